This is an optimization exercise on Yosys and OpenROAD, whose aim is small area, not a production implementation. In this exercise RTL edits were held to simulation tests only and were not proved equivalent to the original. Runs are listed by start time; runs that overlapped did not see each other's results, and the first one shown may already differ from the original design. Some runs may be left out. An edit can pass the tests and still lose a function that they never use. No activity file was given, so power comes from the tool's default toggle rates.

File: design/flow/config.mk
export PLATFORM = sky130hd
export DESIGN_NAME = motion_overlay_chip
export DESIGN_NICKNAME = motion_overlay_chip
export VERILOG_FILES = /design/flow/design.v
export SDC_FILE = /design/flow/constraint.sdc
export NUM_CORES = 4
export LEC_CHECK = 0
export CAP_MARGIN = 20
export CORE_MARGIN = 2
export CORE_UTILIZATION = 40
export SLEW_MARGIN = 20
File: design/flow/run.sh
#!/bin/bash
# synth_recipe.tcl (not shown) runs the flow's synth.tcl, then flattens the netlist and writes it again
# the make line also repeats each setting of config.mk as NAME=value (left out here)
make -C /OpenROAD-flow-scripts/flow DESIGN_CONFIG=/design/flow/config.mk WORK_HOME=/design/flow/orfs CLKGATE_MAP_FILE= SYNTH_SCRIPT=/design/flow/synth_recipe.tcl finish
File: design/flow/design.v
package motion_overlay_pkg;
    localparam int coord_width = 10;
    typedef logic [coord_width-1:0] coord_t;
    typedef struct packed {
        coord_t x;
        coord_t y;
    } point_t;
    typedef struct packed {
        logic   de;
        coord_t x;
        coord_t y;
    } raster_t;
    typedef struct packed {
        logic   valid;
        point_t pos;
    } shot_mark_t;
    localparam int shot_mark_width = 1 + 2 * coord_width;
    typedef logic [15:0] rgb565_t;
    typedef struct packed {
        logic [3:0] r;
        logic [3:0] g;
        logic [3:0] b;
    } rgb444_t;
    localparam int fb_shift = 2;
    localparam int fb_addr_width = $clog2(160 * 120);
    typedef logic [fb_addr_width-1:0] fb_addr_t;
    localparam int ring_inner_sq = 256;
    localparam int ring_outer_sq = 400;
    localparam int cross_half_width = 2;
    localparam int shot_radius_sq = 144;
    localparam logic [3:0] motion_tint = 4'd3;
endpackage
`timescale 1ns/10ps
module centroid_tracker #(
    parameter int H_ACTIVE = 640,
    parameter int V_ACTIVE = 480
) (
    input  logic                        clk,
    input  logic                        reset,
    input  motion_overlay_pkg::raster_t pixel,
    input  logic                        motion_flag,
    output motion_overlay_pkg::point_t  centroid,
    output logic                        motion_valid
);
    logic [31:0] sum_x;
    logic [31:0] sum_y;
    logic [31:0] count;
    logic        active;
    logic        frame_end;
    logic        hit;
    logic [31:0] divisor;
    logic [31:0] quot_x;
    logic [31:0] quot_y;
    assign active = pixel.de && (pixel.x < H_ACTIVE) && (pixel.y < V_ACTIVE);
    assign frame_end = (pixel.x == H_ACTIVE) && (pixel.y == V_ACTIVE);
    assign hit = active && motion_flag;
    assign divisor = (count == 32'd0) ? 32'd1 : count;
    assign quot_x  = sum_x / divisor;
    assign quot_y  = sum_y / divisor;
    always_ff @(posedge clk or posedge reset) begin
        if (reset) begin
            sum_x <= '0;
            sum_y <= '0;
            count <= '0;
        end else if (frame_end) begin
            sum_x <= '0;
            sum_y <= '0;
            count <= '0;
        end else if (hit) begin
            sum_x <= sum_x + 32'(pixel.x);
            sum_y <= sum_y + 32'(pixel.y);
            count <= count + 32'd1;
        end
    end
    always_ff @(posedge clk or posedge reset) begin
        if (reset) begin
            centroid     <= '0;
            motion_valid <= 1'b0;
        end else if (frame_end) begin
            if (count != 32'd0) begin
                centroid.x   <= motion_overlay_pkg::coord_t'(quot_x);
                centroid.y   <= motion_overlay_pkg::coord_t'(quot_y);
                motion_valid <= 1'b1;
            end else begin
                centroid     <= '0;
                motion_valid <= 1'b0;
            end
        end
    end
endmodule
`timescale 1ns/10ps
module shot_recorder #(
    parameter int SHOT_DEPTH = 6
) (
    input  logic                                           clk,
    input  logic                                           reset,
    input  logic                                           shot_btn,
    input  motion_overlay_pkg::point_t                     centroid,
    input  logic                                           motion_valid,
    output logic [SHOT_DEPTH*motion_overlay_pkg::shot_mark_width-1:0] shots
);
    logic       btn_meta;
    logic       btn_sync;
    logic       press;
    logic       record;
    motion_overlay_pkg::shot_mark_t new_mark;
    always_ff @(posedge clk or posedge reset) begin
        if (reset) begin
            btn_meta <= 1'b0;
            btn_sync <= 1'b0;
        end else begin
            btn_meta <= shot_btn;
            btn_sync <= btn_meta;
        end
    end
    assign press = btn_meta & ~btn_sync;
    assign record = press & motion_valid;
    assign new_mark.valid = 1'b1;
    assign new_mark.pos   = centroid;
    always_ff @(posedge clk or posedge reset) begin
        if (reset) begin
            shots <= '0;
        end else if (record) begin
            shots <= {shots[(SHOT_DEPTH-1)*motion_overlay_pkg::shot_mark_width-1:0], new_mark};
        end
    end
endmodule
`timescale 1ns/10ps
module overlay_mixer #(
    parameter int H_ACTIVE   = 640,
    parameter int V_ACTIVE   = 480,
    parameter int SHOT_DEPTH = 6
) (
    input  motion_overlay_pkg::raster_t                    pixel,
    input  logic                                           motion_flag,
    input  motion_overlay_pkg::rgb565_t                    img_data,
    input  motion_overlay_pkg::point_t                     centroid,
    input  logic                                           motion_valid,
    input  logic [SHOT_DEPTH*motion_overlay_pkg::shot_mark_width-1:0] shots,
    output motion_overlay_pkg::fb_addr_t                   fb_addr,
    output motion_overlay_pkg::rgb444_t                    rgb
);
    localparam int fb_cols = H_ACTIVE >> motion_overlay_pkg::fb_shift;
    localparam int dist_width = 2 * motion_overlay_pkg::coord_width + 1;
    typedef logic [dist_width-1:0] dist_t;
    function automatic motion_overlay_pkg::coord_t abs_diff(motion_overlay_pkg::coord_t a, motion_overlay_pkg::coord_t b);
        abs_diff = (a > b) ? (a - b) : (b - a);
    endfunction
    function automatic dist_t dist_sq(motion_overlay_pkg::coord_t dx, motion_overlay_pkg::coord_t dy);
        dist_t wx;
        dist_t wy;
        wx = dist_t'(dx);
        wy = dist_t'(dy);
        dist_sq = (wx * wx) + (wy * wy);
    endfunction
    logic                  active;
    motion_overlay_pkg::coord_t                dx;
    motion_overlay_pkg::coord_t                dy;
    dist_t                 d;
    logic                  on_ring;
    logic                  on_cross;
    logic                  on_reticle;
    logic [SHOT_DEPTH-1:0] shot_hit;
    motion_overlay_pkg::rgb444_t               img_rgb;
    assign active = pixel.de && (pixel.x < H_ACTIVE) && (pixel.y < V_ACTIVE);
    assign fb_addr = active ?
        motion_overlay_pkg::fb_addr_t'(fb_cols * (pixel.y >> motion_overlay_pkg::fb_shift) + (pixel.x >> motion_overlay_pkg::fb_shift)) : '0;
    assign dx = abs_diff(pixel.x, centroid.x);
    assign dy = abs_diff(pixel.y, centroid.y);
    assign d  = dist_sq(dx, dy);
    assign on_ring = (d >= motion_overlay_pkg::ring_inner_sq) && (d <= motion_overlay_pkg::ring_outer_sq);
    assign on_cross = ((dx <= motion_overlay_pkg::cross_half_width) || (dy <= motion_overlay_pkg::cross_half_width)) &&
                      (d <= motion_overlay_pkg::ring_inner_sq);
    assign on_reticle = motion_valid && (on_ring || on_cross);
    for (genvar i = 0; i < SHOT_DEPTH; i++) begin : g_shot
        motion_overlay_pkg::coord_t sdx;
        motion_overlay_pkg::coord_t sdy;
        motion_overlay_pkg::shot_mark_t mark;
        assign mark = shots[i*motion_overlay_pkg::shot_mark_width +: motion_overlay_pkg::shot_mark_width];
        assign sdx  = abs_diff(pixel.x, mark.pos.x);
        assign sdy  = abs_diff(pixel.y, mark.pos.y);
        assign shot_hit[i] = mark.valid && (dist_sq(sdx, sdy) <= motion_overlay_pkg::shot_radius_sq);
    end
    assign img_rgb.r = img_data[15:12];
    assign img_rgb.g = img_data[10:7];
    assign img_rgb.b = img_data[4:1];
    always_comb begin
        rgb = '0;
        if (active) begin
            if (on_reticle) begin
                rgb.r = 4'hf;
                rgb.g = 4'h0;
                rgb.b = 4'h0;
            end else if (|shot_hit) begin
                rgb = '0;
            end else if (motion_flag) begin
                rgb   = img_rgb;
                rgb.r = img_rgb.r + motion_overlay_pkg::motion_tint;
            end else begin
                rgb = img_rgb;
            end
        end
    end
endmodule
`timescale 1ns/10ps
module motion_overlay_top #(
    parameter int H_ACTIVE   = 640,
    parameter int V_ACTIVE   = 480,
    parameter int SHOT_DEPTH = 6
) (
    input  logic                         clk,
    input  logic                         reset,
    input  motion_overlay_pkg::raster_t  pixel,
    input  logic                         motion_flag,
    input  logic                         shot_btn,
    input  motion_overlay_pkg::rgb565_t  img_data,
    output motion_overlay_pkg::fb_addr_t fb_addr,
    output motion_overlay_pkg::rgb444_t  rgb
);
    motion_overlay_pkg::point_t                     centroid;
    logic                       motion_valid;
    logic [SHOT_DEPTH*motion_overlay_pkg::shot_mark_width-1:0] shots;
    centroid_tracker #(
        .H_ACTIVE(H_ACTIVE),
        .V_ACTIVE(V_ACTIVE)
    ) u_tracker (
        .clk         (clk),
        .reset       (reset),
        .pixel       (pixel),
        .motion_flag (motion_flag),
        .centroid    (centroid),
        .motion_valid(motion_valid)
    );
    shot_recorder #(
        .SHOT_DEPTH(SHOT_DEPTH)
    ) u_shots (
        .clk         (clk),
        .reset       (reset),
        .shot_btn    (shot_btn),
        .centroid    (centroid),
        .motion_valid(motion_valid),
        .shots       (shots)
    );
    overlay_mixer #(
        .H_ACTIVE  (H_ACTIVE),
        .V_ACTIVE  (V_ACTIVE),
        .SHOT_DEPTH(SHOT_DEPTH)
    ) u_mixer (
        .pixel       (pixel),
        .motion_flag (motion_flag),
        .img_data    (img_data),
        .centroid    (centroid),
        .motion_valid(motion_valid),
        .shots       (shots),
        .fb_addr     (fb_addr),
        .rgb         (rgb)
    );
endmodule
`timescale 1ns/10ps
module motion_overlay_chip (
    input  logic        clk,
    input  logic        reset,
    input  logic        pixel_de,
    input  logic [9:0]  pixel_x,
    input  logic [9:0]  pixel_y,
    input  logic        motion_flag,
    input  logic        shot_btn,
    input  logic [15:0] img_data,
    output logic [14:0] fb_addr,
    output logic [11:0] rgb
);
    motion_overlay_pkg::raster_t pixel;
    motion_overlay_pkg::rgb444_t rgb_s;
    assign pixel.de = pixel_de;
    assign pixel.x  = pixel_x;
    assign pixel.y  = pixel_y;
    assign rgb      = rgb_s;
    motion_overlay_top u_top (
        .clk        (clk),
        .reset      (reset),
        .pixel      (pixel),
        .motion_flag(motion_flag),
        .shot_btn   (shot_btn),
        .img_data   (img_data),
        .fb_addr    (fb_addr),
        .rgb        (rgb_s)
    );
endmodule
File: design/flow/constraint.sdc
create_clock -name core_clock -period 100.0 [get_ports {clk}]
set_input_delay 20.0000 -clock core_clock [delete_from_list [all_inputs] [get_ports {clk}]]
set_output_delay 20.0000 -clock core_clock [all_outputs]
set_load 0.01 [all_outputs]
==> results.txt, run 1 <==
most frequent cells in the layout ha_1, inv_1, nor2_1, nand2_1, a21oi_1; clock buffer depth 3; CP Max Fanout 41; Initial Utilization 0.402; Worst-path clk slew 60 ps; cell mode on critical path a21o_1; final worst slack approximately 9000 ps; Cell Area, Synth roughly 120000 sq um; asr flop ratio synth 1.00; clk sinks 245; end of the worst hold path u_top.u_shots.btn_sync; status timing/DRC/antenna clean; Yosys reg bits 245; Fin Clk Skew around 33 ps; Startpoint Class register; final setup fails 0; Die Y around 550 um; share of cells above drive strength 1 0.0583; core area just under 300000 sq um; Hold Violations, Final 0; DRT iter0 DRCs around 9000; Post-CTS Setup Repair Bufs 0; final antenna-violating net count 0; Final Util 0.428; Final TNS setup 0 ps; hold path cells 0; area grow syn2layout 6.49%; HPWL after DPL 322000 um; count of cell types in the netlist 105; die area 300000 sq um; Synth top area share 0.199; CTS hold repair buffers 0; Port Buf Inserts 63; gr usage total 0.262; worst flop-to-flop path endpoint u_top.u_tracker.centroid[10]; Min Clock Period, post-route 90850 ps; FP Rows 199; # nets final ~18000; Total Wirelength around 400000 um; cts bufs inserted 35; period utilization 0.909; H-tree depth 2; crit end category register; Slew Limit Fails 0; post-place setup slack 11100 ps; Area contributors post-synth ha_1, fa_1, inv_1, xnor2_1, dfrtp_1; global route overflow 0; largest net degree at the start of global routing 125; slowest stage delay, CP 1090 ps; r2r setup slk ~9100 ps; routability cong. 0.942; Post-synth EDFFs 0; fmax 0.0110 GHz; first-pass GRT wire length 624000 um; root buffer cell clkbuf_16; RSZ-0062 raised after global routing no; critical setup path kind register to register; CTS tree done; worst hold path startpoint u_top.u_shots.btn_meta; drt pass-1 iters 6; Hold Crit Class register to register; DR WL/cell 20.7 um; via count 111000; Ports between 60 and 70; ys flop type dfrtp_1; slew margin rel. 0.149; initial antenna violation count 15; synth warn 3; Post-Syn Nets about 18000; Worst-Skew Late Latency 620 ps; most common cell after layout, fill and taps aside ha_1; Worst Path Required 100480 ps; synthesized area per cell 7.67 sq um; Mapped Cells 15400; post-route DRC violation count 0; Max-Cap Viols 0; depth of the most critical reg-to-reg path 329; register area share after synthesis 0.0518; cts repair resizes 0; vias in the first global route 108000; drt via density 5.76; worst r2r src u_top.u_tracker.count[22]; Synth area leader ha_1; Worst Path Arrival just over 90000 ps; Worst Max-Slew Pin Slew 1270 ps; slowest CP cell a2111oi_0; DIE WIDTH 548 um
-- cells in the mapped netlist, types with 60 or more instances --
| library cell | n |
|---|---|
| ha_1 | 1883 |
| inv_1 | 1724 |
| nor2_1 | 1610 |
| nand2_1 | 1179 |
| a21oi_1 | 1026 |
| fa_1 | 942 |
| o21ai_0 | 766 |
| xnor2_1 | 725 |
| a21o_1 | 537 |
| clkbuf_1 | 385 |
| xor2_1 | 362 |
| nor3_1 | 358 |
| nand3_1 | 275 |
| nand2b_1 | 252 |
| dfrtp_1 | 245 |
| o21a_1 | 217 |
| nor2b_1 | 207 |
| a31oi_1 | 190 |
| mux2_2 | 173 |
| or2_2 | 165 |
| nand4_1 | 155 |
| mux2i_1 | 149 |
| o21bai_1 | 146 |
| and3_1 | 131 |
| or3_1 | 121 |
| a211oi_1 | 116 |
| and2_1 | 105 |
| o31ai_1 | 99 |
| o211ai_1 | 92 |
| a21boi_0 | 61 |
| o22ai_1 | 60 |
-- stage by stage --
| stage | hold WS [ps] | instances | area, sq um |
|---|---|---|---|
| global route | 401 | 19300 | 126000 |
| detailed placement | 377 | 19300 | 125000 |
| finish | 385 | 19300 | 126000 |
| CTS | 383 | 19300 | 126000 |
| global placement | 368 | 19300 | 125000 |
| floorplan | 354 | 15400 | 118000 |
-- final cells by class --
type	count	area, sq um
fillers	30200	168000
multi-input cells	13000	104000
inverters	1725	6490
flip-flops and latches	245	6130
well taps	3919	4900
repair buffers	386	3070
clock buffers	42	912
clock inverters	19	295
diodes	3	7.51
-- state kept, by name, summed over array words and instances, names as in the netlist --
| name | count |
|---|---|
| u_top.u_tracker.count | 32 |
| u_top.u_shots.shots | 126 |
| u_top.u_tracker.motion_valid | 1 |
| u_top.u_tracker.sum_x | 32 |
| u_top.u_tracker.sum_y | 32 |
| u_top.u_shots.btn_meta | 1 |
| u_top.u_tracker.centroid | 20 |
| u_top.u_shots.btn_sync | 1 |
-- cell families after synthesis --
group | Yosys count | synth area share
and+or+nand+nor | 4802 | 0.192
DFF | 245 | 0.0518
buffers and inverters | 2185 | 0.0700
xor gates and xnor gates | 1087 | 0.0805
AOI/OAI and AO/OA | 3961 | 0.218
muxes | 323 | 0.0292
adders and majority gates | 2825 | 0.359
-- worst max path at each step --
stage / start / end / slack [ps]
after global routing: u_top.u_tracker.count[22] / u_top.u_tracker.centroid[10] / 3950
final: u_top.u_tracker.count[22] / u_top.u_tracker.centroid[10] / 9150
after floorplan: u_top.u_tracker.count[4] / u_top.u_tracker.centroid[10] / 21680
after CTS: u_top.u_tracker.count[22] / u_top.u_tracker.centroid[10] / 10690
after detailed placement: u_top.u_tracker.count[22] / u_top.u_tracker.centroid[10] / 11100
after global placement: u_top.u_tracker.count[22] / u_top.u_tracker.centroid[10] / 11100
-- layer usage --
| layer | vias up | global-route usage | wire length (um) |
|---|---|---|---|
| li1 | 53900 | - | - |
| met1 | 53400 | 0.352 | 176000 |
| met2 | 3487 | 0.434 | 182000 |
| met3 | 709 | 0.0285 | 26700 |
| met4 | 8 | 0.0917 | 15700 |
| met5 | - | 0 | 53 |
-- critical path, delay by kind of cell (launching register included) --
family | cells | cell delay (ps)
simple gates | 94 | 22030
xor+xnor | 1 | 200
compound gates | 182 | 50600
buf+inv | 17 | 5320
fa+ha+maj | 31 | 10440
flops | 1 | 460
mux | 4 | 1410
Power of run 1 is not shown: default switching activity piles up to over one toggle a cycle in this logic, so the estimate is an artifact.
==> inputs of run 2 (changes only) <==
==> design/flow/design.v (replaced) <==
package motion_overlay_pkg;
    localparam int coord_width = 10;
    typedef logic [coord_width-1:0] coord_t;
    typedef struct packed {
        coord_t x;
        coord_t y;
    } point_t;
    typedef struct packed {
        logic   de;
        coord_t x;
        coord_t y;
    } raster_t;
    typedef struct packed {
        logic   valid;
        point_t pos;
    } shot_mark_t;
    localparam int shot_mark_width = 1 + 2 * coord_width;
    typedef logic [15:0] rgb565_t;
    typedef struct packed {
        logic [3:0] r;
        logic [3:0] g;
        logic [3:0] b;
    } rgb444_t;
    localparam int fb_shift = 2;
    localparam int fb_addr_width = $clog2(160 * 120);
    typedef logic [fb_addr_width-1:0] fb_addr_t;
    localparam int ring_inner_sq = 256;
    localparam int ring_outer_sq = 400;
    localparam int cross_half_width = 2;
    localparam int shot_radius_sq = 144;
    localparam logic [3:0] motion_tint = 4'd3;
endpackage
`timescale 1ns/10ps
module rc_sub #(
    parameter int W = 8
) (
    input  logic [W-1:0] a,
    input  logic [W-1:0] b,
    output logic [W-1:0] d,
    output logic         nb
);
    logic [W:0] c;
    assign c[0] = 1'b1;
    for (genvar j = 0; j < W; j++) begin : g_bit
        assign d[j]   = a[j] ^ ~b[j] ^ c[j];
        assign c[j+1] = (a[j] & ~b[j]) | (a[j] & c[j]) | (~b[j] & c[j]);
    end
    assign nb = c[W];
endmodule
module rc_add #(
    parameter int W  = 8,
    parameter int WB = 8
) (
    input  logic [W-1:0]  a,
    input  logic [WB-1:0] b,
    input  logic          ci,
    output logic [W-1:0]  s
);
    logic [W:0] c;
    assign c[0] = ci;
    for (genvar j = 0; j < W; j++) begin : g_bit
        if (j < WB) begin : g_fa
            assign s[j]   = a[j] ^ b[j] ^ c[j];
            assign c[j+1] = (a[j] & b[j]) | (a[j] & c[j]) | (b[j] & c[j]);
        end else begin : g_ha
            assign s[j]   = a[j] ^ c[j];
            assign c[j+1] = a[j] & c[j];
        end
    end
endmodule
module centroid_tracker (
    input  logic       clk,
    input  logic       reset,
    input  logic       active,
    input  logic       frame_end,
    input  logic [9:0] px,
    input  logic [8:0] py,
    input  logic       motion_flag,
    output logic [9:0] cx,
    output logic [8:0] cy,
    output logic       motion_valid
);
    logic [18:0] count;
    logic [27:0] sum_x;
    logic [27:0] sum_y;
    logic        pend;
    logic        hit;
    logic [9:0]  add_x;
    logic [8:0]  add_y;
    logic [18:0] count_b;
    logic [27:0] sum_y_b;
    logic [18:0] count_n;
    logic [27:0] sum_x_n;
    logic [27:0] sum_y_n;
    logic [27:0] num;
    logic [9:0]  quo;
    assign hit   = active & motion_flag;
    assign add_x = px & {10{hit}};
    assign add_y = py & {9{hit}};
    assign count_b = count & {19{~pend}};
    assign sum_y_b = sum_y & {28{~pend}};
    rc_add #(.W(19), .WB(1)) u_add_n (.a(count_b), .b(1'b0), .ci(hit), .s(count_n));
    rc_add #(.W(28), .WB(10)) u_add_x (.a(sum_x), .b(add_x), .ci(1'b0), .s(sum_x_n));
    rc_add #(.W(28), .WB(9)) u_add_y (.a(sum_y_b), .b(add_y), .ci(1'b0), .s(sum_y_n));
    always_ff @(posedge clk or posedge reset) begin
        if (reset) begin
            sum_x <= '0;
            pend  <= 1'b1;
        end else begin
            sum_x <= sum_x_n & {28{~frame_end}};
            pend  <= frame_end;
        end
    end
    always_ff @(posedge clk) begin
        sum_y <= sum_y_n;
        count <= count_n;
    end
    assign num = pend ? sum_y : sum_x;
    centroid_div u_div (.num(num), .den(count), .quo(quo));
    logic [8:0] cy_q;
    always_ff @(posedge clk) begin
        if (frame_end) cx <= quo;
        if (pend) cy_q <= quo[8:0];
    end
    assign cy = pend ? quo[8:0] : cy_q;
    always_ff @(posedge clk or posedge reset) begin
        if (reset)
            motion_valid <= 1'b0;
        else if (frame_end)
            motion_valid <= |count_b;
    end
endmodule
module centroid_div (
    input  logic [27:0] num,
    input  logic [18:0] den,
    output logic [9:0]  quo
);
    logic [47:0] rem [11];
    assign rem[10] = 48'(num);
    for (genvar i = 9; i >= 0; i--) begin : g_stage
        logic [19:0] part;
        logic [19:0] diff;
        logic        ge;
        assign part = rem[i+1][i+19:i];
        rc_sub #(.W(20)) u_sub (.a(part), .b({1'b0, den}), .d(diff), .nb(ge));
        assign quo[i] = ge;
        always_comb begin
            rem[i] = rem[i+1];
            if (ge) rem[i][i+19:i] = diff;
        end
    end
endmodule
`timescale 1ns/10ps
module shot_recorder #(
    parameter int SHOT_DEPTH = 6
) (
    input  logic                    clk,
    input  logic                    reset,
    input  logic                    shot_btn,
    input  logic [9:0]              cx,
    input  logic [8:0]              cy,
    input  logic                    motion_valid,
    output logic [SHOT_DEPTH-1:0]   sv,
    output logic [SHOT_DEPTH*10-1:0] sx,
    output logic [SHOT_DEPTH*9-1:0]  sy
);
    logic btn_meta;
    logic btn_sync;
    logic record;
    always_ff @(posedge clk or posedge reset) begin
        if (reset) begin
            btn_meta <= 1'b0;
            btn_sync <= 1'b0;
        end else begin
            btn_meta <= shot_btn;
            btn_sync <= btn_meta;
        end
    end
    assign record = btn_meta & ~btn_sync & motion_valid;
    always_ff @(posedge clk or posedge reset) begin
        if (reset)
            sv <= '0;
        else if (record)
            sv <= {sv[SHOT_DEPTH-2:0], 1'b1};
    end
    always_ff @(posedge clk) begin
        if (record) begin
            sx <= {sx[(SHOT_DEPTH-1)*10-1:0], cx};
            sy <= {sy[(SHOT_DEPTH-1)*9-1:0], cy};
        end
    end
endmodule
`timescale 1ns/10ps
module overlay_mixer #(
    parameter int SHOT_DEPTH = 6
) (
    input  logic                     active,
    input  logic [9:0]               px,
    input  logic [9:0]               py,
    input  logic                     motion_flag,
    input  logic [15:0]              img_data,
    input  logic [9:0]               cx,
    input  logic [8:0]               cy,
    input  logic                     motion_valid,
    input  logic [SHOT_DEPTH-1:0]    sv,
    input  logic [SHOT_DEPTH*10-1:0] sx,
    input  logic [SHOT_DEPTH*9-1:0]  sy,
    output logic [14:0]              fb_addr,
    output logic [11:0]              rgb
);
    logic [9:0] px16, px32;
    logic [8:0] py16, py32;
    rc_add #(.W(6), .WB(1)) u_px16 (.a(px[9:4]), .b(1'b1), .ci(1'b0), .s(px16[9:4]));
    rc_add #(.W(5), .WB(1)) u_px32 (.a(px[9:5]), .b(1'b1), .ci(1'b0), .s(px32[9:5]));
    rc_add #(.W(5), .WB(1)) u_py16 (.a(py[8:4]), .b(1'b1), .ci(1'b0), .s(py16[8:4]));
    rc_add #(.W(4), .WB(1)) u_py32 (.a(py[8:5]), .b(1'b1), .ci(1'b0), .s(py32[8:5]));
    assign px16[3:0] = px[3:0];
    assign px32[4:0] = px[4:0];
    assign py16[3:0] = py[3:0];
    assign py32[4:0] = py[4:0];
    logic [9:0] fb_a, fb_hi;
    rc_add #(.W(10), .WB(9)) u_fb0 (.a({1'b0, py[8:2], 2'b00}), .b({2'b00, py[8:2]}), .ci(1'b0), .s(fb_a));
    rc_add #(.W(10), .WB(3)) u_fb1 (.a(fb_a), .b(px[9:7]), .ci(1'b0), .s(fb_hi));
    assign fb_addr = {fb_hi, px[6:2]} & {15{active}};
    logic [9:0] rtx;
    logic [8:0] rty;
    logic       on_reticle;
    rc_sub #(.W(10)) u_rx (.a(px32), .b(cx), .d(rtx), .nb());
    rc_sub #(.W(9))  u_ry (.a(py32), .b(cy), .d(rty), .nb());
    assign on_reticle = motion_valid && rtx[9:6] == 4'd0 && rty[8:6] == 3'd0 && reticle_fn(rtx[5:0], rty[5:0]);
    logic [SHOT_DEPTH-1:0] shot_hit;
    for (genvar i = 0; i < SHOT_DEPTH; i++) begin : g_shot
        logic [9:0] tx;
        logic [8:0] ty;
        rc_sub #(.W(10)) u_sx (.a(px16), .b(sx[i*10 +: 10]), .d(tx), .nb());
        rc_sub #(.W(9))  u_sy (.a(py16), .b(sy[i*9 +: 9]), .d(ty), .nb());
        assign shot_hit[i] = sv[i] && tx[9:5] == 5'd0 && ty[8:5] == 4'd0 && disc_fn(tx[4:0], ty[4:0]);
    end
    always_comb begin
        rgb = 12'h000;
        if (active) begin
            if (on_reticle)
                rgb = 12'hf00;
            else if (|shot_hit)
                rgb = 12'h000;
            else if (motion_flag)
                rgb = {img_data[15:12] + 4'd3, img_data[10:7], img_data[4:1]};
            else
                rgb = {img_data[15:12], img_data[10:7], img_data[4:1]};
        end
    end
    function automatic logic reticle_fn(input logic [5:0] tx, input logic [5:0] ty);
        logic [4095:0] t;
        t = 4096'h0000000000000000000000000000000000000000000000000000000000000000000000000000000000000000000000000000000000000000000000000000000000000000000000000000000000000000000000000000000000000001000000000000007ffc000000000001ffff000000000007ffffc0000000001ffffff0000000003fc7c7f8000000007f07c1fc00000000fc07c07e00000001f807c03f00000001f007c01f00000003e007c00f80000003c007c00780000007c007c007c00000078007c003c000000f8007c003e000000f0007c001e000000f0007c001e000000f0007c001e000000fffffffffe000000fffffffffe000001ffffffffff000000fffffffffe000000fffffffffe000000f0007c001e000000f0007c001e000000f0007c001e000000f8007c003e00000078007c003c0000007c007c007c0000003c007c00780000003e007c00f80000001f007c01f00000001f807c03f00000000fc07c07e000000007f07c1fc000000003fc7c7f8000000001ffffff00000000007ffffc00000000001ffff0000000000007ffc0000000000000100000000000000000000000000000000000000000000000000000000000000000000000000000000000000000000000000000000000000000000000000000000000000000000000000000000000000000000000000000000000000000000000000000000;
        reticle_fn = t[{tx, ty}];
    endfunction
    function automatic logic disc_fn(input logic [4:0] tx, input logic [4:0] ty);
        logic [1023:0] t;
        t = 1024'h00000000000000000000000000010000001ff000007ffc0000fffe0001ffff0003ffff8007ffffc007ffffc00fffffe00fffffe00fffffe00fffffe01ffffff00fffffe00fffffe00fffffe00fffffe007ffffc007ffffc003ffff8001ffff0000fffe00007ffc00001ff0000001000000000000000000000000000000000000;
        disc_fn = t[{tx, ty}];
    endfunction
endmodule
`timescale 1ns/10ps
module motion_overlay_top #(
    parameter int SHOT_DEPTH = 6
) (
    input  logic                         clk,
    input  logic                         reset,
    input  motion_overlay_pkg::raster_t  pixel,
    input  logic                         motion_flag,
    input  logic                         shot_btn,
    input  motion_overlay_pkg::rgb565_t  img_data,
    output motion_overlay_pkg::fb_addr_t fb_addr,
    output motion_overlay_pkg::rgb444_t  rgb
);
    logic                    active;
    logic                    frame_end;
    logic [9:0]              cx;
    logic [8:0]              cy;
    logic                    motion_valid;
    logic [SHOT_DEPTH-1:0]   sv;
    logic [SHOT_DEPTH*10-1:0] sx;
    logic [SHOT_DEPTH*9-1:0]  sy;
    assign active = pixel.de && !(pixel.x[9] && (pixel.x[8] || pixel.x[7])) &&
                    !pixel.y[9] && !(&pixel.y[8:5]);
    assign frame_end = (pixel.x == 10'd640) && (pixel.y == 10'd480);
    centroid_tracker u_tracker (
        .clk         (clk),
        .reset       (reset),
        .active      (active),
        .frame_end   (frame_end),
        .px          (pixel.x),
        .py          (pixel.y[8:0]),
        .motion_flag (motion_flag),
        .cx          (cx),
        .cy          (cy),
        .motion_valid(motion_valid)
    );
    shot_recorder #(.SHOT_DEPTH(SHOT_DEPTH)) u_shots (
        .clk         (clk),
        .reset       (reset),
        .shot_btn    (shot_btn),
        .cx          (cx),
        .cy          (cy),
        .motion_valid(motion_valid),
        .sv          (sv),
        .sx          (sx),
        .sy          (sy)
    );
    overlay_mixer #(.SHOT_DEPTH(SHOT_DEPTH)) u_mixer (
        .active      (active),
        .px          (pixel.x),
        .py          (pixel.y),
        .motion_flag (motion_flag),
        .img_data    (img_data),
        .cx          (cx),
        .cy          (cy),
        .motion_valid(motion_valid),
        .sv          (sv),
        .sx          (sx),
        .sy          (sy),
        .fb_addr     (fb_addr),
        .rgb         (rgb)
    );
endmodule
`timescale 1ns/10ps
module motion_overlay_chip (
    input  logic        clk,
    input  logic        reset,
    input  logic        pixel_de,
    input  logic [9:0]  pixel_x,
    input  logic [9:0]  pixel_y,
    input  logic        motion_flag,
    input  logic        shot_btn,
    input  logic [15:0] img_data,
    output logic [14:0] fb_addr,
    output logic [11:0] rgb
);
    motion_overlay_pkg::raster_t pixel;
    motion_overlay_pkg::rgb444_t rgb_s;
    assign pixel.de = pixel_de;
    assign pixel.x  = pixel_x;
    assign pixel.y  = pixel_y;
    assign rgb      = rgb_s;
    motion_overlay_top u_top (
        .clk        (clk),
        .reset      (reset),
        .pixel      (pixel),
        .motion_flag(motion_flag),
        .shot_btn   (shot_btn),
        .img_data   (img_data),
        .fb_addr    (fb_addr),
        .rgb        (rgb_s)
    );
endmodule
==> run 2 against run 1 <==
  * Register-to-register slack better by 19000 ps
  * Final area is 80% lower
  * Critical endpoint is now rgb[10]
  * Critical path depth is 93 lower
==> results.txt, run 2 <==
most common cell after layout, fill and taps aside inv_1; max reg flops 60; Startpoint Class register; most frequent cells in the layout inv_1, fa_1, nand2_1, nor2_1, edfxtp_1; critical setup path kind register to primary output; static leakage between 0.01 and 0.015 uW; Worst Path Required 80000 ps; HPWL after DPL 41600 um; initial antenna violation count 0; pwr dens 15.4 nW/um^2; Post-synth EDFFs approximately 120; CP top delay family adder cells; overall power 380 uW; clk sinks between 200 and 250; synthesized area per cell 10.5 sq um; slew margin rel. 0.360; XOR/XNOR share of the synthesized area 0.0160; register area 5800 sq um; Total Wirelength 53000 um; Adder-Cell Fraction of Synth Area 0.335; diodes inserted 0; cell mode on critical path fa_2; dpl cells 2811; Min Clock Period, post-route 96920 ps; Final TNS setup 0 ps; vias in the first global route 16100; Worst-path clk slew 60 ps; largest family of logic cells by synthesized area adder cells; Hold Crit Class register to register; status timing/DRC/antenna clean; crit end category primary output; Levels on crit path 236; register area share after synthesis 0.272; period utilization 0.969; cts bufs inserted 26; Mapped Cells 2026; die area 55200 sq um; via count 15400; slowest CP cell dfstp_4; FP Rows 84; Ports 68; Die Y 235 um; # nets final about 2600; gr usage total 0.196; ys flop type edfxtp_1; Fin Clk Skew 13.3 ps; Largest regs u_top.u_shots.sx (60), u_top.u_shots.sy (54); fmax 0.0103 GHz; Synth top area share 0.272; Area contributors post-synth fa_1, edfxtp_1, ha_1, dfxtp_1, mux2_2; core area 52700 sq um; post-route DRC violation count 0; CP Max Fanout 9; Biggest register u_top.u_shots.sx; count leader, synth fa_1; Max VDD drop about 0.011 mV; root buffer cell clkbuf_16; DIE WIDTH approximately 230 um; area grow syn2layout 15.7%; Worst-Skew Late Latency 550 ps; Post-Layout Cell Count approximately 2900; simple-gate share of the synthesized area 0.118; Compound-Gate Fraction of Synth Area 0.117; DR WL/cell around 19 um; first-pass GRT wire length 87200 um; Fill cells 4825; Hold Violations, Final 0; mux share of post-synthesis cell area 0.0800; Slew Limit Fails 0; slowest stage delay, CP 660 ps; Worst Setup SP u_top.u_tracker.pend; worst path bufs/invs 21; worst hold slack 389 ps; final antenna-violating net count 0; count of cell types in the netlist 93; drt via density 5.37; clock buffer depth 3; asr flop ratio synth 0.174; synth warn 5; Max-Cap Viols 0; largest net degree at the start of global routing 86; share of cells above drive strength 1 0.191; drt pass-1 iters 6; footprint of the multi-input gates 14600 sq um; Post-Syn Nets ~2500; final setup fails 0; worst hold path startpoint u_top.u_shots.btn_meta; global route overflow 0; DRT iter0 DRCs 1009; Worst Path Arrival 76920 ps; Initial Utilization 0.405; Port Buf Inserts 63; Synth area leader fa_1; worst flop-to-flop path endpoint u_top.u_tracker.cx[0]; Cell Area, Synth ~21000 sq um; worst r2r src u_top.u_tracker.pend; depth of the most critical reg-to-reg path roughly 210; crit path capture rgb[10]; Yosys reg bits 218; Worst Max-Slew Pin Slew roughly 960 ps; routability cong. 0.915; synth cell count leaders fa_1, inv_1, nand2_1; r2r setup slk 28410 ps; CTS tree done; H-tree depth 1
-- run 2: cell count changes after synthesis, moves of 699 or more --
cell	delta
xnor2_1	-699
inv_1	-1473
nand2_1	-1041
ha_1	-1781
a21oi_1	-920
nor2_1	-1475
-- run 2: timing repair --
| action | in CTS | in global routing |
|---|---|---|
| hold buffers | 0 | 0 |
| setup buffers | 4 | 1 |
| pin swaps | 11 | 13 |
| cloned | 0 | 0 |
| resized for setup | 75 | 54 |
| setup endpoints to repair | 12 | 12 |
-- run 2: cell type report --
cell class	instances	share of cell area
well taps	688	0.0349
clock inverters	17	0.00841
clock buffers	31	0.0279
inverters	257	0.0396
flip-flops and latches	218	0.235
multi-input cells	1465	0.590
repair buffers	188	0.0641
-- run 2: metal layers --
layer | global-route usage | part of all wire | up-vias
met1 | 0.258 | 0.44 | 7678
met4 | 0.0562 | 0.030 | 0
li1 | - | - | 7230
met2 | 0.344 | 0.50 | 369
met5 | 0 | 0 | -
met3 | 0.0190 | 0.035 | 95
-- run 2: per-stage QoR --
step	setup WS, ps	util	instance area, sq um
after floorplan	23.8	-	21300
after global placement	-2440	0.444	23400
after detailed placement	-2580	0.444	23400
after CTS	4.36	0.466	24500
after global routing	-32.3	0.469	24700
final	3080	0.469	24700
-- run 2: where the power goes --
part           total [uW]  internal (uW)  switching (uW)
sequential            103            100            3.27
combinational         178           82.9            94.6
clock                99.2           59.8            39.4
-- run 2: how the worst min path moves through the flow --
stage	end	slack [ps]	depth (start not counted)
after global placement	u_top.u_shots.btn_sync	370	0
after global routing	u_top.u_shots.btn_sync	400	0
final	u_top.u_shots.btn_sync	390	0
after floorplan	u_top.u_shots.btn_sync	350	0
after detailed placement	u_top.u_shots.btn_sync	370	0
after CTS	u_top.u_shots.btn_sync	390	0
-- run 2: cell families (layout without fill, tap and decap cells) --
group / Yosys count / after routing
buffers and inverters: 343 / 493
AOI/OAI and AO/OA: 368 / 368
xor gates and xnor gates: 39 / 39
and+or+nand+nor: 503 / 503
adders and majority gates: 399 / 399
muxes: 156 / 156
DFF: 218 / 218
==> inputs of run 3 (changes only) <==
--- a/design/flow/design.v
+++ b/design/flow/design.v
@@ -47,6 +47,23 @@
     end
     assign nb = c[W];
 endmodule
+module rc_addc #(
+    parameter int W = 8
+) (
+    input  logic [W-1:0] a,
+    input  logic [W-1:0] b,
+    input  logic         ci,
+    output logic [W-1:0] s,
+    output logic         co
+);
+    logic [W:0] c;
+    assign c[0] = ci;
+    for (genvar j = 0; j < W; j++) begin : g_bit
+        assign s[j]   = a[j] ^ b[j] ^ c[j];
+        assign c[j+1] = (a[j] & b[j]) | (a[j] & c[j]) | (b[j] & c[j]);
+    end
+    assign co = c[W];
+endmodule
 module rc_add #(
     parameter int W  = 8,
     parameter int WB = 8
@@ -76,53 +93,58 @@
     input  logic [9:0] px,
     input  logic [8:0] py,
     input  logic       motion_flag,
-    output logic [9:0] cx,
-    output logic [8:0] cy,
+    output logic [9:0] ncx,    
+    output logic [8:0] ncy,
     output logic       motion_valid
 );
     logic [18:0] count;
-    logic [27:0] sum_x;
-    logic [27:0] sum_y;
     logic        pend;
     logic        hit;
-    logic [9:0]  add_x;
-    logic [8:0]  add_y;
     logic [18:0] count_b;
-    logic [27:0] sum_y_b;
     logic [18:0] count_n;
-    logic [27:0] sum_x_n;
-    logic [27:0] sum_y_n;
-    logic [27:0] num;
-    logic [9:0]  quo;
-    assign hit   = active & motion_flag;
-    assign add_x = px & {10{hit}};
-    assign add_y = py & {9{hit}};
+    logic        qr;
+    logic        at1023;
+    logic [19:0] ax, ay;
+    logic [9:0]  qx;
+    logic [8:0]  qy;
+    assign hit     = active & motion_flag;
     assign count_b = count & {19{~pend}};
-    assign sum_y_b = sum_y & {28{~pend}};
     rc_add #(.W(19), .WB(1)) u_add_n (.a(count_b), .b(1'b0), .ci(hit), .s(count_n));
-    rc_add #(.W(28), .WB(10)) u_add_x (.a(sum_x), .b(add_x), .ci(1'b0), .s(sum_x_n));
-    rc_add #(.W(28), .WB(9)) u_add_y (.a(sum_y_b), .b(add_y), .ci(1'b0), .s(sum_y_n));
+    assign qr     = |count_b[18:10];
+    assign at1023 = &count_b[9:0] & ~qr;
     always_ff @(posedge clk or posedge reset) begin
-        if (reset) begin
-            sum_x <= '0;
-            pend  <= 1'b1;
-        end else begin
-            sum_x <= sum_x_n & {28{~frame_end}};
-            pend  <= frame_end;
-        end
+        if (reset)
+            pend <= 1'b1;
+        else
+            pend <= frame_end;
     end
     always_ff @(posedge clk) begin
-        sum_y <= sum_y_n;
         count <= count_n;
     end
-    assign num = pend ? sum_y : sum_x;
-    centroid_div u_div (.num(num), .den(count), .quo(quo));
-    logic [8:0] cy_q;
+    mean_axis #(.XW(10)) u_mx (
+        .clk(clk), .pend(pend), .hit(hit), .x(px & {10{hit}}),
+        .count_n(count_n), .qr(qr), .conv(hit & at1023), .a(ax), .q(qx)
+    );
+    mean_axis #(.XW(9)) u_my (
+        .clk(clk), .pend(pend), .hit(hit), .x(py & {9{hit}}),
+        .count_n(count_n), .qr(qr), .conv(hit & at1023), .a(ay), .q(qy)
+    );
+    logic        qr_f;
+    logic [19:0] num;
+    logic [9:0]  quo;
+    logic [9:0]  cx_f;
+    logic [8:0]  cy_f;
+    assign qr_f = |count[18:10];
+    assign num  = pend ? ay : ax;
+    small_div u_div (.num(num), .den(count[9:0]), .quo(quo));
+    assign cx_f = qr_f ? qx : quo;
+    assign cy_f = qr_f ? qy : quo[8:0];
+    logic [8:0] ncy_q;
     always_ff @(posedge clk) begin
-        if (frame_end) cx <= quo;
-        if (pend) cy_q <= quo[8:0];
+        if (frame_end) ncx <= ~cx_f;
+        if (pend) ncy_q <= ~cy_f;
     end
-    assign cy = pend ? quo[8:0] : cy_q;
+    assign ncy = pend ? ~cy_f : ncy_q;
     always_ff @(posedge clk or posedge reset) begin
         if (reset)
             motion_valid <= 1'b0;
@@ -130,23 +152,62 @@
             motion_valid <= |count_b;
     end
 endmodule
-module centroid_div (
-    input  logic [27:0] num,
-    input  logic [18:0] den,
+module mean_axis #(
+    parameter int XW = 10
+) (
+    input  logic          clk,
+    input  logic          pend,
+    input  logic          hit,
+    input  logic [XW-1:0] x,         
+    input  logic [18:0]   count_n,   
+    input  logic          qr,        
+    input  logic          conv,      
+    output logic [19:0]   a,
+    output logic [XW-1:0] q
+);
+    logic [19:0]   a_b;
+    logic [XW-1:0] q_b;
+    logic [XW:0]   d;
+    logic [19:0]   t;
+    logic [19:0]   u;
+    logic          sgn;
+    logic          dec, inc;
+    logic [XW-1:0] q_pm;
+    logic [19:0]   a_n;
+    logic [XW-1:0] q_n;
+    assign a_b = a & {20{~pend}};
+    assign q_b = q & {XW{~pend}};
+    rc_addc #(.W(XW+1)) u_d (.a({1'b0, x}), .b(~{1'b0, q_b & {XW{hit}}}), .ci(1'b1), .s(d), .co());
+    rc_addc #(.W(20)) u_t (.a(a_b), .b({{(19-XW){d[XW]}}, d}), .ci(1'b0), .s(t), .co());
+    assign sgn = t[19];
+    rc_addc #(.W(20)) u_u (.a(t), .b({1'b0, count_n} ^ {20{~sgn}}), .ci(~sgn), .s(u), .co());
+    assign dec = qr & sgn;
+    assign inc = qr & ~sgn & ~u[19];
+    rc_addc #(.W(XW)) u_q (.a(q_b), .b({XW{dec}}), .ci(inc), .s(q_pm), .co());
+    assign a_n = conv ? {10'd0, t[9:0]} : ((dec | inc) ? u : t);
+    assign q_n = q_pm | (t[XW+9:10] & {XW{conv}});
+    always_ff @(posedge clk) begin
+        a <= a_n;
+        q <= q_n;
+    end
+endmodule
+module small_div (
+    input  logic [19:0] num,
+    input  logic [9:0]  den,
     output logic [9:0]  quo
 );
-    logic [47:0] rem [11];
-    assign rem[10] = 48'(num);
+    logic [19:0] rem [11];
+    assign rem[10] = num;
     for (genvar i = 9; i >= 0; i--) begin : g_stage
-        logic [19:0] part;
-        logic [19:0] diff;
+        logic [10:0] part;
+        logic [10:0] diff;
         logic        ge;
-        assign part = rem[i+1][i+19:i];
-        rc_sub #(.W(20)) u_sub (.a(part), .b({1'b0, den}), .d(diff), .nb(ge));
+        assign part = rem[i+1][i+10:i];
+        rc_addc #(.W(11)) u_sub (.a(part), .b(~{1'b0, den}), .ci(1'b1), .s(diff), .co(ge));
         assign quo[i] = ge;
         always_comb begin
             rem[i] = rem[i+1];
-            if (ge) rem[i][i+19:i] = diff;
+            if (ge) rem[i][i+10:i] = diff;
         end
     end
 endmodule
@@ -157,8 +218,8 @@
     input  logic                    clk,
     input  logic                    reset,
     input  logic                    shot_btn,
-    input  logic [9:0]              cx,
-    input  logic [8:0]              cy,
+    input  logic [9:0]              ncx,
+    input  logic [8:0]              ncy,
     input  logic                    motion_valid,
     output logic [SHOT_DEPTH-1:0]   sv,
     output logic [SHOT_DEPTH*10-1:0] sx,
@@ -185,8 +246,8 @@
     end
     always_ff @(posedge clk) begin
         if (record) begin
-            sx <= {sx[(SHOT_DEPTH-1)*10-1:0], cx};
-            sy <= {sy[(SHOT_DEPTH-1)*9-1:0], cy};
+            sx <= {sx[(SHOT_DEPTH-1)*10-1:0], ncx};
+            sy <= {sy[(SHOT_DEPTH-1)*9-1:0], ncy};
         end
     end
 endmodule
@@ -199,11 +260,11 @@
     input  logic [9:0]               py,
     input  logic                     motion_flag,
     input  logic [15:0]              img_data,
-    input  logic [9:0]               cx,
-    input  logic [8:0]               cy,
+    input  logic [9:0]               ncx,    
+    input  logic [8:0]               ncy,
     input  logic                     motion_valid,
     input  logic [SHOT_DEPTH-1:0]    sv,
-    input  logic [SHOT_DEPTH*10-1:0] sx,
+    input  logic [SHOT_DEPTH*10-1:0] sx,     
     input  logic [SHOT_DEPTH*9-1:0]  sy,
     output logic [14:0]              fb_addr,
     output logic [11:0]              rgb
@@ -225,15 +286,15 @@
     logic [9:0] rtx;
     logic [8:0] rty;
     logic       on_reticle;
-    rc_sub #(.W(10)) u_rx (.a(px32), .b(cx), .d(rtx), .nb());
-    rc_sub #(.W(9))  u_ry (.a(py32), .b(cy), .d(rty), .nb());
+    rc_addc #(.W(10)) u_rx (.a(px32), .b(ncx), .ci(1'b1), .s(rtx), .co());
+    rc_addc #(.W(9))  u_ry (.a(py32), .b(ncy), .ci(1'b1), .s(rty), .co());
     assign on_reticle = motion_valid && rtx[9:6] == 4'd0 && rty[8:6] == 3'd0 && reticle_fn(rtx[5:0], rty[5:0]);
     logic [SHOT_DEPTH-1:0] shot_hit;
     for (genvar i = 0; i < SHOT_DEPTH; i++) begin : g_shot
         logic [9:0] tx;
         logic [8:0] ty;
-        rc_sub #(.W(10)) u_sx (.a(px16), .b(sx[i*10 +: 10]), .d(tx), .nb());
-        rc_sub #(.W(9))  u_sy (.a(py16), .b(sy[i*9 +: 9]), .d(ty), .nb());
+        rc_addc #(.W(10)) u_sx (.a(px16), .b(sx[i*10 +: 10]), .ci(1'b1), .s(tx), .co());
+        rc_addc #(.W(9))  u_sy (.a(py16), .b(sy[i*9 +: 9]), .ci(1'b1), .s(ty), .co());
         assign shot_hit[i] = sv[i] && tx[9:5] == 5'd0 && ty[8:5] == 4'd0 && disc_fn(tx[4:0], ty[4:0]);
     end
     always_comb begin
@@ -275,8 +336,8 @@
 );
     logic                    active;
     logic                    frame_end;
-    logic [9:0]              cx;
-    logic [8:0]              cy;
+    logic [9:0]              ncx;
+    logic [8:0]              ncy;
     logic                    motion_valid;
     logic [SHOT_DEPTH-1:0]   sv;
     logic [SHOT_DEPTH*10-1:0] sx;
@@ -292,16 +353,16 @@
         .px          (pixel.x),
         .py          (pixel.y[8:0]),
         .motion_flag (motion_flag),
-        .cx          (cx),
-        .cy          (cy),
+        .ncx         (ncx),
+        .ncy         (ncy),
         .motion_valid(motion_valid)
     );
     shot_recorder #(.SHOT_DEPTH(SHOT_DEPTH)) u_shots (
         .clk         (clk),
         .reset       (reset),
         .shot_btn    (shot_btn),
-        .cx          (cx),
-        .cy          (cy),
+        .ncx         (ncx),
+        .ncy         (ncy),
         .motion_valid(motion_valid),
         .sv          (sv),
         .sx          (sx),
@@ -313,8 +374,8 @@
         .py          (pixel.y),
         .motion_flag (motion_flag),
         .img_data    (img_data),
-        .cx          (cx),
-        .cy          (cy),
+        .ncx         (ncx),
+        .ncy         (ncy),
         .motion_valid(motion_valid),
         .sv          (sv),
         .sx          (sx),
==> run 3 against run 2 <==
  * Worst hold slack worse by 5.8 ps
  * Wire length increased by 2.5%
  * Die area shrank 0.43%
  * Final area fell by 5.7%
  * Global-route usage rose by 0.86 points
  * Non-clock buffer count down 110
  * Clock skew rose by 6.7 ps
  * Worst setup slack gained 25000 ps
  * Critical path depth decreased by 85
  * First-iteration DRC count rose by 6.2%
  * Cell count decreased by 0.91%
  * Critical path type unchanged
  * Highest routed layer unchanged
==> results.txt, run 3 <==
post-place setup slack 28830 ps; Slew Limit Fails 0; drt via density 5.42; Synth top area share 0.281; Worst-Skew Late Latency 560 ps; die area 55000 sq um; # nets final 2539; Hold Violations, Final 0; fmax 0.0140 GHz; CTS hold repair buffers 0; DRT iter0 DRCs 1072; share of cells above drive strength 1 0.0637; Fill cells between 4000 and 5000; cts repair resizes 0; H-tree depth 1; Startpoint Class register; global route overflow 0; mux share of post-synthesis cell area 0.0407; simple-gate share of the synthesized area 0.137; XOR/XNOR share of the synthesized area 0.0354; slowest CP cell dfstp_4; Worst Path Required approximately 80000 ps; slowest stage delay, CP 1010 ps; register area share after synthesis 0.269; worst r2r src u_top.u_tracker.pend; final worst slack between 20000 and 30000 ps; period utilization 0.717; Compound-Gate Fraction of Synth Area 0.129; CP Max Fanout 70; gr usage total 0.205; Biggest register u_top.u_shots.sx; count of cell types in the netlist 94; Mapped Cells around 2100; synth cell count leaders fa_1, inv_1, nand2_1; cts bufs inserted 25; DR WL/cell 19.2 um; Largest regs u_top.u_shots.sx (60), u_top.u_shots.sy (54); cell mode on critical path fa_1; root buffer cell clkbuf_16; Cell Area, Synth 21200 sq um; Worst Setup SP u_top.u_tracker.pend; largest net degree at the start of global routing 71; Post-synth EDFFs 124; core area 52600 sq um; via count 15400; critical setup path kind register to primary output; Yosys reg bits 221; Post-Syn Nets roughly 2500; initial antenna violation count 0; drt pass-1 iters 6; worst hold path startpoint u_top.u_shots.btn_meta; Synth area leader fa_1; HPWL after DPL 43300 um; Die Y 234 um; Area contributors post-synth fa_1, edfxtp_1, dfxtp_1, inv_1, ha_1; asr flop ratio synth 0.0452; Min Clock Period, post-route 71680 ps; Max-Cap Viols 0; final setup fails 0; count leader, synth fa_1; Worst Max-Slew Pin Slew 960 ps; Worst Path Arrival 51680 ps; most common cell after layout, fill and taps aside fa_1; Initial Utilization 0.404; final antenna-violating net count 0; Hold Crit Class register to register; ys flop type edfxtp_1; Worst-path clk slew around 60 ps; CTS tree done; clk sinks approximately 220; largest family of logic cells by synthesized area adder cells; post-route DRC violation count 0; max reg flops 60; Total Wirelength ~54000 um; clock buffer depth 3; Fin Clk Skew between 15 and 20 ps; RSZ-0062 raised after global routing no; Adder-Cell Fraction of Synth Area 0.324; FP Rows 84; area grow syn2layout 9.60%; diodes inserted 0; vias in the first global route 15900; Port Buf Inserts 63; synthesized area per cell around 10 sq um; routability cong. 0.876; status timing/DRC/antenna clean; Ports about 70; slew margin rel. 0.355; DIE WIDTH 234 um; most frequent cells in the layout fa_1, inv_1, nand2_1, nor2_1, edfxtp_1; synth warn 7; Post-CTS Setup Repair Bufs 0; crit end category primary output; first-pass GRT wire length 87700 um; Final TNS setup 0 ps
[run 3: cell families after synthesis]
kind of cell | Yosys count
buffers and inverters | 356
adder cells (fa/ha/maj) | 373
multiplexers | 77
flip-flops | 221
AO/OA/AOI/OAI | 406
AND/OR/NAND/NOR | 604
XOR/XNOR | 86
[run 3: layout make-up]
class | instances | area [sq um] | share of cell area
clock buffer | 41 | 757 | 0.0325
timing repair buffer | 78 | 743 | 0.0319
inverter | 259 | 975 | 0.0419
clock inverter | 5 | 41.3 | 0.00177
tap | 688 | 861 | 0.0370
multi-input combinational | 1546 | 14200 | 0.609
sequential | 221 | 5720 | 0.246
[run 3: worst paths after layout]
path                                                to  slack, ps  cells after the start
max in group asynchronous         u_top.u_tracker.pend      79920                      2
worst min register to register  u_top.u_shots.btn_sync        380                      0
worst max-delay path                            rgb[1]      28320                    151
worst max register to register     u_top.u_shots.sy[0]      54210                    132
min in group asynchronous       u_top.u_shots.btn_meta      19740                      2
worst min-delay path            u_top.u_shots.btn_sync        380                      0
[run 3: critical path: cells and delay by family (launching register included)]
kind / cells / cell delay, ps
AO/OA/AOI/OAI: 18 / 4240
flip-flops: 1 / 1010
adder cells (fa/ha/maj): 87 / 35300
buffers and inverters: 18 / 2430
multiplexers: 9 / 3380
AND/OR/NAND/NOR: 19 / 4540
[run 3: through the flow]
| stage | std cells | util | hold slack, ps | cell area, sq um |
|---|---|---|---|---|
| after CTS | 2838 | 0.443 | 386 | 23300 |
| after detailed placement | 2792 | 0.428 | 372 | 22500 |
| after floorplan | 2123 | - | 354 | 21200 |
| after global placement | 2792 | 0.428 | 360 | 22500 |
| after global routing | 2838 | 0.443 | 391 | 23300 |
| final | 2838 | 0.443 | 383 | 23300 |
[run 3: metal layers]
metal  wire [um]  vias to the layer above  GRT usage  share of wire
met3        2320                       90     0.0269          0.043
met5           0                        -          0              0
met4        2190                        0     0.0715          0.040
li1            -                     7176          -              -
met2       26700                      384      0.354           0.49
met1       23100                     7733      0.264           0.43
Power of run 3 is not shown: the default activity estimate is doubtful for this run.
==> inputs of run 4 (changes only) <==
--- a/design/flow/config.mk
+++ b/design/flow/config.mk
@@ -5,7 +5,9 @@
 export SDC_FILE = /design/flow/constraint.sdc
 export NUM_CORES = 4
 export LEC_CHECK = 0
-export CAP_MARGIN = 20
+export ABC_AREA = 1
+export CAP_MARGIN = 0
 export CORE_MARGIN = 2
 export CORE_UTILIZATION = 40
-export SLEW_MARGIN = 20
+export CTS_BUF_LIST = sky130_fd_sc_hd__clkbuf_4
+export SLEW_MARGIN = 0
==> run 4 against run 3 <==
  * Cell count up 12%
  * Sequential cell count stayed put
  * Synthesized cell count grew 11%
  * Worst hold slack worse by 2.5 ps
  * Critical path type unchanged
  * Still clean
  * Utilization is 0.066 points lower
  * Via count rose by 4.0%
==> results.txt, run 4 <==
status timing/DRC/antenna clean; drt pass-1 iters 5; FP Rows 84; CTS hold repair buffers 0; drt via density roughly 5; DR WL/cell 16.8 um; Worst-Skew Late Latency 720 ps; Worst Max-Slew Pin Slew about 1000 ps; post-place setup slack around 33000 ps; Yosys reg bits 221; H-tree depth 2; Total Wirelength 53500 um; CP Max Fanout 47; ys flop type edfxtp_1; Port Buf Inserts 63; Worst-path clk slew approximately 70 ps; Startpoint Class register; cts bufs inserted 61; worst hold slack 381 ps; DRT iter0 DRCs 737; Post-synth EDFFs 124; count leader, synth inv_1; # nets final between 2000 and 3000; Area contributors post-synth fa_1, edfxtp_1, inv_1, dfxtp_1, nand2_1; die area 54500 sq um; Post-CTS Setup Repair Bufs 0; core area 52300 sq um; Worst Path Arrival 47000 ps; Hold Violations, Final 0; most frequent cells in the layout inv_1, nand2_1, fa_1, nor2_1, edfxtp_1; Initial Utilization 0.402; largest net degree at the start of global routing 75; slew margin rel. 0.308; gr usage total 0.205; max reg flops 60; asr flop ratio synth 0.0452; cell mode on critical path fa_1; synthesized area per cell 8.92 sq um; Synth area leader fa_1; Largest regs u_top.u_shots.sx (60), u_top.u_shots.sy (54); clk sinks 221; footprint of the multi-input gates 13200 sq um; Hold Crit Class register to register; Mapped Cells 2360; first-pass GRT wire length 87600 um; root buffer cell clkbuf_4; period utilization 0.670; DIE WIDTH about 230 um; Slew Limit Fails 0; Final TNS setup 0 ps; final worst slack approximately 33000 ps; RSZ-0062 raised after global routing no; critical setup path kind register to primary output; vias in the first global route between 15000 and 20000; Worst Path Required 80000 ps; Biggest register u_top.u_shots.sx; register area share after synthesis 0.272; share of cells above drive strength 1 0.0712; Fill cells 5178; Die Y 233 um; final setup fails 0; count of cell types in the netlist 60; synth warn 7; slowest CP cell fa_1; routability cong. 0.870; Post-Syn Nets 2768; crit end category primary output; most common cell after layout, fill and taps aside inv_1; Min Clock Period, post-route about 67000 ps; Fin Clk Skew 34.7 ps; fmax 0.0149 GHz; slowest stage delay, CP 860 ps; Cell Area, Synth approximately 21000 sq um; final antenna-violating net count 0; cts repair resizes 0; register area 5720 sq um; Max-Cap Viols 0; global route overflow 0; area grow syn2layout 10.0%; synth cell count leaders inv_1, nand2_1, fa_1; via count approximately 16000; clock buffer depth 3; Ports 68; Synth top area share 0.283; initial antenna violation count 1; HPWL after DPL 42300 um; post-route DRC violation count 0; CTS tree done
-- run 4: cell types whose count changed in the layout (fill, tap and decap cells not counted), sizes merged, moves of 45 or more --
cell,change
nand2,+238
xor2,+45
nand3,+63
inv,+232
xnor2,-56
nor2,+60
nor2b,-63
-- run 4: final cells by class --
class,count,area share
flip-flops and latches,221,0.247
well taps,688,0.0372
multi-input cells,1592,0.571
clock buffers,78,0.0253
inverters,495,0.0803
diodes,1,0.000108
repair buffers,83,0.0337
clock inverters,32,0.00556
-- run 4: kinds of logic after synthesis --
family	count (synthesis)	synth area share
compound gates	331	0.0958
mux	15	0.00802
fa+ha+maj	367	0.324
simple gates	804	0.168
flops	221	0.272
xor+xnor	75	0.0312
buf+inv	547	0.101
-- run 4: per-layer routing --
layer	routed length, um	up-vias	track usage
met1	21900	7831	0.251
met2	28000	369	0.372
met5	0	-	0
met3	2250	92	0.0305
li1	-	7702	-
met4	1380	0	0.0611
-- run 4: final timing paths --
path / startpoint / end / slack, ps / cells past startpoint
worst max-delay path: u_top.u_tracker.pend / rgb[1] / 33000 / 172
worst max register to register: u_top.u_tracker.pend / u_top.u_shots.sy[0] / 59100 / 149
worst min-delay path: u_top.u_shots.btn_meta / u_top.u_shots.btn_sync / 380 / 0
min in group asynchronous: reset / u_top.u_shots.btn_sync / 19610 / 2
max in group asynchronous: reset / u_top.u_shots.sv[2] / 79990 / 2
worst min register to register: u_top.u_shots.btn_meta / u_top.u_shots.btn_sync / 380 / 0
-- run 4: critical path: cells and delay by family, from the launching register on --
kind / cells / cell delay, ps
AO/OA/AOI/OAI: 10 / 2000
buffers and inverters: 33 / 3820
AND/OR/NAND/NOR: 41 / 4840
adder cells (fa/ha/maj): 88 / 35040
flip-flops: 1 / 510
-- run 4: stage by stage --
step / instances / utilization / instance area (sq um)
final: 3190 / 0.443 / 23200
after global routing: 3190 / 0.443 / 23200
after detailed placement: 3079 / 0.429 / 22400
after CTS: 3189 / 0.442 / 23200
after floorplan: 2360 / - / 21100
after global placement: 3079 / 0.429 / 22400
Power of run 4 is left out: the tool's default activity adds up to more than one toggle a clock period on the data nets, which glitch-free logic cannot reach.
==> inputs of run 5 (changes only) <==
--- a/design/flow/config.mk
+++ b/design/flow/config.mk
@@ -5,9 +5,8 @@
 export SDC_FILE = /design/flow/constraint.sdc
 export NUM_CORES = 4
 export LEC_CHECK = 0
-export ABC_AREA = 1
-export CAP_MARGIN = 0
+export CAP_MARGIN = 20
 export CORE_MARGIN = 2
 export CORE_UTILIZATION = 40
 export CTS_BUF_LIST = sky130_fd_sc_hd__clkbuf_4
-export SLEW_MARGIN = 0
+export SLEW_MARGIN = 20
==> run 5 against run 4 <==
  * Worst setup slack worse by 4900 ps
  * Wire length up 2.2%
  * Register-to-register slack got worse by 4900 ps
  * Via count down 1.7%
  * Cell count shrank 8.8%
  * Sequential share of layout area decreased by 0.14 points
  * Utilization up 0.10 points
==> results.txt, run 5 <==
status timing/DRC/antenna clean; initial antenna violation count 1; cell mode on critical path fa_1; critical setup path kind register to primary output; Largest regs u_top.u_shots.sx (60), u_top.u_shots.sy (54); Worst-path clk slew 70 ps; CTS hold repair buffers 0; via count approximately 16000; Synth top area share 0.281; fmax roughly 0.014 GHz; Mapped Cells 2123; register area 5720 sq um; Post-CTS Setup Repair Bufs 0; DIE WIDTH 234 um; Post-Syn Nets 2531; final setup fails 0; core area 52600 sq um; Post-synth EDFFs 124; clock buffer depth 3; cts repair resizes 0; share of cells above drive strength 1 0.0915; routability cong. 0.876; synthesized area per cell 10.0 sq um; most frequent cells in the layout fa_1, inv_1, nand2_1, nor2_1, edfxtp_1; Fill cells 5031; largest net degree at the start of global routing between 70 and 80; Worst-Skew Late Latency ~740 ps; max reg flops 60; Worst Path Required 80000 ps; Initial Utilization 0.404; Port Buf Inserts 63; Startpoint Class register; crit end category primary output; slew margin rel. 0.353; gr usage total 0.206; # nets final 2575; count of cell types in the netlist 94; Min Clock Period, post-route 71920 ps; root buffer cell clkbuf_4; synth cell count leaders fa_1, inv_1, nand2_1; Fin Clk Skew 62.4 ps; Worst Max-Slew Pin Slew ~960 ps; Ports 68; DRT iter0 DRCs between 1000 and 1500; final antenna-violating net count 0; period utilization 0.719; H-tree depth 2; ys flop type edfxtp_1; DR WL/cell 18.8 um; count leader, synth fa_1; post-route DRC violation count 0; Synth area leader fa_1; slowest CP cell dfstp_4; Hold Violations, Final 0; most common cell after layout, fill and taps aside fa_1; footprint of the multi-input gates 14200 sq um; global route overflow 0; cts bufs inserted 61; area grow syn2layout 9.69%; synth warn 7; clk sinks 221; RSZ-0062 raised after global routing no; vias in the first global route 16300; asr flop ratio synth 0.0452; drt pass-1 iters 5; first-pass GRT wire length roughly 88000 um; Yosys reg bits around 220; Worst Path Arrival 51920 ps; die area roughly 55000 sq um; Hold Crit Class register to register; Slew Limit Fails 0; HPWL after DPL 43300 um; Max-Cap Viols 0; Cell Area, Synth 21200 sq um; register area share after synthesis 0.269; Total Wirelength 54700 um; CP Max Fanout 70; slowest stage delay, CP 1040 ps; Biggest register u_top.u_shots.sx; Area contributors post-synth fa_1, edfxtp_1, dfxtp_1, inv_1, ha_1; FP Rows between 80 and 90; drt via density 5.41; Final TNS setup 0 ps; CTS tree done; Die Y 234 um
run 5: cell types whose count changed in the layout (fill, tap and decap cells not counted), moves of 24 or more:
cell      change
nand2_1     -224
nor2_1       -49
xor2_1       -45
mux2i_1      +24
and2_1       +31
inv_1       -233
mux2_2       +34
nand2b_1     +27
a21o_1       +26
xnor2_1      +54
nor2b_1      +63
a211oi_1     +25
nand3_1      -50
run 5: logic make-up after synthesis:
group / share of synthesized area
buffers and inverters: 0.0648
and+or+nand+nor: 0.137
muxes: 0.0407
AOI/OAI and AO/OA: 0.129
adders and majority gates: 0.324
xor gates and xnor gates: 0.0354
DFF: 0.269
run 5: routing by layer:
metal / global-route usage / wire length [um]
met2: 0.357 / 27100
met3: 0.0303 / 2910
met1: 0.262 / 22600
met4: 0.0741 / 2020
met5: 0 / 0
run 5: worst paths after layout:
| kind | startpoint | endpoint | slack [ps] | depth (start not counted) |
|---|---|---|---|---|
| setup / recovery | u_top.u_tracker.pend | rgb[1] | 28080 | 151 |
| hold / removal | u_top.u_shots.btn_meta | u_top.u_shots.btn_sync | 380 | 0 |
| setup reg to reg | u_top.u_tracker.pend | u_top.u_shots.sy[0] | 54170 | 132 |
| hold reg to reg | u_top.u_shots.btn_meta | u_top.u_shots.btn_sync | 380 | 0 |
| max in group asynchronous | reset | u_top.u_tracker.pend | 80110 | 2 |
| min in group asynchronous | reset | u_top.u_tracker.motion_valid | 19550 | 2 |
run 5: cell type report:
class / instances / share of cell area
repair buffers: 78 / 0.0319
clock inverters: 16 / 0.00306
multi-input cells: 1546 / 0.609
clock buffers: 99 / 0.0319
inverters: 259 / 0.0418
diodes: 1 / 0.000107
flip-flops and latches: 221 / 0.245
well taps: 688 / 0.0369
run 5: through the flow:
step	utilization	hold slack, ps	setup WS, ps	cell area, sq um	std cells
global placement	0.428	360	29630	22500	2792
finish	0.444	380	28080	23300	2908
detailed placement	0.428	372	28830	22500	2792
global route	0.444	393	25430	23300	2908
floorplan	-	354	34270	21200	2123
CTS	0.443	386	27970	23300	2907
run 5: worst max-delay path, delay by kind of cell, from the launching register on:
family / cells / cell delay (ps)
compound gates: 18 / 4300
fa+ha+maj: 87 / 35280
buf+inv: 18 / 2450
flops: 1 / 1040
mux: 9 / 3380
simple gates: 19 / 4550
Power of run 5 is not shown: the default activity estimate is doubtful for this run.
==> inputs of run 6 (changes only) <==
--- a/design/flow/config.mk
+++ b/design/flow/config.mk
@@ -5,8 +5,11 @@
 export SDC_FILE = /design/flow/constraint.sdc
 export NUM_CORES = 4
 export LEC_CHECK = 0
+export ABC_AREA = 1
 export CAP_MARGIN = 20
 export CORE_MARGIN = 2
 export CORE_UTILIZATION = 40
-export CTS_BUF_LIST = sky130_fd_sc_hd__clkbuf_4
+export CTS_BUF_LIST = sky130_fd_sc_hd__clkbuf_8
+export CTS_CLUSTER_DIAMETER = 60
+export CTS_CLUSTER_SIZE = 12
 export SLEW_MARGIN = 20
==> run 6 against run 5 <==
  * Still clean
  * Maximum frequency is 7.5% higher
  * Non-clock buffer count is 5 higher
  * Via count hardly changed
  * Global-route usage is 0.34 points lower
  * Register-to-register slack better by 4900 ps
  * Die area is 0.91% lower
  * Sequential share of layout area is 0.52 points higher
  * Cell count is 7.2% higher
  * Utilization is 0.77 points lower
  * Wire length is 3.1% lower
==> results.txt, run 6 <==
XOR/XNOR share of the synthesized area 0.0312; share of cells above drive strength 1 0.0482; Post-Syn Nets 2768; drt via density 5.04; clock buffer depth 3; Startpoint Class register; Slew Limit Fails 0; Mapped Cells 2360; Biggest register u_top.u_shots.sx; slew margin rel. 0.328; Worst Path Required 80000 ps; worst r2r src u_top.u_tracker.pend; simple-gate share of the synthesized area 0.168; depth of the most critical reg-to-reg path 149; via count between 15000 and 20000; initial antenna violation count 0; ys flop type edfxtp_1; count of cell types in the netlist 60; CP Max Fanout 47; root buffer cell clkbuf_8; FP Rows 84; Worst Path Arrival 46900 ps; RSZ-0062 raised after global routing no; Cell Area, Synth between 20000 and 25000 sq um; worst flop-to-flop path endpoint u_top.u_shots.sy[0]; Total Wirelength around 53000 um; drt pass-1 iters 5; Die Y 233 um; r2r setup slk 59070 ps; mux share of post-synthesis cell area 0.00802; wire length on met3 1880 um; slowest CP cell fa_1; H-tree depth 1; HPWL after DPL 42300 um; synth warn 7; end of the worst hold path u_top.u_shots.btn_sync; Final TNS setup 0 ps; CTS tree done; slowest stage delay, CP slightly below 900 ps; critical setup path kind register to primary output; most common cell after layout, fill and taps aside inv_1; cts repair resizes 0; Worst-Skew Late Latency about 580 ps; synth cell count leaders inv_1, nand2_1, fa_1; Hold Violations, Final 0; max layer used met4; die area 54500 sq um; routability cong. 0.870; # nets final 2823; synthesized area per cell 8.92 sq um; count leader, synth inv_1; Synth area leader fa_1; Compound-Gate Fraction of Synth Area 0.0958; diodes inserted 0; DIE WIDTH 233 um; Port Buf Inserts 63; area grow syn2layout 8.37%; core area 52300 sq um; fmax 0.0149 GHz; final antenna-violating net count 0; gr usage total 0.203; first-pass GRT wire length 86700 um; Hold Crit Class register to register; period utilization 0.669; hold path cells 0; Min Clock Period, post-route 66900 ps; clk sinks around 220; largest family of logic cells by synthesized area adder cells; Worst-path clk slew 90 ps; Max-Cap Viols 0; Largest regs u_top.u_shots.sx (60), u_top.u_shots.sy (54); worst hold path startpoint u_top.u_shots.btn_meta; most frequent cells in the layout inv_1, nand2_1, fa_1, nor2_1, edfxtp_1; Synth top area share 0.283; Ports 68; crit end category primary output; Yosys reg bits 221; Adder-Cell Fraction of Synth Area 0.324; max reg flops 60; status timing/DRC/antenna clean; post-route DRC violation count 0; Fin Clk Skew 23.0 ps; Post-synth EDFFs 124; vias in the first global route 16300; DRT iter0 DRCs just under 800; Area contributors post-synth fa_1, edfxtp_1, inv_1, dfxtp_1, nand2_1; CTS hold repair buffers 0; cts bufs inserted 22; met2 WL 27900 um; largest net degree at the start of global routing 75; register area share after synthesis 0.272; cell mode on critical path fa_1; Worst Max-Slew Pin Slew roughly 1000 ps; Post-CTS Setup Repair Bufs 0; final setup fails 0; Initial Utilization 0.402; global route overflow 0; WL met1 22100 um; DR WL/cell ~17 um; asr flop ratio synth 0.0452
run 6: layout make-up:
cell class / count / area [sq um]
sequential: 221 / 5720
fill: 5177 / 29500
clock buffer: 22 / 303
clock inverter: 16 / 66.3
inverter: 495 / 1860
multi-input combinational: 1592 / 13200
timing repair buffer: 83 / 781
tap: 688 / 861
run 6: critical path: cells and delay by family (launching register included):
kind                     cells  cell delay (ps)
AO/OA/AOI/OAI               10             1980
adder cells (fa/ha/maj)     88            35020
buffers and inverters       33             3830
flip-flops                   1              520
AND/OR/NAND/NOR             41             4850
run 6: cell families (layout without fill, tap and decap cells):
kind of cell	after synthesis	after routing
XOR/XNOR	75	75
multiplexers	15	15
buffers and inverters	547	616
flip-flops	221	221
AND/OR/NAND/NOR	804	804
AO/OA/AOI/OAI	331	331
adder cells (fa/ha/maj)	367	367
run 6: worst max path at each step:
stage,start,slack (ps),to,cells past startpoint
floorplan,u_top.u_tracker.pend,37670,rgb[0],179
global placement,u_top.u_tracker.pend,33990,rgb[7],172
detailed placement,u_top.u_tracker.pend,33390,rgb[2],171
CTS,u_top.u_tracker.pend,32680,rgb[1],171
global route,u_top.u_tracker.pend,30470,rgb[2],171
finish,u_top.u_tracker.pend,33100,rgb[1],172
run 6: metal layers:
layer  vias to the layer above  GRT usage
met2                       318      0.373
met3                        75     0.0250
met4                         0     0.0455
met5                         -          0
li1                       7569          -
met1                      7746      0.252
run 6: through the flow:
step                hold WS (ps)  cells   util  worst slack (ps)  area [sq um]
floorplan                    354   2360      -             37670         21100
global placement             367   3079  0.429             33990         22400
detailed placement           371   3079  0.429             33390         22400
CTS                          401   3117  0.436             32680         22800
global route                 420   3117  0.436             30470         22800
finish                       400   3117  0.436             33100         22800
Power of run 6 is left out: the tool's default activity adds up to more than one toggle a clock period on the data nets, which glitch-free logic cannot reach.
==> inputs of run 7 (changes only) <==
--- a/design/flow/config.mk
+++ b/design/flow/config.mk
@@ -9,7 +9,7 @@
 export CAP_MARGIN = 20
 export CORE_MARGIN = 2
 export CORE_UTILIZATION = 40
-export CTS_BUF_LIST = sky130_fd_sc_hd__clkbuf_8
-export CTS_CLUSTER_DIAMETER = 60
-export CTS_CLUSTER_SIZE = 12
+export CTS_BUF_LIST = sky130_fd_sc_hd__clkbuf_16
+export CTS_CLUSTER_DIAMETER = 80
+export CTS_CLUSTER_SIZE = 24
 export SLEW_MARGIN = 20
==> run 7 against run 6 <==
  * Still clean
  * Non-clock buffer count did not move
  * Worst hold slack got worse by 8.7 ps
  * Cell count fell by 0.42%
  * Via count fell by 0.29%
  * Clock skew fell by 2.6 ps
  * Die area did not move
  * Largest cell class unchanged
==> results.txt, run 7 <==
worst flop-to-flop path endpoint u_top.u_shots.sy[0]; first-pass GRT wire length roughly 87000 um; core area 52300 sq um; CTS tree done; cts repair resizes 0; Biggest register u_top.u_shots.sx; period utilization 0.668; synthesized area per cell 8.92 sq um; crit end category primary output; Max-Cap Viols 0; slew margin rel. 0.332; Worst-path clk slew about 80 ps; share of cells above drive strength 1 0.0464; most frequent cells in the layout inv_1, nand2_1, fa_1, nor2_1, edfxtp_1; Cell Area, Synth 21100 sq um; r2r setup slk 59090 ps; register area share after synthesis 0.272; end of the worst hold path u_top.u_shots.btn_sync; Mapped Cells approximately 2400; count leader, synth inv_1; cts bufs inserted 15; CP top delay family adder cells; gr usage total 0.202; CP Max Fanout 47; ys flop type edfxtp_1; via count 15700; Min Clock Period, post-route 66790 ps; drt pass-1 iters 5; drt via density 5.05; Slew Limit Fails 0; CTS hold repair buffers 0; status timing/DRC/antenna clean; worst hold path startpoint u_top.u_shots.btn_meta; final setup fails 0; H-tree depth 1; HPWL after DPL 42300 um; max reg flops 60; diodes inserted 0; worst path bufs/invs 33; final antenna-violating net count 0; largest net degree at the start of global routing 75; Final TNS setup 0 ps; FP Rows 84; post-route DRC violation count 0; Synth area leader fa_1; Area contributors post-synth fa_1, edfxtp_1, inv_1, dfxtp_1, nand2_1; Total Wirelength 52800 um; Largest regs u_top.u_shots.sx (60), u_top.u_shots.sy (54); root buffer cell clkbuf_16; vias in the first global route around 16000; Startpoint Class register; area grow syn2layout 8.91%; Hold Violations, Final 0; Worst Max-Slew Pin Slew 1000 ps; Worst-Skew Late Latency roughly 500 ps; DRT iter0 DRCs 843; Worst Path Arrival 46790 ps; Worst Path Required about 80000 ps; Port Buf Inserts 63; Ports slightly below 70; slowest stage delay, CP 860 ps; initial antenna violation count 0; Die Y 233 um; cell mode on critical path fa_1; worst r2r src u_top.u_tracker.pend; most common cell after layout, fill and taps aside inv_1; count of cell types in the netlist 60; DIE WIDTH 233 um; hold path cells 0; Post-CTS Setup Repair Bufs 0; clk sinks 221; Fin Clk Skew 20.3 ps; clock buffer depth 3; routability cong. 0.870; Yosys reg bits 221; global route overflow 0; RSZ-0062 raised after global routing no; fmax 0.0150 GHz; asr flop ratio synth 0.0452; die area 54500 sq um; Post-synth EDFFs 124; slowest CP cell fa_1; # nets final 2816; DR WL/cell 17.0 um; synth cell count leaders inv_1, nand2_1, fa_1; synth warn 7; critical setup path kind register to primary output; Hold Crit Class register to register; Post-Syn Nets around 2800; Synth top area share 0.283; Initial Utilization 0.402; depth of the most critical reg-to-reg path roughly 150
[run 7: per-stage QoR]
stage	cell area, sq um	utilization	hold WS [ps]	worst slack, ps	instances
after floorplan	21100	-	354	37670	2360
after global placement	22400	0.429	367	33990	3079
after detailed placement	22400	0.429	371	33390	3079
after CTS	22900	0.438	399	32780	3104
after global routing	22900	0.438	418	30580	3104
final	22900	0.438	392	33210	3104
[run 7: per-layer routing]
metal | GRT usage | wire, um | part of all wire
met3 | 0.0211 | 1890 | 0.036
met5 | 0 | 0 | 0
met1 | 0.253 | 21800 | 0.41
met2 | 0.371 | 27800 | 0.53
met4 | 0.0496 | 1300 | 0.025
[run 7: final cells by class]
class / instances / area [sq um]
fillers: 5156 / 29400
flip-flops and latches: 221 / 5720
inverters: 495 / 1860
well taps: 688 / 861
repair buffers: 83 / 781
clock buffers: 15 / 375
multi-input cells: 1592 / 13200
clock inverters: 10 / 108
[run 7: kinds of logic after synthesis]
| logic type | count (synthesis) | synth area share |
|---|---|---|
| compound gates | 331 | 0.0958 |
| mux | 15 | 0.00802 |
| xor+xnor | 75 | 0.0312 |
| simple gates | 804 | 0.168 |
| buf+inv | 547 | 0.101 |
| flops | 221 | 0.272 |
| fa+ha+maj | 367 | 0.324 |
[run 7: how the worst max path moves through the flow]
| stage | from | to | depth (start not counted) |
|---|---|---|---|
| 2_1_floorplan | u_top.u_tracker.pend | rgb[0] | 179 |
| 3_3_place_gp | u_top.u_tracker.pend | rgb[7] | 172 |
| 3_5_place_dp | u_top.u_tracker.pend | rgb[2] | 171 |
| 4_1_cts | u_top.u_tracker.pend | rgb[1] | 171 |
| 5_1_grt | u_top.u_tracker.pend | rgb[2] | 171 |
| 6_report | u_top.u_tracker.pend | rgb[1] | 171 |
Power of run 7 is left out for the same reason.
==> inputs of run 8 (changes only) <==
==> design/flow/flow/run.sh (new file) <==
#!/bin/bash
# Standard layout, with plain buf_1 cells as the port buffers and a
# power-recovery (cell downsizing) pass after the placement resize step.
set -o pipefail
cp standard.sh flow/standard.sh.txt 2>/dev/null
export BUFFER_PORTS_ARGS="-buffer_cell sky130_fd_sc_hd__buf_1"
export POST_RESIZE_TCL="$PWD/flow/post_resize.tcl"
bash standard.sh > standard.log 2>&1
==> design/flow/flow/post_resize.tcl (new file) <==
# trade the spare setup slack for smaller cells
repair_timing -recover_power 100 -verbose
==> design/flow/flow/standard.sh.txt (new file) <==
#!/bin/bash
# The standard flow's own layout of this design, on the ORFS make targets given (by default finish). After
# finish it leaves the final layout's DEF at /design/flow/out/final.def.
set -euo pipefail
make -C /OpenROAD-flow-scripts/flow DESIGN_CONFIG=/design/flow/config.mk WORK_HOME=/design/flow/orfs CLKGATE_MAP_FILE= SYNTH_SCRIPT=/design/flow/synth_recipe.tcl ABC_AREA=1 CAP_MARGIN=20 CORE_MARGIN=2 CORE_UTILIZATION=40 CTS_BUF_LIST=sky130_fd_sc_hd__clkbuf_8 CTS_CLUSTER_DIAMETER=60 CTS_CLUSTER_SIZE=12 SLEW_MARGIN=20 "${@:-finish}"
if [[ -f /design/flow/orfs/results/sky130hd/motion_overlay_chip/base/6_final.odb ]]; then
  : # left out here: write the final layout as DEF
fi
==> design/flow/standard.sh (new file) <==
#!/bin/bash
# synth_recipe.tcl (not shown) runs the flow's synth.tcl, then flattens the netlist and writes it again
# the make line also repeats each setting of config.mk as NAME=value (left out here)
make -C /OpenROAD-flow-scripts/flow DESIGN_CONFIG=/design/flow/config.mk WORK_HOME=/design/flow/orfs CLKGATE_MAP_FILE= SYNTH_SCRIPT=/design/flow/synth_recipe.tcl "${@:-finish}"
--- a/design/flow/config.mk
+++ b/design/flow/config.mk
@@ -9,7 +9,7 @@
 export CAP_MARGIN = 20
 export CORE_MARGIN = 2
 export CORE_UTILIZATION = 40
-export CTS_BUF_LIST = sky130_fd_sc_hd__clkbuf_16
-export CTS_CLUSTER_DIAMETER = 80
-export CTS_CLUSTER_SIZE = 24
+export CTS_BUF_LIST = sky130_fd_sc_hd__clkbuf_8
+export CTS_CLUSTER_DIAMETER = 60
+export CTS_CLUSTER_SIZE = 12
 export SLEW_MARGIN = 20
removed: design/flow/run.sh
==> run 8 against run 7 <==
  * Global-route usage decreased by 0.11 points
  * Sequential cell count did not move
  * Via count rose by 0.56%
  * Register-to-register slack worse by 3100 ps
  * Still clean
  * Critical path depth stayed put
  * Clock-buffer cell count up 11
  * Highest routed layer unchanged
  * Final area is 2.3% lower
  * Clock skew grew 2.8 ps
  * Worst setup slack worse by 2700 ps
  * Worst hold slack worse by 4.1 ps
  * Die area stayed put
==> results.txt, run 8 <==
synth warn 7; Synth top area share 0.283; share of cells above drive strength 1 0.0452; final setup fails 0; max reg flops 60; clk sinks 221; routability cong. 0.884; H-tree depth 1; depth of the most critical reg-to-reg path around 150; drt via density between 5 and 6; M3 GR Usage 0.0291; Max-Cap Viols 0; diodes inserted 0; status timing/DRC/antenna clean; count leader, synth inv_1; RSZ-0062 raised after global routing no; largest net degree at the start of global routing 76; Worst-Skew Late Latency 590 ps; Hold Violations, Final 0; synth cell count leaders inv_1, nand2_1, fa_1; mux share of post-synthesis cell area 0.00802; XOR/XNOR share of the synthesized area 0.0312; initial antenna violation count 0; count of cell types in the netlist 60; Synth area leader fa_1; Biggest register u_top.u_shots.sx; DIE WIDTH 233 um; CTS hold repair buffers 0; Mapped Cells around 2400; met2 Usage GRT 0.354; DRT iter0 DRCs 822; Ports 68; crit end category primary output; gr usage total 0.201; worst r2r src u_top.u_tracker.pend; worst path bufs/invs 33; most common cell after layout, fill and taps aside inv_1; final antenna-violating net count 0; Yosys reg bits between 200 and 250; cts repair resizes 0; Post-synth EDFFs 124; worst hold path startpoint u_top.u_shots.btn_meta; Port Buf Inserts 63; slowest CP cell fa_1; Largest regs u_top.u_shots.sx (60), u_top.u_shots.sy (54); clock buffer depth 3; Worst-path clk slew 90 ps; ys flop type edfxtp_1; HPWL after DPL 42000 um; synthesized area per cell 8.92 sq um; Worst Path Required 80000 ps; Hold Crit Class register to register; fmax 0.0144 GHz; CTS tree done; FP Rows 84; Die Y 233 um; Post-CTS Setup Repair Bufs 0; register area share after synthesis 0.272; cell mode on critical path fa_1; root buffer cell clkbuf_8; core area 52300 sq um; Total Wirelength 52500 um; asr flop ratio synth 0.0452; Final TNS setup 0 ps; area grow syn2layout 6.43%; global route overflow 0; critical setup path kind register to primary output; Slew Limit Fails 0; most frequent cells in the layout inv_1, nand2_1, fa_1, nor2_1, edfxtp_1; Worst Path Arrival 49510 ps; first-pass GRT wire length 84900 um; Initial Utilization 0.402; slew margin rel. 0.322; largest family of logic cells by synthesized area adder cells; vias in the first global route 15800; Area contributors post-synth fa_1, edfxtp_1, inv_1, dfxtp_1, nand2_1; hold path cells 0; cts bufs inserted 24; CP top delay family adder cells; Startpoint Class register; post-route DRC violation count 0; period utilization 0.695; Levels on crit path 171; drt pass-1 iters 5; Worst Setup SP u_top.u_tracker.pend; CP Max Fanout 32; Compound-Gate Fraction of Synth Area 0.0958; slowest stage delay, CP 870 ps; Post-Syn Nets 2768; Adder-Cell Fraction of Synth Area 0.324; met1 Usage GRT 0.247; global routing's busiest layer met2; Cell Area, Synth 21100 sq um; via count between 15000 and 20000; Min Clock Period, post-route 69510 ps; Worst Max-Slew Pin Slew 1020 ps; Fin Clk Skew roughly 23 ps; simple-gate share of the synthesized area 0.168; DR WL/cell 16.8 um; die area 54500 sq um; # nets final roughly 2800
-- run 8: metal layers --
metal	up-vias	share of wire
met5	-	0
met4	0	0.044
met3	98	0.042
met2	359	0.51
met1	7719	0.41
li1	7574	-
-- run 8: cells by family (layout without fill, tap and decap cells) --
logic type | count (synthesis) | in the layout
buffers and inverters | 547 | 623
muxes | 15 | 15
AOI/OAI and AO/OA | 331 | 331
and+or+nand+nor | 804 | 804
xor gates and xnor gates | 75 | 75
DFF | 221 | 221
adders and majority gates | 367 | 367
-- run 8: stage by stage --
step                instance area [sq um]  hold slack (ps)   util  setup WS [ps]  std cells
floorplan                           21100              354      -          37670       2360
global placement                    22000              363  0.421          34350       3078
detailed placement                  21900              373  0.418          28070       3078
CTS                                 22300              395  0.427          27310       3122
global route                        22400              399  0.428          26920       3124
finish                              22400              387  0.428          30490       3124
-- run 8: layout make-up --
class                   instances  area (sq um)
clock buffers                  26           358
clock inverters                18          87.6
fillers                      5189         29900
inverters                     495          1860
multi-input cells            1592         13100
flip-flops and latches        221          5720
well taps                     688           861
repair buffers                 84           413
-- run 8: worst paths after layout --
| check | end | slack (ps) |
|---|---|---|
| min in group asynchronous | u_top.u_shots.btn_sync | 19390 |
| worst max register to register | u_top.u_tracker.ncx[0] | 56000 |
| worst min register to register | u_top.u_shots.btn_sync | 390 |
| worst max-delay path | rgb[6] | 30490 |
| worst min-delay path | u_top.u_shots.btn_sync | 390 |
| max in group asynchronous | u_top.u_shots.sv[3] | 80250 |
Power of run 8 is left out for the same reason.
==> inputs of run 9 (changes only) <==
--- a/design/flow/design.v
+++ b/design/flow/design.v
@@ -295,7 +295,9 @@
         logic [8:0] ty;
         rc_addc #(.W(10)) u_sx (.a(px16), .b(sx[i*10 +: 10]), .ci(1'b1), .s(tx), .co());
         rc_addc #(.W(9))  u_sy (.a(py16), .b(sy[i*9 +: 9]), .ci(1'b1), .s(ty), .co());
-        assign shot_hit[i] = sv[i] && tx[9:5] == 5'd0 && ty[8:5] == 4'd0 && disc_fn(tx[4:0], ty[4:0]);
+        logic in_disc;
+        disc_fn u_disc (.tx(tx[4:0]), .ty(ty[4:0]), .hit(in_disc));
+        assign shot_hit[i] = sv[i] && tx[9:5] == 5'd0 && ty[8:5] == 4'd0 && in_disc;
     end
     always_comb begin
         rgb = 12'h000;
@@ -315,11 +317,111 @@
         t = 4096'h0000000000000000000000000000000000000000000000000000000000000000000000000000000000000000000000000000000000000000000000000000000000000000000000000000000000000000000000000000000000000001000000000000007ffc000000000001ffff000000000007ffffc0000000001ffffff0000000003fc7c7f8000000007f07c1fc00000000fc07c07e00000001f807c03f00000001f007c01f00000003e007c00f80000003c007c00780000007c007c007c00000078007c003c000000f8007c003e000000f0007c001e000000f0007c001e000000f0007c001e000000fffffffffe000000fffffffffe000001ffffffffff000000fffffffffe000000fffffffffe000000f0007c001e000000f0007c001e000000f0007c001e000000f8007c003e00000078007c003c0000007c007c007c0000003c007c00780000003e007c00f80000001f007c01f00000001f807c03f00000000fc07c07e000000007f07c1fc000000003fc7c7f8000000001ffffff00000000007ffffc00000000001ffff0000000000007ffc0000000000000100000000000000000000000000000000000000000000000000000000000000000000000000000000000000000000000000000000000000000000000000000000000000000000000000000000000000000000000000000000000000000000000000000000;
         reticle_fn = t[{tx, ty}];
     endfunction
-    function automatic logic disc_fn(input logic [4:0] tx, input logic [4:0] ty);
-        logic [1023:0] t;
-        t = 1024'h00000000000000000000000000010000001ff000007ffc0000fffe0001ffff0003ffff8007ffffc007ffffc00fffffe00fffffe00fffffe00fffffe01ffffff00fffffe00fffffe00fffffe00fffffe007ffffc007ffffc003ffff8001ffff0000fffe00007ffc00001ff0000001000000000000000000000000000000000000;
-        disc_fn = t[{tx, ty}];
-    endfunction
+endmodule
+module disc_fn (
+    input  logic [4:0] tx,
+    input  logic [4:0] ty,
+    output logic       hit
+);
+    logic new_n12;
+    logic new_n13;
+    logic new_n14;
+    logic new_n15;
+    logic new_n16;
+    logic new_n17;
+    logic new_n18;
+    logic new_n19;
+    logic new_n20;
+    logic new_n21;
+    logic new_n22;
+    logic new_n23;
+    logic new_n24;
+    logic new_n25;
+    logic new_n26;
+    logic new_n27;
+    logic new_n28;
+    logic new_n29;
+    logic new_n30;
+    logic new_n31;
+    logic new_n32;
+    logic new_n33;
+    logic new_n34;
+    logic new_n35;
+    logic new_n36;
+    logic new_n37;
+    logic new_n38;
+    logic new_n39;
+    logic new_n40;
+    logic new_n41;
+    logic new_n42;
+    logic new_n43;
+    logic new_n44;
+    logic new_n45;
+    logic new_n46;
+    logic new_n47;
+    logic new_n48;
+    logic new_n49;
+    logic new_n50;
+    logic new_n51;
+    logic new_n52;
+    logic new_n53;
+    logic new_n54;
+    logic new_n55;
+    logic new_n56;
+    logic new_n57;
+    logic new_n58;
+    logic new_n59;
+    logic new_n60;
+    assign new_n12 = ty[3] & ~ty[4];
+    assign new_n13 = ~ty[3] & ty[4];
+    assign new_n14 = ~new_n12 & ~new_n13;
+    assign new_n15 = ~ty[1] & ty[2];
+    assign new_n16 = ~ty[0] & new_n15;
+    assign new_n17 = ty[2] & ~ty[4];
+    assign new_n18 = ~ty[2] & ty[4];
+    assign new_n19 = ~new_n17 & ~new_n18;
+    assign new_n20 = ~new_n16 & new_n19;
+    assign new_n21 = ~tx[0] & ~tx[1];
+    assign new_n22 = ~tx[2] & new_n21;
+    assign new_n23 = new_n16 & ~new_n22;
+    assign new_n24 = ~new_n20 & ~new_n23;
+    assign new_n25 = ty[0] & ty[2];
+    assign new_n26 = ty[1] & ~new_n25;
+    assign new_n27 = ~new_n15 & ~new_n26;
+    assign new_n28 = tx[2] & ~new_n21;
+    assign new_n29 = tx[0] & tx[1];
+    assign new_n30 = ~ty[0] & ~new_n29;
+    assign new_n31 = new_n28 & ~new_n30;
+    assign new_n32 = ~new_n27 & new_n31;
+    assign new_n33 = new_n24 & ~new_n32;
+    assign new_n34 = new_n14 & ~new_n33;
+    assign new_n35 = ~tx[3] & ~new_n34;
+    assign new_n36 = ty[0] & new_n21;
+    assign new_n37 = new_n27 & ~new_n36;
+    assign new_n38 = new_n21 & ~new_n37;
+    assign new_n39 = tx[0] & ty[0];
+    assign new_n40 = new_n19 & ~new_n39;
+    assign new_n41 = new_n27 & new_n40;
+    assign new_n42 = ~new_n14 & ~new_n41;
+    assign new_n43 = ~new_n38 & new_n42;
+    assign new_n44 = new_n20 & new_n29;
+    assign new_n45 = ~new_n28 & ~new_n44;
+    assign new_n46 = new_n43 & new_n45;
+    assign new_n47 = ~new_n35 & ~new_n46;
+    assign new_n48 = tx[4] & ~new_n47;
+    assign new_n49 = ~tx[1] & new_n20;
+    assign new_n50 = tx[2] & ~new_n49;
+    assign new_n51 = new_n43 & new_n50;
+    assign new_n52 = ~tx[3] & ~new_n51;
+    assign new_n53 = tx[4] & ~new_n22;
+    assign new_n54 = tx[1] & ~ty[0];
+    assign new_n55 = ~tx[2] & ~new_n54;
+    assign new_n56 = ~new_n37 & new_n55;
+    assign new_n57 = new_n24 & ~new_n56;
+    assign new_n58 = new_n14 & ~new_n57;
+    assign new_n59 = ~new_n53 & ~new_n58;
+    assign new_n60 = ~new_n52 & new_n59;
+    assign hit = new_n48 | new_n60;
 endmodule
 `timescale 1ns/10ps
 module motion_overlay_top #(
--- a/design/flow/config.mk
+++ b/design/flow/config.mk
@@ -5,7 +5,6 @@
 export SDC_FILE = /design/flow/constraint.sdc
 export NUM_CORES = 4
 export LEC_CHECK = 0
-export ABC_AREA = 1
 export CAP_MARGIN = 20
 export CORE_MARGIN = 2
 export CORE_UTILIZATION = 40
removed: design/flow/flow/standard.sh.txt
==> run 9 against run 8 <==
  * Still clean on timing, DRC and antenna
  * Die area decreased by 4.5%
  * Clock skew shrank 2.6 ps
  * Utilization rose by 0.20 points
  * First-iteration DRC count increased by 13%
  * Worst setup slack got worse by 3300 ps
  * Synthesized area is 4.6% lower
  * Sequential cell count is the same
  * Sequential share of layout area is 1.2 points higher
  * Via count decreased by 13%
  * Worst hold slack better by 5.3 ps
  * Synthesized cell count decreased by 20%
==> results.txt, run 9 <==
WL met1 20100 um; core area about 50000 sq um; Area contributors post-synth fa_1, edfxtp_1, dfxtp_1, inv_1, ha_1; cell mode on critical path fa_1; depth of the most critical reg-to-reg path 133; max reg flops 60; share of cells above drive strength 1 0.0632; Worst Max-Slew Pin Slew 987 ps; routability cong. ~0.90; CTS hold repair buffers 0; met2 WL roughly 25000 um; via count between 10000 and 15000; Initial Utilization 0.403; DRT iter0 DRCs just over 900; Worst Path Required 80000 ps; Startpoint Class register; DIE WIDTH between 200 and 250 um; wire length on met3 approximately 1800 um; Synth top area share 0.297; Hold Violations, Final 0; Ports 68; Die Y 228 um; hold path cells 0; Post-synth EDFFs 124; register area share after synthesis 0.285; count leader, synth fa_1; Mapped Cells about 1900; footprint of the multi-input gates 13200 sq um; drt pass-1 iters 7; final setup fails 0; CP top delay family adder cells; vias in the first global route approximately 15000; DR WL/cell 18.5 um; Total Wirelength 48400 um; synthesized area per cell 10.6 sq um; Cell Area, Synth between 20000 and 25000 sq um; fmax 0.0137 GHz; Yosys reg bits 221; period utilization 0.728; RSZ-0062 raised after global routing no; status timing/DRC/antenna clean; largest net degree at the start of global routing a little over 70; Min Clock Period, post-route around 73000 ps; gr usage total 0.192; # nets final about 2300; Largest regs u_top.u_shots.sx (60), u_top.u_shots.sy (54); CP Max Fanout 58; ys flop type edfxtp_1; Biggest register u_top.u_shots.sx; count of cell types in the netlist 87; initial antenna violation count 1; Worst Path Arrival 52820 ps; root buffer cell clkbuf_8; Worst-Skew Late Latency 580 ps; Fill cells 4839; clk sinks 221; Max-Cap Viols 0; FP Rows 82; synth warn 7; die area 52000 sq um; register area 5720 sq um; Fin Clk Skew 20.6 ps; clock buffer depth 3; area grow syn2layout 6.76%; CTS tree done; max layer used met4; critical setup path kind register to primary output; post-route DRC violation count 0; HPWL after DPL 39100 um; slowest stage delay, CP 1010 ps; synth cell count leaders fa_1, inv_1, nand2_1; global route overflow 0; Final TNS setup 0 ps; most common cell after layout, fill and taps aside fa_1; cts bufs inserted 23; Post-CTS Setup Repair Bufs 0; most frequent cells in the layout fa_1, inv_1, nand2_1, edfxtp_1, nor2_1; first-pass GRT wire length between 70000 and 80000 um; H-tree depth 1; asr flop ratio synth 0.0452; Port Buf Inserts 63; Slew Limit Fails 0; final antenna-violating net count 0; Final Util 0.430; worst path bufs/invs 20; crit end category primary output; Worst-path clk slew 100 ps; slowest CP cell dfstp_4; Post-Syn Nets 2299; Levels on crit path 155; slew margin rel. 0.342; Hold Crit Class register to register; drt via density around 5.3; Synth area leader fa_1; cts repair resizes 0
[run 9: cell count changes after synthesis, sizes merged, moves of 20 or more]
cell	before	now
a211oi	9	29
nor2b	0	57
o21ai	109	71
nor2	209	118
nand3	93	21
nand2	440	155
and2	1	30
xnor2	20	75
a21o	0	20
inv	492	248
mux2	15	58
xor2	55	17
mux2i	0	26
[run 9: stage by stage]
stage	setup WS (ps)	hold WS (ps)	instance area, sq um	instances
3_5_place_dp	25970	371	20900	2579
6_report	27180	393	21400	2620
3_3_place_gp	30200	365	21100	2579
4_1_cts	25270	391	21400	2617
2_1_floorplan	34170	354	20100	1891
5_1_grt	23910	409	21400	2620
[run 9: layout make-up]
cell class	instances	share of cell area
clock buffers	24	0.0154
diodes	1	0.000117
inverters	249	0.0438
well taps	672	0.0392
repair buffers	81	0.0172
clock inverters	14	0.00420
multi-input cells	1358	0.613
flip-flops and latches	221	0.267
[run 9: per-layer routing]
layer,GRT usage,vias up
met5,0,-
met4,0.0429,0
met3,0.0201,59
met2,0.347,330
met1,0.248,6951
li1,-,6437
[run 9: cells by family (layout without fill, tap and decap cells)]
kind of cell,Yosys count,in the layout,synth area share
compound gates,326,326,0.109
mux,84,84,0.0470
fa+ha+maj,370,370,0.342
simple gates,486,486,0.118
buf+inv,312,368,0.0600
xor+xnor,92,92,0.0401
flops,221,221,0.285
other cells,0,1,0
[run 9: worst paths after layout]
path,start,end,slack [ps]
worst max-delay path,u_top.u_tracker.pend,rgb[6],27180
worst min-delay path,u_top.u_shots.btn_meta,u_top.u_shots.btn_sync,390
worst max register to register,u_top.u_tracker.pend,u_top.u_shots.sy[0],53320
worst min register to register,u_top.u_shots.btn_meta,u_top.u_shots.btn_sync,390
min in group asynchronous,reset,u_top.u_tracker.motion_valid,19420
max in group asynchronous,reset,u_top.u_shots.sv[0],80220
[run 9: worst reg2reg max path, delay by kind of cell, from the launching register on]
kind	cells	cell delay [ps]
adder cells (fa/ha/maj)	81	32590
buffers and inverters	16	2610
multiplexers	7	3060
flip-flops	1	1010
AND/OR/NAND/NOR	13	3510
AO/OA/AOI/OAI	16	3550
Power of run 9 is not shown: the default activity estimate is doubtful for this run.
==> inputs of run 10 (changes only) <==
--- a/design/flow/design.v
+++ b/design/flow/design.v
@@ -288,7 +288,9 @@
     logic       on_reticle;
     rc_addc #(.W(10)) u_rx (.a(px32), .b(ncx), .ci(1'b1), .s(rtx), .co());
     rc_addc #(.W(9))  u_ry (.a(py32), .b(ncy), .ci(1'b1), .s(rty), .co());
-    assign on_reticle = motion_valid && rtx[9:6] == 4'd0 && rty[8:6] == 3'd0 && reticle_fn(rtx[5:0], rty[5:0]);
+    logic       in_ret;
+    reticle_fn u_ret (.tx(rtx[5:0]), .ty(rty[5:0]), .hit(in_ret));
+    assign on_reticle = motion_valid && rtx[9:6] == 4'd0 && rty[8:6] == 3'd0 && in_ret;
     logic [SHOT_DEPTH-1:0] shot_hit;
     for (genvar i = 0; i < SHOT_DEPTH; i++) begin : g_shot
         logic [9:0] tx;
@@ -312,11 +314,6 @@
                 rgb = {img_data[15:12], img_data[10:7], img_data[4:1]};
         end
     end
-    function automatic logic reticle_fn(input logic [5:0] tx, input logic [5:0] ty);
-        logic [4095:0] t;
-        t = 4096'h0000000000000000000000000000000000000000000000000000000000000000000000000000000000000000000000000000000000000000000000000000000000000000000000000000000000000000000000000000000000000001000000000000007ffc000000000001ffff000000000007ffffc0000000001ffffff0000000003fc7c7f8000000007f07c1fc00000000fc07c07e00000001f807c03f00000001f007c01f00000003e007c00f80000003c007c00780000007c007c007c00000078007c003c000000f8007c003e000000f0007c001e000000f0007c001e000000f0007c001e000000fffffffffe000000fffffffffe000001ffffffffff000000fffffffffe000000fffffffffe000000f0007c001e000000f0007c001e000000f0007c001e000000f8007c003e00000078007c003c0000007c007c007c0000003c007c00780000003e007c00f80000001f007c01f00000001f807c03f00000000fc07c07e000000007f07c1fc000000003fc7c7f8000000001ffffff00000000007ffffc00000000001ffff0000000000007ffc0000000000000100000000000000000000000000000000000000000000000000000000000000000000000000000000000000000000000000000000000000000000000000000000000000000000000000000000000000000000000000000000000000000000000000000000;
-        reticle_fn = t[{tx, ty}];
-    endfunction
 endmodule
 module disc_fn (
     input  logic [4:0] tx,
@@ -423,6 +420,275 @@
     assign new_n60 = ~new_n52 & new_n59;
     assign hit = new_n48 | new_n60;
 endmodule
+module reticle_fn (
+    input  logic [5:0] tx,
+    input  logic [5:0] ty,
+    output logic       hit
+);
+    logic new_n14;
+    logic new_n15;
+    logic new_n16;
+    logic new_n17;
+    logic new_n18;
+    logic new_n19;
+    logic new_n20;
+    logic new_n21;
+    logic new_n22;
+    logic new_n23;
+    logic new_n24;
+    logic new_n25;
+    logic new_n26;
+    logic new_n27;
+    logic new_n28;
+    logic new_n29;
+    logic new_n30;
+    logic new_n31;
+    logic new_n32;
+    logic new_n33;
+    logic new_n34;
+    logic new_n35;
+    logic new_n36;
+    logic new_n37;
+    logic new_n38;
+    logic new_n39;
+    logic new_n40;
+    logic new_n41;
+    logic new_n42;
+    logic new_n43;
+    logic new_n44;
+    logic new_n45;
+    logic new_n46;
+    logic new_n47;
+    logic new_n48;
+    logic new_n49;
+    logic new_n50;
+    logic new_n51;
+    logic new_n52;
+    logic new_n53;
+    logic new_n54;
+    logic new_n55;
+    logic new_n56;
+    logic new_n57;
+    logic new_n58;
+    logic new_n59;
+    logic new_n60;
+    logic new_n61;
+    logic new_n62;
+    logic new_n63;
+    logic new_n64;
+    logic new_n65;
+    logic new_n66;
+    logic new_n67;
+    logic new_n68;
+    logic new_n69;
+    logic new_n70;
+    logic new_n71;
+    logic new_n72;
+    logic new_n73;
+    logic new_n74;
+    logic new_n75;
+    logic new_n76;
+    logic new_n77;
+    logic new_n78;
+    logic new_n79;
+    logic new_n80;
+    logic new_n81;
+    logic new_n82;
+    logic new_n83;
+    logic new_n84;
+    logic new_n85;
+    logic new_n86;
+    logic new_n87;
+    logic new_n88;
+    logic new_n89;
+    logic new_n90;
+    logic new_n91;
+    logic new_n92;
+    logic new_n93;
+    logic new_n94;
+    logic new_n95;
+    logic new_n96;
+    logic new_n97;
+    logic new_n98;
+    logic new_n99;
+    logic new_n100;
+    logic new_n101;
+    logic new_n102;
+    logic new_n103;
+    logic new_n104;
+    logic new_n105;
+    logic new_n106;
+    logic new_n107;
+    logic new_n108;
+    logic new_n109;
+    logic new_n110;
+    logic new_n111;
+    logic new_n112;
+    logic new_n113;
+    logic new_n114;
+    logic new_n115;
+    logic new_n116;
+    logic new_n117;
+    logic new_n118;
+    logic new_n119;
+    logic new_n120;
+    logic new_n121;
+    logic new_n122;
+    logic new_n123;
+    logic new_n124;
+    logic new_n125;
+    logic new_n126;
+    logic new_n127;
+    logic new_n128;
+    logic new_n129;
+    logic new_n130;
+    logic new_n131;
+    logic new_n132;
+    logic new_n133;
+    logic new_n134;
+    logic new_n135;
+    logic new_n136;
+    logic new_n137;
+    logic new_n138;
+    logic new_n139;
+    logic new_n140;
+    logic new_n141;
+    logic new_n142;
+    logic new_n143;
+    logic new_n144;
+    assign new_n14 = ty[2] & ty[3];
+    assign new_n15 = ~ty[4] & new_n14;
+    assign new_n16 = ~ty[0] & ~ty[1];
+    assign new_n17 = ty[2] & ~new_n16;
+    assign new_n18 = ~ty[3] & ty[4];
+    assign new_n19 = ~new_n17 & new_n18;
+    assign new_n20 = ~new_n15 & ~new_n19;
+    assign new_n21 = ~ty[2] & ~ty[3];
+    assign new_n22 = ~new_n14 & ~new_n21;
+    assign new_n23 = ~ty[1] & ~ty[2];
+    assign new_n24 = ty[0] & ty[1];
+    assign new_n25 = ty[2] & new_n24;
+    assign new_n26 = ~new_n23 & ~new_n25;
+    assign new_n27 = ~ty[0] & ty[1];
+    assign new_n28 = new_n26 & ~new_n27;
+    assign new_n29 = ~new_n22 & ~new_n28;
+    assign new_n30 = ty[4] & ~ty[5];
+    assign new_n31 = ~ty[4] & ty[5];
+    assign new_n32 = ~new_n30 & ~new_n31;
+    assign new_n33 = tx[0] & tx[1];
+    assign new_n34 = ~tx[0] & ~tx[1];
+    assign new_n35 = ~ty[0] & ~new_n34;
+    assign new_n36 = ~new_n33 & ~new_n35;
+    assign new_n37 = ~new_n20 & new_n36;
+    assign new_n38 = new_n32 & ~new_n37;
+    assign new_n39 = new_n29 & ~new_n38;
+    assign new_n40 = ty[4] & new_n21;
+    assign new_n41 = new_n16 & new_n40;
+    assign new_n42 = ~new_n39 & ~new_n41;
+    assign new_n43 = ~ty[3] & ~ty[5];
+    assign new_n44 = ty[3] & ty[5];
+    assign new_n45 = ~new_n43 & ~new_n44;
+    assign new_n46 = new_n26 & ~new_n45;
+    assign new_n47 = ~new_n29 & ~new_n46;
+    assign new_n48 = ~new_n32 & ~new_n47;
+    assign new_n49 = ~new_n16 & ~new_n48;
+    assign new_n50 = ~new_n42 & ~new_n49;
+    assign new_n51 = ~tx[0] & ~ty[0];
+    assign new_n52 = ~new_n20 & ~new_n51;
+    assign new_n53 = ~new_n34 & ~new_n52;
+    assign new_n54 = ~new_n33 & ~new_n53;
+    assign new_n55 = ~new_n27 & new_n48;
+    assign new_n56 = new_n54 & new_n55;
+    assign new_n57 = ~new_n50 & ~new_n56;
+    assign new_n58 = ~tx[0] & ~new_n57;
+    assign new_n59 = ~new_n41 & new_n48;
+    assign new_n60 = tx[1] & ~new_n28;
+    assign new_n61 = ~new_n59 & ~new_n60;
+    assign new_n62 = new_n16 & new_n30;
+    assign new_n63 = new_n45 & ~new_n62;
+    assign new_n64 = tx[1] & ~new_n63;
+    assign new_n65 = ~tx[0] & ~new_n64;
+    assign new_n66 = new_n15 & ~new_n16;
+    assign new_n67 = ~new_n40 & ~new_n66;
+    assign new_n68 = ~new_n32 & new_n67;
+    assign new_n69 = new_n60 & ~new_n68;
+    assign new_n70 = ~new_n65 & ~new_n69;
+    assign new_n71 = ~new_n61 & new_n70;
+    assign new_n72 = ~new_n58 & ~new_n71;
+    assign new_n73 = tx[1] & ~new_n26;
+    assign new_n74 = ~new_n20 & new_n73;
+    assign new_n75 = tx[2] & ~new_n74;
+    assign new_n76 = ~new_n72 & new_n75;
+    assign new_n77 = new_n52 & new_n64;
+    assign new_n78 = new_n42 & ~new_n77;
+    assign new_n79 = ~tx[2] & ~new_n78;
+    assign new_n80 = ~new_n76 & ~new_n79;
+    assign new_n81 = ~new_n20 & ~new_n80;
+    assign new_n82 = ~new_n48 & new_n67;
+    assign new_n83 = ~new_n28 & ~new_n46;
+    assign new_n84 = ~new_n82 & new_n83;
+    assign new_n85 = ~new_n81 & new_n84;
+    assign new_n86 = ~ty[2] & new_n16;
+    assign new_n87 = ~new_n45 & ~new_n86;
+    assign new_n88 = ~new_n82 & ~new_n87;
+    assign new_n89 = tx[2] & new_n33;
+    assign new_n90 = new_n88 & ~new_n89;
+    assign new_n91 = ~tx[2] & ~new_n33;
+    assign new_n92 = ~new_n38 & new_n91;
+    assign new_n93 = ~new_n90 & ~new_n92;
+    assign new_n94 = ~tx[3] & new_n93;
+    assign new_n95 = ~new_n85 & new_n94;
+    assign new_n96 = tx[3] & new_n80;
+    assign new_n97 = ~tx[4] & ~new_n96;
+    assign new_n98 = ~new_n95 & new_n97;
+    assign new_n99 = tx[0] & new_n28;
+    assign new_n100 = ~tx[1] & ~new_n99;
+    assign new_n101 = tx[0] & new_n22;
+    assign new_n102 = ~new_n26 & new_n101;
+    assign new_n103 = ~new_n87 & ~new_n102;
+    assign new_n104 = ~new_n100 & ~new_n103;
+    assign new_n105 = ~tx[3] & tx[4];
+    assign new_n106 = new_n16 & new_n21;
+    assign new_n107 = new_n34 & new_n106;
+    assign new_n108 = tx[2] & ~new_n107;
+    assign new_n109 = new_n105 & ~new_n108;
+    assign new_n110 = new_n68 & new_n109;
+    assign new_n111 = ~new_n104 & new_n110;
+    assign new_n112 = tx[5] & ~new_n111;
+    assign new_n113 = ~new_n98 & new_n112;
+    assign new_n114 = tx[2] & ~new_n32;
+    assign new_n115 = ~new_n88 & ~new_n114;
+    assign new_n116 = ~tx[1] & tx[4];
+    assign new_n117 = ~new_n115 & ~new_n116;
+    assign new_n118 = new_n34 & ~new_n42;
+    assign new_n119 = ~tx[2] & ~new_n84;
+    assign new_n120 = ~new_n118 & new_n119;
+    assign new_n121 = ~new_n93 & ~new_n120;
+    assign new_n122 = ~new_n117 & ~new_n121;
+    assign new_n123 = ~new_n28 & new_n33;
+    assign new_n124 = ~new_n103 & ~new_n123;
+    assign new_n125 = new_n34 & ~new_n106;
+    assign new_n126 = tx[2] & ~new_n125;
+    assign new_n127 = new_n20 & new_n126;
+    assign new_n128 = ~new_n124 & new_n127;
+    assign new_n129 = ~tx[4] & ~new_n128;
+    assign new_n130 = tx[3] & ~new_n129;
+    assign new_n131 = ~new_n122 & new_n130;
+    assign new_n132 = new_n57 & new_n75;
+    assign new_n133 = ~tx[0] & ~new_n63;
+    assign new_n134 = ~new_n28 & new_n133;
+    assign new_n135 = ~new_n100 & ~new_n134;
+    assign new_n136 = new_n54 & ~new_n135;
+    assign new_n137 = new_n59 & ~new_n136;
+    assign new_n138 = new_n68 & ~new_n135;
+    assign new_n139 = ~tx[2] & ~new_n138;
+    assign new_n140 = ~new_n137 & new_n139;
+    assign new_n141 = new_n105 & ~new_n140;
+    assign new_n142 = ~new_n132 & new_n141;
+    assign new_n143 = ~tx[5] & ~new_n142;
+    assign new_n144 = ~new_n131 & new_n143;
+    assign hit = ~new_n113 & ~new_n144;
+endmodule
 `timescale 1ns/10ps
 module motion_overlay_top #(
     parameter int SHOT_DEPTH = 6
==> run 10 against run 9 <==
  * Still clean on timing, DRC and antenna
  * Cell count fell by 1.8%
  * Worst setup slack improved by 1600 ps
  * Synthesized cell count decreased by 2.2%
  * Largest cell class unchanged
==> results.txt, run 10 <==
status timing/DRC/antenna clean; Synth top area share 0.300; Yosys reg bits between 200 and 250; Biggest register u_top.u_shots.sx; CP Max Fanout 59; Worst Max-Slew Pin Slew 1030 ps; Hold Violations, Final 0; slowest CP cell dfstp_4; Post-CTS Setup Repair Bufs 0; Worst-Skew Late Latency 570 ps; routability cong. around 0.90; Final TNS setup 0 ps; cell mode on critical path fa_1; worst path bufs/invs 19; Port Buf Inserts 63; slew margin rel. 0.304; Largest regs u_top.u_shots.sx (60), u_top.u_shots.sy (54); die area 51500 sq um; Post-Layout Cell Count 2572; worst hold slack approximately 380 ps; Cell Area, Synth 19900 sq um; DRT iter0 DRCs about 810; clock buffer depth 3; asr flop ratio synth 0.0452; Fill cells around 4700; H-tree depth 1; CP top delay family adder cells; largest net degree at the start of global routing 85; most frequent cells in the layout fa_1, inv_1, nand2_1, edfxtp_1, nor2_1; Post-Syn Nets about 2300; gr usage total 0.195; FP Rows 81; share of cells above drive strength 1 0.0645; Mapped Cells around 1900; vias in the first global route around 14000; area grow syn2layout 7.03%; first-pass GRT wire length 77600 um; most common cell after layout, fill and taps aside fa_1; Post-synth EDFFs 124; crit end category primary output; CTS hold repair buffers 0; # nets final about 2300; max reg flops 60; Worst Path Arrival just over 50000 ps; cts bufs inserted 23; Worst-path clk slew 80 ps; ys flop type edfxtp_1; post-route DRC violation count 0; drt via density approximately 5.2; RSZ-0062 raised after global routing no; synth warn 7; synthesized area per cell 10.7 sq um; final antenna-violating net count 0; Startpoint Class register; Hold Crit Class register to register; Area contributors post-synth fa_1, edfxtp_1, dfxtp_1, inv_1, ha_1; Slew Limit Fails 0; core area 49000 sq um; clk sinks 221; HPWL after DPL 38200 um; count of cell types in the netlist 82; root buffer cell clkbuf_8; register area share after synthesis 0.288; slowest stage delay, CP 980 ps; Total Wirelength 47600 um; via count 13400; count leader, synth fa_1; Initial Utilization 0.406; CTS tree done; synth cell count leaders fa_1, inv_1, nand2_1; global route overflow 0; Synth area leader fa_1; register area 5720 sq um; Fin Clk Skew 24.0 ps; initial antenna violation count 2; Worst Path Required 80000 ps; period utilization 0.712; footprint of the multi-input gates 12900 sq um; Die Y 227 um; Min Clock Period, post-route between 70000 and 80000 ps; Ports between 60 and 70; final setup fails 0; dpl cells 2528; critical setup path kind register to primary output; final worst slack 28790 ps; post-place setup slack 27960 ps; Max-Cap Viols 0; drt pass-1 iters 5; cts repair resizes 0; fmax 0.0140 GHz; DIE WIDTH 227 um; DR WL/cell 18.5 um
run 10: changes by cell type after synthesis, sizes merged, moves of 6 or more:
cell and delta:
nor2 -25, a221oi -6, o21ai -9, nor3 +9
and3 +7
run 10: cell families after synthesis:
group	after synthesis	synth area share
compound gates	305	0.101
xor+xnor	88	0.0388
flops	221	0.288
fa+ha+maj	370	0.346
mux	87	0.0491
buf+inv	313	0.0616
simple gates	466	0.117
run 10: final cells by class:
type	count	share of cell area
clock inverters	16	0.00571
multi-input cells	1316	0.608
well taps	664	0.0391
inverters	248	0.0439
flip-flops and latches	221	0.269
clock buffers	23	0.0149
repair buffers	82	0.0189
diodes	2	0.000235
run 10: worst paths after layout:
check / slack [ps] / cells past startpoint / start / end
max in group asynchronous: 80240 / 2 / reset / u_top.u_tracker.pend
min in group asynchronous: 19400 / 2 / reset / u_top.u_shots.sv[0]
min: 380 / 0 / u_top.u_shots.btn_meta / u_top.u_shots.btn_sync
min reg2reg: 380 / 0 / u_top.u_shots.btn_meta / u_top.u_shots.btn_sync
max: 28790 / 157 / u_top.u_tracker.pend / rgb[7]
max reg2reg: 54800 / 133 / u_top.u_tracker.pend / u_top.u_shots.sy[0]
run 10: per-layer routing:
metal,global-route usage,vias up,part of all wire
li1,-,6259,-
met1,0.253,6791,0.42
met2,0.344,301,0.52
met3,0.0201,71,0.036
met4,0.0558,0,0.028
met5,0,-,0
run 10: metrics by stage:
| step | util | area (sq um) |
|---|---|---|
| floorplan | - | 19900 |
| global placement | 0.425 | 20800 |
| detailed placement | 0.424 | 20700 |
| CTS | 0.433 | 21200 |
| global route | 0.435 | 21300 |
| finish | 0.435 | 21300 |
Power of run 10 is not shown: the default activity estimate is doubtful for this run.
==> inputs of run 11 (changes only) <==
==> design/flow/flow/run.sh (replaced) <==
#!/bin/bash
# Own layout flow: the standard flow, with three changes.
#  1. After the standard synthesis, the combinational logic between the
#     registers and adder cells is remapped for area: fapol2.py flips
#     full-adder cells to the polarity that needs the fewest inverters
#     (a full adder is self-dual), then yosys/ABC remaps the plain logic
#     (resynth.ys, resynth.abc).  Registers, adder cells and tie cells are
#     kept as the standard synthesis made them (same instances, names, types).
#  2. Ports are buffered with buf_1 cells instead of clkdlybuf4s50_1.
#  3. A power-recovery (downsizing) pass runs after the placement resize.
# Each tool's output goes to a log file of its own in this folder.
set -euo pipefail
R=$PWD/orfs/results/${FLOW_PLATFORM}/motion_overlay_chip/base
ln -sf $FLOW_HOME/platforms/${FLOW_PLATFORM}/lib/sky130_fd_sc_hd__tt_025C_1v80.lib lib.lib
YOSYS=$FLOW_HOME/../tools/install/yosys/bin/yosys
[ -x "$YOSYS" ] || YOSYS=yosys
export BUFFER_PORTS_ARGS="-buffer_cell sky130_fd_sc_hd__buf_1"
export POST_RESIZE_TCL="$PWD/flow/post_resize.tcl"

# standard synthesis only
bash standard.sh $R/1_2_yosys.v > standard_synth.log 2>&1
cp $R/1_2_yosys.v std_1_2_yosys.v

# fa polarity, then remap of the plain logic, then a read-back check
python3 flow/fapol2.py std_1_2_yosys.v fapol_1_2_yosys.v --flex > fapol.log 2>&1
$YOSYS -q -l resynth.log -s flow/resynth.ys > /dev/null 2>&1
$YOSYS -q -l resynth_check.log -s flow/resynth_check.ys > /dev/null 2>&1
cp resynth_1_2_yosys.v $R/1_2_yosys.v
touch $R/1_2_yosys.v

# rest of the standard flow from the new netlist
bash standard.sh > standard.log 2>&1
==> design/flow/flow/fapol2.py (new file) <==
#!/usr/bin/env python3
"""Remove inverters around the full-adder cells of a flat gate-level netlist.

A full adder is self-dual: FA(~a, ~b, ~c) = (~sum, ~cout).  Each fa cell
may therefore be flipped (all three inputs and both outputs complemented)
without changing what the netlist computes.  The script groups nets that
differ only by inverters into signals, picks a polarity for every fa cell
that minimises the number of signals needing an inverter (simulated
annealing), and rebuilds the inverters of the signals it touches.

usage: fapol2.py in.v out.v
"""
import re, sys, random, math
from collections import defaultdict

INV = re.compile(r'^sky130_fd_sc_hd__(clk)?inv_\d+$')
FA = re.compile(r'^sky130_fd_sc_hd__fa_\d+$')
OUTPINS = {'X', 'Y', 'Q', 'Q_N', 'SUM', 'COUT', 'HI', 'LO'}

src = open(sys.argv[1]).read()
assert src.count('endmodule') == 1, 'expects one flat module'
m = re.search(r'\bmodule\b.*?\bendmodule\b', src, re.S)
head, body, tail = src[:m.start()], src[m.start():m.end()], src[m.end():]

cell_re = re.compile(r'^(\s*)(sky130_fd_sc_hd__\w+)\s+(\S+)\s*\((.*?)\);\n', re.S | re.M)
pin_re = re.compile(r'\.(\w+)\(([^()]*)\)')
cells, order, pieces, pos = {}, [], [], 0
for cm in cell_re.finditer(body):
    pieces.append(body[pos:cm.start()])
    typ, name, pins = cm.group(2), cm.group(3), cm.group(4)
    cells[name] = [typ, {k: v.strip() for k, v in pin_re.findall(pins)}]
    order.append(name)
    pieces.append(('CELL', name))
    pos = cm.end()
pieces.append(body[pos:])
text = ''.join(p for p in pieces if isinstance(p, str))

inputs, outputs = set(), set()
for d in re.finditer(r'^\s*(input|output|inout)\s+(\[[^\]]*\]\s*)?([^;]+);', text, re.M):
    for n in d.group(3).split(','):
        (inputs if d.group(1) == 'input' else outputs).add(n.strip())
fixed = set()
for a in re.finditer(r'^\s*assign\s+(.*?)=(.*?);', text, re.M):
    for side in (a.group(1), a.group(2)):
        for tok in re.findall(r'\\\S+(?:\s*\[\d+\])?|[A-Za-z_][\w$]*(?:\s*\[\d+\])?', side):
            fixed.add(tok.strip())

def base(net):
    return re.sub(r'\s*\[\d+\]$', '', net)

def isconst(x):
    return x.startswith("1'")

drv = {}
loads = defaultdict(list)
for n in order:
    typ, pins = cells[n]
    for p, net in pins.items():
        if net == '' or isconst(net):
            continue
        if p in OUTPINS:
            drv[net] = (n, p)
        else:
            loads[net].append((n, p))

# signal classes: follow inverters back to the root net
def root(net):
    pol = 0
    seen = set()
    while True:
        d = drv.get(net)
        if d and INV.match(cells[d[0]][0]) and net not in seen:
            seen.add(net)
            net = cells[d[0]][1]['A']
            pol ^= 1
        else:
            return net, pol

allnets = set(drv) | set(loads)
cls = defaultdict(list)          # root -> [(net, pol)]
netinfo = {}
for net in allnets:
    r, p = root(net)
    netinfo[net] = (r, p)
    cls[r].append((net, p))

fa_cells = [n for n in order if FA.match(cells[n][0])]

# consumers of each class: (cell, pin, polarity it gets now); inverters excluded
cons = defaultdict(list)
for r, nets in cls.items():
    for net, p in nets:
        for c, q in loads.get(net, []):
            if INV.match(cells[c][0]):
                continue
            cons[r].append((c, q, p))

# classes we may rebuild: driven by a plain cell output or an input port,
# no assign involvement, every output-port net at a single polarity
def rebuildable(r):
    if any(net in fixed for net, p in cls[r]):
        return False
    if isconst(r):
        return False
    d = drv.get(r)
    if d is None and base(r) not in inputs:
        return False
    pols = set(p for net, p in cls[r] if base(net) in outputs)
    names = [net for net, p in cls[r] if base(net) in outputs]
    if len(names) > 1:
        return False
    return True

ok = {r: rebuildable(r) for r in cls}

# an fa cell may flip only if all its pins sit on rebuildable classes
flippable = []
for f in fa_cells:
    pins = cells[f][1]
    good = True
    for q in ('A', 'B', 'CIN', 'SUM', 'COUT'):
        x = pins.get(q, '')
        if isconst(x):
            continue
        if x not in netinfo or not ok[netinfo[x][0]]:
            good = False
    if good:
        flippable.append(f)
fidx = {f: i for i, f in enumerate(flippable)}

# driver polarity of class r given flips: the driver net's polarity is 0;
# if the driver is a flipped fa output the physical output becomes 1
def drv_fa(r):
    d = drv.get(r)
    if d and d[0] in fidx:
        return fidx[d[0]]
    return None

classes = [r for r in cls if ok[r]]
cls_drvfa = {r: drv_fa(r) for r in classes}
RIGID = re.compile(r'^sky130_fd_sc_hd__(fa|ha|s?e?df\w*|conb)_\d+$')
FLEX = '--flex' in sys.argv
cls_cons = {}
for r in classes:
    lst = []
    for c, q, p in cons[r]:
        if FLEX and not RIGID.match(cells[c][0]):
            continue      # plain logic: a later ABC run takes either polarity
        lst.append((fidx.get(c) if q in ('A', 'B', 'CIN') else None, p))
    # output port nets are consumers at their polarity
    for net, p in cls[r]:
        if base(net) in outputs:
            lst.append((None, p))
    cls_cons[r] = lst

touch = defaultdict(set)
for r in classes:
    if cls_drvfa[r] is not None:
        touch[cls_drvfa[r]].add(r)
    for fi, p in cls_cons[r]:
        if fi is not None:
            touch[fi].add(r)

flip = [0] * len(flippable)

def cost(r):
    d = flip[cls_drvfa[r]] if cls_drvfa[r] is not None else 0
    for fi, p in cls_cons[r]:
        need = p ^ (flip[fi] if fi is not None else 0)
        if need != d:
            return 1
    return 0

total = sum(cost(r) for r in classes)
start = total
best, bestflip = total, flip[:]
random.seed(1)
N = len(flippable)
T = 2.0
steps = 200000 if N else 0
for it in range(steps):
    i = random.randrange(N)
    rs = touch[i]
    before = sum(cost(r) for r in rs)
    flip[i] ^= 1
    after = sum(cost(r) for r in rs)
    dlt = after - before
    if dlt <= 0 or random.random() < math.exp(-dlt / T):
        total += dlt
        if total < best:
            best, bestflip = total, flip[:]
    else:
        flip[i] ^= 1
    T = max(0.02, 2.0 * (1 - it / steps))
flip = bestflip
sys.stderr.write('fapol2: %d fa cells, %d flippable, inverted signals %d -> %d\n'
                 % (len(fa_cells), N, start, best))

# rebuild: touched classes (those with any flippable fa, or whose inverter
# set changes) get fresh inverters
newid = [0]
def newname(prefix):
    newid[0] += 1
    return '_fapol_%s%d_' % (prefix, newid[0])

changed = set()
for i, f in enumerate(flippable):
    if flip[i]:
        changed |= touch[i]
newnets = []
for r in changed:
    nets = cls[r]
    d = flip[cls_drvfa[r]] if cls_drvfa[r] is not None else 0
    # needed polarities
    need = set([d])
    cons_new = []
    for c, q, p in cons[r]:
        fi = fidx.get(c) if q in ('A', 'B', 'CIN') else None
        np_ = p ^ (flip[fi] if fi is not None else 0)
        cons_new.append((c, q, np_))
        need.add(np_)
    port = {p: net for net, p in nets if base(net) in outputs}
    need |= set(port)
    # names per polarity
    name = {}
    for P in need:
        if P in port:
            name[P] = port[P]
        elif P == 0 and (drv.get(r) is None):
            name[P] = r            # input port keeps its name as polarity 0
        else:
            cand = [net for net, p in nets if p == P and base(net) not in outputs and base(net) not in inputs]
            if cand:
                name[P] = sorted(cand, key=lambda x: (x != r, x))[0]
            else:
                name[P] = newname('n'); newnets.append(name[P])
    if drv.get(r) is None and d in name and name[d] != r:
        # input port must stay the driver net of polarity 0
        name[d] = r
    # remove old inverters of this class
    for net, p in nets:
        dd = drv.get(net)
        if dd and INV.match(cells[dd[0]][0]) and dd[0] in cells:
            del cells[dd[0]]
            order.remove(dd[0])
    # driver
    dd = drv.get(r)
    if dd is not None:
        cells[dd[0]][1][dd[1]] = name[d]
    for c, q, np_ in cons_new:
        cells[c][1][q] = name[np_]
    if 1 - d in name:
        n = newname('inv')
        cells[n] = ['sky130_fd_sc_hd__inv_1', {'A': name[d], 'Y': name[1 - d]}]
        order.append(n)

# constant inputs of flipped fa cells
cinv = {"1'h0": "1'h1", "1'h1": "1'h0", "1'b0": "1'b1", "1'b1": "1'b0"}
for i, f in enumerate(flippable):
    if flip[i]:
        for q in ('A', 'B', 'CIN'):
            x = cells[f][1][q]
            if x in cinv:
                cells[f][1][q] = cinv[x]

ninv = sum(1 for n in order if INV.match(cells[n][0]))
sys.stderr.write('fapol2: inverter cells now %d\n' % ninv)

def fmt(n):
    typ, pins = cells[n]
    return '  %s %s (\n%s\n  );\n' % (typ, n, ',\n'.join('    .%s(%s)' % (k, v + (' ' if v.startswith('\\') else '')) for k, v in pins.items()))
out, seen = [], set()
for p in pieces:
    if isinstance(p, str):
        out.append(p)
    elif p[1] in cells:
        out.append(fmt(p[1])); seen.add(p[1])
txt = ''.join(out)
i = txt.rfind('endmodule')
txt = txt[:i] + ''.join(fmt(n) for n in order if n not in seen) + txt[i:]
j = txt.index(');') + 2
txt = txt[:j] + '\n' + ''.join('  wire %s;\n' % n for n in newnets) + txt[j:]
open(sys.argv[2], 'w').write(head + txt + tail)
==> design/flow/flow/resynth.abc (new file) <==
strash
dch -f
amap
strash
dch -f
amap
strash
dch -f
amap
topo
==> design/flow/flow/resynth.ys (new file) <==
# remap the plain logic of fapol_1_2_yosys.v; registers, adder cells and tie
# cells stay as they are (blackboxes); lib.lib is the platform's liberty file
read_liberty -ignore_miss_func lib.lib
read_verilog fapol_1_2_yosys.v
hierarchy -top motion_overlay_chip
blackbox sky130_fd_sc_hd__*df* sky130_fd_sc_hd__fa_* sky130_fd_sc_hd__ha_* sky130_fd_sc_hd__conb_*
flatten
opt_clean
stat -liberty lib.lib
abc -script flow/resynth.abc -liberty lib.lib -dont_use sky130_fd_sc_hd__probe_p_8 -dont_use sky130_fd_sc_hd__probec_p_8 -dont_use sky130_fd_sc_hd__lpflow_bleeder_1 -dont_use sky130_fd_sc_hd__lpflow_clkbufkapwr_1 -dont_use sky130_fd_sc_hd__lpflow_clkbufkapwr_16 -dont_use sky130_fd_sc_hd__lpflow_clkbufkapwr_2 -dont_use sky130_fd_sc_hd__lpflow_clkbufkapwr_4 -dont_use sky130_fd_sc_hd__lpflow_clkbufkapwr_8 -dont_use sky130_fd_sc_hd__lpflow_clkinvkapwr_1 -dont_use sky130_fd_sc_hd__lpflow_clkinvkapwr_16 -dont_use sky130_fd_sc_hd__lpflow_clkinvkapwr_2 -dont_use sky130_fd_sc_hd__lpflow_clkinvkapwr_4 -dont_use sky130_fd_sc_hd__lpflow_clkinvkapwr_8 -dont_use sky130_fd_sc_hd__lpflow_decapkapwr_12 -dont_use sky130_fd_sc_hd__lpflow_decapkapwr_3 -dont_use sky130_fd_sc_hd__lpflow_decapkapwr_4 -dont_use sky130_fd_sc_hd__lpflow_decapkapwr_6 -dont_use sky130_fd_sc_hd__lpflow_decapkapwr_8 -dont_use sky130_fd_sc_hd__lpflow_inputiso0n_1 -dont_use sky130_fd_sc_hd__lpflow_inputiso0p_1 -dont_use sky130_fd_sc_hd__lpflow_inputiso1n_1 -dont_use sky130_fd_sc_hd__lpflow_inputiso1p_1 -dont_use sky130_fd_sc_hd__lpflow_inputisolatch_1 -dont_use sky130_fd_sc_hd__lpflow_isobufsrc_1 -dont_use sky130_fd_sc_hd__lpflow_isobufsrc_16 -dont_use sky130_fd_sc_hd__lpflow_isobufsrc_2 -dont_use sky130_fd_sc_hd__lpflow_isobufsrc_4 -dont_use sky130_fd_sc_hd__lpflow_isobufsrc_8 -dont_use sky130_fd_sc_hd__lpflow_isobufsrckapwr_16 -dont_use sky130_fd_sc_hd__lpflow_lsbuf_lh_hl_isowell_tap_1 -dont_use sky130_fd_sc_hd__lpflow_lsbuf_lh_hl_isowell_tap_2 -dont_use sky130_fd_sc_hd__lpflow_lsbuf_lh_hl_isowell_tap_4 -dont_use sky130_fd_sc_hd__lpflow_lsbuf_lh_isowell_4 -dont_use sky130_fd_sc_hd__lpflow_lsbuf_lh_isowell_tap_1 -dont_use sky130_fd_sc_hd__lpflow_lsbuf_lh_isowell_tap_2 -dont_use sky130_fd_sc_hd__lpflow_lsbuf_lh_isowell_tap_4 
opt_clean -purge
hilomap -singleton -hicell sky130_fd_sc_hd__conb_1 HI -locell sky130_fd_sc_hd__conb_1 LO
insbuf -buf sky130_fd_sc_hd__buf_4 A X
select motion_overlay_chip
write_verilog -noattr -nohex -nodec -selected resynth_1_2_yosys.v
==> design/flow/flow/resynth_check.ys (new file) <==
# the remapped netlist must read back as platform cells only
read_liberty -lib lib.lib
read_verilog resynth_1_2_yosys.v
hierarchy -check -top motion_overlay_chip
check -assert -mapped
stat -liberty lib.lib
==> run 11 against run 10 <==
  * Still clean
  * Non-clock buffer count increased by 20
  * Clock skew decreased by 5.7 ps
  * Maximum frequency decreased by 2.2%
  * Die area decreased by 7.2%
  * Worst hold slack improved by 0.98 ps
  * Clock-buffer cell count increased by 3
  * Sequential cell count unchanged
  * Register-to-register slack got worse by 1800 ps
  * Synthesized area decreased by 7.3%
  * Synthesized cell count decreased by 7.6%
  * Utilization increased by 0.92 points
  * Sequential share of layout area increased by 1.5 points
  * Critical endpoint is now rgb[2]
  * Highest routed layer unchanged
==> results.txt, run 11 <==
Total Wirelength between 40000 and 50000 um; vias in the first global route 13600; # nets final 2247; DRT iter0 DRCs between 800 and 900; Fin Clk Skew approximately 18 ps; most frequent cells in the layout fa_1, nor2_1, clkinv_1, edfxtp_1, a21oi_1; max reg flops 60; root buffer cell clkbuf_8; CTS hold repair buffers 0; Worst Max-Slew Pin Slew 1130 ps; footprint of the multi-input gates 11900 sq um; critical setup path kind register to primary output; Worst-path clk slew roughly 80 ps; CTS tree done; CP Max Fanout 43; Post-CTS Setup Repair Bufs 0; H-tree depth 1; Hold Violations, Final 0; Worst Path Required 80000 ps; cts repair resizes 0; Largest regs u_top.u_shots.sx (60), u_top.u_shots.sy (54); routability cong. 0.901; register area 5720 sq um; crit end category primary output; DIE WIDTH ~220 um; Biggest register u_top.u_shots.sx; Initial Utilization 0.406; clk sinks roughly 220; Cell Area, Synth 18400 sq um; slew margin rel. 0.247; first-pass GRT wire length roughly 75000 um; Mapped Cells 1709; cts bufs inserted 24; gr usage total 0.205; initial antenna violation count 1; share of cells above drive strength 1 0.0335; Die Y approximately 220 um; Worst Path Arrival 52810 ps; DR WL/cell 19.0 um; Slew Limit Fails 0; area grow syn2layout 9.31%; synth warn 7; slowest stage delay, CP slightly below 800 ps; status timing/DRC/antenna clean; fmax 0.0137 GHz; Startpoint Class register; Max-Cap Viols 0; die area 47800 sq um; RSZ-0062 raised after global routing no; Hold Crit Class register to register; final setup fails 0; Final TNS setup 0 ps; Min Clock Period, post-route 72810 ps; slowest CP cell a211oi_1; diodes inserted 0; via count 13300; largest net degree at the start of global routing 82; global route overflow 0; Fill cells between 4000 and 5000; cell mode on critical path fa_1; core area 45400 sq um; most common cell after layout, fill and taps aside fa_1; period utilization 0.728; clock buffer depth 3; Worst-Skew Late Latency 590 ps; synthesized area per cell 10.8 sq um; drt via density 5.42; post-route DRC violation count 0; Post-Syn Nets roughly 2100; drt pass-1 iters 6; HPWL after DPL 37600 um; Ports 68; final antenna-violating net count 0; FP Rows 78; Port Buf Inserts 63
run 11: stage by stage:
step | util | instances | instance area (sq um) | setup slack (ps) | hold WS, ps
floorplan | - | 1709 | 18400 | 32180 | 354
global placement | 0.434 | 2407 | 19700 | 29770 | 362
detailed placement | 0.432 | 2407 | 19600 | 25980 | 383
CTS | 0.442 | 2449 | 20100 | 25240 | 397
global route | 0.444 | 2452 | 20100 | 24080 | 419
finish | 0.444 | 2452 | 20100 | 27190 | 385
run 11: final timing paths:
| kind | start | to | slack [ps] | cells past startpoint |
|---|---|---|---|---|
| max | u_top.u_tracker.pend | rgb[2] | 27190 | 146 |
| min | u_top.u_shots.btn_meta | u_top.u_shots.btn_sync | 390 | 0 |
| max reg2reg | u_top.u_tracker.pend | u_top.u_shots.sy[0] | 53040 | 131 |
| min reg2reg | u_top.u_shots.btn_meta | u_top.u_shots.btn_sync | 390 | 0 |
| max in group asynchronous | reset | u_top.u_tracker.pend | 80390 | 2 |
| min in group asynchronous | reset | u_top.u_shots.sv[1] | 19320 | 2 |
run 11: layout make-up:
class | count | area share
clock buffer | 26 | 0.0178
clock inverter | 16 | 0.00404
inverter | 207 | 0.0386
multi-input combinational | 1280 | 0.593
sequential | 221 | 0.284
tap | 600 | 0.0373
timing repair buffer | 102 | 0.0256
run 11: worst max-delay path, delay by kind of cell, from the launching register on:
kind | cells | cell delay, ps
AOI/OAI and AO/OA | 26 | 5930
adders and majority gates | 90 | 37900
buffers and inverters | 15 | 4610
DFF | 1 | 360
and+or+nand+nor | 15 | 3340
run 11: layer usage:
metal / vias to the layer above / share of wire / GRT usage
met4: 0 / 0.040 / 0.0748
met3: 72 / 0.041 / 0.0221
met2: 329 / 0.51 / 0.357
li1: 6295 / - / -
met1: 6586 / 0.41 / 0.263
met5: - / 0 / 0
Power of run 11 is not shown: the default activity estimate is doubtful for this run.
==> inputs of run 12 (changes only) <==
--- a/design/flow/flow/run.sh
+++ b/design/flow/flow/run.sh
@@ -4,7 +4,7 @@
 #     registers and adder cells is remapped for area: fapol2.py flips
 #     full-adder cells to the polarity that needs the fewest inverters
 #     (a full adder is self-dual), then yosys/ABC remaps the plain logic
-#     (resynth.ys, resynth.abc).  Registers, adder cells and tie cells are
+#     (resynth.ys, resynth.abc).  Registers, full-adder and tie cells are
 #     kept as the standard synthesis made them (same instances, names, types).
 #  2. Ports are buffered with buf_1 cells instead of clkdlybuf4s50_1.
 #  3. A power-recovery (downsizing) pass runs after the placement resize.
--- a/design/flow/flow/fapol2.py
+++ b/design/flow/flow/fapol2.py
@@ -138,7 +138,7 @@
 
 classes = [r for r in cls if ok[r]]
 cls_drvfa = {r: drv_fa(r) for r in classes}
-RIGID = re.compile(r'^sky130_fd_sc_hd__(fa|ha|s?e?df\w*|conb)_\d+$')
+RIGID = re.compile(r'^sky130_fd_sc_hd__(fa|s?e?df\w*|conb)_\d+$')
 FLEX = '--flex' in sys.argv
 cls_cons = {}
 for r in classes:
==> design/flow/flow/resynth.abc (replaced) <==
&get -n
&deepsyn -T 120
&put
dch -f
amap
topo
--- a/design/flow/flow/resynth.ys
+++ b/design/flow/flow/resynth.ys
@@ -1,9 +1,10 @@
-# remap the plain logic of fapol_1_2_yosys.v; registers, adder cells and tie
-# cells stay as they are (blackboxes); lib.lib is the platform's liberty file
+# remap the plain logic (half adders included) of fapol_1_2_yosys.v; registers,
+# full-adder and tie cells stay as they are (blackboxes); lib.lib is the
+# platform liberty file
 read_liberty -ignore_miss_func lib.lib
 read_verilog fapol_1_2_yosys.v
 hierarchy -top motion_overlay_chip
-blackbox sky130_fd_sc_hd__*df* sky130_fd_sc_hd__fa_* sky130_fd_sc_hd__ha_* sky130_fd_sc_hd__conb_*
+blackbox sky130_fd_sc_hd__*df* sky130_fd_sc_hd__fa_* sky130_fd_sc_hd__conb_*
 flatten
 opt_clean
 stat -liberty lib.lib
==> run 12 against run 11 <==
  * Cell count decreased by 1.0%
  * Maximum frequency decreased by 5.8%
  * Worst setup slack got worse by 4500 ps
  * Critical endpoint is now rgb[0]
  * Largest cell class unchanged
==> results.txt, run 12 <==
Largest regs u_top.u_shots.sx (60), u_top.u_shots.sy (54); CP Max Fanout 16; first-pass GRT wire length 76600 um; Die Y approximately 210 um; Total Wirelength 46700 um; DIE WIDTH 215 um; Fin Clk Skew ~15 ps; Startpoint Class register; area grow syn2layout 8.98%; HPWL after DPL around 38000 um; CTS tree done; gr usage total 0.211; FP Rows 77; status timing/DRC/antenna clean; slowest CP cell dfstp_1; Max-Cap Viols 0; Hold Crit Class register to register; root buffer cell clkbuf_8; DRT iter0 DRCs 857; Biggest register u_top.u_shots.sx; share of cells above drive strength 1 0.0267; max reg flops 60; Post-Syn Nets slightly above 2000; Ports 68; die area around 46000 sq um; crit end category primary output; H-tree depth 1; # nets final 2159; via count between 10000 and 15000; cts repair resizes 0; Final TNS setup 0 ps; Port Buf Inserts 63; DR WL/cell 19.2 um; clock buffer depth 3; Post-Layout Cell Count 2427; synth warn 7; Worst Path Arrival 57290 ps; slowest stage delay, CP about 790 ps; Final Util 0.440; worst hold slack 383 ps; final setup fails 0; footprint of the multi-input gates 11300 sq um; core area around 44000 sq um; Worst Max-Slew Pin Slew between 900 and 1000 ps; most frequent cells in the layout fa_1, clkinv_1, nor2_1, nand2_1, edfxtp_1; Worst Path Required 80000 ps; post-route DRC violation count 0; CTS hold repair buffers 0; drt via density 5.50; cell mode on critical path fa_1; initial antenna violation count 2; synthesized area per cell 10.5 sq um; routability cong. 0.912; Fill cells 4227; drt pass-1 iters 7; Initial Utilization 0.404; Mapped Cells 1699; Post-CTS Setup Repair Bufs 0; fmax 0.0129 GHz; slew margin rel. 0.361; vias in the first global route 13900; final antenna-violating net count 0; Worst-path clk slew 80 ps; largest net degree at the start of global routing 65; global route overflow 0; most common cell after layout, fill and taps aside fa_1; Hold Violations, Final 0; period utilization 0.773; clk sinks 221; Slew Limit Fails 0; dpl cells ~2400; register area 5720 sq um; critical setup path kind register to primary output; cts bufs inserted 22; RSZ-0062 raised after global routing no; Cell Area, Synth roughly 18000 sq um; Worst-Skew Late Latency 560 ps; Min Clock Period, post-route just under 80000 ps
[run 12: worst max-delay path: cells and delay by family, from the launching register on]
family	cells	cell delay, ps
AND/OR/NAND/NOR	19	3800
flip-flops	1	790
buffers and inverters	19	9730
adder cells (fa/ha/maj)	85	36690
AO/OA/AOI/OAI	35	5610
[run 12: final timing paths]
path                                   startpoint                     end  slack [ps]  depth (start not counted)
setup / recovery             u_top.u_tracker.pend                  rgb[0]       22710                        158
hold / removal             u_top.u_shots.btn_meta  u_top.u_shots.btn_sync         380                          0
setup reg to reg             u_top.u_tracker.pend     u_top.u_shots.sy[0]       48370                        138
hold reg to reg            u_top.u_shots.btn_meta  u_top.u_shots.btn_sync         380                          0
max in group asynchronous                   reset    u_top.u_tracker.pend       80380                          2
min in group asynchronous                   reset  u_top.u_shots.btn_meta       19340                          2
[run 12: final cells by class]
type,count,area share
repair buffers,97,0.0235
diodes,2,0.000258
clock inverters,13,0.00258
clock buffers,24,0.0170
flip-flops and latches,221,0.295
inverters,221,0.0428
well taps,592,0.0382
multi-input cells,1257,0.581
[run 12: metrics by stage]
stage                     instance area (sq um)  worst slack, ps
after floorplan                           17800            30610
after global placement                    19000            28380
after detailed placement                  19000            23110
after CTS                                 19300            22350
after global routing                      19400            19150
final                                     19400            22710
[run 12: per-layer routing]
layer	track usage	vias up	part of all wire	wire length (um)
li1	-	6223	-	-
met1	0.266	6645	0.41	18900
met2	0.378	384	0.51	24000
met3	0.0198	90	0.042	1980
met4	0.0755	0	0.038	1750
met5	0	-	0	0
Power of run 12 is left out: the tool's default activity adds up to more than one toggle a clock period on the data nets, which glitch-free logic cannot reach.
==> inputs of run 13 (changes only) <==
--- a/design/flow/config.mk
+++ b/design/flow/config.mk
@@ -5,10 +5,10 @@
 export SDC_FILE = /design/flow/constraint.sdc
 export NUM_CORES = 4
 export LEC_CHECK = 0
-export CAP_MARGIN = 20
+export CAP_MARGIN = 0
 export CORE_MARGIN = 2
 export CORE_UTILIZATION = 40
 export CTS_BUF_LIST = sky130_fd_sc_hd__clkbuf_8
 export CTS_CLUSTER_DIAMETER = 60
 export CTS_CLUSTER_SIZE = 12
-export SLEW_MARGIN = 20
+export SLEW_MARGIN = 0
==> run 13 against run 12 <==
  * Largest cell class unchanged
  * Wire length shrank 2.1%
  * Critical path type unchanged
  * Register-to-register slack gained 240 ps
  * Final area grew 0.55%
==> results.txt, run 13 <==
status timing/DRC/antenna clean; Fill cells 4300; clock buffer depth 3; synth warn 7; vias in the first global route 13500; synthesized area per cell roughly 11 sq um; first-pass GRT wire length between 70000 and 80000 um; worst r2r src u_top.u_tracker.pend; Post-Syn Nets 2022; worst hold path startpoint u_top.u_shots.btn_meta; H-tree depth 1; Die Y 215 um; Initial Utilization 0.404; RSZ-0062 raised after global routing no; Worst-Skew Late Latency 590 ps; met2 WL 23700 um; initial antenna violation count 0; CP Max Fanout 39; slowest stage delay, CP 770 ps; gr usage total 0.204; FP Rows 77; critical setup path kind register to primary output; fmax 0.0127 GHz; drt via density 5.44; # nets final 2149; Worst Max-Slew Pin Slew 1230 ps; via count 13200; wire length on met3 1350 um; WL met1 about 19000 um; share of cells above drive strength 1 0.0334; Mapped Cells 1683; Port Buf Inserts between 60 and 70; slew margin rel. 0.182; max reg flops 60; Hold Violations, Final 0; post-route DRC violation count 0; most common cell after layout, fill and taps aside fa_1; most frequent cells in the layout fa_1, nor2_1, clkinv_1, nand2_1, edfxtp_1; period utilization 0.785; diodes inserted 0; DRT iter0 DRCs approximately 710; final worst slack around 22000 ps; Post-CTS Setup Repair Bufs 0; final antenna-violating net count 0; DR WL/cell 18.9 um; final setup fails 0; clk sinks between 200 and 250; max layer used met4; Cell Area, Synth 17800 sq um; post-place setup slack 20620 ps; core area around 44000 sq um; Slew Limit Fails 0; routability cong. 0.883; cts bufs inserted 24; Final TNS setup 0 ps; worst hold slack 378 ps; Startpoint Class register; area grow syn2layout 9.39%; Min Clock Period, post-route 78450 ps; root buffer cell clkbuf_8; Max-Cap Viols 0; Worst Path Arrival between 50000 and 60000 ps; CTS tree done; worst flop-to-flop path endpoint u_top.u_shots.sy[0]; Largest regs u_top.u_shots.sx (60), u_top.u_shots.sy (54); r2r setup slk 48610 ps; drt pass-1 iters 5; depth of the most critical reg-to-reg path 138; CTS hold repair buffers 0; largest net degree at the start of global routing 66; cts repair resizes 0; Total Wirelength 45700 um; crit end category primary output; global route overflow 0; cell mode on critical path fa_1; Hold Crit Class register to register; die area 46300 sq um; slowest CP cell clkbuf_2; HPWL after DPL about 37000 um; Worst Setup SP u_top.u_tracker.pend; DIE WIDTH 215 um; dpl cells 2375; Biggest register u_top.u_shots.sx; Worst-path clk slew about 80 ps; crit path capture rgb[5]; Fin Clk Skew 38.2 ps; Ports 68; Worst Path Required 80000 ps; Post-Layout Cell Count 2418
run 13: how the worst min path moves through the flow:
stage | endpoint | slack (ps) | cells past startpoint
2_1_floorplan | u_top.u_shots.btn_sync | 350 | 0
3_3_place_gp | u_top.u_shots.btn_sync | 360 | 0
3_5_place_dp | u_top.u_shots.btn_sync | 360 | 0
4_1_cts | u_top.u_shots.btn_sync | 380 | 0
5_1_grt | u_top.u_shots.btn_sync | 400 | 0
6_report | u_top.u_shots.btn_sync | 380 | 0
run 13: critical path, delay by kind of cell, from the launching register on:
family	cells	cell delay, ps
flops	1	520
fa+ha+maj	85	36860
compound gates	35	5790
simple gates	22	4520
buf+inv	22	10070
run 13: area by class of cell:
cell class	instances	area, sq um	share of cell area
Tap cell	592	741	0.0380
Clock buffer	25	344	0.0176
Clock inverter	17	90.1	0.00462
Multi-Input combinational cell	1270	11400	0.585
Timing Repair Buffer	101	478	0.0245
Sequential cell	221	5720	0.293
Inverter	192	721	0.0370
run 13: metal layers:
layer  global-route usage  vias to the layer above
li1                     -                     6217
met5                    0                        -
met2                0.365                      251
met1                0.260                     6617
met3               0.0192                       68
met4               0.0644                        0
run 13: per-stage QoR:
stage | utilization | instance area (sq um)
5_1_grt | 0.442 | 19500
4_1_cts | 0.441 | 19500
2_1_floorplan | - | 17800
6_report | 0.442 | 19500
3_3_place_gp | 0.433 | 19100
3_5_place_dp | 0.431 | 19000
Power of run 13 is left out for the same reason.
==> inputs of run 14 (changes only) <==
--- a/design/flow/flow/run.sh
+++ b/design/flow/flow/run.sh
@@ -4,7 +4,7 @@
 #     registers and adder cells is remapped for area: fapol2.py flips
 #     full-adder cells to the polarity that needs the fewest inverters
 #     (a full adder is self-dual), then yosys/ABC remaps the plain logic
-#     (resynth.ys, resynth.abc).  Registers, full-adder and tie cells are
+#     (resynth.ys, resynth_s*.abc, best of four seeds by pick.py).  Registers, full-adder and tie cells are
 #     kept as the standard synthesis made them (same instances, names, types).
 #  2. Ports are buffered with buf_1 cells instead of clkdlybuf4s50_1.
 #  3. A power-recovery (downsizing) pass runs after the placement resize.
@@ -21,10 +21,20 @@
 bash standard.sh $R/1_2_yosys.v > standard_synth.log 2>&1
 cp $R/1_2_yosys.v std_1_2_yosys.v
 
-# fa polarity, then remap of the plain logic, then a read-back check
 python3 flow/fapol2.py std_1_2_yosys.v fapol_1_2_yosys.v --flex > fapol.log 2>&1
-$YOSYS -q -l resynth.log -s flow/resynth.ys > /dev/null 2>&1
-$YOSYS -q -l resynth_check.log -s flow/resynth_check.ys > /dev/null 2>&1
+for sd in 0 1 2 3; do
+  mkdir -p rs$sd/flow
+  cp fapol_1_2_yosys.v rs$sd/
+  cp flow/resynth_s$sd.abc rs$sd/flow/resynth.abc
+  ln -sf ../lib.lib rs$sd/lib.lib
+  ( cd rs$sd && $YOSYS -q -l resynth.log -s ../flow/resynth.ys > /dev/null 2>&1 \
+      && $YOSYS -q -l resynth_check.log -s ../flow/resynth_check.ys > /dev/null 2>&1 ) &
+done
+wait
+best=$(python3 flow/pick.py rs0 rs1 rs2 rs3 2> pick.log)
+cp $best/resynth_1_2_yosys.v resynth_1_2_yosys.v
+cp $best/resynth.log resynth.log
+cp $best/resynth_check.log resynth_check.log
 cp resynth_1_2_yosys.v $R/1_2_yosys.v
 touch $R/1_2_yosys.v
 
==> design/flow/flow/pick.py (new file) <==
#!/usr/bin/env python3
"""pick.py DIR... : print the folder whose resynth_check.log reports the
smallest chip area (ties: first given)."""
import re, sys
best = None
for d in sys.argv[1:]:
    try:
        m = re.findall(r"Chip area for module '[^']*': ([\d.]+)", open(d + '/resynth_check.log').read())
        if not m:
            continue
        a = float(m[-1])
    except OSError:
        continue
    print('%s %.1f' % (d, a), file=sys.stderr)
    if best is None or a < best[1]:
        best = (d, a)
if best is None:
    sys.exit('no candidate passed')
print(best[0])
==> design/flow/flow/resynth_s0.abc (new file) <==
&get -n
&deepsyn -T 120 -S 0
&put
dch -f
amap
topo
==> design/flow/flow/resynth_s1.abc (new file) <==
&get -n
&deepsyn -T 120 -S 1
&put
dch -f
amap
topo
==> design/flow/flow/resynth_s2.abc (new file) <==
&get -n
&deepsyn -T 120 -S 2
&put
dch -f
amap
topo
==> design/flow/flow/resynth_s3.abc (new file) <==
&get -n
&deepsyn -T 120 -S 3
&put
dch -f
amap
topo
--- a/design/flow/config.mk
+++ b/design/flow/config.mk
@@ -5,10 +5,10 @@
 export SDC_FILE = /design/flow/constraint.sdc
 export NUM_CORES = 4
 export LEC_CHECK = 0
-export CAP_MARGIN = 0
+export CAP_MARGIN = 20
 export CORE_MARGIN = 2
 export CORE_UTILIZATION = 40
 export CTS_BUF_LIST = sky130_fd_sc_hd__clkbuf_8
 export CTS_CLUSTER_DIAMETER = 60
 export CTS_CLUSTER_SIZE = 12
-export SLEW_MARGIN = 0
+export SLEW_MARGIN = 20
removed: design/flow/flow/resynth.abc
==> run 14 against run 13 <==
  * Worst hold slack gained 10 ps
  * Clock-buffer cell count fell by 3
  * Critical endpoint is now rgb[1]
  * Register-to-register slack lost 750 ps
  * Still clean on timing, DRC and antenna
==> results.txt, run 14 <==
Hold Crit Class register to register; cts bufs inserted 22; diodes inserted 0; Worst Setup SP u_top.u_tracker.pend; Mapped Cells between 1500 and 2000; Worst Path Required approximately 80000 ps; vias in the first global route 13700; DIE WIDTH 215 um; synth warn 7; worst flop-to-flop path endpoint u_top.u_shots.sy[0]; CTS hold repair buffers 0; final setup fails 0; HPWL after DPL roughly 37000 um; # nets final 2150; Cell Area, Synth 17700 sq um; cell mode on critical path fa_1; core area roughly 44000 sq um; global route overflow 0; DR WL/cell 19.0 um; first-pass GRT wire length 74800 um; Post-CTS Setup Repair Bufs 0; cts repair resizes 0; Largest regs u_top.u_shots.sx (60), u_top.u_shots.sy (54); die area 46000 sq um; synthesized area per cell 10.5 sq um; Final TNS setup 0 ps; CTS tree done; H-tree depth 1; max layer used met4; CP Max Fanout 39; area grow syn2layout 9.14%; drt pass-1 iters 8; clock buffer depth 3; Hold Violations, Final 0; Worst-Skew Late Latency 560 ps; slowest CP cell dfstp_2; largest net degree at the start of global routing 86; crit end category primary output; depth of the most critical reg-to-reg path 138; wire length on met3 1660 um; Initial Utilization 0.403; Port Buf Inserts 63; post-route DRC violation count 0; RSZ-0062 raised after global routing no; slew margin rel. 0.309; via count around 13000; clk sinks 221; Worst-path clk slew 90 ps; Startpoint Class register; initial antenna violation count 0; FP Rows 77; final antenna-violating net count 0; most frequent cells in the layout fa_1, nor2_1, clkinv_1, nand2_1, edfxtp_1; most common cell after layout, fill and taps aside fa_1; routability cong. 0.919; gr usage total 0.206; WL met1 18500 um; root buffer cell clkbuf_8; slowest stage delay, CP 910 ps; worst r2r src u_top.u_tracker.pend; share of cells above drive strength 1 0.0285; critical setup path kind register to primary output; fmax between 0.01 and 0.015 GHz; Biggest register u_top.u_shots.sx; Ports 68; max reg flops 60; status timing/DRC/antenna clean; Worst Max-Slew Pin Slew 1030 ps; period utilization 0.778; Fill cells 4231; r2r setup slk 47860 ps; Total Wirelength between 40000 and 50000 um; Max-Cap Viols 0; Die Y 215 um; crit path capture rgb[1]; drt via density ~5.4; Min Clock Period, post-route 77830 ps; DRT iter0 DRCs 1062; Fin Clk Skew 16.0 ps; Post-Syn Nets 2028; met2 WL around 24000 um; Slew Limit Fails 0; Worst Path Arrival roughly 58000 ps
## run 14: through the flow
stage	util	std cells	area (sq um)	worst slack, ps	hold slack (ps)
final	0.440	2416	19300	22170	388
after global routing	0.440	2416	19300	18630	421
after CTS	0.439	2413	19300	20030	392
after detailed placement	0.430	2376	18900	20800	373
after global placement	0.431	2376	19000	27400	357
after floorplan	-	1689	17700	30830	354
## run 14: critical path: cells and delay by family, from the launching register on
kind	cells	cell delay [ps]
fa+ha+maj	85	36740
compound gates	34	5110
flops	1	910
simple gates	18	4170
buf+inv	21	10240
## run 14: how the worst min path moves through the flow
stage / depth (start not counted) / start / slack [ps] / to
after floorplan: 0 / u_top.u_shots.btn_meta / 350 / u_top.u_shots.btn_sync
after global placement: 0 / u_top.u_shots.btn_meta / 360 / u_top.u_shots.btn_sync
after detailed placement: 0 / u_top.u_shots.btn_meta / 370 / u_top.u_shots.btn_sync
after CTS: 0 / u_top.u_shots.btn_meta / 390 / u_top.u_shots.btn_sync
after global routing: 0 / u_top.u_shots.btn_meta / 420 / u_top.u_shots.btn_sync
final: 0 / u_top.u_shots.btn_meta / 390 / u_top.u_shots.btn_sync
## run 14: area by class of cell
| class | instances | area, sq um | area share |
|---|---|---|---|
| Multi-Input combinational cell | 1260 | 11200 | 0.581 |
| Sequential cell | 221 | 5720 | 0.296 |
| Inverter | 208 | 781 | 0.0404 |
| Tap cell | 592 | 741 | 0.0383 |
| Timing Repair Buffer | 98 | 499 | 0.0258 |
| Clock buffer | 22 | 303 | 0.0157 |
| Clock inverter | 15 | 63.8 | 0.00330 |
## run 14: layer usage
metal	track usage	vias up
met5	0	-
met2	0.375	293
met4	0.0722	0
li1	-	6194
met3	0.0200	87
met1	0.255	6570
Power of run 14 is left out for the same reason.
==> inputs of run 15 (changes only) <==
--- a/design/flow/config.mk
+++ b/design/flow/config.mk
@@ -7,7 +7,7 @@
 export LEC_CHECK = 0
 export CAP_MARGIN = 20
 export CORE_MARGIN = 2
-export CORE_UTILIZATION = 40
+export CORE_UTILIZATION = 65
 export CTS_BUF_LIST = sky130_fd_sc_hd__clkbuf_8
 export CTS_CLUSTER_DIAMETER = 60
 export CTS_CLUSTER_SIZE = 12
==> run 15 against run 14 <==
  * Still clean
  * Worst hold slack improved by 15 ps
  * Sequential share of layout area rose by 0.079 points
  * Wire length rose by 0.73%
  * Non-clock buffer count rose by 2
  * Worst setup slack improved by 530 ps
  * Clock skew rose by 19 ps
  * Synthesized cell count rose by 1.2%
  * Die area fell by 38%
  * Largest cell class unchanged
==> results.txt, run 15 <==
critical setup path kind register to primary output; Worst Path Required 80000 ps; first-pass GRT wire length 73800 um; Ports 68; Max-Cap Viols 0; crit end category primary output; final antenna-violating net count 0; slowest stage delay, CP between 900 and 1000 ps; post-route DRC violation count 0; synth warn 7; cts bufs inserted 25; Final TNS setup 0 ps; synthesized area per cell 10.4 sq um; DIE WIDTH 169 um; CTS hold repair buffers 0; drt via density 6.22; slowest CP cell dfstp_2; vias in the first global route 14000; cts repair resizes 0; FP Rows 60; die area 28700 sq um; Worst-path clk slew 80 ps; Post-CTS Setup Repair Bufs 0; core area 27000 sq um; routability cong. between 0.9 and 1; clk sinks 221; cell mode on critical path fa_1; Cell Area, Synth 17800 sq um; Initial Utilization 0.660; initial antenna violation count 0; status timing/DRC/antenna clean; most common cell after layout, fill and taps aside fa_1; Worst Max-Slew Pin Slew 1090 ps; clock buffer depth 3; CP Max Fanout 35; DRT iter0 DRCs 1010; Worst-Skew Late Latency 580 ps; Area after DPL 18700 sq um; gr usage total 0.337; Port Buf Inserts 63; diodes inserted 0; Hold Crit Class register to register; Mapped Cells 1709; Post-Syn Nets 2048; HPWL after DPL 36700 um; fmax 0.0129 GHz; drt pass-1 iters 5; global route overflow 0; largest net degree at the start of global routing between 80 and 90; Slew Limit Fails 0; Worst Path Arrival approximately 57000 ps; Hold Violations, Final 0; area grow syn2layout 8.42%; root buffer cell clkbuf_8; Startpoint Class register; final setup fails 0; via count 13700; # nets final 2175; Total Wirelength 46300 um; CTS tree done; Biggest register u_top.u_shots.sx; Min Clock Period, post-route 77300 ps; Fin Clk Skew ~35 ps; share of cells above drive strength 1 0.0356; slew margin rel. 0.276; most frequent cells in the layout fa_1, nor2_1, clkinv_1, nand2_1, edfxtp_1; Largest regs u_top.u_shots.sx (60), u_top.u_shots.sy (54); RSZ-0062 raised after global routing no; DR WL/cell 21.1 um; Die Y 169 um; period utilization 0.773; H-tree depth 1; max reg flops 60; final instance area 19300 sq um
run 15: area by class of cell:
type                            count  area (sq um)
Clock buffer                       25           344
Fill cell                        2032          7660
Clock inverter                     21           200
Inverter                          211           792
Timing Repair Buffer              100           500
Sequential cell                   221          5720
Tap cell                          341           427
Multi-Input combinational cell   1277         11300
run 15: path summary, 6_finish.rpt:
kind	from	cells past startpoint	endpoint	slack [ps]
setup reg to reg	u_top.u_tracker.pend	139	u_top.u_shots.sy[0]	48570
hold / removal	u_top.u_shots.btn_meta	0	u_top.u_shots.btn_sync	400
setup / recovery	u_top.u_tracker.pend	162	rgb[2]	22700
max in group asynchronous	reset	2	u_top.u_tracker.pend	80380
hold reg to reg	u_top.u_shots.btn_meta	0	u_top.u_shots.btn_sync	400
min in group asynchronous	reset	2	u_top.u_shots.btn_sync	19340
run 15: worst max-delay path, delay by kind of cell (launching register included):
family,cells,cell delay (ps)
adder cells (fa/ha/maj),85,36830
buffers and inverters,22,9440
AO/OA/AOI/OAI,33,5490
AND/OR/NAND/NOR,22,3920
flip-flops,1,980
run 15: routing by layer:
metal / global-route usage / vias to the layer above / wire length, um
met5: 0 / - / 0
met4: 0.123 / 0 / 2040
met3: 0.0368 / 118 / 2260
met2: 0.616 / 456 / 24200
met1: 0.415 / 6822 / 17800
li1: - / 6264 / -
run 15: per-stage QoR:
| step | instances | hold WS (ps) | utilization | setup WS, ps |
|---|---|---|---|---|
| floorplan | 1709 | 354 | - | 30160 |
| global placement | 2147 | 362 | 0.695 | 27890 |
| detailed placement | 2147 | 385 | 0.692 | 21810 |
| CTS | 2193 | 404 | 0.712 | 21020 |
| global route | 2196 | 413 | 0.716 | 19410 |
| finish | 2196 | 402 | 0.716 | 22700 |
Power of run 15 is left out for the same reason.
==> inputs of run 16 (changes only) <==
--- a/design/flow/design.v
+++ b/design/flow/design.v
@@ -269,14 +269,14 @@
     output logic [14:0]              fb_addr,
     output logic [11:0]              rgb
 );
-    logic [9:0] px16, px32;
+    logic [9:0] px16, px24;
     logic [8:0] py16, py32;
     rc_add #(.W(6), .WB(1)) u_px16 (.a(px[9:4]), .b(1'b1), .ci(1'b0), .s(px16[9:4]));
-    rc_add #(.W(5), .WB(1)) u_px32 (.a(px[9:5]), .b(1'b1), .ci(1'b0), .s(px32[9:5]));
+    rc_add #(.W(7), .WB(2)) u_px24 (.a(px[9:3]), .b(2'b11), .ci(1'b0), .s(px24[9:3]));
     rc_add #(.W(5), .WB(1)) u_py16 (.a(py[8:4]), .b(1'b1), .ci(1'b0), .s(py16[8:4]));
     rc_add #(.W(4), .WB(1)) u_py32 (.a(py[8:5]), .b(1'b1), .ci(1'b0), .s(py32[8:5]));
     assign px16[3:0] = px[3:0];
-    assign px32[4:0] = px[4:0];
+    assign px24[2:0] = px[2:0];
     assign py16[3:0] = py[3:0];
     assign py32[4:0] = py[4:0];
     logic [9:0] fb_a, fb_hi;
@@ -286,7 +286,7 @@
     logic [9:0] rtx;
     logic [8:0] rty;
     logic       on_reticle;
-    rc_addc #(.W(10)) u_rx (.a(px32), .b(ncx), .ci(1'b1), .s(rtx), .co());
+    rc_addc #(.W(10)) u_rx (.a(px24), .b(ncx), .ci(1'b1), .s(rtx), .co());
     rc_addc #(.W(9))  u_ry (.a(py32), .b(ncy), .ci(1'b1), .s(rty), .co());
     logic       in_ret;
     reticle_fn u_ret (.tx(rtx[5:0]), .ty(rty[5:0]), .hit(in_ret));
@@ -553,141 +553,135 @@
     logic new_n139;
     logic new_n140;
     logic new_n141;
-    logic new_n142;
-    logic new_n143;
-    logic new_n144;
-    assign new_n14 = ty[2] & ty[3];
-    assign new_n15 = ~ty[4] & new_n14;
-    assign new_n16 = ~ty[0] & ~ty[1];
-    assign new_n17 = ty[2] & ~new_n16;
-    assign new_n18 = ~ty[3] & ty[4];
-    assign new_n19 = ~new_n17 & new_n18;
-    assign new_n20 = ~new_n15 & ~new_n19;
-    assign new_n21 = ~ty[2] & ~ty[3];
-    assign new_n22 = ~new_n14 & ~new_n21;
-    assign new_n23 = ~ty[1] & ~ty[2];
-    assign new_n24 = ty[0] & ty[1];
-    assign new_n25 = ty[2] & new_n24;
-    assign new_n26 = ~new_n23 & ~new_n25;
-    assign new_n27 = ~ty[0] & ty[1];
-    assign new_n28 = new_n26 & ~new_n27;
-    assign new_n29 = ~new_n22 & ~new_n28;
-    assign new_n30 = ty[4] & ~ty[5];
-    assign new_n31 = ~ty[4] & ty[5];
-    assign new_n32 = ~new_n30 & ~new_n31;
-    assign new_n33 = tx[0] & tx[1];
-    assign new_n34 = ~tx[0] & ~tx[1];
-    assign new_n35 = ~ty[0] & ~new_n34;
-    assign new_n36 = ~new_n33 & ~new_n35;
-    assign new_n37 = ~new_n20 & new_n36;
-    assign new_n38 = new_n32 & ~new_n37;
-    assign new_n39 = new_n29 & ~new_n38;
-    assign new_n40 = ty[4] & new_n21;
-    assign new_n41 = new_n16 & new_n40;
-    assign new_n42 = ~new_n39 & ~new_n41;
-    assign new_n43 = ~ty[3] & ~ty[5];
-    assign new_n44 = ty[3] & ty[5];
+    assign new_n14 = ~ty[4] & ~ty[5];
+    assign new_n15 = ty[4] & ty[5];
+    assign new_n16 = ~new_n14 & ~new_n15;
+    assign new_n17 = ~ty[1] & ty[2];
+    assign new_n18 = ty[0] & ty[1];
+    assign new_n19 = ~ty[2] & new_n18;
+    assign new_n20 = ~new_n17 & ~new_n19;
+    assign new_n21 = ty[2] & ~ty[3];
+    assign new_n22 = ~ty[2] & ty[3];
+    assign new_n23 = ~new_n21 & ~new_n22;
+    assign new_n24 = new_n20 & new_n23;
+    assign new_n25 = ~ty[3] & ~ty[4];
+    assign new_n26 = ~new_n22 & ~new_n25;
+    assign new_n27 = ty[0] & ~ty[4];
+    assign new_n28 = ty[2] & ~new_n27;
+    assign new_n29 = new_n26 & ~new_n28;
+    assign new_n30 = ~new_n24 & ~new_n29;
+    assign new_n31 = new_n16 & ~new_n30;
+    assign new_n32 = ~ty[0] & ~ty[1];
+    assign new_n33 = ~ty[3] & new_n32;
+    assign new_n34 = ~ty[2] & new_n33;
+    assign new_n35 = new_n26 & new_n34;
+    assign new_n36 = ~new_n31 & ~new_n35;
+    assign new_n37 = ~ty[0] & ty[1];
+    assign new_n38 = tx[0] & new_n20;
+    assign new_n39 = ~new_n37 & new_n38;
+    assign new_n40 = new_n36 & new_n39;
+    assign new_n41 = ~ty[3] & ~ty[5];
+    assign new_n42 = ty[3] & ty[5];
+    assign new_n43 = ~new_n41 & ~new_n42;
+    assign new_n44 = new_n22 & new_n32;
     assign new_n45 = ~new_n43 & ~new_n44;
-    assign new_n46 = new_n26 & ~new_n45;
-    assign new_n47 = ~new_n29 & ~new_n46;
-    assign new_n48 = ~new_n32 & ~new_n47;
-    assign new_n49 = ~new_n16 & ~new_n48;
-    assign new_n50 = ~new_n42 & ~new_n49;
-    assign new_n51 = ~tx[0] & ~ty[0];
-    assign new_n52 = ~new_n20 & ~new_n51;
-    assign new_n53 = ~new_n34 & ~new_n52;
-    assign new_n54 = ~new_n33 & ~new_n53;
-    assign new_n55 = ~new_n27 & new_n48;
-    assign new_n56 = new_n54 & new_n55;
-    assign new_n57 = ~new_n50 & ~new_n56;
-    assign new_n58 = ~tx[0] & ~new_n57;
-    assign new_n59 = ~new_n41 & new_n48;
-    assign new_n60 = tx[1] & ~new_n28;
-    assign new_n61 = ~new_n59 & ~new_n60;
-    assign new_n62 = new_n16 & new_n30;
-    assign new_n63 = new_n45 & ~new_n62;
-    assign new_n64 = tx[1] & ~new_n63;
-    assign new_n65 = ~tx[0] & ~new_n64;
-    assign new_n66 = new_n15 & ~new_n16;
-    assign new_n67 = ~new_n40 & ~new_n66;
-    assign new_n68 = ~new_n32 & new_n67;
-    assign new_n69 = new_n60 & ~new_n68;
-    assign new_n70 = ~new_n65 & ~new_n69;
-    assign new_n71 = ~new_n61 & new_n70;
-    assign new_n72 = ~new_n58 & ~new_n71;
-    assign new_n73 = tx[1] & ~new_n26;
-    assign new_n74 = ~new_n20 & new_n73;
-    assign new_n75 = tx[2] & ~new_n74;
-    assign new_n76 = ~new_n72 & new_n75;
-    assign new_n77 = new_n52 & new_n64;
-    assign new_n78 = new_n42 & ~new_n77;
-    assign new_n79 = ~tx[2] & ~new_n78;
-    assign new_n80 = ~new_n76 & ~new_n79;
-    assign new_n81 = ~new_n20 & ~new_n80;
-    assign new_n82 = ~new_n48 & new_n67;
-    assign new_n83 = ~new_n28 & ~new_n46;
-    assign new_n84 = ~new_n82 & new_n83;
-    assign new_n85 = ~new_n81 & new_n84;
-    assign new_n86 = ~ty[2] & new_n16;
-    assign new_n87 = ~new_n45 & ~new_n86;
-    assign new_n88 = ~new_n82 & ~new_n87;
-    assign new_n89 = tx[2] & new_n33;
-    assign new_n90 = new_n88 & ~new_n89;
-    assign new_n91 = ~tx[2] & ~new_n33;
-    assign new_n92 = ~new_n38 & new_n91;
-    assign new_n93 = ~new_n90 & ~new_n92;
-    assign new_n94 = ~tx[3] & new_n93;
-    assign new_n95 = ~new_n85 & new_n94;
-    assign new_n96 = tx[3] & new_n80;
-    assign new_n97 = ~tx[4] & ~new_n96;
-    assign new_n98 = ~new_n95 & new_n97;
-    assign new_n99 = tx[0] & new_n28;
-    assign new_n100 = ~tx[1] & ~new_n99;
-    assign new_n101 = tx[0] & new_n22;
-    assign new_n102 = ~new_n26 & new_n101;
-    assign new_n103 = ~new_n87 & ~new_n102;
-    assign new_n104 = ~new_n100 & ~new_n103;
-    assign new_n105 = ~tx[3] & tx[4];
-    assign new_n106 = new_n16 & new_n21;
-    assign new_n107 = new_n34 & new_n106;
-    assign new_n108 = tx[2] & ~new_n107;
-    assign new_n109 = new_n105 & ~new_n108;
-    assign new_n110 = new_n68 & new_n109;
-    assign new_n111 = ~new_n104 & new_n110;
-    assign new_n112 = tx[5] & ~new_n111;
-    assign new_n113 = ~new_n98 & new_n112;
-    assign new_n114 = tx[2] & ~new_n32;
-    assign new_n115 = ~new_n88 & ~new_n114;
-    assign new_n116 = ~tx[1] & tx[4];
-    assign new_n117 = ~new_n115 & ~new_n116;
-    assign new_n118 = new_n34 & ~new_n42;
-    assign new_n119 = ~tx[2] & ~new_n84;
-    assign new_n120 = ~new_n118 & new_n119;
-    assign new_n121 = ~new_n93 & ~new_n120;
-    assign new_n122 = ~new_n117 & ~new_n121;
-    assign new_n123 = ~new_n28 & new_n33;
-    assign new_n124 = ~new_n103 & ~new_n123;
-    assign new_n125 = new_n34 & ~new_n106;
-    assign new_n126 = tx[2] & ~new_n125;
-    assign new_n127 = new_n20 & new_n126;
-    assign new_n128 = ~new_n124 & new_n127;
-    assign new_n129 = ~tx[4] & ~new_n128;
-    assign new_n130 = tx[3] & ~new_n129;
-    assign new_n131 = ~new_n122 & new_n130;
-    assign new_n132 = new_n57 & new_n75;
-    assign new_n133 = ~tx[0] & ~new_n63;
-    assign new_n134 = ~new_n28 & new_n133;
-    assign new_n135 = ~new_n100 & ~new_n134;
-    assign new_n136 = new_n54 & ~new_n135;
-    assign new_n137 = new_n59 & ~new_n136;
-    assign new_n138 = new_n68 & ~new_n135;
-    assign new_n139 = ~tx[2] & ~new_n138;
-    assign new_n140 = ~new_n137 & new_n139;
-    assign new_n141 = new_n105 & ~new_n140;
-    assign new_n142 = ~new_n132 & new_n141;
-    assign new_n143 = ~tx[5] & ~new_n142;
-    assign new_n144 = ~new_n131 & new_n143;
-    assign hit = ~new_n113 & ~new_n144;
+    assign new_n46 = new_n16 & ~new_n45;
+    assign new_n47 = ~new_n40 & new_n46;
+    assign new_n48 = ~tx[1] & tx[2];
+    assign new_n49 = tx[0] & tx[1];
+    assign new_n50 = ~tx[2] & new_n49;
+    assign new_n51 = ~new_n48 & ~new_n50;
+    assign new_n52 = new_n16 & ~new_n34;
+    assign new_n53 = ~new_n51 & new_n52;
+    assign new_n54 = ty[2] & new_n15;
+    assign new_n55 = ~new_n33 & new_n54;
+    assign new_n56 = ~new_n53 & ~new_n55;
+    assign new_n57 = ~tx[0] & ~new_n56;
+    assign new_n58 = new_n47 & ~new_n57;
+    assign new_n59 = ty[1] & ~new_n22;
+    assign new_n60 = ~ty[5] & ~new_n21;
+    assign new_n61 = ~new_n44 & new_n60;
+    assign new_n62 = ~new_n59 & new_n61;
+    assign new_n63 = ty[5] & new_n18;
+    assign new_n64 = ~new_n22 & new_n63;
+    assign new_n65 = ty[2] & new_n25;
+    assign new_n66 = new_n16 & ~new_n65;
+    assign new_n67 = ~new_n64 & new_n66;
+    assign new_n68 = ~new_n62 & new_n67;
+    assign new_n69 = new_n36 & new_n68;
+    assign new_n70 = ~new_n46 & ~new_n69;
+    assign new_n71 = tx[1] & new_n38;
+    assign new_n72 = ~new_n70 & new_n71;
+    assign new_n73 = ~tx[3] & ~new_n72;
+    assign new_n74 = ~new_n58 & new_n73;
+    assign new_n75 = tx[0] & ~new_n20;
+    assign new_n76 = ~tx[1] & ~new_n75;
+    assign new_n77 = ~new_n70 & new_n76;
+    assign new_n78 = ty[0] & new_n38;
+    assign new_n79 = ~new_n68 & ~new_n78;
+    assign new_n80 = ~new_n40 & ~new_n79;
+    assign new_n81 = ~new_n76 & new_n80;
+    assign new_n82 = ~tx[2] & ~new_n81;
+    assign new_n83 = ~new_n77 & new_n82;
+    assign new_n84 = tx[0] & ty[0];
+    assign new_n85 = ~tx[1] & ~new_n20;
+    assign new_n86 = ~new_n84 & new_n85;
+    assign new_n87 = new_n68 & new_n86;
+    assign new_n88 = new_n24 & new_n43;
+    assign new_n89 = tx[1] & ty[0];
+    assign new_n90 = new_n88 & new_n89;
+    assign new_n91 = tx[2] & tx[3];
+    assign new_n92 = ~new_n90 & new_n91;
+    assign new_n93 = ~new_n87 & new_n92;
+    assign new_n94 = new_n36 & new_n93;
+    assign new_n95 = ~tx[2] & ~tx[3];
+    assign new_n96 = ~new_n94 & ~new_n95;
+    assign new_n97 = ~new_n83 & new_n96;
+    assign new_n98 = ~new_n74 & new_n97;
+    assign new_n99 = ~tx[4] & ~new_n98;
+    assign new_n100 = new_n29 & ~new_n68;
+    assign new_n101 = ~tx[0] & ~tx[1];
+    assign new_n102 = ~tx[2] & new_n101;
+    assign new_n103 = new_n26 & new_n102;
+    assign new_n104 = ~new_n91 & ~new_n95;
+    assign new_n105 = new_n16 & new_n104;
+    assign new_n106 = ~new_n103 & ~new_n105;
+    assign new_n107 = ~new_n100 & new_n106;
+    assign new_n108 = new_n56 & ~new_n107;
+    assign new_n109 = tx[4] & ~new_n88;
+    assign new_n110 = ~new_n108 & new_n109;
+    assign new_n111 = ~new_n49 & ~new_n95;
+    assign new_n112 = tx[1] & ~new_n91;
+    assign new_n113 = ~new_n111 & ~new_n112;
+    assign new_n114 = ~new_n24 & new_n113;
+    assign new_n115 = ~tx[5] & ~new_n114;
+    assign new_n116 = ~new_n110 & new_n115;
+    assign new_n117 = ~new_n99 & new_n116;
+    assign new_n118 = ~new_n49 & ~new_n101;
+    assign new_n119 = new_n20 & ~new_n118;
+    assign new_n120 = ~tx[3] & ~new_n119;
+    assign new_n121 = new_n80 & new_n120;
+    assign new_n122 = ~new_n36 & new_n101;
+    assign new_n123 = tx[2] & ~new_n122;
+    assign new_n124 = ~new_n72 & new_n123;
+    assign new_n125 = ~new_n121 & new_n124;
+    assign new_n126 = tx[3] & ~new_n47;
+    assign new_n127 = ~new_n77 & new_n126;
+    assign new_n128 = ~new_n36 & ~new_n85;
+    assign new_n129 = ~ty[0] & ~new_n101;
+    assign new_n130 = ~new_n49 & ~new_n129;
+    assign new_n131 = new_n88 & new_n130;
+    assign new_n132 = new_n95 & ~new_n131;
+    assign new_n133 = ~new_n128 & new_n132;
+    assign new_n134 = ~new_n91 & ~new_n133;
+    assign new_n135 = new_n32 & ~new_n51;
+    assign new_n136 = new_n80 & new_n135;
+    assign new_n137 = ~new_n134 & ~new_n136;
+    assign new_n138 = ~tx[4] & tx[5];
+    assign new_n139 = ~new_n137 & new_n138;
+    assign new_n140 = ~new_n127 & new_n139;
+    assign new_n141 = ~new_n125 & new_n140;
+    assign hit = new_n117 | new_n141;
 endmodule
 `timescale 1ns/10ps
 module motion_overlay_top #(
--- a/design/flow/config.mk
+++ b/design/flow/config.mk
@@ -7,7 +7,7 @@
 export LEC_CHECK = 0
 export CAP_MARGIN = 20
 export CORE_MARGIN = 2
-export CORE_UTILIZATION = 65
+export CORE_UTILIZATION = 40
 export CTS_BUF_LIST = sky130_fd_sc_hd__clkbuf_8
 export CTS_CLUSTER_DIAMETER = 60
 export CTS_CLUSTER_SIZE = 12
==> run 16 against run 15 <==
  * Still clean on timing, DRC and antenna
  * Clock skew shrank 18 ps
  * Sequential share of layout area shrank 0.19 points
  * Worst hold slack lost 17 ps
  * Via count shrank 3.6%
  * First-iteration DRC count shrank 18%
==> results.txt, run 16 <==
status timing/DRC/antenna clean; slowest CP cell a2111oi_0; clk sinks 221; most frequent cells in the layout fa_1, clkinv_1, nor2_1, nand2_1, edfxtp_1; Slew Limit Fails 0; CTS tree done; Min Clock Period, post-route 69000 ps; area grow syn2layout 9.31%; gr usage total 0.203; synthesized area per cell 10.6 sq um; cell mode on critical path fa_1; RSZ-0062 raised after global routing no; die area about 46000 sq um; period utilization 0.690; # nets final between 2000 and 2500; Port Buf Inserts 63; Fill cells around 4200; Hold Violations, Final 0; H-tree depth 1; Worst-path clk slew 80 ps; Post-Syn Nets 2018; Mapped Cells 1679; Ports approximately 70; final antenna-violating net count 0; CP Max Fanout 37; final setup fails 0; Fin Clk Skew between 15 and 20 ps; DRT iter0 DRCs 832; synth warn 7; max reg flops 60; Worst Path Required 80000 ps; DIE WIDTH roughly 210 um; clock buffer depth 3; initial antenna violation count 0; cts repair resizes 0; Hold Crit Class register to register; Initial Utilization 0.403; crit end category primary output; r2r setup slk roughly 57000 ps; first-pass GRT wire length 74000 um; diodes inserted 0; most common cell after layout, fill and taps aside fa_1; root buffer cell clkbuf_8; Startpoint Class register; DR WL/cell 18.8 um; core area 44000 sq um; Worst Path Arrival between 40000 and 50000 ps; Worst Max-Slew Pin Slew roughly 1000 ps; Largest regs u_top.u_shots.sx (60), u_top.u_shots.sy (54); global route overflow 0; Post-CTS Setup Repair Bufs 0; fmax ~0.014 GHz; routability cong. 0.871; cts bufs inserted 22; slowest stage delay, CP 860 ps; Final TNS setup 0 ps; Biggest register u_top.u_shots.sx; via count 13200; largest net degree at the start of global routing 74; critical setup path kind register to primary output; drt pass-1 iters 7; slew margin rel. 0.284; CTS hold repair buffers 0; HPWL after DPL 36500 um; FP Rows 77; Cell Area, Synth 17800 sq um; post-route DRC violation count 0; Die Y 215 um; Total Wirelength 45300 um; drt via density 5.46; vias in the first global route 13500; Max-Cap Viols 0; Worst-Skew Late Latency 560 ps; share of cells above drive strength 1 0.0313
run 16: cell type report:
cell class,instances,area (sq um),share of cell area
multi-input combinational,1263,11300,0.583
sequential,221,5720,0.294
tap,592,741,0.0382
clock buffer,24,330,0.0170
clock inverter,13,53.8,0.00277
inverter,195,732,0.0377
timing repair buffer,104,513,0.0264
run 16: stage by stage:
stage	setup WS [ps]	util	hold WS, ps	instances	cell area (sq um)
4_1_cts	29620	0.440	393	2410	19400
3_3_place_gp	33590	0.433	363	2373	19000
6_report	31000	0.441	385	2412	19400
5_1_grt	27720	0.441	408	2412	19400
3_5_place_dp	30370	0.431	376	2373	19000
2_1_floorplan	36350	-	354	1679	17800
run 16: critical path, delay by kind of cell, from the launching register on:
kind / cells / cell delay [ps]
AO/OA/AOI/OAI: 30 / 4920
AND/OR/NAND/NOR: 23 / 4430
buffers and inverters: 23 / 4690
flip-flops: 1 / 370
adder cells (fa/ha/maj): 85 / 33910
run 16: worst paths after layout:
kind,from,end,cells past startpoint
min reg2reg,u_top.u_shots.btn_meta,u_top.u_shots.btn_sync,0
max reg2reg,u_top.u_tracker.pend,u_top.u_shots.sy[0],141
min in group asynchronous,reset,u_top.u_shots.sv[0],2
max,u_top.u_tracker.pend,rgb[4],161
max in group asynchronous,reset,u_top.u_tracker.pend,2
min,u_top.u_shots.btn_meta,u_top.u_shots.btn_sync,0
run 16: layer usage:
layer | vias to the layer above | global-route usage | share of wire
li1 | 6207 | - | -
met5 | - | 0 | 0
met4 | 0 | 0.0530 | 0.027
met2 | 280 | 0.373 | 0.53
met3 | 60 | 0.0164 | 0.028
met1 | 6618 | 0.256 | 0.41
Power of run 16 is left out for the same reason.
==> inputs of run 17 (changes only) <==
--- a/design/flow/design.v
+++ b/design/flow/design.v
@@ -238,11 +238,15 @@
         end
     end
     assign record = btn_meta & ~btn_sync & motion_valid;
+    logic [2:0] nvalid;
     always_ff @(posedge clk or posedge reset) begin
         if (reset)
-            sv <= '0;
-        else if (record)
-            sv <= {sv[SHOT_DEPTH-2:0], 1'b1};
+            nvalid <= 3'd0;
+        else if (record && nvalid != 3'(SHOT_DEPTH))
+            nvalid <= nvalid + 3'd1;
+    end
+    for (genvar i = 0; i < SHOT_DEPTH; i++) begin : g_valid
+        assign sv[i] = nvalid > 3'(i);
     end
     always_ff @(posedge clk) begin
         if (record) begin
@@ -269,14 +273,14 @@
     output logic [14:0]              fb_addr,
     output logic [11:0]              rgb
 );
-    logic [9:0] px16, px24;
+    logic [9:0] px16, px32;
     logic [8:0] py16, py32;
     rc_add #(.W(6), .WB(1)) u_px16 (.a(px[9:4]), .b(1'b1), .ci(1'b0), .s(px16[9:4]));
-    rc_add #(.W(7), .WB(2)) u_px24 (.a(px[9:3]), .b(2'b11), .ci(1'b0), .s(px24[9:3]));
+    rc_add #(.W(5), .WB(1)) u_px32 (.a(px[9:5]), .b(1'b1), .ci(1'b0), .s(px32[9:5]));
     rc_add #(.W(5), .WB(1)) u_py16 (.a(py[8:4]), .b(1'b1), .ci(1'b0), .s(py16[8:4]));
     rc_add #(.W(4), .WB(1)) u_py32 (.a(py[8:5]), .b(1'b1), .ci(1'b0), .s(py32[8:5]));
     assign px16[3:0] = px[3:0];
-    assign px24[2:0] = px[2:0];
+    assign px32[4:0] = px[4:0];
     assign py16[3:0] = py[3:0];
     assign py32[4:0] = py[4:0];
     logic [9:0] fb_a, fb_hi;
@@ -286,7 +290,7 @@
     logic [9:0] rtx;
     logic [8:0] rty;
     logic       on_reticle;
-    rc_addc #(.W(10)) u_rx (.a(px24), .b(ncx), .ci(1'b1), .s(rtx), .co());
+    rc_addc #(.W(10)) u_rx (.a(px32), .b(ncx), .ci(1'b1), .s(rtx), .co());
     rc_addc #(.W(9))  u_ry (.a(py32), .b(ncy), .ci(1'b1), .s(rty), .co());
     logic       in_ret;
     reticle_fn u_ret (.tx(rtx[5:0]), .ty(rty[5:0]), .hit(in_ret));
@@ -553,135 +557,141 @@
     logic new_n139;
     logic new_n140;
     logic new_n141;
-    assign new_n14 = ~ty[4] & ~ty[5];
-    assign new_n15 = ty[4] & ty[5];
-    assign new_n16 = ~new_n14 & ~new_n15;
-    assign new_n17 = ~ty[1] & ty[2];
-    assign new_n18 = ty[0] & ty[1];
-    assign new_n19 = ~ty[2] & new_n18;
-    assign new_n20 = ~new_n17 & ~new_n19;
-    assign new_n21 = ty[2] & ~ty[3];
-    assign new_n22 = ~ty[2] & ty[3];
-    assign new_n23 = ~new_n21 & ~new_n22;
-    assign new_n24 = new_n20 & new_n23;
-    assign new_n25 = ~ty[3] & ~ty[4];
-    assign new_n26 = ~new_n22 & ~new_n25;
-    assign new_n27 = ty[0] & ~ty[4];
-    assign new_n28 = ty[2] & ~new_n27;
-    assign new_n29 = new_n26 & ~new_n28;
-    assign new_n30 = ~new_n24 & ~new_n29;
-    assign new_n31 = new_n16 & ~new_n30;
-    assign new_n32 = ~ty[0] & ~ty[1];
-    assign new_n33 = ~ty[3] & new_n32;
-    assign new_n34 = ~ty[2] & new_n33;
-    assign new_n35 = new_n26 & new_n34;
-    assign new_n36 = ~new_n31 & ~new_n35;
-    assign new_n37 = ~ty[0] & ty[1];
-    assign new_n38 = tx[0] & new_n20;
-    assign new_n39 = ~new_n37 & new_n38;
-    assign new_n40 = new_n36 & new_n39;
-    assign new_n41 = ~ty[3] & ~ty[5];
-    assign new_n42 = ty[3] & ty[5];
-    assign new_n43 = ~new_n41 & ~new_n42;
-    assign new_n44 = new_n22 & new_n32;
+    logic new_n142;
+    logic new_n143;
+    logic new_n144;
+    assign new_n14 = ty[2] & ty[3];
+    assign new_n15 = ~ty[4] & new_n14;
+    assign new_n16 = ~ty[0] & ~ty[1];
+    assign new_n17 = ty[2] & ~new_n16;
+    assign new_n18 = ~ty[3] & ty[4];
+    assign new_n19 = ~new_n17 & new_n18;
+    assign new_n20 = ~new_n15 & ~new_n19;
+    assign new_n21 = ~ty[2] & ~ty[3];
+    assign new_n22 = ~new_n14 & ~new_n21;
+    assign new_n23 = ~ty[1] & ~ty[2];
+    assign new_n24 = ty[0] & ty[1];
+    assign new_n25 = ty[2] & new_n24;
+    assign new_n26 = ~new_n23 & ~new_n25;
+    assign new_n27 = ~ty[0] & ty[1];
+    assign new_n28 = new_n26 & ~new_n27;
+    assign new_n29 = ~new_n22 & ~new_n28;
+    assign new_n30 = ty[4] & ~ty[5];
+    assign new_n31 = ~ty[4] & ty[5];
+    assign new_n32 = ~new_n30 & ~new_n31;
+    assign new_n33 = tx[0] & tx[1];
+    assign new_n34 = ~tx[0] & ~tx[1];
+    assign new_n35 = ~ty[0] & ~new_n34;
+    assign new_n36 = ~new_n33 & ~new_n35;
+    assign new_n37 = ~new_n20 & new_n36;
+    assign new_n38 = new_n32 & ~new_n37;
+    assign new_n39 = new_n29 & ~new_n38;
+    assign new_n40 = ty[4] & new_n21;
+    assign new_n41 = new_n16 & new_n40;
+    assign new_n42 = ~new_n39 & ~new_n41;
+    assign new_n43 = ~ty[3] & ~ty[5];
+    assign new_n44 = ty[3] & ty[5];
     assign new_n45 = ~new_n43 & ~new_n44;
-    assign new_n46 = new_n16 & ~new_n45;
-    assign new_n47 = ~new_n40 & new_n46;
-    assign new_n48 = ~tx[1] & tx[2];
-    assign new_n49 = tx[0] & tx[1];
-    assign new_n50 = ~tx[2] & new_n49;
-    assign new_n51 = ~new_n48 & ~new_n50;
-    assign new_n52 = new_n16 & ~new_n34;
-    assign new_n53 = ~new_n51 & new_n52;
-    assign new_n54 = ty[2] & new_n15;
-    assign new_n55 = ~new_n33 & new_n54;
-    assign new_n56 = ~new_n53 & ~new_n55;
-    assign new_n57 = ~tx[0] & ~new_n56;
-    assign new_n58 = new_n47 & ~new_n57;
-    assign new_n59 = ty[1] & ~new_n22;
-    assign new_n60 = ~ty[5] & ~new_n21;
-    assign new_n61 = ~new_n44 & new_n60;
-    assign new_n62 = ~new_n59 & new_n61;
-    assign new_n63 = ty[5] & new_n18;
-    assign new_n64 = ~new_n22 & new_n63;
-    assign new_n65 = ty[2] & new_n25;
-    assign new_n66 = new_n16 & ~new_n65;
-    assign new_n67 = ~new_n64 & new_n66;
-    assign new_n68 = ~new_n62 & new_n67;
-    assign new_n69 = new_n36 & new_n68;
-    assign new_n70 = ~new_n46 & ~new_n69;
-    assign new_n71 = tx[1] & new_n38;
-    assign new_n72 = ~new_n70 & new_n71;
-    assign new_n73 = ~tx[3] & ~new_n72;
-    assign new_n74 = ~new_n58 & new_n73;
-    assign new_n75 = tx[0] & ~new_n20;
-    assign new_n76 = ~tx[1] & ~new_n75;
-    assign new_n77 = ~new_n70 & new_n76;
-    assign new_n78 = ty[0] & new_n38;
-    assign new_n79 = ~new_n68 & ~new_n78;
-    assign new_n80 = ~new_n40 & ~new_n79;
-    assign new_n81 = ~new_n76 & new_n80;
-    assign new_n82 = ~tx[2] & ~new_n81;
-    assign new_n83 = ~new_n77 & new_n82;
-    assign new_n84 = tx[0] & ty[0];
-    assign new_n85 = ~tx[1] & ~new_n20;
-    assign new_n86 = ~new_n84 & new_n85;
-    assign new_n87 = new_n68 & new_n86;
-    assign new_n88 = new_n24 & new_n43;
-    assign new_n89 = tx[1] & ty[0];
-    assign new_n90 = new_n88 & new_n89;
-    assign new_n91 = tx[2] & tx[3];
-    assign new_n92 = ~new_n90 & new_n91;
-    assign new_n93 = ~new_n87 & new_n92;
-    assign new_n94 = new_n36 & new_n93;
-    assign new_n95 = ~tx[2] & ~tx[3];
-    assign new_n96 = ~new_n94 & ~new_n95;
-    assign new_n97 = ~new_n83 & new_n96;
-    assign new_n98 = ~new_n74 & new_n97;
-    assign new_n99 = ~tx[4] & ~new_n98;
-    assign new_n100 = new_n29 & ~new_n68;
-    assign new_n101 = ~tx[0] & ~tx[1];
-    assign new_n102 = ~tx[2] & new_n101;
-    assign new_n103 = new_n26 & new_n102;
-    assign new_n104 = ~new_n91 & ~new_n95;
-    assign new_n105 = new_n16 & new_n104;
-    assign new_n106 = ~new_n103 & ~new_n105;
-    assign new_n107 = ~new_n100 & new_n106;
-    assign new_n108 = new_n56 & ~new_n107;
-    assign new_n109 = tx[4] & ~new_n88;
-    assign new_n110 = ~new_n108 & new_n109;
-    assign new_n111 = ~new_n49 & ~new_n95;
-    assign new_n112 = tx[1] & ~new_n91;
-    assign new_n113 = ~new_n111 & ~new_n112;
-    assign new_n114 = ~new_n24 & new_n113;
-    assign new_n115 = ~tx[5] & ~new_n114;
-    assign new_n116 = ~new_n110 & new_n115;
-    assign new_n117 = ~new_n99 & new_n116;
-    assign new_n118 = ~new_n49 & ~new_n101;
-    assign new_n119 = new_n20 & ~new_n118;
-    assign new_n120 = ~tx[3] & ~new_n119;
-    assign new_n121 = new_n80 & new_n120;
-    assign new_n122 = ~new_n36 & new_n101;
-    assign new_n123 = tx[2] & ~new_n122;
-    assign new_n124 = ~new_n72 & new_n123;
-    assign new_n125 = ~new_n121 & new_n124;
-    assign new_n126 = tx[3] & ~new_n47;
-    assign new_n127 = ~new_n77 & new_n126;
-    assign new_n128 = ~new_n36 & ~new_n85;
-    assign new_n129 = ~ty[0] & ~new_n101;
-    assign new_n130 = ~new_n49 & ~new_n129;
-    assign new_n131 = new_n88 & new_n130;
-    assign new_n132 = new_n95 & ~new_n131;
-    assign new_n133 = ~new_n128 & new_n132;
-    assign new_n134 = ~new_n91 & ~new_n133;
-    assign new_n135 = new_n32 & ~new_n51;
-    assign new_n136 = new_n80 & new_n135;
-    assign new_n137 = ~new_n134 & ~new_n136;
-    assign new_n138 = ~tx[4] & tx[5];
-    assign new_n139 = ~new_n137 & new_n138;
-    assign new_n140 = ~new_n127 & new_n139;
-    assign new_n141 = ~new_n125 & new_n140;
-    assign hit = new_n117 | new_n141;
+    assign new_n46 = new_n26 & ~new_n45;
+    assign new_n47 = ~new_n29 & ~new_n46;
+    assign new_n48 = ~new_n32 & ~new_n47;
+    assign new_n49 = ~new_n16 & ~new_n48;
+    assign new_n50 = ~new_n42 & ~new_n49;
+    assign new_n51 = ~tx[0] & ~ty[0];
+    assign new_n52 = ~new_n20 & ~new_n51;
+    assign new_n53 = ~new_n34 & ~new_n52;
+    assign new_n54 = ~new_n33 & ~new_n53;
+    assign new_n55 = ~new_n27 & new_n48;
+    assign new_n56 = new_n54 & new_n55;
+    assign new_n57 = ~new_n50 & ~new_n56;
+    assign new_n58 = ~tx[0] & ~new_n57;
+    assign new_n59 = ~new_n41 & new_n48;
+    assign new_n60 = tx[1] & ~new_n28;
+    assign new_n61 = ~new_n59 & ~new_n60;
+    assign new_n62 = new_n16 & new_n30;
+    assign new_n63 = new_n45 & ~new_n62;
+    assign new_n64 = tx[1] & ~new_n63;
+    assign new_n65 = ~tx[0] & ~new_n64;
+    assign new_n66 = new_n15 & ~new_n16;
+    assign new_n67 = ~new_n40 & ~new_n66;
+    assign new_n68 = ~new_n32 & new_n67;
+    assign new_n69 = new_n60 & ~new_n68;
+    assign new_n70 = ~new_n65 & ~new_n69;
+    assign new_n71 = ~new_n61 & new_n70;
+    assign new_n72 = ~new_n58 & ~new_n71;
+    assign new_n73 = tx[1] & ~new_n26;
+    assign new_n74 = ~new_n20 & new_n73;
+    assign new_n75 = tx[2] & ~new_n74;
+    assign new_n76 = ~new_n72 & new_n75;
+    assign new_n77 = new_n52 & new_n64;
+    assign new_n78 = new_n42 & ~new_n77;
+    assign new_n79 = ~tx[2] & ~new_n78;
+    assign new_n80 = ~new_n76 & ~new_n79;
+    assign new_n81 = ~new_n20 & ~new_n80;
+    assign new_n82 = ~new_n48 & new_n67;
+    assign new_n83 = ~new_n28 & ~new_n46;
+    assign new_n84 = ~new_n82 & new_n83;
+    assign new_n85 = ~new_n81 & new_n84;
+    assign new_n86 = ~ty[2] & new_n16;
+    assign new_n87 = ~new_n45 & ~new_n86;
+    assign new_n88 = ~new_n82 & ~new_n87;
+    assign new_n89 = tx[2] & new_n33;
+    assign new_n90 = new_n88 & ~new_n89;
+    assign new_n91 = ~tx[2] & ~new_n33;
+    assign new_n92 = ~new_n38 & new_n91;
+    assign new_n93 = ~new_n90 & ~new_n92;
+    assign new_n94 = ~tx[3] & new_n93;
+    assign new_n95 = ~new_n85 & new_n94;
+    assign new_n96 = tx[3] & new_n80;
+    assign new_n97 = ~tx[4] & ~new_n96;
+    assign new_n98 = ~new_n95 & new_n97;
+    assign new_n99 = tx[0] & new_n28;
+    assign new_n100 = ~tx[1] & ~new_n99;
+    assign new_n101 = tx[0] & new_n22;
+    assign new_n102 = ~new_n26 & new_n101;
+    assign new_n103 = ~new_n87 & ~new_n102;
+    assign new_n104 = ~new_n100 & ~new_n103;
+    assign new_n105 = ~tx[3] & tx[4];
+    assign new_n106 = new_n16 & new_n21;
+    assign new_n107 = new_n34 & new_n106;
+    assign new_n108 = tx[2] & ~new_n107;
+    assign new_n109 = new_n105 & ~new_n108;
+    assign new_n110 = new_n68 & new_n109;
+    assign new_n111 = ~new_n104 & new_n110;
+    assign new_n112 = tx[5] & ~new_n111;
+    assign new_n113 = ~new_n98 & new_n112;
+    assign new_n114 = tx[2] & ~new_n32;
+    assign new_n115 = ~new_n88 & ~new_n114;
+    assign new_n116 = ~tx[1] & tx[4];
+    assign new_n117 = ~new_n115 & ~new_n116;
+    assign new_n118 = new_n34 & ~new_n42;
+    assign new_n119 = ~tx[2] & ~new_n84;
+    assign new_n120 = ~new_n118 & new_n119;
+    assign new_n121 = ~new_n93 & ~new_n120;
+    assign new_n122 = ~new_n117 & ~new_n121;
+    assign new_n123 = ~new_n28 & new_n33;
+    assign new_n124 = ~new_n103 & ~new_n123;
+    assign new_n125 = new_n34 & ~new_n106;
+    assign new_n126 = tx[2] & ~new_n125;
+    assign new_n127 = new_n20 & new_n126;
+    assign new_n128 = ~new_n124 & new_n127;
+    assign new_n129 = ~tx[4] & ~new_n128;
+    assign new_n130 = tx[3] & ~new_n129;
+    assign new_n131 = ~new_n122 & new_n130;
+    assign new_n132 = new_n57 & new_n75;
+    assign new_n133 = ~tx[0] & ~new_n63;
+    assign new_n134 = ~new_n28 & new_n133;
+    assign new_n135 = ~new_n100 & ~new_n134;
+    assign new_n136 = new_n54 & ~new_n135;
+    assign new_n137 = new_n59 & ~new_n136;
+    assign new_n138 = new_n68 & ~new_n135;
+    assign new_n139 = ~tx[2] & ~new_n138;
+    assign new_n140 = ~new_n137 & new_n139;
+    assign new_n141 = new_n105 & ~new_n140;
+    assign new_n142 = ~new_n132 & new_n141;
+    assign new_n143 = ~tx[5] & ~new_n142;
+    assign new_n144 = ~new_n131 & new_n143;
+    assign hit = ~new_n113 & ~new_n144;
 endmodule
 `timescale 1ns/10ps
 module motion_overlay_top #(
==> run 17 against run 16 <==
  * Sequential share of layout area is 0.28 points lower
  * Synthesized area down 0.26%
  * Synthesized cell count is 2.0% higher
  * Sequential cell count shrank 3
  * Worst setup slack got worse by 6700 ps
  * Clock-buffer cell count is the same
  * Register-to-register slack lost 7400 ps
  * Via count rose by 1.9%
  * Worst hold slack better by 9.7 ps
==> results.txt, run 17 <==
status timing/DRC/antenna clean; Ports 68; slew margin rel. 0.280; Final TNS setup 0 ps; root buffer cell clkbuf_8; CTS tree done; global route overflow 0; Die Y 214 um; drt pass-1 iters 6; period utilization 0.757; Worst Path Arrival 55700 ps; gr usage total 0.212; synth warn 7; drt via density 5.51; clk sinks 218; area grow syn2layout 9.18%; Slew Limit Fails 0; Total Wirelength 47400 um; Min Clock Period, post-route 75700 ps; CP Max Fanout 59; final antenna-violating net count 0; Worst Path Required 80000 ps; Max-Cap Viols 0; HPWL after DPL 38000 um; Cell Area, Synth 17700 sq um; crit end category primary output; clock buffer depth 3; first-pass GRT wire length 77000 um; DR WL/cell 19.5 um; cell mode on critical path fa_1; Largest regs u_top.u_shots.sx (60), u_top.u_shots.sy (54); Worst-path clk slew 90 ps; Biggest register u_top.u_shots.sx; die area between 40000 and 50000 sq um; Post-CTS Setup Repair Bufs 0; critical setup path kind register to primary output; max reg flops 60; most frequent cells in the layout fa_1, nor2_1, clkinv_1, nand2_1, edfxtp_1; core area 43900 sq um; most common cell after layout, fill and taps aside fa_1; cts repair resizes 0; H-tree depth 1; # nets final 2172; cts bufs inserted 22; slowest stage delay, CP 1000 ps; DIE WIDTH between 200 and 250 um; synthesized area per cell 10.3 sq um; CTS hold repair buffers 0; Initial Utilization 0.403; vias in the first global route between 10000 and 15000; FP Rows just under 80; Fin Clk Skew 12.0 ps; Worst Max-Slew Pin Slew 1070 ps; routability cong. 0.895; Port Buf Inserts 63; Hold Violations, Final 0; DRT iter0 DRCs 1133; diodes inserted 0; slowest CP cell dfstp_1; via count 13400; RSZ-0062 raised after global routing no; post-route DRC violation count 0; share of cells above drive strength 1 0.0282; Worst-Skew Late Latency 540 ps; largest net degree at the start of global routing 81; final setup fails 0; fmax approximately 0.013 GHz; initial antenna violation count 0; Startpoint Class register; Post-Syn Nets 2051; Hold Crit Class register to register; Mapped Cells 1712
run 17: per-stage QoR:
| stage | setup slack [ps] | cells | util | cell area [sq um] | hold slack, ps |
|---|---|---|---|---|---|
| final | 24300 | 2437 | 0.440 | 19300 | 395 |
| after global routing | 20240 | 2437 | 0.440 | 19300 | 419 |
| after CTS | 22200 | 2433 | 0.438 | 19200 | 399 |
| after detailed placement | 22880 | 2397 | 0.429 | 18900 | 380 |
| after global placement | 27810 | 2396 | 0.431 | 18900 | 360 |
| after floorplan | 31970 | 1712 | - | 17700 | 354 |
run 17: metal layers:
| metal | part of all wire | global-route usage |
|---|---|---|
| met5 | 0 | 0 |
| met4 | 0.033 | 0.0641 |
| met3 | 0.044 | 0.0217 |
| met2 | 0.51 | 0.377 |
| met1 | 0.42 | 0.275 |
run 17: layout make-up:
| class | instances | area, sq um |
|---|---|---|
| multi-input combinational | 1273 | 11300 |
| clock inverter | 12 | 50.0 |
| sequential | 218 | 5640 |
| inverter | 221 | 830 |
| clock buffer | 24 | 330 |
| fill | 4265 | 24600 |
| timing repair buffer | 97 | 482 |
| tap | 592 | 741 |
run 17: final timing paths:
kind	slack, ps	startpoint	end	cells after the start
min	400	u_top.u_shots.btn_meta	u_top.u_shots.btn_sync	0
max in group asynchronous	80420	reset	u_top.u_tracker.pend	2
max	24300	u_top.u_tracker.pend	rgb[0]	165
min in group asynchronous	19330	reset	u_top.u_shots.btn_sync	2
min reg2reg	400	u_top.u_shots.btn_meta	u_top.u_shots.btn_sync	0
max reg2reg	49990	u_top.u_tracker.pend	u_top.u_shots.sy[0]	149
run 17: critical path: cells and delay by family, from the launching register on:
family / cells / cell delay, ps
adders and majority gates: 81 / 31900
buffers and inverters: 29 / 9720
AOI/OAI and AO/OA: 33 / 7450
and+or+nand+nor: 22 / 4960
DFF: 1 / 1000
Power of run 17 is left out for the same reason.
==> inputs of run 18 (changes only) <==
--- a/design/flow/design.v
+++ b/design/flow/design.v
@@ -104,7 +104,8 @@
     logic [18:0] count_n;
     logic        qr;
     logic        at1023;
-    logic [19:0] ax, ay;
+    logic [19:0] ax;
+    logic [18:0] ay;
     logic [9:0]  qx;
     logic [8:0]  qy;
     assign hit     = active & motion_flag;
@@ -125,7 +126,7 @@
         .clk(clk), .pend(pend), .hit(hit), .x(px & {10{hit}}),
         .count_n(count_n), .qr(qr), .conv(hit & at1023), .a(ax), .q(qx)
     );
-    mean_axis #(.XW(9)) u_my (
+    mean_axis #(.XW(9), .AW(19)) u_my (
         .clk(clk), .pend(pend), .hit(hit), .x(py & {9{hit}}),
         .count_n(count_n), .qr(qr), .conv(hit & at1023), .a(ay), .q(qy)
     );
@@ -135,7 +136,7 @@
     logic [9:0]  cx_f;
     logic [8:0]  cy_f;
     assign qr_f = |count[18:10];
-    assign num  = pend ? ay : ax;
+    assign num  = pend ? {1'b0, ay} : ax;
     small_div u_div (.num(num), .den(count[9:0]), .quo(quo));
     assign cx_f = qr_f ? qx : quo;
     assign cy_f = qr_f ? qy : quo[8:0];
@@ -153,7 +154,8 @@
     end
 endmodule
 module mean_axis #(
-    parameter int XW = 10
+    parameter int XW = 10,
+    parameter int AW = 20      
 ) (
     input  logic          clk,
     input  logic          pend,
@@ -162,10 +164,10 @@
     input  logic [18:0]   count_n,   
     input  logic          qr,        
     input  logic          conv,      
-    output logic [19:0]   a,
+    output logic [AW-1:0] a,
     output logic [XW-1:0] q
 );
-    logic [19:0]   a_b;
+    logic [AW-1:0] a_b;
     logic [XW-1:0] q_b;
     logic [XW:0]   d;
     logic [19:0]   t;
@@ -175,10 +177,10 @@
     logic [XW-1:0] q_pm;
     logic [19:0]   a_n;
     logic [XW-1:0] q_n;
-    assign a_b = a & {20{~pend}};
+    assign a_b = a & {AW{~pend}};
     assign q_b = q & {XW{~pend}};
     rc_addc #(.W(XW+1)) u_d (.a({1'b0, x}), .b(~{1'b0, q_b & {XW{hit}}}), .ci(1'b1), .s(d), .co());
-    rc_addc #(.W(20)) u_t (.a(a_b), .b({{(19-XW){d[XW]}}, d}), .ci(1'b0), .s(t), .co());
+    rc_addc #(.W(20)) u_t (.a(20'(a_b)), .b({{(19-XW){d[XW]}}, d}), .ci(1'b0), .s(t), .co());
     assign sgn = t[19];
     rc_addc #(.W(20)) u_u (.a(t), .b({1'b0, count_n} ^ {20{~sgn}}), .ci(~sgn), .s(u), .co());
     assign dec = qr & sgn;
@@ -187,7 +189,7 @@
     assign a_n = conv ? {10'd0, t[9:0]} : ((dec | inc) ? u : t);
     assign q_n = q_pm | (t[XW+9:10] & {XW{conv}});
     always_ff @(posedge clk) begin
-        a <= a_n;
+        a <= a_n[AW-1:0];
         q <= q_n;
     end
 endmodule
==> run 18 against run 17 <==
  * Sequential cell count is 1 lower
  * Final area is 0.32% lower
  * Non-clock buffer count is 6 higher
  * Highest routed layer unchanged
  * Still clean
  * Cell count is 1.1% lower
  * Critical endpoint is now rgb[5]
  * Synthesized area is 0.61% lower
  * Utilization is 0.54 points higher
  * Maximum frequency is 1.3% lower
==> results.txt, run 18 <==
status timing/DRC/antenna clean; first-pass GRT wire length 74300 um; area grow syn2layout 9.51%; Worst Path Arrival around 57000 ps; Mapped Cells about 1700; Post-CTS Setup Repair Bufs 0; Fill cells 4176; cell mode on critical path fa_1; Total Wirelength 46200 um; final instance area 19300 sq um; Fin Clk Skew about 34 ps; Port Buf Inserts 63; Slew Limit Fails 0; drt via density ~5.5; share of cells above drive strength 1 0.0329; worst r2r src u_top.u_tracker.pend; Die Y 214 um; Max-Cap Viols 0; H-tree depth 1; drt pass-1 iters 5; clk sinks about 220; register area 5620 sq um; crit end category primary output; # nets final 2151; CP Max Fanout 32; synthesized area per cell around 10 sq um; Initial Utilization 0.407; via count 13200; M3 GR Usage 0.0209; max reg flops 60; final setup fails 0; CTS hold repair buffers 0; Area after DPL 18800 sq um; die area roughly 46000 sq um; period utilization 0.767; Largest regs u_top.u_shots.sx (60), u_top.u_shots.sy (54), u_top.u_tracker.u_mx.a (20); Final TNS setup 0 ps; Final Util 0.446; Startpoint Class register; most frequent cells in the layout fa_1, nor2_1, clkinv_1, nand2_1, edfxtp_1; Post-Layout Cell Count 2410; largest net degree at the start of global routing 65; Ports 68; diodes inserted 0; DR WL/cell 19.2 um; met2 Usage GRT 0.364; core area 43300 sq um; Worst Setup SP u_top.u_tracker.pend; DIE WIDTH approximately 210 um; Hold Crit Class register to register; met1 Usage GRT 0.280; RSZ-0062 raised after global routing no; global routing's busiest layer met2; Min Clock Period, post-route 76690 ps; Post-Syn Nets 2024; clock buffer depth 3; slew margin rel. 0.277; final antenna-violating net count 0; Worst-path clk slew around 90 ps; Worst Max-Slew Pin Slew 1080 ps; slowest stage delay, CP 910 ps; HPWL after DPL 37000 um; fmax about 0.013 GHz; FP Rows 76; CTS tree done; routability cong. around 0.9; Worst Path Required 80000 ps; vias in the first global route 13400; Biggest register u_top.u_shots.sx; slowest CP cell dfstp_2; post-route DRC violation count 0; Cell Area, Synth 17600 sq um; Worst-Skew Late Latency 580 ps; Hold Violations, Final 0; initial antenna violation count 0; most common cell after layout, fill and taps aside fa_1; synth warn 7; global route overflow 0; worst hold path startpoint u_top.u_shots.btn_meta; footprint of the multi-input gates 11200 sq um; cts bufs inserted 22; critical setup path kind register to primary output; dpl cells 2370; root buffer cell clkbuf_8; DRT iter0 DRCs between 1000 and 1500; cts repair resizes 0; gr usage total 0.213
[run 18: final timing paths]
check	end	slack, ps	cells after the start
min reg2reg	u_top.u_shots.btn_sync	400	0
max reg2reg	u_top.u_shots.sy[0]	49610	137
max in group asynchronous	u_top.u_tracker.pend	80420	2
max	rgb[5]	23310	156
min in group asynchronous	u_top.u_shots.nvalid[2]	19310	2
min	u_top.u_shots.btn_sync	400	0
[run 18: per-stage QoR]
step	setup WS, ps	hold WS [ps]
finish	23310	399
global route	19540	424
CTS	21140	405
detailed placement	21980	377
global placement	27920	360
floorplan	30600	354
[run 18: worst max-delay path, delay by kind of cell, from the launching register on]
family                     cells  cell delay [ps]
buffers and inverters         25            10130
and+or+nand+nor               18             4590
AOI/OAI and AO/OA             31             5780
adders and majority gates     82            34600
DFF                            1              910
[run 18: per-layer routing]
| metal | part of all wire | up-vias |
|---|---|---|
| met2 | 0.49 | 358 |
| met4 | 0.045 | 0 |
| met1 | 0.42 | 6593 |
| met5 | 0 | - |
| met3 | 0.044 | 73 |
| li1 | - | 6206 |
[run 18: layout make-up]
type | count | share of cell area
clock inverters | 15 | 0.00480
repair buffers | 103 | 0.0273
inverters | 208 | 0.0405
clock buffers | 22 | 0.0157
flip-flops and latches | 217 | 0.292
well taps | 585 | 0.0380
multi-input cells | 1260 | 0.582
Power of run 18 is left out for the same reason.
==> inputs of run 19 (changes only) <==
--- a/design/flow/config.mk
+++ b/design/flow/config.mk
@@ -10,5 +10,5 @@
 export CORE_UTILIZATION = 40
 export CTS_BUF_LIST = sky130_fd_sc_hd__clkbuf_8
 export CTS_CLUSTER_DIAMETER = 60
-export CTS_CLUSTER_SIZE = 12
+export CTS_CLUSTER_SIZE = 14
 export SLEW_MARGIN = 20
==> run 19 against run 18 <==
  * Global-route usage fell by 0.42 points
  * Clock skew is 20 ps lower
  * Wire length grew 1.0%
  * Sequential cell count stayed put
  * Highest routed layer unchanged
==> results.txt, run 19 <==
met2 WL about 23000 um; vias in the first global route 13500; slowest CP cell dfstp_1; depth of the most critical reg-to-reg path about 140; footprint of the multi-input gates 11300 sq um; WL met1 18700 um; area grow syn2layout 9.78%; Area after DPL 18900 sq um; clock buffer depth 3; Worst Max-Slew Pin Slew 1110 ps; post-route DRC violation count 0; Die Y 214 um; fmax 0.0132 GHz; core area 43300 sq um; Worst Path Required ~80000 ps; global route overflow 0; synth warn 7; worst flop-to-flop path endpoint u_top.u_shots.sy[0]; Fill cells between 4000 and 5000; diodes inserted 0; # nets final 2161; RSZ-0062 raised after global routing no; Cell Area, Synth 17600 sq um; Max-Cap Viols 0; cts repair resizes 0; Worst Path Arrival ~56000 ps; Total Wirelength 46700 um; gr usage total 0.209; r2r setup slk 51080 ps; Worst-path clk slew 90 ps; FP Rows 76; Ports between 60 and 70; Min Clock Period, post-route around 76000 ps; Largest regs u_top.u_shots.sx (60), u_top.u_shots.sy (54), u_top.u_tracker.u_mx.a (20); max layer used met4; wire length on met3 roughly 2900 um; first-pass GRT wire length 75000 um; Slew Limit Fails 0; worst r2r src u_top.u_tracker.pend; share of cells above drive strength 1 0.0349; Mapped Cells between 1500 and 2000; max reg flops 60; Port Buf Inserts 63; DR WL/cell 19.3 um; DIE WIDTH ~210 um; Startpoint Class register; HPWL after DPL 37600 um; most frequent cells in the layout fa_1, nor2_1, clkinv_1, nand2_1, edfxtp_1; hold path cells 0; status timing/DRC/antenna clean; DRT iter0 DRCs between 900 and 1000; largest net degree at the start of global routing 73; clk sinks 217; Hold Violations, Final 0; Post-Syn Nets 2036; drt via density 5.50; Worst-Skew Late Latency 560 ps; drt pass-1 iters 8; H-tree depth 1; cts bufs inserted 21; critical setup path kind register to primary output; crit end category primary output; slowest stage delay, CP 1010 ps; period utilization 0.756; worst hold path startpoint u_top.u_shots.btn_meta; final antenna-violating net count 0; final setup fails 0; Biggest register u_top.u_shots.sx; die area 45800 sq um; Final TNS setup 0 ps; Worst Setup SP u_top.u_tracker.pend; CTS tree done; register area 5620 sq um; Initial Utilization 0.408; cell mode on critical path fa_1; final instance area 19400 sq um; slew margin rel. 0.260; most common cell after layout, fill and taps aside fa_1; routability cong. between 0.9 and 1; end of the worst hold path u_top.u_shots.btn_sync; via count 13300; Hold Crit Class register to register; Post-CTS Setup Repair Bufs 0; root buffer cell clkbuf_8; CTS hold repair buffers 0; initial antenna violation count 0; CP Max Fanout 21; Fin Clk Skew 14.5 ps; synthesized area per cell 10.4 sq um
## run 19: worst max-delay path, delay by kind of cell, from the launching register on
family / cells / cell delay, ps
buffers and inverters: 23 / 7380
AOI/OAI and AO/OA: 40 / 8230
adders and majority gates: 83 / 34790
DFF: 1 / 1010
and+or+nand+nor: 18 / 3570
## run 19: stage by stage
stage,hold slack [ps],setup WS (ps),util,std cells
after floorplan,354,29230,-,1697
after global routing,387,20630,0.448,2421
final,381,24400,0.448,2421
after CTS,382,24430,0.447,2419
after detailed placement,361,25250,0.436,2382
after global placement,359,27970,0.437,2382
## run 19: layer usage
layer	vias to the layer above	GRT usage
li1	6228	-
met1	6627	0.268
met2	396	0.364
met3	73	0.0278
met4	0	0.0711
met5	-	0
## run 19: worst max path at each step
stage	endpoint	slack, ps
floorplan	rgb[0]	29230
global placement	rgb[3]	27970
detailed placement	rgb[3]	25250
CTS	rgb[3]	24430
global route	rgb[3]	20630
finish	rgb[3]	24400
## run 19: final cells by class
cell class / count / area share
clock buffers: 22 / 0.0156
clock inverters: 15 / 0.00775
inverters: 207 / 0.0401
multi-input cells: 1273 / 0.582
flip-flops and latches: 217 / 0.290
well taps: 585 / 0.0378
repair buffers: 102 / 0.0265
Power of run 19 is left out for the same reason.

## port drivers added, routing unchanged
The flow's constraints put no driver on any port. The routed layouts listed below were extracted and timed again, unchanged, in two steps.
Step 1 assumes that a clkbuf_16 drives the clock port and a buf_2 every other input.
Step 2 adds t to the input delays and takes it off the output delays; t is the mean of the earliest and latest rising clock arrival at the registers after step 1. Input paths then give back, and output paths get back, about the clock's delay inside the block.
Three values: ideal ports, drivers, drivers and shift; two values: the first two.
run	t (ns)	setup slack, ns	slew at the worst register clock pin (ns)	worst data-port slew with drivers (ns)
run 1	0.701	9.145 / 9.145 / 9.145	0.08 / 0.08	0.06
run 2	0.595	3.084 / 3.033 / 3.628	0.06 / 0.06	0.05
run 3	0.602	28.317 / 28.263 / 28.865	0.07 / 0.07	0.04
run 4	0.760	32.997 / 32.951 / 33.711	0.08 / 0.08	0.05
run 5	0.766	28.079 / 28.030 / 28.796	0.08 / 0.08	0.05
run 6	0.625	33.103 / 33.048 / 33.673	0.10 / 0.10	0.05
run 7	0.544	33.209 / 33.154 / 33.697	0.10 / 0.10	0.05
run 8	0.633	30.491 / 30.438 / 31.071	0.09 / 0.09	0.07
run 9	0.621	27.184 / 27.130 / 27.750	0.10 / 0.10	0.10
run 10	0.620	28.788 / 28.731 / 29.351	0.09 / 0.09	0.10
run 11	0.631	27.185 / 27.131 / 27.762	0.09 / 0.09	0.04
run 12	0.607	22.713 / 22.660 / 23.267	0.09 / 0.09	0.09
run 13	0.628	21.546 / 21.493 / 22.121	0.10 / 0.10	0.08
run 14	0.604	22.168 / 22.115 / 22.719	0.10 / 0.10	0.07
run 15	0.615	22.698 / 22.650 / 23.266	0.09 / 0.09	0.06
run 16	0.608	30.996 / 30.942 / 31.550	0.09 / 0.09	0.08
run 17	0.592	24.302 / 24.249 / 24.841	0.09 / 0.09	0.04
run 18	0.617	23.307 / 23.253 / 23.871	0.10 / 0.10	0.10
run 19	0.605	24.397 / 24.343 / 24.948	0.10 / 0.10	0.04
After both steps every run listed still meets setup and hold.
